Source: an optimization exercise on an open RTL-to-GDS flow (aim: small area). Production flows keep margins and buffers that such runs may drop. RTL that was checked went through simulation tests only; none was proved equivalent to the original. The runs stand in the order in which they began. Some may have run side by side, so a run need not build on the results above it, and the first need not be the original design. Not every run is shown, and edits may drop behaviour that the tests do not exercise. Only the layout flow was run in runs 6 to 8; the RTL was not checked for function there. No driver is modelled on the clock port, so clocking that relies on it looks cheaper here than on a real chip.

--- flow/config.mk ---
export PLATFORM = sky130hd
export DESIGN_NAME = dbg_top
export DESIGN_NICKNAME = dbg_top
export VERILOG_FILES = /design/flow/design.v
export SDC_FILE = /design/flow/constraint.sdc
export NUM_CORES = 4
export LEC_CHECK = 0
export CAP_MARGIN = 20
export CORE_MARGIN = 2
export CORE_UTILIZATION = 40
export SLEW_MARGIN = 20
--- flow/constraint.sdc ---
create_clock -name core_clock -period 10.0 [get_ports {clk}]
set_input_delay 2.0000 -clock core_clock [delete_from_list [all_inputs] [get_ports {clk}]]
set_output_delay 2.0000 -clock core_clock [all_outputs]
set_load 0.01 [all_outputs]
--- flow/design.v ---
package dbg_pkg;
    localparam int unsigned CLKS_PER_BIT = 87;
    localparam int unsigned BYTE_GAP_CLKS = 20 * CLKS_PER_BIT;
    localparam int unsigned WAIT_TIMEOUT_CLKS = 50000;
    localparam int unsigned MAX_HW_BREAKPOINTS = 8;
    localparam int unsigned HB_IDX_WIDTH = $clog2(MAX_HW_BREAKPOINTS);
    typedef logic [31:0] word_t;
    typedef struct packed {
        word_t addr;
        word_t din;
        logic  en;
        logic  we;
    } mem_req_t;
    typedef struct packed {
        logic [HB_IDX_WIDTH-1:0] idx;
        word_t                   addr;
        logic                    set;
        logic                    clr;
    } hb_cmd_t;
    localparam word_t FAIL_RESPONSE = 32'hF00FF00F;
    localparam logic [23:0] CMD_RESET_ON     = 24'h0FF000;
    localparam logic [23:0] CMD_RESET_OFF    = 24'h0FF001;
    localparam logic [23:0] CMD_PAUSE        = 24'h0FF005;
    localparam logic [23:0] CMD_STEP         = 24'h0FF006;
    localparam logic [23:0] CMD_CONTINUE     = 24'h0FF007;
    localparam logic [23:0] CMD_STATUS       = 24'h0FF008;
    localparam logic [23:0] CMD_READ_MEM     = 24'h0FF009;
    localparam logic [23:0] CMD_WRITE_MEM    = 24'h0FF00A;
    localparam logic [23:0] CMD_SET_HW_BREAK = 24'h0FF00D;
    localparam logic [23:0] CMD_CLR_HW_BREAK = 24'h0FF00E;
endpackage
`timescale 1ns/1ps
module uart_rx_word (
    input  logic          clk,
    input  logic          clr_mcu_reset,
    input  logic          srx,
    output logic          rx_ready,
    output dbg_pkg::word_t rx_word
);
    typedef enum logic [1:0] {RX_IDLE, RX_START, RX_DATA, RX_STOP} rx_state_t;
    rx_state_t state;
    logic srx_meta;
    logic srx_sync;
    logic [$clog2(dbg_pkg::CLKS_PER_BIT)-1:0] clk_cnt;
    logic [$clog2(dbg_pkg::BYTE_GAP_CLKS)-1:0] gap_cnt;
    logic [2:0] bit_cnt;
    logic [1:0] byte_cnt;
    logic [7:0] byte_sr;
    logic [23:0] word_sr;
    always_ff @(posedge clk) begin
        if (clr_mcu_reset) begin
            srx_meta <= 1'b1;
            srx_sync <= 1'b1;
        end else begin
            srx_meta <= srx;
            srx_sync <= srx_meta;
        end
    end
    always_ff @(posedge clk) begin
        if (clr_mcu_reset) begin
            state <= RX_IDLE;
            clk_cnt <= '0;
            gap_cnt <= '0;
            bit_cnt <= '0;
            byte_cnt <= '0;
            rx_ready <= 1'b0;
        end else begin
            rx_ready <= 1'b0;
            case (state)
                RX_IDLE: begin
                    clk_cnt <= '0;
                    bit_cnt <= '0;
                    if (!srx_sync) begin
                        gap_cnt <= '0;
                        state <= RX_START;
                    end else if (byte_cnt != 2'd0) begin
                        if (gap_cnt == dbg_pkg::BYTE_GAP_CLKS - 1) begin
                            byte_cnt <= '0;
                            gap_cnt <= '0;
                        end else begin
                            gap_cnt <= gap_cnt + 1'b1;
                        end
                    end
                end
                RX_START: begin
                    if (clk_cnt == dbg_pkg::CLKS_PER_BIT / 2) begin
                        clk_cnt <= '0;
                        state <= srx_sync ? RX_IDLE : RX_DATA;
                    end else begin
                        clk_cnt <= clk_cnt + 1'b1;
                    end
                end
                RX_DATA: begin
                    if (clk_cnt == dbg_pkg::CLKS_PER_BIT - 1) begin
                        clk_cnt <= '0;
                        byte_sr <= {srx_sync, byte_sr[7:1]};
                        bit_cnt <= bit_cnt + 1'b1;
                        if (bit_cnt == 3'd7) begin
                            state <= RX_STOP;
                        end
                    end else begin
                        clk_cnt <= clk_cnt + 1'b1;
                    end
                end
                RX_STOP: begin
                    if (clk_cnt == dbg_pkg::CLKS_PER_BIT - 1) begin
                        clk_cnt <= '0;
                        state <= RX_IDLE;
                        if (srx_sync) begin
                            word_sr <= {word_sr[15:0], byte_sr};
                            byte_cnt <= byte_cnt + 1'b1;
                            if (byte_cnt == 2'd3) begin
                                rx_word <= {word_sr, byte_sr};
                                rx_ready <= 1'b1;
                            end
                        end else begin
                            byte_cnt <= '0;
                        end
                    end else begin
                        clk_cnt <= clk_cnt + 1'b1;
                    end
                end
                default: state <= RX_IDLE;
            endcase
        end
    end
endmodule
`timescale 1ns/1ps
module uart_tx_word (
    input  logic           clk,
    input  logic           clr_mcu_reset,
    input  logic           start,
    input  dbg_pkg::word_t tx_word,
    output logic           stx,
    output logic           tx_idle
);
    logic busy;
    logic [$clog2(dbg_pkg::CLKS_PER_BIT)-1:0] clk_cnt;
    logic [3:0] bit_cnt;
    logic [1:0] byte_cnt;
    logic [8:0] frame;
    logic [23:0] rest;
    assign tx_idle = !busy;
    always_ff @(posedge clk) begin
        if (clr_mcu_reset) begin
            busy <= 1'b0;
            stx <= 1'b1;
            clk_cnt <= '0;
            bit_cnt <= '0;
            byte_cnt <= '0;
        end else if (!busy) begin
            if (start) begin
                busy <= 1'b1;
                stx <= 1'b0;
                frame <= {1'b1, tx_word[31:24]};
                rest <= tx_word[23:0];
                clk_cnt <= '0;
                bit_cnt <= '0;
                byte_cnt <= '0;
            end
        end else if (clk_cnt == dbg_pkg::CLKS_PER_BIT - 1) begin
            clk_cnt <= '0;
            if (bit_cnt == 4'd9) begin
                bit_cnt <= '0;
                if (byte_cnt == 2'd3) begin
                    busy <= 1'b0;
                end else begin
                    byte_cnt <= byte_cnt + 1'b1;
                    stx <= 1'b0;
                    frame <= {1'b1, rest[23:16]};
                    rest <= {rest[15:0], 8'h00};
                end
            end else begin
                stx <= frame[0];
                frame <= {1'b1, frame[8:1]};
                bit_cnt <= bit_cnt + 1'b1;
            end
        end else begin
            clk_cnt <= clk_cnt + 1'b1;
        end
    end
endmodule
`timescale 1ns/1ps
module hw_breakpoints (
    input  logic             clk,
    input  logic             clr_mcu_reset,
    input  dbg_pkg::hb_cmd_t hb_cmd,
    input  dbg_pkg::word_t   pc_next,
    input  logic             cu_pausable,
    output logic             hb_pause
);
    dbg_pkg::word_t bp_addr [dbg_pkg::MAX_HW_BREAKPOINTS];
    logic [dbg_pkg::MAX_HW_BREAKPOINTS-1:0] bp_valid;
    always_ff @(posedge clk) begin
        if (clr_mcu_reset) begin
            bp_valid <= '0;
        end else if (hb_cmd.set) begin
            bp_valid[hb_cmd.idx] <= 1'b1;
        end else if (hb_cmd.clr) begin
            bp_valid[hb_cmd.idx] <= 1'b0;
        end
    end
    always_ff @(posedge clk) begin
        if (hb_cmd.set) begin
            bp_addr[hb_cmd.idx] <= hb_cmd.addr;
        end
    end
    always_comb begin
        logic hit;
        hit = 1'b0;
        for (int i = 0; i < dbg_pkg::MAX_HW_BREAKPOINTS; i++) begin
            hit |= bp_valid[i] && (bp_addr[i] == pc_next);
        end
        hb_pause = cu_pausable && hit;
    end
endmodule
`timescale 1ns/1ps
module dbg_cmd_fsm (
    input  logic              clk,
    input  logic              clr_mcu_reset,
    input  logic              rx_ready,
    input  dbg_pkg::word_t    rx_word,
    input  logic              tx_idle,
    output logic              tx_send,
    output dbg_pkg::word_t    tx_word,
    output dbg_pkg::mem_req_t mem_req,
    input  dbg_pkg::word_t    mem_dout,
    output dbg_pkg::hb_cmd_t  hb_cmd,
    input  logic              hb_pause,
    input  logic              cu_paused,
    output logic              cu_pause,
    output logic              mcu_reset
);
    typedef enum logic [3:0] {
        IDLE, FAILED, WAIT_PAUSED, S_PAUSE, ST_SEND_STATUS,
        RM_WAIT_ADDR, RM_READ_DATA, RM_SEND_DATA,
        WM_WAIT_ADDR, WM_WAIT_DATA,
        SHB_WAIT_INDEX, SHB_WAIT_ADDR,
        CHB_WAIT_INDEX, CHB_CLEAR,
        SEND_CKSUM
    } state_t;
    typedef enum logic [2:0] {SEL_ECHO, SEL_MEMD, SEL_STATUS, SEL_CKSUM, SEL_FAIL} tx_sel_t;
    state_t state;
    state_t next_state;
    tx_sel_t tx_sel;
    dbg_pkg::word_t r_addr;
    dbg_pkg::word_t r_cksum;
    logic [dbg_pkg::HB_IDX_WIDTH-1:0] r_idx;
    logic r_mcu_reset;
    logic r_cu_pause;
    logic [$clog2(dbg_pkg::WAIT_TIMEOUT_CLKS+1)-1:0] wait_cnt;
    logic rx_valid;
    logic waiting;
    logic timed_out;
    logic set_reset, clr_reset;
    logic set_pause, clr_pause;
    logic ld_addr, ld_idx;
    logic clr_cksum, acc_rx, acc_tx;
    assign rx_valid = (rx_word[7:0] ^ rx_word[15:8] ^ rx_word[23:16] ^ rx_word[31:24]) == 8'h00;
    assign timed_out = (wait_cnt == dbg_pkg::WAIT_TIMEOUT_CLKS);
    assign waiting = (state == RM_WAIT_ADDR) || (state == WM_WAIT_ADDR) || (state == WM_WAIT_DATA) ||
                     (state == SHB_WAIT_INDEX) || (state == SHB_WAIT_ADDR) || (state == CHB_WAIT_INDEX);
    assign mcu_reset = clr_mcu_reset || r_mcu_reset;
    assign cu_pause = r_cu_pause || hb_pause;
    always_comb begin
        case (tx_sel)
            SEL_ECHO:   tx_word = rx_word;
            SEL_MEMD:   tx_word = mem_dout;
            SEL_STATUS: tx_word = {30'b0, cu_pause, mcu_reset};
            SEL_CKSUM:  tx_word = r_cksum;
            default:    tx_word = dbg_pkg::FAIL_RESPONSE;
        endcase
    end
    always_comb begin
        next_state = state;
        tx_send = 1'b0;
        tx_sel = SEL_ECHO;
        mem_req.addr = r_addr;
        mem_req.din = rx_word;
        mem_req.en = 1'b0;
        mem_req.we = 1'b0;
        hb_cmd.idx = r_idx;
        hb_cmd.addr = rx_word;
        hb_cmd.set = 1'b0;
        hb_cmd.clr = 1'b0;
        {set_reset, clr_reset, set_pause, clr_pause} = '0;
        {ld_addr, ld_idx, clr_cksum, acc_rx, acc_tx} = '0;
        case (state)
            IDLE: begin
                if (rx_ready && rx_valid && tx_idle) begin
                    case (rx_word[31:8])
                        dbg_pkg::CMD_RESET_ON:  begin set_reset = 1'b1; tx_send = 1'b1; end
                        dbg_pkg::CMD_RESET_OFF: begin clr_reset = 1'b1; tx_send = 1'b1; end
                        dbg_pkg::CMD_CONTINUE:  begin clr_pause = 1'b1; tx_send = 1'b1; end
                        dbg_pkg::CMD_PAUSE: begin
                            set_pause = 1'b1;
                            next_state = WAIT_PAUSED;
                        end
                        dbg_pkg::CMD_STEP: begin
                            clr_pause = 1'b1;
                            next_state = S_PAUSE;
                        end
                        dbg_pkg::CMD_STATUS, dbg_pkg::CMD_READ_MEM, dbg_pkg::CMD_WRITE_MEM,
                        dbg_pkg::CMD_SET_HW_BREAK, dbg_pkg::CMD_CLR_HW_BREAK: begin
                            tx_send = 1'b1;
                            clr_cksum = 1'b1;
                            case (rx_word[31:8])
                                dbg_pkg::CMD_STATUS:       next_state = ST_SEND_STATUS;
                                dbg_pkg::CMD_READ_MEM:     next_state = RM_WAIT_ADDR;
                                dbg_pkg::CMD_WRITE_MEM:    next_state = WM_WAIT_ADDR;
                                dbg_pkg::CMD_SET_HW_BREAK: next_state = SHB_WAIT_INDEX;
                                default:          next_state = CHB_WAIT_INDEX;
                            endcase
                        end
                        default: ;
                    endcase
                end
            end
            FAILED: begin
                if (tx_idle) begin
                    tx_sel = SEL_FAIL;
                    tx_send = 1'b1;
                    next_state = IDLE;
                end
            end
            S_PAUSE: begin
                set_pause = 1'b1;
                next_state = WAIT_PAUSED;
            end
            WAIT_PAUSED: begin
                if (cu_paused || mcu_reset) begin
                    tx_send = 1'b1;
                    next_state = IDLE;
                end
            end
            ST_SEND_STATUS: begin
                if (tx_idle) begin
                    tx_sel = SEL_STATUS;
                    tx_send = 1'b1;
                    acc_tx = 1'b1;
                    next_state = SEND_CKSUM;
                end
            end
            RM_WAIT_ADDR, WM_WAIT_ADDR: begin
                if (timed_out) begin
                    next_state = FAILED;
                end else if (rx_ready) begin
                    ld_addr = 1'b1;
                    acc_rx = 1'b1;
                    next_state = (state == RM_WAIT_ADDR) ? RM_READ_DATA : WM_WAIT_DATA;
                end
            end
            RM_READ_DATA: begin
                if (tx_idle) begin
                    mem_req.en = 1'b1;
                    next_state = RM_SEND_DATA;
                end
            end
            RM_SEND_DATA: begin
                tx_sel = SEL_MEMD;
                tx_send = 1'b1;
                acc_tx = 1'b1;
                next_state = SEND_CKSUM;
            end
            WM_WAIT_DATA: begin
                if (timed_out) begin
                    next_state = FAILED;
                end else if (rx_ready) begin
                    mem_req.en = 1'b1;
                    mem_req.we = 1'b1;
                    acc_rx = 1'b1;
                    next_state = SEND_CKSUM;
                end
            end
            SHB_WAIT_INDEX, CHB_WAIT_INDEX: begin
                if (timed_out) begin
                    next_state = FAILED;
                end else if (rx_ready) begin
                    ld_idx = 1'b1;
                    acc_rx = 1'b1;
                    next_state = (state == SHB_WAIT_INDEX) ? SHB_WAIT_ADDR : CHB_CLEAR;
                end
            end
            SHB_WAIT_ADDR: begin
                if (timed_out) begin
                    next_state = FAILED;
                end else if (rx_ready) begin
                    hb_cmd.set = 1'b1;
                    acc_rx = 1'b1;
                    next_state = SEND_CKSUM;
                end
            end
            CHB_CLEAR: begin
                hb_cmd.clr = 1'b1;
                next_state = SEND_CKSUM;
            end
            SEND_CKSUM: begin
                if (tx_idle) begin
                    tx_sel = SEL_CKSUM;
                    tx_send = 1'b1;
                    next_state = IDLE;
                end
            end
            default: next_state = IDLE;
        endcase
    end
    always_ff @(posedge clk) begin
        if (clr_mcu_reset) begin
            state <= IDLE;
            r_mcu_reset <= 1'b0;
            r_cu_pause <= 1'b0;
            wait_cnt <= '0;
        end else begin
            state <= next_state;
            if (set_reset) begin
                r_mcu_reset <= 1'b1;
            end else if (clr_reset) begin
                r_mcu_reset <= 1'b0;
            end
            if (set_pause || hb_pause) begin
                r_cu_pause <= 1'b1;
            end else if (clr_pause) begin
                r_cu_pause <= 1'b0;
            end
            if (waiting && !rx_ready) begin
                if (!timed_out) begin
                    wait_cnt <= wait_cnt + 1'b1;
                end
            end else begin
                wait_cnt <= '0;
            end
        end
    end
    always_ff @(posedge clk) begin
        if (ld_addr) begin
            r_addr <= rx_word;
        end
        if (ld_idx) begin
            r_idx <= rx_word[dbg_pkg::HB_IDX_WIDTH-1:0];
        end
        if (clr_cksum) begin
            r_cksum <= '0;
        end else if (acc_rx) begin
            r_cksum <= r_cksum ^ rx_word;
        end else if (acc_tx) begin
            r_cksum <= r_cksum ^ tx_word;
        end
    end
endmodule
`timescale 1ns/1ps
module dbg_top (
    input  logic              clk,
    input  logic              clr_mcu_reset,
    input  logic              srx,
    output logic              stx,
    output logic              mcu_reset,
    output logic              cu_pause,
    input  logic              cu_pausable,
    input  logic              cu_paused,
    output logic [31:0]       mem_req_addr,
    output logic [31:0]       mem_req_din,
    output logic              mem_req_en,
    output logic              mem_req_we,
    input  logic [31:0]       mem_dout,
    input  logic [31:0]       pc_next
);
    logic    rx_ready;
    dbg_pkg::word_t   rx_word;
    logic    tx_send;
    dbg_pkg::word_t   tx_word;
    logic    tx_idle;
    dbg_pkg::hb_cmd_t hb_cmd;
    logic    hb_pause;
    dbg_pkg::mem_req_t mem_req;
    assign mem_req_addr = mem_req.addr;
    assign mem_req_din  = mem_req.din;
    assign mem_req_en   = mem_req.en;
    assign mem_req_we   = mem_req.we;
    uart_rx_word u_uart_rx (
        .clk           (clk),
        .clr_mcu_reset (clr_mcu_reset),
        .srx           (srx),
        .rx_ready      (rx_ready),
        .rx_word       (rx_word)
    );
    uart_tx_word u_uart_tx (
        .clk           (clk),
        .clr_mcu_reset (clr_mcu_reset),
        .start         (tx_send),
        .tx_word       (tx_word),
        .stx           (stx),
        .tx_idle       (tx_idle)
    );
    dbg_cmd_fsm u_cmd_fsm (
        .clk           (clk),
        .clr_mcu_reset (clr_mcu_reset),
        .rx_ready      (rx_ready),
        .rx_word       (rx_word),
        .tx_idle       (tx_idle),
        .tx_send       (tx_send),
        .tx_word       (tx_word),
        .mem_req       (mem_req),
        .mem_dout      (mem_dout),
        .hb_cmd        (hb_cmd),
        .hb_pause      (hb_pause),
        .cu_paused     (cu_paused),
        .cu_pause      (cu_pause),
        .mcu_reset     (mcu_reset)
    );
    hw_breakpoints u_hw_bp (
        .clk           (clk),
        .clr_mcu_reset (clr_mcu_reset),
        .hb_cmd        (hb_cmd),
        .pc_next       (pc_next),
        .cu_pausable   (cu_pausable),
        .hb_pause      (hb_pause)
    );
endmodule
--- flow/run.sh ---
#!/bin/bash
# synth_recipe.tcl (not shown) runs the flow's synth.tcl, then flattens the netlist and writes it again
# the make line also repeats each setting of config.mk as NAME=value (left out here)
make -C /OpenROAD-flow-scripts/flow DESIGN_CONFIG=/design/flow/config.mk WORK_HOME=/design/flow/orfs CLKGATE_MAP_FILE= SYNTH_SCRIPT=/design/flow/synth_recipe.tcl finish
==> results of run 1 <==
==> metrics by stage <==
stage,utilization (%),cells
after detailed placement,44.6,2381
after global routing,47.9,2480
final,47.9,2480
after floorplan,-,1633
after CTS,47.8,2478
after global placement,44.4,2378
==> how the worst max path moves through the flow <==
stage                  startpoint                              to  slack [ns]  cells past startpoint
finish                pc_next[28]                        cu_pause        2.43                     10
global route          pc_next[28]                        cu_pause        2.39                     10
CTS                   pc_next[10]                        cu_pause        2.50                      9
detailed placement    pc_next[10]                        cu_pause        2.52                      9
global placement      pc_next[10]                        cu_pause        2.47                      9
floorplan           clr_mcu_reset  u_uart_rx.rx_word[0]$_DFFE_PP_        4.66                      3
==> final cells by class <==
cell class | instances | area [um2]
Clock buffer | 65 | 1410
Tap cell | 688 | 861
Timing Repair Buffer | 178 | 1770
Clock inverter | 32 | 272
Multi-Input combinational cell | 989 | 7090
Fill cell | 4625 | 27500
Inverter | 36 | 135
Sequential cell | 492 | 13700
==> worst max-delay path: stages <==
cell and delay, ns:
clkdlybuf4s50_1 0.96, xnor2_1 0.22, nand4_1 0.22, nor4_1 0.13, nand4_1 0.11, o22ai_1 0.09
o41ai_1 0.96, buf_4 0.26, nand2_1 0.08, clkdlybuf4s50_1 0.54
==> kinds of logic after synthesis <==
| group | after synthesis | share of synthesized area [%] |
|---|---|---|
| buffers and inverters | 152 | 3.45 |
| AO/OA/AOI/OAI | 200 | 6.82 |
| XOR/XNOR | 340 | 13.9 |
| adder cells (fa/ha/maj) | 22 | 1.28 |
| multiplexers | 20 | 0.939 |
| flip-flops | 492 | 64.0 |
| AND/OR/NAND/NOR | 407 | 9.64 |
==> per-layer routing <==
layer,track usage (%),up-vias
li1,-,6156
met1,27.9,6813
met2,35.9,438
met3,2.94,78
met4,6.52,0
met5,0,-
==> cell usage in the layout (no fill, tap or decap), types with 36 or more instances in the layout <==
cell	Yosys	final
a21oi_1	43	43
buf_4	32	36
clkbuf_16	0	55
clkdlybuf4s50_1	0	136
dfxtp_1	105	104
edfxtp_1	387	387
inv_1	36	36
nand2_1	63	63
nand4_1	50	50
nor2_1	137	130
xnor2_1	161	161
xor2_1	179	179
==> notes.md, run 1 <==
status=complete, no violations; Rel. slew slack=25.0%; sequential share of the synthesized area=64.0%; CTS tree=built; Min-Delay Path Class=reg2reg; Hold Crit Depth=0; Port Buffers=137; diode count=0; Post-Syn Instances=1633; Hold Path End=u_uart_rx.rx_word[26]$_DFFE_PP_; total gr overflow=0; DR WL met3=3120 um; Most used DFF post-synth=edfxtp_1; DRC=0; Distinct cells, synth=65; Initial Util=40.7%; FMAX=132 MHz; clock latency (worst-skew pair)=0.61 ns; Setup crit start kind=input pin; Area Growth Syn to Fin=17.8%; Worst Path Required=8.00 ns; max-slew violation count=0; Longest Clk Path Bufs=3; M1 wire length=25400 um; Num CTS Buffers=54; DIE WIDTH=236 um; die area=55500 um2; worst slew pin tran=1.12 ns; maxcap violations=0; Antenna Nets Post-Route=0; RSZ-0062 raised after global routing=no; first-pass GRT wire length=87400 um; Pre-Repair DR Iteration Count=7; Syn Nets=1724; Worst Hold Launch=u_uart_rx.word_sr[18]$_DFFE_PP_; Yosys top cell by area=edfxtp_1; met2 wire len=29400 um; Hold Vio Cnt, Final=0; fraction of registers with async set/reset=0%; Final TNS setup=0 ns; total routed wirelength=59500 um; skew final=0.0212 ns; vias in the first global route=13.5k; post-route setup slack=2.43 ns; fin area=25300 um2; core area=52800 um2; gpl congestion=0.944; pre-CTS setup slack=2.52 ns; Vias/cell=5.44; max reg flops=256; crit path DAT=5.57 ns; HPWL Detailed=39800 um; All-Layer GR Usage=21.1%; Reg2Reg Depth=7; EDFF count, synth=387; Crit Reg-Reg Endpoint=u_uart_tx.frame[7]$_DFFE_PP_; hold_buf cts=0; largest net degree at the start of global routing=65; FF-to-FF Start=u_uart_rx.rx_word[15]$_DFFE_PP_; warnings from Yosys=4; Placement Cell Area=23500 um2; H-Tree Depth=2; area share of the largest cell type after synthesis=54.2%; Resized cells post-CTS=0; Clock Sinks=492; # rows=84; Synth Cell Area=21400 um2; # setup viols final=0; crit share post-route=75.7%; top cells by area, synth=edfxtp_1 (54%), dfxtp_1 (9.8%), xor2_1 (7.3%); share of cells above drive strength 1=8.37%; WS Path Type=in2out; die height=236 um; Final min period=7.57 ns; highest metal used=met4; hold_ws=0.407 ns; DR iter-0 viols=1128; Post-CTS Setup Bufs=0; Ports=138; Commonest cells post-synth=edfxtp_1 (387), xor2_1 (179), xnor2_1 (161); crit end category=output port; flop-to-flop setup slack=6.08 ns; cell with the most instances after synthesis=edfxtp_1; FF+latch count, synth=492; initial antenna violation count=0; fin nets=1842; vias=13.5k; worst-path fanout max=8; DR WL/cell=24.0 um; Root Buffer=clkbuf_16; clk slew on worst S/H paths=0.06 ns; mean area per synthesized cell=13.1 um2
Power of run 1 is not shown: the default activity estimate is doubtful for this run.
==> inputs of run 2 (changes only) <==
==> flow/design.v (replaced) <==
`timescale 1ns/1ps
module dbg_top (
    input  logic              clk,
    input  logic              clr_mcu_reset,
    input  logic              srx,
    output logic              stx,
    output logic              mcu_reset,
    output logic              cu_pause,
    input  logic              cu_pausable,
    input  logic              cu_paused,
    output logic [31:0]       mem_req_addr,
    output logic [31:0]       mem_req_din,
    output logic              mem_req_en,
    output logic              mem_req_we,
    input  logic [31:0]       mem_dout,
    input  logic [31:0]       pc_next
);
    localparam logic [1:0] RX_IDLE = 2'd0, RX_START = 2'd1, RX_DATA = 2'd2, RX_STOP = 2'd3;
    logic        srx_meta, srx_sync;
    logic [1:0]  rx_state;
    logic [10:0] rx_cnt;
    logic [2:0]  rx_bit;
    logic [1:0]  rx_byte;
    logic        rx_ready;
    logic [31:0] rx_sr;
    logic [31:0] rx_word;
    assign rx_word = {rx_sr[7:0], rx_sr[15:8], rx_sr[23:16], rx_sr[31:24]};
    logic rx_half, rx_full, rx_gap;
    assign rx_half = rx_cnt[5] & rx_cnt[3] & rx_cnt[1] & rx_cnt[0];                   
    assign rx_full = rx_cnt[6] & rx_cnt[4] & rx_cnt[2] & rx_cnt[1];                   
    assign rx_gap  = rx_cnt[10] & rx_cnt[9] & rx_cnt[7] & rx_cnt[6] & rx_cnt[3] &
                     rx_cnt[1] & rx_cnt[0];                                           
    always_ff @(posedge clk) begin
        if (clr_mcu_reset) begin
            srx_meta <= 1'b1;
            srx_sync <= 1'b1;
        end else begin
            srx_meta <= srx;
            srx_sync <= srx_meta;
        end
    end
    always_ff @(posedge clk) begin
        if (clr_mcu_reset) begin
            rx_state <= RX_IDLE;
            rx_cnt <= '0;
            rx_bit <= '0;
            rx_byte <= '0;
            rx_ready <= 1'b0;
        end else begin
            rx_ready <= 1'b0;
            case (rx_state)
                RX_IDLE: begin
                    if (srx_sync && rx_byte != 2'd0 && !rx_gap) begin
                        rx_cnt <= rx_cnt + 1'b1;
                    end else begin
                        rx_cnt <= '0;
                    end
                    if (!srx_sync) begin
                        rx_state <= RX_START;
                    end else if (rx_gap) begin
                        rx_byte <= '0;
                    end
                end
                RX_START: begin
                    if (rx_half) begin
                        rx_cnt <= '0;
                        rx_state <= srx_sync ? RX_IDLE : RX_DATA;
                    end else begin
                        rx_cnt <= rx_cnt + 1'b1;
                    end
                end
                RX_DATA: begin
                    if (rx_full) begin
                        rx_cnt <= '0;
                        rx_bit <= rx_bit + 1'b1;
                        if (rx_bit == 3'd7) begin
                            rx_state <= RX_STOP;
                        end
                    end else begin
                        rx_cnt <= rx_cnt + 1'b1;
                    end
                end
                default: begin
                    if (rx_full) begin
                        rx_cnt <= '0;
                        rx_state <= RX_IDLE;
                        if (srx_sync) begin
                            rx_byte <= rx_byte + 1'b1;
                            rx_ready <= (rx_byte == 2'd3);
                        end else begin
                            rx_byte <= '0;
                        end
                    end else begin
                        rx_cnt <= rx_cnt + 1'b1;
                    end
                end
            endcase
        end
    end
    always_ff @(posedge clk) begin
        if (rx_state == RX_DATA && rx_full) begin
            rx_sr <= {srx_sync, rx_sr[31:1]};
        end
    end
    localparam logic [3:0]
        IDLE           = 4'd0,
        FAILED         = 4'd1,
        WAIT_PAUSED    = 4'd2,
        S_PAUSE        = 4'd3,
        ST_SEND_STATUS = 4'd4,
        RM_WAIT_ADDR   = 4'd5,
        RM_READ_DATA   = 4'd6,
        RM_SEND_DATA   = 4'd7,
        WM_WAIT_ADDR   = 4'd8,
        WM_WAIT_DATA   = 4'd9,
        SHB_WAIT_INDEX = 4'd10,
        SHB_WAIT_ADDR  = 4'd11,
        CHB_WAIT_INDEX = 4'd12,
        CHB_CLEAR      = 4'd13,
        SEND_CKSUM     = 4'd14;
    localparam logic [2:0] SEL_ECHO = 3'd0, SEL_MEMD = 3'd1, SEL_STATUS = 3'd2,
                           SEL_CKSUM = 3'd3, SEL_FAIL = 3'd4;
    logic [3:0]  state, next_state;
    logic [31:0] r_acc;          
    logic        r_mcu_reset;
    logic        r_cu_pause;
    logic [15:0] wait_cnt;       
    logic        timed_out;
    logic        tx_idle;
    logic        tx_send;
    logic [2:0]  tx_sel;
    logic        hb_pause;
    logic        hb_set, hb_clr;
    logic        set_reset, clr_reset, set_pause, clr_pause;
    logic        acc_clr, acc_en;
    logic [1:0]  acc_src;        
    logic        cmd_ok;
    logic [31:0] status_word;
    assign timed_out = wait_cnt[15] & wait_cnt[14] & wait_cnt[9] & wait_cnt[8] &
                       wait_cnt[6] & wait_cnt[4];                                    
    assign mcu_reset = clr_mcu_reset | r_mcu_reset;
    assign cu_pause = r_cu_pause | hb_pause;
    assign status_word = {30'b0, cu_pause, mcu_reset};
    assign cmd_ok = rx_word[31:12] == 20'h0FF00 && rx_word[7:0] == ~rx_word[15:8];
    always_comb begin
        next_state = state;
        tx_send = 1'b0;
        tx_sel = SEL_ECHO;
        mem_req_en = 1'b0;
        hb_set = 1'b0;
        hb_clr = 1'b0;
        {set_reset, clr_reset, set_pause, clr_pause} = '0;
        acc_clr = 1'b0;
        acc_en = 1'b0;
        acc_src = 2'd0;
        case (state)
            IDLE: begin
                if (rx_ready && cmd_ok && tx_idle) begin
                    case (rx_word[11:8])
                        4'h0: begin set_reset = 1'b1; tx_send = 1'b1; end
                        4'h1: begin clr_reset = 1'b1; tx_send = 1'b1; end
                        4'h7: begin clr_pause = 1'b1; tx_send = 1'b1; end
                        4'h5: begin set_pause = 1'b1; next_state = WAIT_PAUSED; end
                        4'h6: begin clr_pause = 1'b1; next_state = S_PAUSE; end
                        4'h8: begin tx_send = 1'b1; next_state = ST_SEND_STATUS; end
                        4'h9: begin tx_send = 1'b1; next_state = RM_WAIT_ADDR; end
                        4'hA: begin tx_send = 1'b1; next_state = WM_WAIT_ADDR; end
                        4'hD: begin tx_send = 1'b1; next_state = SHB_WAIT_INDEX; end
                        4'hE: begin tx_send = 1'b1; next_state = CHB_WAIT_INDEX; end
                        default: ;
                    endcase
                end
            end
            FAILED: begin
                if (tx_idle) begin
                    tx_sel = SEL_FAIL;
                    tx_send = 1'b1;
                    next_state = IDLE;
                end
            end
            S_PAUSE: begin
                set_pause = 1'b1;
                next_state = WAIT_PAUSED;
            end
            WAIT_PAUSED: begin
                if (cu_paused || mcu_reset) begin
                    tx_send = 1'b1;
                    next_state = IDLE;
                end
            end
            ST_SEND_STATUS: begin
                if (tx_idle) begin
                    tx_sel = SEL_STATUS;
                    tx_send = 1'b1;
                    acc_clr = 1'b1;
                    acc_en = 1'b1;
                    acc_src = 2'd2;
                    next_state = SEND_CKSUM;
                end
            end
            RM_WAIT_ADDR, WM_WAIT_ADDR, SHB_WAIT_INDEX, CHB_WAIT_INDEX: begin
                if (timed_out) begin
                    next_state = FAILED;
                end else if (rx_ready) begin
                    acc_clr = 1'b1;
                    acc_en = 1'b1;
                    case (state)
                        RM_WAIT_ADDR:   next_state = RM_READ_DATA;
                        WM_WAIT_ADDR:   next_state = WM_WAIT_DATA;
                        SHB_WAIT_INDEX: next_state = SHB_WAIT_ADDR;
                        default:        next_state = CHB_CLEAR;
                    endcase
                end
            end
            RM_READ_DATA: begin
                if (tx_idle) begin
                    mem_req_en = 1'b1;
                    next_state = RM_SEND_DATA;
                end
            end
            RM_SEND_DATA: begin
                tx_sel = SEL_MEMD;
                tx_send = 1'b1;
                acc_en = 1'b1;
                acc_src = 2'd1;
                next_state = SEND_CKSUM;
            end
            WM_WAIT_DATA, SHB_WAIT_ADDR: begin
                if (timed_out) begin
                    next_state = FAILED;
                end else if (rx_ready) begin
                    mem_req_en = (state == WM_WAIT_DATA);
                    hb_set = (state == SHB_WAIT_ADDR);
                    acc_en = 1'b1;
                    next_state = SEND_CKSUM;
                end
            end
            CHB_CLEAR: begin
                hb_clr = 1'b1;
                next_state = SEND_CKSUM;
            end
            SEND_CKSUM: begin
                if (tx_idle) begin
                    tx_sel = SEL_CKSUM;
                    tx_send = 1'b1;
                    next_state = IDLE;
                end
            end
            default: next_state = IDLE;
        endcase
    end
    assign mem_req_we = (state == WM_WAIT_DATA);
    assign mem_req_addr = r_acc;
    assign mem_req_din = rx_word;
    logic [31:0] acc_in;
    always_comb begin
        case (acc_src)
            2'd1:    acc_in = mem_dout;
            2'd2:    acc_in = status_word;
            default: acc_in = rx_word;
        endcase
    end
    always_ff @(posedge clk) begin
        if (clr_mcu_reset) begin
            state <= IDLE;
            r_mcu_reset <= 1'b0;
            r_cu_pause <= 1'b0;
        end else begin
            state <= next_state;
            if (set_reset) begin
                r_mcu_reset <= 1'b1;
            end else if (clr_reset) begin
                r_mcu_reset <= 1'b0;
            end
            if (set_pause || hb_pause) begin
                r_cu_pause <= 1'b1;
            end else if (clr_pause) begin
                r_cu_pause <= 1'b0;
            end
        end
    end
    always_ff @(posedge clk) begin
        wait_cnt <= rx_ready ? 16'd0 : wait_cnt + 1'b1;
        if (acc_clr) begin
            r_acc <= acc_in;
        end else if (acc_en) begin
            r_acc <= r_acc ^ acc_in;
        end
    end
    logic        tx_busy;
    logic [6:0]  tx_cnt;
    logic [3:0]  tx_bit;
    logic [1:0]  tx_byte;
    logic [31:0] tx_sr;
    logic        tx_full;
    logic [31:0] tx_load;
    assign tx_idle = !tx_busy;
    assign tx_full = tx_cnt[6] & tx_cnt[4] & tx_cnt[2] & tx_cnt[1];                   
    always_comb begin
        logic [31:0] w;
        case (tx_sel)
            SEL_MEMD:   w = mem_dout;
            SEL_STATUS: w = status_word;
            SEL_CKSUM:  w = r_acc;
            default:    w = 32'hF00FF00F;
        endcase
        tx_load = {w[7:0], w[15:8], w[23:16], w[31:24]};
    end
    always_ff @(posedge clk) begin
        if (clr_mcu_reset) begin
            tx_busy <= 1'b0;
            stx <= 1'b1;
            tx_cnt <= '0;
            tx_bit <= '0;
            tx_byte <= '0;
        end else if (!tx_busy) begin
            if (tx_send) begin
                tx_busy <= 1'b1;
                stx <= 1'b0;
            end
        end else if (tx_full) begin
            tx_cnt <= '0;
            if (tx_bit[3] && tx_bit[0]) begin
                tx_bit <= '0;
                tx_byte <= tx_byte + 1'b1;
                if (tx_byte == 2'd3) begin
                    tx_busy <= 1'b0;
                end else begin
                    stx <= 1'b0;
                end
            end else begin
                stx <= tx_bit[3] | tx_sr[0];
                tx_bit <= tx_bit + 1'b1;
            end
        end else begin
            tx_cnt <= tx_cnt + 1'b1;
        end
    end
    always_ff @(posedge clk) begin
        if (!tx_busy) begin
            if (tx_send && tx_sel != SEL_ECHO) begin
                tx_sr <= tx_load;
            end else if (rx_ready) begin
                tx_sr <= rx_sr;
            end
        end else if (tx_full && !tx_bit[3]) begin
            tx_sr <= {1'b0, tx_sr[31:1]};
        end
    end
    logic [31:0] bp_addr [8];
    logic [7:0]  bp_valid;
    always_ff @(posedge clk) begin
        if (clr_mcu_reset) begin
            bp_valid <= '0;
        end else if (hb_set) begin
            bp_valid[r_acc[2:0]] <= 1'b1;
        end else if (hb_clr) begin
            bp_valid[r_acc[2:0]] <= 1'b0;
        end
    end
    always_ff @(posedge clk) begin
        if (hb_set) begin
            bp_addr[r_acc[2:0]] <= rx_word;
        end
    end
    always_comb begin
        logic hit;
        hit = 1'b0;
        for (int i = 0; i < 8; i++) begin
            hit |= bp_valid[i] && (bp_addr[i] == pc_next);
        end
        hb_pause = cu_pausable && hit;
    end
endmodule
==> notes.md, run 2 <==
status=complete, no violations; share of cells above drive strength 1=8.33% (-0.042 points); pre-CTS setup slack=2.23 ns (-0.291 ns); largest net degree at the start of global routing=81 (+25%); sequential share of the synthesized area=62.9% (-1.1 points); Longest Clk Path Bufs=3 (unchanged); skew final=0.0189 ns (-0.00231 ns); H-Tree Depth=2 (unchanged); fraction of registers with async set/reset=0% (unchanged); crit end category=output port; Worst Path Required=8.00 ns (about the same); die height=221 um (-6.0%); diode count=0 (unchanged); first-pass GRT wire length=82700 um (-5.4%); gpl congestion=0.883 (-6.4%); Rel. slew slack=31.3% (+6.2 points); Post-CTS Setup Bufs=0 (unchanged); Vias/cell=5.56 (+2.2%); DIE WIDTH=221 um (-6.0%); Most used DFF post-synth=edfxtp_1; die area=49000 um2 (-12%); FF+latch count, synth=418 (-15%); most frequent cells in the layout=edfxtp_1 (352), xor2_1 (164), xnor2_1 (152); Final TNS setup=0 ns (unchanged); Hold Vio Cnt, Final=0 (unchanged); DRC=0 (unchanged); fin nets=1719 (-6.7%); most common cell after layout, fill and taps aside=edfxtp_1; area share of the largest cell type after synthesis=55.9% (+1.7 points); warnings from Yosys=1 (-3); All-Layer GR Usage=22.7% (+1.6 points); Ports=138 (unchanged); Setup crit start kind=input pin; Clock Sinks=418 (-15%); clock latency (worst-skew pair)=0.58 ns (-0.03 ns); Area Growth Syn to Fin=19.8%; Resized cells post-CTS=0 (unchanged); max-slew violation count=0 (unchanged); Commonest cells post-synth=edfxtp_1 (352), xor2_1 (164), xnor2_1 (152); Pre-Repair DR Iteration Count=5 (-2); hold_buf cts=0 (unchanged); initial antenna violation count=3 (+3); Num CTS Buffers=46 (-15%); max reg flops=256 (unchanged); DP Cell Count=2187 (-8.1%); crit share post-route=78.2% (+2.5 points); Post-Syn Instances=1486 (-9.0%); worst-path fanout max=8 (unchanged); clk slew on worst S/H paths=0.06 ns (about the same); FMAX=128 MHz (-3.2%); DR WL/cell=24.6 um (+2.7%); WS Path Type=in2out; DR iter-0 viols=1230 (+9.0%); CTS tree=built; vias=12.7k (-6.2%); maxcap violations=0 (unchanged); core area=46600 um2 (-12%); cell with the most instances after synthesis=edfxtp_1; top cells by area, synth=edfxtp_1 (56%), xor2_1 (7.6%), xnor2_1 (7.0%); Min-Delay Path Class=reg2reg; Initial Util=40.6% (-0.043 points); post-route setup slack=2.18 ns (-0.247 ns); crit path DAT=5.82 ns (+0.25 ns); Layout Cells excl Fill=2276 (-8.2%); total routed wirelength=56100 um (-5.7%); Final Core Density=48.7% (+0.78 points); mean area per synthesized cell=12.7 um2 (-3.1%); RSZ-0062 raised after global routing=no; Yosys top cell by area=edfxtp_1; Synth Cell Area=18900 um2 (-12%); Antenna Nets Post-Route=0 (unchanged); worst slew pin tran=1.03 ns (-0.0906 ns); vias in the first global route=12.4k (-8.0%); # rows=79 (-6.0%); total gr overflow=0 (unchanged); HPWL Detailed=37300 um (-6.1%); Port Buffers=137 (unchanged); Final min period=7.82 ns (+0.247 ns); # setup viols final=0 (unchanged); Root Buffer=clkbuf_16; EDFF count, synth=352 (-9.0%); Syn Nets=1573 (-8.8%); Distinct cells, synth=65 (unchanged)
## run 2: through the flow
step | instance area (um2) | hold WS, ns
floorplan | 18900 | 0.389
global route | 22700 | 0.475
detailed placement | 21100 | 0.429
global placement | 21100 | 0.415
CTS | 22500 | 0.443
finish | 22700 | 0.440
## run 2: layer usage
| layer | wire, um | GRT usage, % |
|---|---|---|
| met3 | 4410 | 4.30 |
| met2 | 26000 | 36.2 |
| met4 | 1650 | 7.45 |
| met1 | 24000 | 31.2 |
| met5 | 26 | 0 |
## run 2: cell families (layout without fill, tap and decap cells)
group | after synthesis | in the layout | share of synthesized area, %
adders and majority gates | 18 | 18 | 1.19
buffers and inverters | 128 | 311 | 2.85
muxes | 7 | 7 | 0.371
xor gates and xnor gates | 316 | 316 | 14.6
DFF | 418 | 418 | 62.9
AOI/OAI and AO/OA | 225 | 225 | 8.11
and+or+nand+nor | 374 | 374 | 9.93
## run 2: worst paths after layout
check                           slack [ns]  cells after the start                     end                   start
worst max-delay path                  2.18                     11                cu_pause             pc_next[25]
worst min-delay path                  0.44                      1  wait_cnt[0]$_SDFF_PP0_  wait_cnt[0]$_SDFF_PP0_
worst max register to register        6.18                      9      r_acc[1]$_DFFE_PP_   state[3]$_SDFFE_PP0P_
worst min register to register        0.44                      1  wait_cnt[0]$_SDFF_PP0_  wait_cnt[0]$_SDFF_PP0_
## run 2: area by class of cell
| type | count | area, um2 |
|---|---|---|
| Clock inverter | 27 | 205 |
| Inverter | 40 | 150 |
| Multi-Input combinational cell | 940 | 6560 |
| Tap cell | 607 | 759 |
| Clock buffer | 58 | 1240 |
| Sequential cell | 418 | 11900 |
| Fill cell | 4071 | 23900 |
| Timing Repair Buffer | 186 | 1840 |
## run 2: critical path, cell delays in order
cell and delay [ns]:
clkdlybuf4s50_1 0.92, xnor2_1 0.38, nand4_1 0.18, nor4_1 0.74
nand4_1 0.17, o22ai_1 0.19, o41ai_1 0.20, buf_4 0.20
and2_1 0.16, inv_1 0.10, clkdlybuf4s50_1 0.55
Power of run 2 is not shown: the default activity estimate is doubtful for this run.
==> inputs of run 3 (changes only) <==
==> flow/flow/run.sh (new file) <==
#!/bin/bash
set -euo pipefail
export BUFFER_PORTS_ARGS="-buffer_cell sky130_fd_sc_hd__buf_1"
export CTS_ARGS="-sink_clustering_enable -repair_clock_nets -dont_use_dummy_load -buf_list {sky130_fd_sc_hd__clkbuf_4 sky130_fd_sc_hd__clkbuf_8}"
bash standard.sh > flow.log 2>&1
==> flow/standard.sh (new file) <==
#!/bin/bash
# synth_recipe.tcl (not shown) runs the flow's synth.tcl, then flattens the netlist and writes it again
# the make line also repeats each setting of config.mk as NAME=value (left out here)
make -C /OpenROAD-flow-scripts/flow DESIGN_CONFIG=/design/flow/config.mk WORK_HOME=/design/flow/orfs CLKGATE_MAP_FILE= SYNTH_SCRIPT=/design/flow/synth_recipe.tcl "${@:-finish}"
removed: flow/run.sh
==> notes.md, run 3 <==
cell with the most instances after synthesis=edfxtp_1; total routed wirelength=55900 um (-0.27%); largest net degree at the start of global routing=81 (unchanged); die area=49000 um2 (unchanged); Most used DFF post-synth=edfxtp_1; Num CTS Buffers=73 (+59%); most frequent cells in the layout=edfxtp_1 (352), xor2_1 (164), xnor2_1 (152); Hold Path End=srx_sync$_SDFF_PP1_; FF-to-FF Start=state[3]$_SDFFE_PP0P_; All-Layer GR Usage=22.6% (-0.10 points); Yosys top cell by area=edfxtp_1; RSZ-0062 raised after global routing=no; Worst Path Required=8.00 ns (about the same); crit share post-route=67.0% (-11 points); FMAX=149 MHz (+17%); Final TNS setup=0 ns (unchanged); Clock Sinks=418 (unchanged); Reg2Reg Depth=9 (unchanged); Antenna Nets Post-Route=0 (unchanged); CP cell instances=buf_1 > xnor2_1 > nand4_1 > nor4_1 > nand4_1 > o22ai_1 > o41ai_1 > buf_4 > and2_1 > inv_1 > buf_1; DRC=0 (unchanged); clock latency (worst-skew pair)=0.62 ns (+0.04 ns); Longest Clk Path Bufs=3 (unchanged); HPWL Detailed=37100 um (-0.66%); flop-to-flop setup slack=6.18 ns (about the same); top cells by area, synth=edfxtp_1 (56%), xor2_1 (7.6%), xnor2_1 (7.0%); crit end category=output port; vias=12.7k (+0.58%); skew final=0.0634 ns (+0.0445 ns); first-pass GRT wire length=82100 um (-0.82%); fin nets=1736 (+0.99%); Hold Vio Cnt, Final=0 (unchanged); worst-path fanout max=8 (unchanged); hold_ws=0.428 ns (-0.0112 ns); gpl congestion=0.876 (-0.78%); Placement Cell Area=20200 um2 (-4.2%); Worst Hold Launch=srx_meta$_SDFF_PP1_; fraction of registers with async set/reset=0% (unchanged); vias in the first global route=12.4k (-0.26%); Final Core Density=45.7% (-3.0 points); EDFF count, synth=352 (unchanged); worst slew pin tran=1.09 ns (+0.0618 ns); clk slew on worst S/H paths=0.05 ns (about the same); crit path DAT=4.70 ns (-1.12 ns); Hold Crit Depth=1 (unchanged); die height=221 um (unchanged); Area Growth Syn to Fin=12.4%; Min-Delay Path Class=reg2reg; status=complete, no violations; warnings from Yosys=1 (unchanged); WS Path Type=in2out; FF+latch count, synth=418 (unchanged); DR WL/cell=24.8 um (+0.66%); Distinct cells, synth=65 (unchanged); Syn Nets=1573 (unchanged); Synth Cell Area=18900 um2 (unchanged); max reg flops=256 (unchanged); sequential share of the synthesized area=62.9% (unchanged); Vias/cell=5.64 (+1.5%); Port Buffers=137 (unchanged); Post-CTS Setup Bufs=0 (unchanged); Commonest cells post-synth=edfxtp_1 (352), xor2_1 (164), xnor2_1 (152); Final min period=6.70 ns (-1.12 ns); Crit Reg-Reg Endpoint=r_acc[1]$_DFFE_PP_; max-slew violation count=0 (unchanged); total gr overflow=0 (unchanged); # setup viols final=0 (unchanged); Resized cells post-CTS=0 (unchanged); area share of the largest cell type after synthesis=55.9% (unchanged); maxcap violations=0 (unchanged); initial antenna violation count=5 (+2); # rows=79 (unchanged); CTS tree=built; Root Buffer=clkbuf_8; Rel. slew slack=27.0% (-4.3 points); DIE WIDTH=221 um (unchanged); Slowest cell on crit path=nor4_1; Pre-Repair DR Iteration Count=5 (unchanged); most common cell after layout, fill and taps aside=edfxtp_1; hold_buf cts=0 (unchanged); share of cells above drive strength 1=8.50% (+0.17 points); Setup crit start kind=input pin; DR iter-0 viols=1226 (-0.33%); max incr delay on CP=0.62 ns (-0.30 ns); Post-Syn Instances=1486 (unchanged); H-Tree Depth=3 (+1); fin area=21300 um2 (-6.2%); mean area per synthesized cell=12.7 um2 (unchanged); Initial Util=40.6% (unchanged); Ports=138 (unchanged); core area=46600 um2 (unchanged)
[run 3: cell types whose count changed in the layout (fill, tap and decap cells not counted), sizes merged]
cell,delta
clkbuf,+16
clkinv,-21
clkdlybuf4s50,-137
clkinvlp,-4
buf,+126
diode,+1
bufinv,-2
[run 3: routing by layer]
metal | vias up | share of wire, % | routed length [um] | GRT usage, %
li1 | 5726 | - | - | -
met1 | 6326 | 42 | 23500 | 30.3
met2 | 554 | 46 | 25800 | 35.5
met3 | 109 | 8.3 | 4660 | 5.60
met4 | 8 | 3.4 | 1900 | 8.25
met5 | - | 0.098 | 55 | 0
[run 3: cells by family after synthesis]
kind of cell    count (synthesis)  synth area share (%)
xor+xnor                      316                  14.6
buf+inv                       128                  2.85
flops                         418                  62.9
simple gates                  374                  9.93
compound gates                225                  8.11
mux                             7                 0.371
fa+ha+maj                      18                  1.19
[run 3: layout make-up]
cell class	instances	area, um2
Antenna cell	1	2.50
Tap cell	607	759
Clock buffer	73	1000
Multi-Input combinational cell	940	6560
Fill cell	4223	25300
Inverter	40	150
Sequential cell	418	11900
Timing Repair Buffer	176	881
[run 3: stage by stage]
stage | cells | setup slack [ns]
2_1_floorplan | 1486 | 4.61
3_3_place_gp | 2177 | 3.34
3_5_place_dp | 2180 | 3.35
4_1_cts | 2253 | 3.34
5_1_grt | 2254 | 3.19
6_report | 2255 | 3.30
[run 3: how the worst max path moves through the flow]
stage | start | endpoint | depth (start not counted)
2_1_floorplan | pc_next[12] | cu_pause | 9
3_3_place_gp | pc_next[25] | cu_pause | 11
3_5_place_dp | pc_next[25] | cu_pause | 11
4_1_cts | pc_next[25] | cu_pause | 11
5_1_grt | pc_next[25] | cu_pause | 11
6_report | pc_next[25] | cu_pause | 11
[run 3: critical path, delay by kind of cell]
kind,cells,cell delay (ns)
and+or+nand+nor,4,1.18
buffers and inverters,4,1.01
AOI/OAI and AO/OA,2,0.27
xor gates and xnor gates,1,0.22
Power of run 3 is not shown: the default activity estimate is doubtful for this run.
==> inputs of run 4 (changes only) <==
--- a/flow/design.v
+++ b/flow/design.v
@@ -25,11 +25,13 @@
     logic [31:0] rx_sr;
     logic [31:0] rx_word;
     assign rx_word = {rx_sr[7:0], rx_sr[15:8], rx_sr[23:16], rx_sr[31:24]};
+    logic [10:0] rx_cnt_inc;
     logic rx_half, rx_full, rx_gap;
-    assign rx_half = rx_cnt[5] & rx_cnt[3] & rx_cnt[1] & rx_cnt[0];                   
-    assign rx_full = rx_cnt[6] & rx_cnt[4] & rx_cnt[2] & rx_cnt[1];                   
-    assign rx_gap  = rx_cnt[10] & rx_cnt[9] & rx_cnt[7] & rx_cnt[6] & rx_cnt[3] &
-                     rx_cnt[1] & rx_cnt[0];                                           
+    assign rx_cnt_inc = {rx_cnt[9:0], ~(rx_cnt[10] ^ rx_cnt[7])};
+    assign rx_half = rx_cnt[10] & !rx_cnt[9] & rx_cnt[0];                             
+    assign rx_full = rx_cnt[9] & rx_cnt[5] & rx_cnt[2] & rx_cnt[0];                   
+    assign rx_gap  = !rx_cnt[9] & !rx_cnt[8] & rx_cnt[7] & !rx_cnt[6] & !rx_cnt[5] &
+                     !rx_cnt[4] & !rx_cnt[2] & rx_cnt[1] & !rx_cnt[0];                
     always_ff @(posedge clk) begin
         if (clr_mcu_reset) begin
             srx_meta <= 1'b1;
@@ -51,7 +53,7 @@
             case (rx_state)
                 RX_IDLE: begin
                     if (srx_sync && rx_byte != 2'd0 && !rx_gap) begin
-                        rx_cnt <= rx_cnt + 1'b1;
+                        rx_cnt <= rx_cnt_inc;
                     end else begin
                         rx_cnt <= '0;
                     end
@@ -66,7 +68,7 @@
                         rx_cnt <= '0;
                         rx_state <= srx_sync ? RX_IDLE : RX_DATA;
                     end else begin
-                        rx_cnt <= rx_cnt + 1'b1;
+                        rx_cnt <= rx_cnt_inc;
                     end
                 end
                 RX_DATA: begin
@@ -77,7 +79,7 @@
                             rx_state <= RX_STOP;
                         end
                     end else begin
-                        rx_cnt <= rx_cnt + 1'b1;
+                        rx_cnt <= rx_cnt_inc;
                     end
                 end
                 default: begin
@@ -91,7 +93,7 @@
                             rx_byte <= '0;
                         end
                     end else begin
-                        rx_cnt <= rx_cnt + 1'b1;
+                        rx_cnt <= rx_cnt_inc;
                     end
                 end
             endcase
@@ -136,8 +138,7 @@
     logic [1:0]  acc_src;        
     logic        cmd_ok;
     logic [31:0] status_word;
-    assign timed_out = wait_cnt[15] & wait_cnt[14] & wait_cnt[9] & wait_cnt[8] &
-                       wait_cnt[6] & wait_cnt[4];                                    
+    assign timed_out = (wait_cnt & 16'b1111001111111111) == 16'b1100001100010111;
     assign mcu_reset = clr_mcu_reset | r_mcu_reset;
     assign cu_pause = r_cu_pause | hb_pause;
     assign status_word = {30'b0, cu_pause, mcu_reset};
@@ -280,7 +281,7 @@
         end
     end
     always_ff @(posedge clk) begin
-        wait_cnt <= rx_ready ? 16'd0 : wait_cnt + 1'b1;
+        wait_cnt <= rx_ready ? 16'd0 : {wait_cnt[14:0], ~(wait_cnt[15] ^ wait_cnt[12])};
         if (acc_clr) begin
             r_acc <= acc_in;
         end else if (acc_en) begin
@@ -295,7 +296,7 @@
     logic        tx_full;
     logic [31:0] tx_load;
     assign tx_idle = !tx_busy;
-    assign tx_full = tx_cnt[6] & tx_cnt[4] & tx_cnt[2] & tx_cnt[1];                   
+    assign tx_full = (tx_cnt[4:0] == 5'b01000);
     always_comb begin
         logic [31:0] w;
         case (tx_sel)
@@ -333,7 +334,7 @@
                 tx_bit <= tx_bit + 1'b1;
             end
         end else begin
-            tx_cnt <= tx_cnt + 1'b1;
+            tx_cnt <= {tx_cnt[5:0], ~(tx_cnt[6] ^ tx_cnt[5])};
         end
     end
     always_ff @(posedge clk) begin
==> flow/flow/run.sh (replaced) <==
#!/bin/bash
# The standard layout, with two changes:
#  - ports are buffered with buf_1 instead of the delay buffer buffer_ports picks;
#  - the clock tree uses no dummy loads, and its buffer type and clustering are
#    picked by trying a few settings on the placed design (flow/cts_eval.tcl)
#    and keeping the one with the least buffer area whose estimated flip-flop
#    clock slew stays under 100 ps.
set -euo pipefail
export BUFFER_PORTS_ARGS="-buffer_cell sky130_fd_sc_hd__buf_1"
bash standard.sh synth floorplan place > flow_place.log 2>&1

export PLATFORM_DIR=$FLOW_HOME/platforms/sky130hd
export RES=$PWD/orfs/results/sky130hd/dbg_top/base
base="-sink_clustering_enable -repair_clock_nets -dont_use_dummy_load"
cands=(
  "$base -buf_list sky130_fd_sc_hd__clkbuf_8"
  "$base -buf_list sky130_fd_sc_hd__clkbuf_2"
  "$base -buf_list sky130_fd_sc_hd__clkbuf_4"
  "$base -buf_list sky130_fd_sc_hd__clkbuf_8 -sink_clustering_size 30 -sink_clustering_max_diameter 50"
  "$base -buf_list sky130_fd_sc_hd__clkbuf_16 -sink_clustering_size 30 -sink_clustering_max_diameter 80"
  "$base -buf_list sky130_fd_sc_hd__clkbuf_16 -sink_clustering_size 40 -sink_clustering_max_diameter 100"
  "$base -buf_list sky130_fd_sc_hd__clkbuf_4 -sink_clustering_size 30 -sink_clustering_max_diameter 30"
  "$base -buf_list sky130_fd_sc_hd__clkbuf_8 -sink_clustering_size 30 -sink_clustering_max_diameter 45"
)
for i in "${!cands[@]}"; do
  CTS_TRY="${cands[$i]}" openroad -no_init -exit flow/cts_eval.tcl > cts_eval_$i.log 2>&1 &
  if (( (i + 1) % 4 == 0 )); then wait; fi
done
wait
best=0; best_area=1e9
for i in "${!cands[@]}"; do
  read -r area slew < <(grep '^CTS_EVAL' cts_eval_$i.log | awk '{print $2, $3}') || continue
  echo "candidate $i: area $area slew $slew: ${cands[$i]}" >> cts_choice.log
  if awk -v s="$slew" -v a="$area" -v b="$best_area" 'BEGIN{exit !(s < 0.100 && a < b)}'; then
    best=$i; best_area=$area
  fi
done
echo "chosen $best" >> cts_choice.log
export CTS_ARGS="${cands[$best]}"
bash standard.sh > flow_finish.log 2>&1
==> flow/flow/cts_eval.tcl (new file) <==
# Try one clock tree setting on the placed design and print its buffer area and
# the worst flip-flop clock-pin slew. Nothing is written back.
read_lef $::env(PLATFORM_DIR)/lef/sky130_fd_sc_hd.tlef
read_lef $::env(PLATFORM_DIR)/lef/sky130_fd_sc_hd_merged.lef
read_liberty $::env(PLATFORM_DIR)/lib/sky130_fd_sc_hd__tt_025C_1v80.lib
read_db $::env(RES)/3_place.odb
read_sdc $::env(RES)/3_place.sdc
source $::env(PLATFORM_DIR)/setRC.tcl
set a0 [rsz::design_area]
eval clock_tree_synthesis $::env(CTS_TRY)
set_propagated_clock [all_clocks]
estimate_parasitics -placement
set a1 [rsz::design_area]
set mx 0
foreach pin [get_pins -hierarchical */CLK] {
  foreach p {slew_max_rise slew_max_fall} {
    set s [get_property $pin $p]
    if {$s > $mx} {set mx $s}
  }
}
puts "CTS_EVAL [expr {($a1-$a0)*1e12}] $mx"
==> notes.md, run 4 <==
status=complete, no violations; vias in the first global route=11.6k (-6.3%); total gr overflow=0 (unchanged); vias=12.0k (-5.4%); skew final=0.0988 ns (+0.0354 ns); Crit path depth=10 (-1); Slowest cell on crit path=nor4_1; fraction of registers with async set/reset=0% (unchanged); warnings from Yosys=1 (unchanged); Final TNS setup=0 ns (unchanged); Hold Vio Cnt, Final=0 (unchanged); Min-Delay Path Class=reg2reg; # setup viols final=0 (unchanged); Syn Nets=1491 (-5.2%); crit path from=pc_next[31]; Antenna Nets Post-Route=0 (unchanged); fin nets=1627 (-6.3%); post-route setup slack=3.26 ns (-0.0382 ns); cell with the most instances after synthesis=edfxtp_1; FF+latch count, synth=418 (unchanged); clock latency (worst-skew pair)=0.67 ns (+0.05 ns); Port Buffers=137 (unchanged); Reg2Reg Depth=9 (unchanged); area share of the largest cell type after synthesis=56.5% (+0.64 points); Num CTS Buffers=49 (-33%); crit end category=output port; clk slew on worst S/H paths=0.04 ns (about the same); share of cells above drive strength 1=7.33% (-1.2 points); CTS tree=built; Distinct cells, synth=68 (+4.6%); first-pass GRT wire length=78300 um (-4.6%); EDFF count, synth=352 (unchanged); worst-path fanout max=8 (unchanged); flop-to-flop setup slack=6.51 ns (+0.33 ns); Vias/cell=5.60 (-0.67%); sequential share of the synthesized area=63.6% (+0.72 points); Final min period=6.74 ns (+0.0382 ns); worst slew pin tran=0.892 ns (-0.201 ns); Crit Reg-Reg Endpoint=r_acc[22]$_DFFE_PP_; largest net degree at the start of global routing=67 (-17%); Area Growth Syn to Fin=9.75%; DR iter-0 viols=1239 (+1.1%); max incr delay on CP=0.53 ns (-0.09 ns); # rows=79 (unchanged); die height=220 um (-0.56%); CP cell instances=buf_1 > xnor2_1 > nand4_1 > nor4_1 > nand4_1 > o22ai_1 > o41ai_1 > buf_4 > nand2_1 > buf_1; Critical Path End=cu_pause; maxcap violations=0 (unchanged); gpl congestion=0.913 (+4.2%); Clock Sinks=418 (unchanged); max reg flops=256 (unchanged); die area=48500 um2 (-1.1%); DRC=0 (unchanged); core area=46400 um2 (-0.42%); crit path DAT=4.74 ns (+0.04 ns); WS Path Type=in2out; pre-CTS setup slack=3.36 ns (+0.00904 ns); Most used DFF post-synth=edfxtp_1; total routed wirelength=53800 um (-3.9%); Rel. slew slack=40.5% (+14 points); FF-to-FF Start=state[0]$_SDFFE_PP0P_; HPWL Detailed=36000 um (-3.0%); All-Layer GR Usage=22.3% (-0.25 points); Post-Syn Instances=1407 (-5.3%); Initial Util=40.3% (-0.29 points); delay-heaviest family, CP=simple AND/OR/NAND/NOR gates; diode count=0 (-1); Pre-Repair DR Iteration Count=8 (+3); Buf/Inv on CP=3 (-1); max-slew violation count=0 (unchanged); hold_buf cts=0 (unchanged); DR WL/cell=25.0 um (+0.89%); DIE WIDTH=220 um (-0.56%); Yosys top cell by area=edfxtp_1; Post-CTS Setup Bufs=0 (unchanged); crit share post-route=67.4% (+0.38 points); Ports=138 (unchanged); Worst Path Required=8.00 ns (about the same); Resized cells post-CTS=0 (unchanged); Setup crit start kind=input pin; top cells by area, synth=edfxtp_1 (57%), xor2_1 (7.9%), dfxtp_1 (7.1%); initial antenna violation count=2 (-3); mean area per synthesized cell=13.3 um2 (+4.4%); Synth Cell Area=18700 um2 (-1.1%); RSZ-0062 raised after global routing=no; most frequent cells in the layout=edfxtp_1 (352), xor2_1 (168), buf_1 (136); Commonest cells post-synth=edfxtp_1 (352), xor2_1 (168), xnor2_1 (131); FMAX=148 MHz (-0.57%); most common cell after layout, fill and taps aside=edfxtp_1
[run 4: worst min-delay path by stage]
| stage | start | cells after the start | to |
|---|---|---|---|
| 2_1_floorplan | srx_meta$_SDFF_PP1_ | 1 | srx_sync$_SDFF_PP1_ |
| 3_3_place_gp | srx_meta$_SDFF_PP1_ | 1 | srx_sync$_SDFF_PP1_ |
| 3_5_place_dp | srx_meta$_SDFF_PP1_ | 1 | srx_sync$_SDFF_PP1_ |
| 4_1_cts | srx_meta$_SDFF_PP1_ | 1 | srx_sync$_SDFF_PP1_ |
| 5_1_grt | srx_meta$_SDFF_PP1_ | 1 | srx_sync$_SDFF_PP1_ |
| 6_report | srx_meta$_SDFF_PP1_ | 1 | srx_sync$_SDFF_PP1_ |
[run 4: cell type report]
class / count / area (um2)
sequential: 418 / 11900
inverter: 23 / 86.3
multi-input combinational: 879 / 6260
tap: 607 / 759
timing repair buffer: 172 / 843
fill: 4266 / 25800
clock buffer: 49 / 674
[run 4: cell families (layout without fill, tap and decap cells)]
logic type / Yosys count / count (layout) / synth area share (%)
AOI/OAI and AO/OA: 200 / 200 / 7.79
xor gates and xnor gates: 299 / 299 / 14.0
adders and majority gates: 15 / 15 / 1.00
buffers and inverters: 110 / 244 / 3.36
DFF: 418 / 418 / 63.6
muxes: 8 / 8 / 0.428
and+or+nand+nor: 357 / 357 / 9.79
[run 4: metal layers]
| metal | track usage [%] | part of all wire (%) |
|---|---|---|
| met3 | 5.98 | 8.8 |
| met4 | 7.32 | 3.1 |
| met5 | 0 | 0 |
| met1 | 30.3 | 42 |
| met2 | 34.8 | 46 |
[run 4: per-stage QoR]
stage / std cells / cell area, um2 / util (%) / hold slack, ns
after floorplan: 1407 / 18700 / - / 0.389
after global placement: 2095 / 19700 / 42.6 / 0.409
after detailed placement: 2096 / 19800 / 42.6 / 0.401
after CTS: 2145 / 20400 / 44.1 / 0.412
after global routing: 2148 / 20500 / 44.3 / 0.425
final: 2148 / 20500 / 44.3 / 0.408
[run 4: worst register-to-register path, stage by stage (launching register included)]
cell	delay (ns)
dfxtp_1	0.57
nor2_1	0.29
nand2_1	0.08
nor3_1	0.66
inv_1	0.24
ha_1	0.38
nor2b_2	0.33
buf_4	0.37
a22oi_1	0.14
xor2_1	0.18
Power of run 4 is not shown: the default activity estimate is doubtful for this run.
==> inputs of run 5 (changes only) <==
--- a/flow/flow/run.sh
+++ b/flow/flow/run.sh
@@ -1,10 +1,4 @@
 #!/bin/bash
-# The standard layout, with two changes:
-#  - ports are buffered with buf_1 instead of the delay buffer buffer_ports picks;
-#  - the clock tree uses no dummy loads, and its buffer type and clustering are
-#    picked by trying a few settings on the placed design (flow/cts_eval.tcl)
-#    and keeping the one with the least buffer area whose estimated flip-flop
-#    clock slew stays under 100 ps.
 set -euo pipefail
 export BUFFER_PORTS_ARGS="-buffer_cell sky130_fd_sc_hd__buf_1"
 bash standard.sh synth floorplan place > flow_place.log 2>&1
@@ -31,7 +25,7 @@
 for i in "${!cands[@]}"; do
   read -r area slew < <(grep '^CTS_EVAL' cts_eval_$i.log | awk '{print $2, $3}') || continue
   echo "candidate $i: area $area slew $slew: ${cands[$i]}" >> cts_choice.log
-  if awk -v s="$slew" -v a="$area" -v b="$best_area" 'BEGIN{exit !(s < 0.100 && a < b)}'; then
+  if awk -v s="$slew" -v a="$area" -v b="$best_area" 'BEGIN{exit !(s < 0.112 && a < b)}'; then
     best=$i; best_area=$area
   fi
 done
==> notes.md, run 5 <==
status=complete, no violations; Clock Sinks=418 (unchanged); Ports=138 (unchanged); most frequent cells in the layout=edfxtp_1 (352), xor2_1 (168), buf_1 (136); DRC=0 (unchanged); max reg flops=256 (unchanged); worst slew pin tran=0.912 ns (+0.0194 ns); FF/Latch Area=11900 um2 (unchanged); Post-Syn Instances=1407 (unchanged); vias=12.3k (+2.3%); Synth Cell Area=18700 um2 (unchanged); share of cells above drive strength 1=10.8% (+3.4 points); clock latency (worst-skew pair)=1.15 ns (+0.48 ns); HPWL Detailed=36000 um (unchanged); mean area per synthesized cell=13.3 um2 (unchanged); top cells by area, synth=edfxtp_1 (57%), xor2_1 (7.9%), dfxtp_1 (7.1%); All-Layer GR Usage=22.6% (+0.28 points); Antenna Nets Post-Route=0 (unchanged); DP Cell Count=2096 (unchanged); Final Core Density=44.0% (-0.27 points); die area=48500 um2 (unchanged); vias in the first global route=12.0k (+3.6%); worst-path fanout max=8 (unchanged); Distinct cells, synth=68 (unchanged); Area Growth Syn to Fin=9.09%; Min-Delay Path Class=reg2reg; first-pass GRT wire length=79100 um (+1.1%); largest net degree at the start of global routing=67 (unchanged); Resized cells post-CTS=0 (unchanged); clk slew on worst S/H paths=0.11 ns (+0.07 ns); crit share post-route=67.4% (about the same); Port Buffers=137 (unchanged); warnings from Yosys=1 (unchanged); Initial Util=40.3% (unchanged); Worst Path Required=8.00 ns (about the same); sequential share of the synthesized area=63.6% (unchanged); # rows=79 (unchanged); EDFF count, synth=352 (unchanged); fin nets=1686 (+3.6%); Num CTS Buffers=108 (+120%); max-slew violation count=0 (unchanged); Hold Vio Cnt, Final=0 (unchanged); area used by multi-input combinational logic=6260 um2 (unchanged); Most used DFF post-synth=edfxtp_1; hold_buf cts=0 (unchanged); RSZ-0062 raised after global routing=no; cell with the most instances after synthesis=edfxtp_1; total routed wirelength=54200 um (+0.75%); Fillers=4295 (+0.68%); DIE WIDTH=220 um (unchanged); crit path DAT=4.74 ns (about the same); gpl congestion=0.913 (unchanged); Setup crit start kind=input pin; Final TNS setup=0 ns (unchanged); FMAX=148 MHz (about the same); Post-CTS Setup Bufs=0 (unchanged); Yosys top cell by area=edfxtp_1; # setup viols final=0 (unchanged); FF+latch count, synth=418 (unchanged); maxcap violations=0 (unchanged); core area=46400 um2 (unchanged); Layout Cells excl Fill=2211 (+2.9%); initial antenna violation count=4 (+2); Syn Nets=1491 (unchanged); fraction of registers with async set/reset=0% (unchanged); DR WL/cell=24.5 um (-2.1%); die height=220 um (unchanged); CTS tree=built; Rel. slew slack=37.7% (-2.9 points); total gr overflow=0 (unchanged); Pre-Repair DR Iteration Count=6 (-2); DR iter-0 viols=1292 (+4.3%); crit end category=output port; area share of the largest cell type after synthesis=56.5% (unchanged); most common cell after layout, fill and taps aside=edfxtp_1; Final min period=6.74 ns (+0.00519 ns); WS Path Type=in2out; skew final=0.230 ns (+0.131 ns); Hold Crit Depth=1 (unchanged); Vias/cell=5.57 (-0.58%); Reg2Reg Depth=9 (unchanged); Commonest cells post-synth=edfxtp_1 (352), xor2_1 (168), xnor2_1 (131)
## run 5: critical path, stage by stage
cell	delay, ns
buf_1	0.52
xnor2_1	0.22
nand4_1	0.30
nor4_1	0.55
nand4_1	0.26
o22ai_1	0.23
o41ai_1	0.16
buf_4	0.20
nand2_1	0.13
buf_1	0.17
## run 5: worst paths after layout
| path | startpoint | endpoint | slack, ns |
|---|---|---|---|
| hold / removal | wait_cnt[7]$_SDFF_PP0_ | wait_cnt[8]$_SDFF_PP0_ | 0.39 |
| hold reg to reg | wait_cnt[7]$_SDFF_PP0_ | wait_cnt[8]$_SDFF_PP0_ | 0.39 |
| setup / recovery | pc_next[31] | cu_pause | 3.26 |
| setup reg to reg | state[0]$_SDFFE_PP0P_ | r_acc[23]$_DFFE_PP_ | 6.52 |
## run 5: through the flow
step | setup slack [ns] | area [um2] | hold WS, ns
5_1_grt | 3.20 | 20400 | 0.417
3_3_place_gp | 3.33 | 19700 | 0.409
6_report | 3.26 | 20400 | 0.393
4_1_cts | 3.34 | 20300 | 0.381
2_1_floorplan | 4.67 | 18700 | 0.389
3_5_place_dp | 3.36 | 19800 | 0.401
## run 5: metal layers
metal  GRT usage (%)  wire, um  vias up
li1                -         -     5548
met1            30.2     22500     6070
met2            35.4     25100      619
met3            6.39      5180       82
met4            7.56      1310        0
met5               0         0        -
## run 5: logic make-up (layout without fill, tap and decap cells)
family                   Yosys count  after routing  synth area share [%]
AND/OR/NAND/NOR                  357            357                  9.79
flip-flops                       418            418                  63.6
buffers and inverters            110            303                  3.36
other                              0              4                     0
XOR/XNOR                         299            299                  14.0
AO/OA/AOI/OAI                    200            200                  7.79
adder cells (fa/ha/maj)           15             15                  1.00
multiplexers                       8              8                 0.428
## run 5: area by class of cell
cell class                      count  share of cell area, %
Antenna cell                        4                 0.0491
Clock buffer                      108                   2.65
Inverter                           23                  0.423
Multi-Input combinational cell    879                   30.7
Sequential cell                   418                   58.3
Tap cell                          607                   3.72
Timing Repair Buffer              172                   4.14
Power of run 5 is not shown: the default activity estimate is doubtful for this run.
==> inputs of run 6 (changes only) <==
--- a/flow/design.v
+++ b/flow/design.v
@@ -44,7 +44,6 @@
     always_ff @(posedge clk) begin
         if (clr_mcu_reset) begin
             rx_state <= RX_IDLE;
-            rx_cnt <= '0;
             rx_bit <= '0;
             rx_byte <= '0;
             rx_ready <= 1'b0;
@@ -52,11 +51,6 @@
             rx_ready <= 1'b0;
             case (rx_state)
                 RX_IDLE: begin
-                    if (srx_sync && rx_byte != 2'd0 && !rx_gap) begin
-                        rx_cnt <= rx_cnt_inc;
-                    end else begin
-                        rx_cnt <= '0;
-                    end
                     if (!srx_sync) begin
                         rx_state <= RX_START;
                     end else if (rx_gap) begin
@@ -65,26 +59,19 @@
                 end
                 RX_START: begin
                     if (rx_half) begin
-                        rx_cnt <= '0;
                         rx_state <= srx_sync ? RX_IDLE : RX_DATA;
-                    end else begin
-                        rx_cnt <= rx_cnt_inc;
                     end
                 end
                 RX_DATA: begin
                     if (rx_full) begin
-                        rx_cnt <= '0;
                         rx_bit <= rx_bit + 1'b1;
                         if (rx_bit == 3'd7) begin
                             rx_state <= RX_STOP;
                         end
-                    end else begin
-                        rx_cnt <= rx_cnt_inc;
                     end
                 end
                 default: begin
                     if (rx_full) begin
-                        rx_cnt <= '0;
                         rx_state <= RX_IDLE;
                         if (srx_sync) begin
                             rx_byte <= rx_byte + 1'b1;
@@ -92,14 +79,20 @@
                         end else begin
                             rx_byte <= '0;
                         end
-                    end else begin
-                        rx_cnt <= rx_cnt_inc;
                     end
                 end
             endcase
         end
     end
     always_ff @(posedge clk) begin
+        if (rx_state == RX_IDLE ? (!srx_sync || rx_byte == 2'd0 || rx_gap) :
+            rx_state == RX_START ? rx_half : rx_full) begin
+            rx_cnt <= '0;
+        end else begin
+            rx_cnt <= rx_cnt_inc;
+        end
+    end
+    always_ff @(posedge clk) begin
         if (rx_state == RX_DATA && rx_full) begin
             rx_sr <= {srx_sync, rx_sr[31:1]};
         end
@@ -120,43 +113,50 @@
         CHB_WAIT_INDEX = 4'd12,
         CHB_CLEAR      = 4'd13,
         SEND_CKSUM     = 4'd14;
-    localparam logic [2:0] SEL_ECHO = 3'd0, SEL_MEMD = 3'd1, SEL_STATUS = 3'd2,
-                           SEL_CKSUM = 3'd3, SEL_FAIL = 3'd4;
+    localparam logic [2:0] SRC_FAIL = 3'b000, SRC_CMD = 3'b001, SRC_MD = 3'b010,
+                           SRC_R = 3'b100, SRC_RMD = 3'b110;
     logic [3:0]  state, next_state;
-    logic [31:0] r_acc;          
+    logic [31:0] r_acc;
+    logic [31:0] md_reg;
     logic        r_mcu_reset;
     logic        r_cu_pause;
     logic [15:0] wait_cnt;       
     logic        timed_out;
     logic        tx_idle;
     logic        tx_send;
-    logic [2:0]  tx_sel;
+    logic [2:0]  tx_src, next_src;
     logic        hb_pause;
     logic        hb_set, hb_clr;
     logic        set_reset, clr_reset, set_pause, clr_pause;
-    logic        acc_clr, acc_en;
-    logic [1:0]  acc_src;        
+    logic        acc_en, acc_clr, acc_st;
+    logic        ld_cmd, ld_md;
     logic        cmd_ok;
-    logic [31:0] status_word;
+    logic [1:0]  status;
     assign timed_out = (wait_cnt & 16'b1111001111111111) == 16'b1100001100010111;
     assign mcu_reset = clr_mcu_reset | r_mcu_reset;
     assign cu_pause = r_cu_pause | hb_pause;
-    assign status_word = {30'b0, cu_pause, mcu_reset};
+    assign status = {cu_pause, mcu_reset};
     assign cmd_ok = rx_word[31:12] == 20'h0FF00 && rx_word[7:0] == ~rx_word[15:8];
     always_comb begin
         next_state = state;
         tx_send = 1'b0;
-        tx_sel = SEL_ECHO;
+        next_src = SRC_R;
         mem_req_en = 1'b0;
         hb_set = 1'b0;
         hb_clr = 1'b0;
         {set_reset, clr_reset, set_pause, clr_pause} = '0;
-        acc_clr = 1'b0;
         acc_en = 1'b0;
-        acc_src = 2'd0;
+        acc_clr = 1'b0;
+        acc_st = 1'b0;
+        ld_cmd = 1'b0;
+        ld_md = 1'b0;
         case (state)
             IDLE: begin
                 if (rx_ready && cmd_ok && tx_idle) begin
+                    acc_en = 1'b1;
+                    acc_clr = 1'b1;
+                    ld_cmd = 1'b1;
+                    next_src = SRC_CMD;
                     case (rx_word[11:8])
                         4'h0: begin set_reset = 1'b1; tx_send = 1'b1; end
                         4'h1: begin clr_reset = 1'b1; tx_send = 1'b1; end
@@ -174,7 +174,7 @@
             end
             FAILED: begin
                 if (tx_idle) begin
-                    tx_sel = SEL_FAIL;
+                    next_src = SRC_FAIL;
                     tx_send = 1'b1;
                     next_state = IDLE;
                 end
@@ -182,8 +182,12 @@
             S_PAUSE: begin
                 set_pause = 1'b1;
                 next_state = WAIT_PAUSED;
+                acc_en = rx_ready;
+                acc_clr = 1'b1;
             end
             WAIT_PAUSED: begin
+                acc_en = rx_ready;
+                acc_clr = 1'b1;
                 if (cu_paused || mcu_reset) begin
                     tx_send = 1'b1;
                     next_state = IDLE;
@@ -191,11 +195,10 @@
             end
             ST_SEND_STATUS: begin
                 if (tx_idle) begin
-                    tx_sel = SEL_STATUS;
                     tx_send = 1'b1;
-                    acc_clr = 1'b1;
                     acc_en = 1'b1;
-                    acc_src = 2'd2;
+                    acc_clr = 1'b1;
+                    acc_st = 1'b1;
                     next_state = SEND_CKSUM;
                 end
             end
@@ -203,8 +206,8 @@
                 if (timed_out) begin
                     next_state = FAILED;
                 end else if (rx_ready) begin
-                    acc_clr = 1'b1;
                     acc_en = 1'b1;
+                    acc_clr = 1'b1;
                     case (state)
                         RM_WAIT_ADDR:   next_state = RM_READ_DATA;
                         WM_WAIT_ADDR:   next_state = WM_WAIT_DATA;
@@ -220,10 +223,9 @@
                 end
             end
             RM_SEND_DATA: begin
-                tx_sel = SEL_MEMD;
+                ld_md = 1'b1;
+                next_src = SRC_MD;
                 tx_send = 1'b1;
-                acc_en = 1'b1;
-                acc_src = 2'd1;
                 next_state = SEND_CKSUM;
             end
             WM_WAIT_DATA, SHB_WAIT_ADDR: begin
@@ -242,7 +244,7 @@
             end
             SEND_CKSUM: begin
                 if (tx_idle) begin
-                    tx_sel = SEL_CKSUM;
+                    next_src = (tx_src == SRC_MD) ? SRC_RMD : SRC_R;
                     tx_send = 1'b1;
                     next_state = IDLE;
                 end
@@ -253,14 +255,6 @@
     assign mem_req_we = (state == WM_WAIT_DATA);
     assign mem_req_addr = r_acc;
     assign mem_req_din = rx_word;
-    logic [31:0] acc_in;
-    always_comb begin
-        case (acc_src)
-            2'd1:    acc_in = mem_dout;
-            2'd2:    acc_in = status_word;
-            default: acc_in = rx_word;
-        endcase
-    end
     always_ff @(posedge clk) begin
         if (clr_mcu_reset) begin
             state <= IDLE;
@@ -282,30 +276,34 @@
     end
     always_ff @(posedge clk) begin
         wait_cnt <= rx_ready ? 16'd0 : {wait_cnt[14:0], ~(wait_cnt[15] ^ wait_cnt[12])};
-        if (acc_clr) begin
-            r_acc <= acc_in;
-        end else if (acc_en) begin
-            r_acc <= r_acc ^ acc_in;
+        if (acc_en) begin
+            r_acc <= (acc_clr ? 32'd0 : r_acc) ^ (acc_st ? {30'd0, status} : rx_word);
+        end
+        if (ld_md) begin
+            md_reg <= mem_dout;
+        end else if (ld_cmd) begin
+            md_reg[11:8] <= rx_word[11:8];
         end
     end
     logic        tx_busy;
     logic [6:0]  tx_cnt;
-    logic [3:0]  tx_bit;
+    logic [3:0]  tx_bit;         
     logic [1:0]  tx_byte;
-    logic [31:0] tx_sr;
     logic        tx_full;
-    logic [31:0] tx_load;
+    logic [4:0]  tx_idx;         
+    logic [31:0] cmd_word;
+    logic [31:0] fail_word;
+    logic        tx_data;
     assign tx_idle = !tx_busy;
     assign tx_full = (tx_cnt[4:0] == 5'b01000);
+    assign tx_idx = {~tx_byte, tx_bit[2:0]};
+    assign cmd_word = {16'h0FF0, 4'h0, md_reg[11:8], 4'hF, ~md_reg[11:8]};
+    assign fail_word = 32'hF00FF00F;
     always_comb begin
-        logic [31:0] w;
-        case (tx_sel)
-            SEL_MEMD:   w = mem_dout;
-            SEL_STATUS: w = status_word;
-            SEL_CKSUM:  w = r_acc;
-            default:    w = 32'hF00FF00F;
-        endcase
-        tx_load = {w[7:0], w[15:8], w[23:16], w[31:24]};
+        tx_data = (tx_src[2] & r_acc[tx_idx]) ^ (tx_src[1] & md_reg[tx_idx]);
+        if (tx_src[2:1] == 2'b00) begin
+            tx_data = tx_src[0] ? cmd_word[tx_idx] : fail_word[tx_idx];
+        end
     end
     always_ff @(posedge clk) begin
         if (clr_mcu_reset) begin
@@ -330,7 +328,7 @@
                     stx <= 1'b0;
                 end
             end else begin
-                stx <= tx_bit[3] | tx_sr[0];
+                stx <= tx_bit[3] | tx_data;
                 tx_bit <= tx_bit + 1'b1;
             end
         end else begin
@@ -338,14 +336,8 @@
         end
     end
     always_ff @(posedge clk) begin
-        if (!tx_busy) begin
-            if (tx_send && tx_sel != SEL_ECHO) begin
-                tx_sr <= tx_load;
-            end else if (rx_ready) begin
-                tx_sr <= rx_sr;
-            end
-        end else if (tx_full && !tx_bit[3]) begin
-            tx_sr <= {1'b0, tx_sr[31:1]};
+        if (!tx_busy && tx_send) begin
+            tx_src <= next_src;
         end
     end
     logic [31:0] bp_addr [8];
@@ -364,11 +356,27 @@
             bp_addr[r_acc[2:0]] <= rx_word;
         end
     end
+    bp_match u_bp_match (
+        .bp_addr     ({bp_addr[7], bp_addr[6], bp_addr[5], bp_addr[4],
+                       bp_addr[3], bp_addr[2], bp_addr[1], bp_addr[0]}),
+        .bp_valid    (bp_valid),
+        .pc_next     (pc_next),
+        .cu_pausable (cu_pausable),
+        .hb_pause    (hb_pause)
+    );
+endmodule
+module bp_match (
+    input  logic [255:0] bp_addr,
+    input  logic [7:0]   bp_valid,
+    input  logic [31:0]  pc_next,
+    input  logic         cu_pausable,
+    output logic         hb_pause
+);
     always_comb begin
         logic hit;
         hit = 1'b0;
         for (int i = 0; i < 8; i++) begin
-            hit |= bp_valid[i] && (bp_addr[i] == pc_next);
+            hit |= bp_valid[i] && (bp_addr[32*i +: 32] == pc_next);
         end
         hb_pause = cu_pausable && hit;
     end
--- a/flow/config.mk
+++ b/flow/config.mk
@@ -9,3 +9,4 @@
 export CORE_MARGIN = 2
 export CORE_UTILIZATION = 40
 export SLEW_MARGIN = 20
+export SYNTH_HIERARCHICAL = 1
==> notes.md, run 6 <==
area share of the largest cell type after synthesis=58.3% (+1.8 points); first-pass GRT wire length=75400 um (-4.8%); FMAX=145 MHz (-2.0%); total gr overflow=0 (unchanged); die height=218 um (-1.1%); skew final=0.141 ns (-0.0889 ns); top cells by area, synth=edfxtp_1 (58%), xor2_1 (7.7%), dfxtp_1 (7.2%); most frequent cells in the layout=edfxtp_1 (355), xor2_1 (161), xnor2_1 (139); worst slew pin tran=1.11 ns (+0.195 ns); HPWL Detailed=34600 um (-3.6%); initial antenna violation count=3 (-1); crit path DAT=4.88 ns (+0.14 ns); hold_ws=0.387 ns (-0.00562 ns); share of cells above drive strength 1=11.9% (+1.2 points); crit end category=output port; Clock Sinks=421 (+0.72%); DR iter-0 viols=1005 (-22%); Area Growth Syn to Fin=9.28%; die area=47400 um2 (-2.2%); Most used DFF post-synth=edfxtp_1; core area=45300 um2 (-2.3%); Hold Vio Cnt, Final=0 (unchanged); cell with the most instances after synthesis=edfxtp_1; Final min period=6.88 ns (+0.134 ns); Post-Syn Instances=1318 (-6.3%); CTS tree=built; max reg flops=256 (unchanged); DRC=0 (unchanged); WS Path Type=in2out; most common cell after layout, fill and taps aside=edfxtp_1; gpl congestion=0.910 (-0.33%); Ports=138 (unchanged); Pre-Repair DR Iteration Count=5 (-1); Yosys top cell by area=edfxtp_1; Commonest cells post-synth=edfxtp_1 (355), xor2_1 (161), xnor2_1 (139); sequential share of the synthesized area=65.6% (+1.9 points); vias in the first global route=11.4k (-5.2%); clk slew on worst S/H paths=0.10 ns (about the same); total routed wirelength=51700 um (-4.6%); status=complete, no violations; # rows=78 (-1.3%); hold_buf cts=0 (unchanged); Antenna Nets Post-Route=0 (unchanged); Vias/cell=5.38 (-3.5%); Synth Cell Area=18300 um2 (-2.2%); Setup crit start kind=input pin; FF+latch count, synth=421 (+0.72%); Post-CTS Setup Bufs=0 (unchanged); mean area per synthesized cell=13.9 um2 (+4.4%); Min-Delay Path Class=reg2reg; Rel. slew slack=26.2% (-11 points); clock latency (worst-skew pair)=1.10 ns (-0.05 ns); max-slew violation count=0 (unchanged); All-Layer GR Usage=22.1% (-0.51 points); Final TNS setup=0 ns (unchanged); largest net degree at the start of global routing=42 (-37%); worst-path fanout max=8 (unchanged); warnings from Yosys=8 (+7); EDFF count, synth=355 (+0.85%); DR WL/cell=24.4 um (-0.46%); Port Buffers=137 (unchanged); DIE WIDTH=218 um (-1.1%); Worst Path Required=8.00 ns (about the same); vias=11.4k (-7.5%); Syn Nets=1399 (-6.2%); Initial Util=40.4% (about the same); fin nets=1601 (-5.0%); Distinct cells, synth=71 (+4.4%); RSZ-0062 raised after global routing=no; Num CTS Buffers=111 (+2.8%); crit share post-route=68.8% (+1.3 points); # setup viols final=0 (unchanged); Resized cells post-CTS=0 (unchanged); maxcap violations=0 (unchanged); fraction of registers with async set/reset=0% (unchanged)
==> run 6: changes by cell type after synthesis, sizes merged, moves of 12 or more <==
| cell | delta |
|---|---|
| o21ai | -31 |
| a221oi | -18 |
| a221o | -15 |
| clkbuf | -12 |
| a22oi | -30 |
| a2bb2oi | -14 |
| mux4 | +15 |
==> run 6: area by class of cell <==
type	instances	area [um2]
fillers	4198	25300
flip-flops and latches	421	12000
multi-input cells	809	5920
well taps	600	751
repair buffers	157	686
clock buffers	111	556
inverters	20	75.1
diodes	1	2.50
==> run 6: per-stage QoR <==
stage                     instance area (um2)  cells  util, %  setup slack (ns)
after floorplan                         18300   1318        -              4.32
after global placement                  19400   2005     42.8              3.16
after detailed placement                19400   2007     42.9              3.13
after CTS                               20000   2118     44.1              3.13
after global routing                    20000   2119     44.1              3.04
final                                   20000   2119     44.1              3.12
==> run 6: per-module statistics from Yosys (local to each module, per instance) <==
module / times used / cells inside
dbg_top: 1 / 937
bp_match: 1 / 381
==> run 6: worst max-delay path: stages <==
cell,delay (ns)
buf_1,0.79
xnor2_1,0.19
nand4_1,0.13
nor4_1,0.67
nand4_1,0.17
o22ai_1,0.21
o41a_1,0.31
or2_2,0.17
buf_1,0.22
==> run 6: cell families after synthesis <==
| family | after synthesis | synth area share (%) |
|---|---|---|
| and+or+nand+nor | 367 | 10.5 |
| DFF | 421 | 65.6 |
| xor gates and xnor gates | 300 | 14.4 |
| adders and majority gates | 12 | 0.822 |
| AOI/OAI and AO/OA | 99 | 3.69 |
| muxes | 31 | 2.74 |
| buffers and inverters | 88 | 2.29 |
==> run 6: path summary, 6_finish.rpt <==
kind                            slack, ns  cells past startpoint                    from                      to
worst min-delay path                 0.39                      2  tx_cnt[3]$_SDFFE_PP0P_  tx_cnt[4]$_SDFFE_PP0P_
worst min register to register       0.39                      2  tx_cnt[3]$_SDFFE_PP0P_  tx_cnt[4]$_SDFFE_PP0P_
worst max-delay path                 3.12                      9             pc_next[12]                cu_pause
worst max register to register       6.59                      8      rx_sr[6]$_DFFE_PP_      r_acc[0]$_DFFE_PP_
==> run 6: per-layer routing <==
metal	up-vias	wire length [um]	part of all wire (%)	GRT usage, %
li1	5185	-	-	-
met3	80	3620	7.0	5.90
met2	420	25100	49	36.4
met4	4	1310	2.5	7.39
met1	5708	21600	42	28.2
met5	-	68	0.13	0.938
Power of run 6 is not shown: the default activity estimate is doubtful for this run.
==> inputs of run 7 (changes only) <==
--- a/flow/design.v
+++ b/flow/design.v
@@ -114,7 +114,7 @@
         CHB_CLEAR      = 4'd13,
         SEND_CKSUM     = 4'd14;
     localparam logic [2:0] SRC_FAIL = 3'b000, SRC_CMD = 3'b001, SRC_MD = 3'b010,
-                           SRC_R = 3'b100, SRC_RMD = 3'b110;
+                           SRC_R = 3'b100, SRC_ST = 3'b101, SRC_RMD = 3'b110;
     logic [3:0]  state, next_state;
     logic [31:0] r_acc;
     logic [31:0] md_reg;
@@ -136,7 +136,8 @@
     assign mcu_reset = clr_mcu_reset | r_mcu_reset;
     assign cu_pause = r_cu_pause | hb_pause;
     assign status = {cu_pause, mcu_reset};
-    assign cmd_ok = rx_word[31:12] == 20'h0FF00 && rx_word[7:0] == ~rx_word[15:8];
+    assign cmd_ok = rx_word[31:12] == 20'h0FF00 && rx_word[7:4] == 4'hF &&
+                    rx_word[3:0] == ~rx_word[11:8];
     always_comb begin
         next_state = state;
         tx_send = 1'b0;
@@ -195,6 +196,7 @@
             end
             ST_SEND_STATUS: begin
                 if (tx_idle) begin
+                    next_src = SRC_ST;
                     tx_send = 1'b1;
                     acc_en = 1'b1;
                     acc_clr = 1'b1;
@@ -244,7 +246,8 @@
             end
             SEND_CKSUM: begin
                 if (tx_idle) begin
-                    next_src = (tx_src == SRC_MD) ? SRC_RMD : SRC_R;
+                    next_src = (tx_src == SRC_MD) ? SRC_RMD :
+                               (tx_src == SRC_ST) ? SRC_ST : SRC_R;
                     tx_send = 1'b1;
                     next_state = IDLE;
                 end
@@ -277,7 +280,8 @@
     always_ff @(posedge clk) begin
         wait_cnt <= rx_ready ? 16'd0 : {wait_cnt[14:0], ~(wait_cnt[15] ^ wait_cnt[12])};
         if (acc_en) begin
-            r_acc <= (acc_clr ? 32'd0 : r_acc) ^ (acc_st ? {30'd0, status} : rx_word);
+            r_acc[31:2] <= (acc_clr ? 30'd0 : r_acc[31:2]) ^ rx_word[31:2];
+            r_acc[1:0] <= (acc_clr ? 2'd0 : r_acc[1:0]) ^ (acc_st ? status : rx_word[1:0]);
         end
         if (ld_md) begin
             md_reg <= mem_dout;
@@ -303,13 +307,14 @@
         tx_data = (tx_src[2] & r_acc[tx_idx]) ^ (tx_src[1] & md_reg[tx_idx]);
         if (tx_src[2:1] == 2'b00) begin
             tx_data = tx_src[0] ? cmd_word[tx_idx] : fail_word[tx_idx];
+        end else if (tx_src == SRC_ST) begin
+            tx_data = (tx_idx[4:1] == 4'd0) & r_acc[tx_idx[0]];
         end
     end
     always_ff @(posedge clk) begin
         if (clr_mcu_reset) begin
             tx_busy <= 1'b0;
             stx <= 1'b1;
-            tx_cnt <= '0;
             tx_bit <= '0;
             tx_byte <= '0;
         end else if (!tx_busy) begin
@@ -318,7 +323,6 @@
                 stx <= 1'b0;
             end
         end else if (tx_full) begin
-            tx_cnt <= '0;
             if (tx_bit[3] && tx_bit[0]) begin
                 tx_bit <= '0;
                 tx_byte <= tx_byte + 1'b1;
@@ -331,8 +335,13 @@
                 stx <= tx_bit[3] | tx_data;
                 tx_bit <= tx_bit + 1'b1;
             end
-        end else begin
+        end
+    end
+    always_ff @(posedge clk) begin
+        if (tx_busy && !tx_full) begin
             tx_cnt <= {tx_cnt[5:0], ~(tx_cnt[6] ^ tx_cnt[5])};
+        end else begin
+            tx_cnt <= '0;
         end
     end
     always_ff @(posedge clk) begin
==> notes.md, run 7 <==
status=complete, no violations; fraction of registers with async set/reset=0% (unchanged); Initial Util=40.5% (+0.14 points); worst slew pin tran=0.980 ns (-0.127 ns); highest metal used=met4; max-slew violation count=0 (unchanged); FF+latch count, synth=421 (unchanged); most common cell after layout, fill and taps aside=edfxtp_1; Ports=138 (unchanged); vias in the first global route=11.3k (-1.2%); skew final=0.105 ns (-0.0361 ns); RSZ-0062 raised after global routing=no; crit end category=output port; DRC=0 (unchanged); cell with the most instances after synthesis=edfxtp_1; Final min period=6.81 ns (-0.0650 ns); area share of the largest cell type after synthesis=58.1% (-0.20 points); hold_buf cts=0 (unchanged); Pre-Repair DR Iteration Count=5 (unchanged); Commonest cells post-synth=edfxtp_1 (355), xnor2_1 (169), xor2_1 (130); sequential share of the synthesized area=65.3% (-0.23 points); # setup viols final=0 (unchanged); warnings from Yosys=8 (unchanged); mean area per synthesized cell=14.2 um2 (+2.1%); top cells by area, synth=edfxtp_1 (58%), xnor2_1 (8.1%), dfxtp_1 (7.2%); total gr overflow=0 (unchanged); Hold Vio Cnt, Final=0 (unchanged); Most used DFF post-synth=edfxtp_1; Num CTS Buffers=108 (-2.7%); Post-CTS Setup Bufs=0 (unchanged); clock latency (worst-skew pair)=1.05 ns (-0.05 ns); Worst Path Required=8.00 ns (about the same); Distinct cells, synth=75 (+5.6%); Port Buffers=137 (unchanged); share of cells above drive strength 1=12.3% (+0.34 points); first-pass GRT wire length=73500 um (-2.4%); core area=45300 um2 (unchanged); Min-Delay Path Class=reg2reg; die area=47600 um2 (+0.34%); HPWL Detailed=34000 um (-1.8%); Rel. slew slack=34.7% (+8.5 points); Clock Sinks=421 (unchanged); total routed wirelength=50300 um (-2.6%); Vias/cell=5.35 (-0.45%); met2 wire len=24300 um (-3.2%); Antenna Nets Post-Route=0 (unchanged); Area Growth Syn to Fin=9.56%; fin nets=1592 (-0.56%); Post-Syn Instances=1295 (-1.7%); Synth Cell Area=18300 um2 (+0.35%); All-Layer GR Usage=21.5% (-0.62 points); DIE WIDTH=218 um (+0.17%); vias=11.3k (-0.82%); worst-path fanout max=8 (unchanged); die height=218 um (+0.17%); most frequent cells in the layout=edfxtp_1 (355), xnor2_1 (169), buf_1 (137); EDFF count, synth=355 (unchanged); maxcap violations=0 (unchanged); Final TNS setup=0 ns (unchanged); # rows=78 (unchanged); clk slew on worst S/H paths=0.07 ns (-0.03 ns); crit share post-route=68.1% (-0.65 points); crit path DAT=4.81 ns (-0.07 ns); Syn Nets=1376 (-1.6%); max reg flops=256 (unchanged); initial antenna violation count=3 (unchanged); WS Path Type=in2out; Resized cells post-CTS=0 (unchanged); CTS tree=built; M1 wire length=20800 um (-3.4%); gpl congestion=0.905 (-0.51%); DR iter-0 viols=1172 (+17%); Yosys top cell by area=edfxtp_1; Setup crit start kind=input pin; largest net degree at the start of global routing=34 (-19%); FMAX=147 MHz (+0.95%); DR WL met3=3990 um (+10%); DR WL/cell=23.8 um (-2.3%)
run 7: stage by stage:
stage	utilization, %	hold slack, ns	setup slack, ns	cells	instance area (um2)
6_report	44.4	0.435	3.19	2111	20100
5_1_grt	44.4	0.462	3.04	2111	20100
4_1_cts	44.3	0.438	3.12	2108	20100
3_5_place_dp	43.1	0.405	3.12	2000	19500
3_3_place_gp	43.1	0.400	3.14	1999	19500
2_1_floorplan	-	0.389	4.32	1295	18300
run 7: worst paths after layout:
| check | from | endpoint | slack (ns) | depth (start not counted) |
|---|---|---|---|---|
| worst max register to register | rx_sr[7]$_DFFE_PP_ | r_acc[14]$_DFFE_PP_ | 6.59 | 6 |
| worst min-delay path | srx_meta$_SDFF_PP1_ | srx_sync$_SDFF_PP1_ | 0.43 | 1 |
| worst min register to register | srx_meta$_SDFF_PP1_ | srx_sync$_SDFF_PP1_ | 0.43 | 1 |
| worst max-delay path | pc_next[23] | cu_pause | 3.19 | 9 |
run 7: kinds of logic after synthesis:
family | Yosys count | synth area share [%]
muxes | 36 | 2.80
buffers and inverters | 82 | 2.46
adders and majority gates | 12 | 0.819
and+or+nand+nor | 352 | 10.7
xor gates and xnor gates | 299 | 14.3
AOI/OAI and AO/OA | 93 | 3.58
DFF | 421 | 65.3
run 7: worst max-delay path, stage by stage:
cell	delay [ns]
buf_1	0.59
xor2_1	0.14
nor4_1	0.50
nand4_1	0.23
or4_1	0.56
o22ai_1	0.16
o41a_1	0.29
or2_2	0.19
buf_1	0.15
run 7: Yosys stat by module (local to each module, per instance):
module	cells inside	times used
dbg_top	914	1
bp_match	381	1
run 7: layer usage:
layer  vias up  global-route usage [%]
met4         0                    7.01
met1      5601                    27.8
met2       467                    35.1
li1       5157                       -
met3        78                    5.58
met5         -                       0
run 7: layout make-up:
class                   instances  area (um2)
inverters                      17        63.8
fillers                      4229       25200
diodes                          2        5.00
clock buffers                 108         541
multi-input cells             792        5960
flip-flops and latches        421       12000
well taps                     600         751
repair buffers                171         795
Power of run 7 is not shown: the default activity estimate is doubtful for this run.
==> inputs of run 8 (changes only) <==
--- a/flow/config.mk
+++ b/flow/config.mk
@@ -7,6 +7,6 @@
 export LEC_CHECK = 0
 export CAP_MARGIN = 20
 export CORE_MARGIN = 2
-export CORE_UTILIZATION = 40
+export CORE_UTILIZATION = 65
 export SLEW_MARGIN = 20
 export SYNTH_HIERARCHICAL = 1
==> notes.md, run 8 <==
vias=10.9k (-3.5%); worst-path fanout max=8 (unchanged); FMAX=150 MHz (+1.9%); status=complete, no violations; Syn Nets=1376 (unchanged); WS Path Type=in2out; EDFF count, synth=355 (unchanged); diode count=0 (-2); most common cell after layout, fill and taps aside=edfxtp_1; DR iter-0 viols=1231 (+5.0%); Resized cells post-CTS=0 (unchanged); die area=29600 um2 (-38%); All-Layer GR Usage=30.5% (+9.1 points); Buf/Inv on CP=2 (unchanged); clk slew on worst S/H paths=0.11 ns (+0.04 ns); crit end category=output port; DRC=0 (unchanged); RSZ-0062 raised after global routing=no; Final TNS setup=0 ns (unchanged); warnings from Yosys=8 (unchanged); Rel. slew slack=34.5% (-0.16 points); crit path DAT=4.69 ns (-0.12 ns); fraction of registers with async set/reset=0% (unchanged); share of cells above drive strength 1=6.17% (-6.1 points); CP cell instances=buf_1 > xor2_1 > nor4_1 > nand4_1 > or4_1 > o22ai_1 > o41a_1 > or2_2 > buf_1; gpl congestion=0.913 (+0.78%); # rows=61 (-22%); skew final=0.0555 ns (-0.0494 ns); Post-CTS Setup Bufs=0 (unchanged); cell with the most instances after synthesis=edfxtp_1; Slowest cell on crit path=nor4_1; Yosys top cell by area=edfxtp_1; total gr overflow=0 (unchanged); max reg flops=256 (unchanged); Commonest cells post-synth=edfxtp_1 (355), xnor2_1 (169), xor2_1 (130); vias in the first global route=10.2k (-9.5%); die height=172 um (-21%); Port Buffers=137 (unchanged); clock latency (worst-skew pair)=0.54 ns (-0.51 ns); Antenna Nets Post-Route=0 (unchanged); Num CTS Buffers=18 (-83%); HPWL Detailed=31000 um (-8.9%); worst slew pin tran=0.981 ns (+0.000990 ns); most frequent cells in the layout=edfxtp_1 (355), xnor2_1 (169), buf_1 (137); Post-Syn Instances=1295 (unchanged); Vias/cell=6.10 (+14%); core area=27800 um2 (-39%); sequential share of the synthesized area=65.3% (unchanged); # setup viols final=0 (unchanged); max-slew violation count=0 (unchanged); delay-heaviest family, CP=simple AND/OR/NAND/NOR gates; largest net degree at the start of global routing=34 (unchanged); CTS tree=built; top cells by area, synth=edfxtp_1 (58%), xnor2_1 (8.1%), dfxtp_1 (7.2%); first-pass GRT wire length=64800 um (-12%); Setup crit start kind=input pin; Ports=138 (unchanged); total routed wirelength=44900 um (-11%); Synth Cell Area=18300 um2 (unchanged); area share of the largest cell type after synthesis=58.1% (unchanged); DIE WIDTH=172 um (-21%); Worst Path Required=8.00 ns (about the same); Clock Sinks=421 (unchanged); DR WL/cell=25.1 um (+5.3%); crit share post-route=66.9% (-1.2 points); mean area per synthesized cell=14.2 um2 (unchanged); FF+latch count, synth=421 (unchanged); Min-Delay Path Class=reg2reg; most frequent CP cell=buf_1; Hold Vio Cnt, Final=0 (unchanged); Pre-Repair DR Iteration Count=7 (+2); maxcap violations=0 (unchanged); Area Growth Syn to Fin=7.37%; Most used DFF post-synth=edfxtp_1; fin nets=1494 (-6.2%); Initial Util=66.0% (+26 points); hold_buf cts=0 (unchanged); Distinct cells, synth=75 (unchanged); max incr delay on CP=0.57 ns (-0.02 ns); Final min period=6.69 ns (-0.124 ns); initial antenna violation count=1 (-2)
run 8: layout make-up:
type	instances	area (um2)
Tap cell	378	473
Inverter	17	63.8
Clock buffer	18	450
Sequential cell	421	12000
Fill cell	1986	8090
Timing Repair Buffer	163	764
Multi-Input combinational cell	792	5960
run 8: logic make-up after synthesis:
kind of cell / after synthesis / synth area share, %
flops: 421 / 65.3
simple gates: 352 / 10.7
xor+xnor: 299 / 14.3
compound gates: 93 / 3.58
buf+inv: 82 / 2.46
mux: 36 / 2.80
fa+ha+maj: 12 / 0.819
run 8: worst register-to-register path, cell delays in order (launching register included):
cell      delay [ns]
edfxtp_1        0.78
or4b_1          0.55
nor4_4          0.39
nand4_1         0.31
and2_1          0.28
nand2_1         0.06
buf_4           0.40
run 8: path summary, 6_finish.rpt:
check | from | to | slack [ns] | cells past startpoint
worst max register to register | rx_sr[2]$_DFFE_PP_ | r_acc[27]$_DFFE_PP_ | 6.85 | 6
worst max-delay path | pc_next[15] | cu_pause | 3.31 | 9
worst min register to register | tx_cnt[4]$_SDFF_PN0_ | tx_cnt[5]$_SDFF_PN0_ | 0.41 | 1
worst min-delay path | tx_cnt[4]$_SDFF_PN0_ | tx_cnt[5]$_SDFF_PN0_ | 0.41 | 1
run 8: per-stage QoR:
stage / area [um2] / setup WS, ns / util (%) / hold WS (ns) / std cells
detailed placement: 19200 / 3.36 / 69.1 / 0.418 / 1769
global placement: 19100 / 3.41 / 68.9 / 0.409 / 1766
floorplan: 18300 / 4.32 / - / 0.389 / 1295
CTS: 19700 / 3.34 / 70.8 / 0.410 / 1787
global route: 19700 / 3.25 / 70.9 / 0.421 / 1789
finish: 19700 / 3.31 / 70.9 / 0.408 / 1789
run 8: per-layer routing:
layer  global-route usage [%]  part of all wire (%)
met1                     42.6                    40
met2                     50.1                    48
met3                     3.75                   7.2
met4                     11.1                   4.0
met5                        0                     0
run 8: per-module statistics from Yosys (local to each module, per instance):
module | flip-flops and latches | cell area (um2)
bp_match | 0 | 2980
dbg_top | 421 | 15400
Power of run 8 is not shown: the default activity estimate is doubtful for this run.
==> inputs of run 9 (changes only) <==
--- a/flow/design.v
+++ b/flow/design.v
@@ -351,18 +351,18 @@
     end
     logic [31:0] bp_addr [8];
     logic [7:0]  bp_valid;
-    always_ff @(posedge clk) begin
-        if (clr_mcu_reset) begin
-            bp_valid <= '0;
-        end else if (hb_set) begin
-            bp_valid[r_acc[2:0]] <= 1'b1;
-        end else if (hb_clr) begin
-            bp_valid[r_acc[2:0]] <= 1'b0;
+    logic [7:0] bp_sel;
+    always_comb begin
+        for (int i = 0; i < 8; i++) begin
+            bp_sel[i] = (r_acc[2:0] == i);
         end
     end
     always_ff @(posedge clk) begin
-        if (hb_set) begin
-            bp_addr[r_acc[2:0]] <= rx_word;
+        for (int i = 0; i < 8; i++) begin
+            bp_valid[i] <= !clr_mcu_reset && ((hb_set && bp_sel[i]) || (bp_valid[i] && !(hb_clr && bp_sel[i])));
+            if (hb_set && bp_sel[i]) begin
+                bp_addr[i] <= rx_word;
+            end
         end
     end
     bp_match u_bp_match (
--- a/flow/flow/run.sh
+++ b/flow/flow/run.sh
@@ -1,6 +1,8 @@
 #!/bin/bash
 set -euo pipefail
 export BUFFER_PORTS_ARGS="-buffer_cell sky130_fd_sc_hd__buf_1"
+# downsize gates that have timing slack, once the design is placed and routed globally
+export RECOVER_POWER=100
 bash standard.sh synth floorplan place > flow_place.log 2>&1
 
 export PLATFORM_DIR=$FLOW_HOME/platforms/sky130hd
--- a/flow/config.mk
+++ b/flow/config.mk
@@ -7,6 +7,6 @@
 export LEC_CHECK = 0
 export CAP_MARGIN = 20
 export CORE_MARGIN = 2
-export CORE_UTILIZATION = 65
+export CORE_UTILIZATION = 40
 export SLEW_MARGIN = 20
 export SYNTH_HIERARCHICAL = 1
==> notes.md, run 9 <==
status=finished with violations; Failed Checks=max-capacitance violations, max-slew violations; delay-heaviest family, CP=simple AND/OR/NAND/NOR gates; DR iter-0 viols=1053 (-14%); DRC=0 (unchanged); Most used DFF post-synth=edfxtp_1; worst slew pin tran=2.62 ns (+1.63 ns); DR WL/cell=24.4 um (-2.7%); CTS tree=built; Final TNS setup=0 ns (unchanged); Rel. slew slack=-74.3% (-110 points); CP cell instances=clkbuf_1 > xnor2_1 > nand4_1 > nor4_1 > nand4_1 > o22ai_1 > o41a_1 > or2_2 > buf_1; fraction of registers with async set/reset=0% (unchanged); Crit path depth=9 (unchanged); sequential share of the synthesized area=65.9% (+0.58 points); most frequent CP cell=nand4_1; max-slew violation count=398 (+398); mean area per synthesized cell=14.2 um2 (+0.36%); most common cell after layout, fill and taps aside=edfxtp_1; Num CTS Buffers=106 (+88); Slowest cell on crit path=nor4_1; share of cells above drive strength 1=11.8% (+5.7 points); Post-CTS Setup Bufs=0 (unchanged); DIE WIDTH=217 um (+26%); die height=217 um (+26%); Pre-Repair DR Iteration Count=5 (-2); Crit Reg-Reg Endpoint=r_acc[1]$_DFFE_PP_; fin nets=1561 (+4.5%); total gr overflow=0 (unchanged); Resized cells post-CTS=0 (unchanged); FF+latch count, synth=421 (unchanged); warnings from Yosys=9 (+1); EDFF count, synth=355 (unchanged); core area=45100 um2 (+62%); initial antenna violation count=2 (+1); Vias/cell=5.31 (-13%); busiest grt layer=met2; hold_buf cts=0 (unchanged); flop-to-flop setup slack=5.19 ns (-1.66 ns); vias=11.1k (+1.3%); Final min period=6.80 ns (+0.109 ns); Setup crit start kind=input pin; worst-path fanout max=8 (unchanged); gpl congestion=0.915 (+0.24%); first-pass GRT wire length=74000 um (+14%); crit end category=output port; total routed wirelength=50800 um (+13%); skew final=0.132 ns (+0.0769 ns); Hold Vio Cnt, Final=0 (unchanged); Post-Syn Instances=1279 (-1.2%); Buf/Inv on CP=2 (unchanged); area share of the largest cell type after synthesis=58.6% (+0.52 points); most frequent cells in the layout=edfxtp_1 (355), xnor2_1 (166), xor2_1 (134), buf_1 (134), clkbuf_2 (106); FMAX=147 MHz (-1.6%); max incr delay on CP=0.65 ns (+0.08 ns); All-Layer GR Usage=21.8% (-8.8 points); Hold Crit Depth=1 (unchanged); crit share post-route=68.0% (+1.1 points); RSZ-0062 raised after global routing=no; Yosys top cell by area=edfxtp_1; Port Buffers=137 (unchanged); Synth Cell Area=18200 um2 (-0.88%); HPWL Detailed=34500 um (+11%); Area Growth Syn to Fin=8.51%; GR Layer Usage met1=28.7% (-14 points); WS Path Type=in2out; Clock Sinks=421 (unchanged); Syn Nets=1358 (-1.3%); Global Route met2 Usage=35.0% (-15 points); Worst Path Required=8.00 ns (about the same); max reg flops=256 (unchanged); Worst Hold Launch=wait_cnt[11]$_SDFF_PP0_; maxcap violations=12 (+12); Initial Util=40.3% (-26 points); crit path DAT=4.80 ns (+0.11 ns); # setup viols final=0 (unchanged); largest net degree at the start of global routing=35 (+2.9%); Distinct cells, synth=68 (-9.3%); vias in the first global route=11.1k (+9.1%); hold_ws=0.429 ns (+0.0215 ns); die area=47200 um2 (+59%); clock latency (worst-skew pair)=1.08 ns (+0.54 ns); Commonest cells post-synth=edfxtp_1 (355), xnor2_1 (166), xor2_1 (134); Reg2Reg Depth=9 (+3); cell with the most instances after synthesis=edfxtp_1; Antenna Nets Post-Route=0 (unchanged); Hold Path End=wait_cnt[12]$_SDFF_PP0_; Ports=138 (unchanged); met3 usage=5.30% (+1.5 points); Min-Delay Path Class=reg2reg; clk slew on worst S/H paths=0.06 ns (-0.05 ns); # rows=78 (+28%); FF-to-FF Start=rx_sr[19]$_DFFE_PP_; top cells by area, synth=edfxtp_1 (59%), xnor2_1 (8.0%), dfxtp_1 (7.3%)
==> run 9: cell count changes in the layout (fill, tap and decap cells not counted), sizes merged, moves of 5 or more <==
| cell | delta |
|---|---|
| clkbuf | +111 |
| buf | -26 |
| a21oi | +16 |
| nor2 | -16 |
| nand2 | +13 |
| mux2i | -9 |
| nand2b | -8 |
| inv | +7 |
| o21ai | +6 |
| a22oi | -5 |
==> run 9: layer usage <==
| metal | vias to the layer above | part of all wire (%) |
|---|---|---|
| met5 | - | 0 |
| met4 | 0 | 2.8 |
| met3 | 95 | 7.1 |
| met2 | 425 | 48 |
| met1 | 5495 | 43 |
| li1 | 5041 | - |
==> run 9: logic make-up (layout without fill, tap and decap cells) <==
family          Yosys count  in the layout  share of synthesized area, %
compound gates          102            102                          3.73
other cells               0              1                             0
fa+ha+maj                10             10                         0.688
flops                   421            421                          65.9
simple gates            324            324                          10.1
xor+xnor                300            300                          14.5
buf+inv                  90            291                          2.39
mux                      32             32                          2.70
==> run 9: area by class of cell <==
cell class	instances	area [um2]
fill	4214	25400
sequential	421	12000
multi-input combinational	768	5750
tap	600	751
timing repair buffer	160	612
clock buffer	106	531
inverter	25	93.8
antenna	1	2.50
==> run 9: worst max path at each step <==
stage                      startpoint        to  slack (ns)
after CTS                 pc_next[29]  cu_pause        3.22
after global placement    pc_next[29]  cu_pause        3.25
final                     pc_next[29]  cu_pause        3.20
after floorplan            pc_next[2]  cu_pause        4.32
after global routing      pc_next[29]  cu_pause        3.14
after detailed placement  pc_next[29]  cu_pause        3.22
==> run 9: metrics by stage <==
stage	setup slack (ns)	cells	area, um2	utilization (%)
finish	3.20	2081	19700	43.7
global route	3.14	2081	19700	43.7
CTS	3.22	2079	19800	43.9
detailed placement	3.22	1973	19300	42.7
global placement	3.25	1973	19300	42.7
floorplan	4.32	1279	18200	-
==> run 9: per-module statistics from Yosys (local to each module, per instance) <==
module,cells inside,times used,flops+latches,cell area [um2]
dbg_top,898,1,421,15200
bp_match,381,1,0,2980
Power of run 9 is not shown: the default activity estimate is doubtful for this run.
==> inputs of run 10 (changes only) <==
--- a/flow/flow/run.sh
+++ b/flow/flow/run.sh
@@ -1,8 +1,6 @@
 #!/bin/bash
 set -euo pipefail
 export BUFFER_PORTS_ARGS="-buffer_cell sky130_fd_sc_hd__buf_1"
-# downsize gates that have timing slack, once the design is placed and routed globally
-export RECOVER_POWER=100
 bash standard.sh synth floorplan place > flow_place.log 2>&1
 
 export PLATFORM_DIR=$FLOW_HOME/platforms/sky130hd
==> notes.md, run 10 <==
status=complete, no violations; RSZ-0062 raised after global routing=no; FF+latch count, synth=421 (unchanged); Pre-Repair DR Iteration Count=5 (unchanged); HPWL Detailed=34500 um (unchanged); post-route setup slack=3.18 ns (-0.0206 ns); clk slew on worst S/H paths=0.07 ns (about the same); Port Buffers=137 (unchanged); Hold Vio Cnt, Final=0 (unchanged); mean area per synthesized cell=14.2 um2 (unchanged); fin nets=1561 (unchanged); Slowest cell on crit path=nor4_1; die height=217 um (unchanged); skew final=0.125 ns (-0.00694 ns); total gr overflow=0 (unchanged); Distinct cells, synth=68 (unchanged); crit path DAT=4.82 ns (+0.02 ns); # rows=78 (unchanged); top cells by area, synth=edfxtp_1 (59%), xnor2_1 (8.0%), dfxtp_1 (7.3%); initial antenna violation count=2 (unchanged); WS Path Type=in2out; largest net degree at the start of global routing=35 (unchanged); Post-CTS Setup Bufs=0 (unchanged); area used by multi-input combinational logic=5770 um2 (+0.24%); Syn Nets=1358 (unchanged); Setup crit start kind=input pin; Area Growth Syn to Fin=9.11%; FMAX=147 MHz (-0.30%); crit end category=output port; DRC=0 (unchanged); Post-Syn Instances=1279 (unchanged); Rel. slew slack=30.9% (+110 points); All-Layer GR Usage=21.8% (unchanged); DR iter-0 viols=1055 (+0.19%); DR WL/cell=24.3 um (-0.33%); Worst Path Required=8.00 ns (about the same); cell with the most instances after synthesis=edfxtp_1; warnings from Yosys=9 (unchanged); total routed wirelength=50600 um (-0.33%); # setup viols final=0 (unchanged); Vias/cell=5.31 (about the same); DIE WIDTH=217 um (unchanged); Fillers=4191 (-0.55%); vias=11.1k (+0.018%); max incr delay on CP=0.69 ns (+0.04 ns); gpl congestion=0.915 (unchanged); CTS tree=built; CP cell instances=buf_1 > xnor2_1 > nand4_1 > nor4_1 > nand4_1 > o22ai_1 > o41a_1 > or2_2 > buf_1; FF/Latch Area=12000 um2 (unchanged); Final TNS setup=0 ns (unchanged); worst-path fanout max=8 (unchanged); Num CTS Buffers=106 (unchanged); die area=47200 um2 (unchanged); Ports=138 (unchanged); Resized cells post-CTS=0 (unchanged); first-pass GRT wire length=74000 um (unchanged); Min-Delay Path Class=reg2reg; Final min period=6.82 ns (+0.0206 ns); clock latency (worst-skew pair)=1.07 ns (about the same); max-slew violation count=0 (-100%); Synth Cell Area=18200 um2 (unchanged); max reg flops=256 (unchanged); Antenna Nets Post-Route=0 (unchanged); share of cells above drive strength 1=13.4% (+1.6 points); pre-CTS setup slack=3.22 ns (unchanged); sequential share of the synthesized area=65.9% (unchanged); Yosys top cell by area=edfxtp_1; Most used DFF post-synth=edfxtp_1; most frequent cells in the layout=edfxtp_1 (355), xnor2_1 (166), buf_1 (137); maxcap violations=0 (-12); hold_buf cts=0 (unchanged); crit share post-route=68.2% (+0.21 points); Commonest cells post-synth=edfxtp_1 (355), xnor2_1 (166), xor2_1 (134); most common cell after layout, fill and taps aside=edfxtp_1; fraction of registers with async set/reset=0% (unchanged); worst slew pin tran=1.04 ns (-1.58 ns); vias in the first global route=11.1k (unchanged); Clock Sinks=421 (unchanged); core area=45100 um2 (unchanged); area share of the largest cell type after synthesis=58.6% (unchanged); EDFF count, synth=355 (unchanged); Initial Util=40.3% (unchanged)
[run 10: cell count changes in the layout (fill, tap and decap cells not counted), sizes merged]
cell,change
clkbuf,-23
buf,+23
[run 10: critical path, delay by kind of cell]
kind	cells	cell delay [ns]
buffers and inverters	2	0.77
AND/OR/NAND/NOR	4	1.30
XOR/XNOR	1	0.19
AO/OA/AOI/OAI	2	0.54
[run 10: logic make-up (layout without fill, tap and decap cells)]
kind of cell             Yosys count  in the layout  synth area share [%]
XOR/XNOR                         300            300                  14.5
adder cells (fa/ha/maj)           10             10                 0.688
flip-flops                       421            421                  65.9
AO/OA/AOI/OAI                    102            102                  3.73
AND/OR/NAND/NOR                  324            324                  10.1
buffers and inverters             90            291                  2.39
other                              0              1                     0
multiplexers                      32             32                  2.70
[run 10: layout make-up]
type                       count  area share [%]
antenna                        1          0.0126
clock buffer                 106            2.67
inverter                      25           0.473
multi-input combinational    768            29.1
sequential                   421            60.4
tap                          600            3.79
timing repair buffer         160            3.56
[run 10: metrics by stage]
stage | instances | area (um2) | hold WS (ns) | utilization [%]
detailed placement | 1973 | 19300 | 0.409 | 42.7
global placement | 1973 | 19300 | 0.410 | 42.7
floorplan | 1279 | 18200 | 0.389 | -
global route | 2081 | 19800 | 0.433 | 44.0
finish | 2081 | 19800 | 0.423 | 44.0
CTS | 2079 | 19800 | 0.428 | 43.9
[run 10: Yosys stat by module, one instance, submodules excluded]
module / cell area, um2 / times used
dbg_top: 15200 / 1
bp_match: 2980 / 1
[run 10: path summary, 6_finish.rpt]
kind,from,end,slack [ns],depth (start not counted)
min reg2reg,srx_meta$_SDFF_PP1_,srx_sync$_SDFF_PP1_,0.42,1
max,pc_next[29],cu_pause,3.18,9
min,srx_meta$_SDFF_PP1_,srx_sync$_SDFF_PP1_,0.42,1
max reg2reg,rx_sr[24]$_DFFE_PP_,r_acc[13]$_DFFE_PP_,6.88,4
[run 10: metal layers]
metal | GRT usage, % | vias up | wire length, um
met5 | 0 | - | 0
met4 | 7.81 | 0 | 1410
met3 | 5.30 | 96 | 3750
met2 | 35.0 | 434 | 24100
met1 | 28.7 | 5487 | 21400
li1 | - | 5041 | -
Power of run 10 is not shown: the default activity estimate is doubtful for this run.
==> inputs of run 11 (changes only) <==
--- a/flow/flow/run.sh
+++ b/flow/flow/run.sh
@@ -1,10 +1,42 @@
 #!/bin/bash
+# The standard layout (standard.sh), with these changes:
+#  - ports are buffered with buf_1 instead of the delay buffer buffer_ports picks;
 set -euo pipefail
 export BUFFER_PORTS_ARGS="-buffer_cell sky130_fd_sc_hd__buf_1"
-bash standard.sh synth floorplan place > flow_place.log 2>&1
+RES=$PWD/orfs/results/sky130hd/dbg_top/base
+LOGS=$PWD/orfs/logs/sky130hd/dbg_top/base
+
+bash standard.sh synth > flow_synth_std.log 2>&1
+cp "$RES/1_2_yosys.v" std_1_2_yosys.v
+cp "$LOGS/1_2_yosys.log" std_1_2_yosys.log
+
+sed "s|  log_cmd abc {\*}\$abc_args|  source $PWD/flow/abc_pick.tcl|" \
+  "$FLOW_HOME/scripts/synth.tcl" > own_synth_core.tcl
+sed "s|source \$::env(SCRIPTS_DIR)/synth.tcl|source $PWD/own_synth_core.tcl|" \
+  synth_recipe.tcl > own_synth.tcl
+own_ok=0
+if grep -q abc_pick.tcl own_synth_core.tcl && grep -q own_synth_core.tcl own_synth.tcl; then
+  mk=$(grep '^make ' standard.sh | sed "s|SYNTH_SCRIPT=[^ ]*|SYNTH_SCRIPT=$PWD/own_synth.tcl|; s|\"\${@:-finish}\"|do-yosys|")
+  if eval "$mk" > flow_synth_own.log 2>&1; then
+    own_ok=1
+  fi
+fi
+regs() { awk '$1 ~ /^sky130_fd_sc_hd__(s?e?df|dl[rx]|s?dlclkp)/ {print $1, $2}' "$1" | sort; }
+if [[ $own_ok == 1 ]] && [[ -s "$RES/1_2_yosys.v" ]] &&
+   cmp -s <(regs std_1_2_yosys.v) <(regs "$RES/1_2_yosys.v") &&
+   [[ $(regs std_1_2_yosys.v | wc -l) -gt 0 ]]; then
+  echo "own synthesis kept" > synth_choice.log
+  cp "$LOGS/1_2_yosys.log" own_1_2_yosys.log
+else
+  echo "own synthesis dropped, standard netlist restored" > synth_choice.log
+  cp std_1_2_yosys.v "$RES/1_2_yosys.v"
+fi
+touch "$RES/1_2_yosys.v"
+
+bash standard.sh floorplan place > flow_place.log 2>&1
 
 export PLATFORM_DIR=$FLOW_HOME/platforms/sky130hd
-export RES=$PWD/orfs/results/sky130hd/dbg_top/base
+export RES
 base="-sink_clustering_enable -repair_clock_nets -dont_use_dummy_load"
 cands=(
   "$base -buf_list sky130_fd_sc_hd__clkbuf_8"
==> flow/flow/abc_nf_a.script (new file) <==
&get -n
&st
&synch2
&nf -R 1000
&put
&get -n
&st
&dch -f
&nf -R 1000
&put
&get -n
&st
&dch -f
&nf -R 1000
&put
topo
==> flow/flow/abc_nf_b.script (new file) <==
&get -n
&st
&dc2
&synch2
&nf -R 1000 -p
&put
&get -n
&st
&dch -f
&nf -R 1000 -p
&put
topo
==> flow/flow/abc_nf_c.script (new file) <==
&get -n
&st
&synch2
&nf -R 1000
&put
&get -n
&st
&dch -f
&nf -R 1000
&put
topo
==> flow/flow/abc_pick.tcl (new file) <==
# Sourced by own_synth_core.tcl in place of ORFS's single abc call: map the
# combinational logic with each ABC script below and keep the result with the
# least standard-cell area, not counting buffers (placement removes those).
# Flip-flops are mapped before this point, so every choice keeps the same
# registers, names and cell types as the standard synthesis.
proc my_logic_area {} {
  set rpt [tee -q -s result.string stat {*}$::lib_args]
  set area 0.0
  set in_modules 1
  foreach line [split $rpt "\n"] {
    if {[string match "*design hierarchy*" $line]} { set in_modules 0 }
    if {$in_modules && [regexp {^\s*\d+\s+([0-9.eE+]+)\s+(sky130_fd_sc_hd__\S+)} $line -> a cell]} {
      if {![string match "*buf_*" $cell]} { set area [expr {$area + $a}] }
    }
  }
  return $area
}

set my_abc_dir [file dirname [info script]]
set my_abc_scripts [list $abc_script]
foreach s {abc_nf_a.script abc_nf_b.script abc_nf_c.script} {
  lappend my_abc_scripts [file join $my_abc_dir $s]
}
design -save my_pre_abc
set my_best_area 1e30
set my_best 0
set my_i 0
foreach s $my_abc_scripts {
  design -load my_pre_abc
  log_cmd abc {*}[lreplace $abc_args 1 1 $s]
  set a [my_logic_area]
  puts "FLOW_ABC $s logic area $a"
  if {$a < $my_best_area} {
    set my_best_area $a
    set my_best $my_i
  }
  design -save my_abc_$my_i
  incr my_i
}
puts "FLOW_ABC chosen [lindex $my_abc_scripts $my_best]"
design -load my_abc_$my_best
==> notes.md, run 11 <==
largest net degree at the start of global routing=34 (-2.9%); Ports=138 (unchanged); Final Core Density=45.7% (+1.7 points); Distinct cells, synth=52 (-24%); Min-Delay Path Class=reg2reg; worst slew pin tran=1.10 ns (+0.0613 ns); DR WL/cell=29.1 um (+20%); maxcap violations=0 (unchanged); max-slew violation count=0 (unchanged); most common cell after layout, fill and taps aside=edfxtp_1; FF+latch count, synth=421 (unchanged); fin area=19700 um2 (-0.56%); xor/xnor share of the synthesized area=6.04% (-8.4 points); top cells by area, synth=edfxtp_1 (61%), dfxtp_1 (7.5%), xnor2_1 (3.1%); Final TNS setup=0 ns (unchanged); crit path from=pc_next[7]; WS Path Type=in2out; die height=213 um (-1.8%); Worst Hold Launch=wait_cnt[10]$_SDFF_PP0_; Initial Util=40.6% (+0.30 points); RSZ-0062 raised after global routing=no; flop-to-flop setup slack=6.16 ns (-0.72 ns); HPWL Detailed=43000 um (+25%); mean area per synthesized cell=13.9 um2 (-1.9%); FF-to-FF Start=bp_addr[2][15]$_DFFE_PP_; DR iter-0 viols=1595 (+51%); worst-path fanout max=7 (-1); first-pass GRT wire length=88300 um (+19%); clock latency (worst-skew pair)=1.10 ns (+0.03 ns); simple logic cell fraction of the synthesized area=8.98% (-1.1 points); DRC=0 (unchanged); Most used DFF post-synth=edfxtp_1; FMAX=123 MHz (-16%); vias in the first global route=12.7k (+14%); hold_buf cts=0 (unchanged); Commonest cells post-synth=edfxtp_1 (355), clkinv_1 (112), nand2_1 (86); Synth Cell Area=17500 um2 (-3.5%); Pre-Repair DR Iteration Count=8 (+3); Critical Path End=cu_pause; Worst Path Required=8.00 ns (about the same); gpl congestion=1.01 (+11%); Setup crit start kind=input pin; vias=12.9k (+16%); area share of the largest cell type after synthesis=60.8% (+2.2 points); Antenna Nets Post-Route=0 (unchanged); sequential share of the synthesized area=68.3% (+2.4 points); fin nets=1635 (+4.7%); cell with the most instances after synthesis=edfxtp_1; DIE WIDTH=213 um (-1.8%); mux contribution to synthesized area=2.66% (-0.043 points); Hold Vio Cnt, Final=0 (unchanged); die area=45500 um2 (-3.5%); Syn Nets=1337 (-1.5%); Port Buffers=137 (unchanged); Num CTS Buffers=109 (+2.8%); total routed wirelength=62400 um (+23%); initial antenna violation count=5 (+3); # setup viols final=0 (unchanged); # rows=76 (-2.6%); Rel. slew slack=26.9% (-4.1 points); share of cells above drive strength 1=11.6% (-1.8 points); Post-Syn Instances=1258 (-1.6%); crit share post-route=81.0% (+13 points); Vias/cell=6.00 (+13%); Placement Cell Area=19200 um2 (-0.56%); warnings from Yosys=9 (unchanged); total gr overflow=0 (unchanged); Resized cells post-CTS=0 (unchanged); Final min period=8.10 ns (+1.28 ns); fraction of registers with async set/reset=0% (unchanged); All-Layer GR Usage=27.8% (+6.0 points); most frequent cells in the layout=edfxtp_1 (355), buf_1 (137), clkinv_1 (111); max reg flops=256 (unchanged); status=complete, no violations; Reg2Reg Depth=12 (+8); Crit Reg-Reg Endpoint=r_acc[1]$_DFFE_PP_; Clock Sinks=421 (unchanged); post-synthesis compound-gate area fraction=10.9% (+7.1 points); Area Growth Syn to Fin=12.5%; core area=43200 um2 (-4.3%); EDFF count, synth=355 (unchanged); CTS tree=built; Yosys top cell by area=edfxtp_1; Post-CTS Setup Bufs=0 (unchanged); DP Cell Count=2030 (+2.9%); largest family of logic cells by synthesized area=compound AO/OA/AOI/OAI gates; clk slew on worst S/H paths=0.10 ns (+0.03 ns); crit path DAT=6.10 ns (+1.28 ns); crit end category=output port; skew final=0.109 ns (-0.0161 ns); Layout Cells excl Fill=2144 (+3.0%); adder-cell area share of the yosys netlist=0.714% (+0.025 points)
-- run 11: metrics by stage --
stage | hold slack [ns] | setup WS, ns
finish | 0.425 | 1.90
global route | 0.449 | 1.83
CTS | 0.439 | 2.00
detailed placement | 0.425 | 2.01
global placement | 0.410 | 1.80
floorplan | 0.391 | 4.35
-- run 11: cell type report --
class | count | area (um2)
inverter | 112 | 420
fill | 4041 | 23400
timing repair buffer | 187 | 890
clock buffer | 109 | 546
multi-input combinational | 725 | 5140
tap | 585 | 732
sequential | 421 | 12000
antenna | 5 | 12.5
-- run 11: Yosys stat by module (local to each module, per instance) --
module / flops+latches / cell area [um2]
dbg_top: 421 / 14700
bp_match: 0 / 2850
-- run 11: cells by family after synthesis --
group	count (synthesis)
flops	421
simple gates	307
compound gates	263
xor+xnor	121
buf+inv	112
mux	24
fa+ha+maj	10
-- run 11: per-layer routing --
layer / track usage (%) / routed length (um) / up-vias
li1: - / - / 5510
met1: 35.6 / 24500 / 6382
met4: 14.4 / 3140 / 0
met5: 0 / 0 / -
met3: 7.18 / 5910 / 184
met2: 43.7 / 28900 / 798
-- run 11: worst min-delay path by stage --
stage,to,cells past startpoint
3_3_place_gp,srx_sync$_SDFF_PP1_,1
6_report,wait_cnt[11]$_SDFF_PP0_,1
4_1_cts,wait_cnt[11]$_SDFF_PP0_,1
5_1_grt,wait_cnt[11]$_SDFF_PP0_,1
2_1_floorplan,srx_sync$_SDFF_PP1_,1
3_5_place_dp,srx_sync$_SDFF_PP1_,1
-- run 11: worst max-delay path: stages --
cell and delay, ns:
buf_1 0.51, clkinv_1 0.50, a221oi_1 0.36, nand3_1 0.17
nor4_1 0.49, nand4_1 0.16, nor4_1 0.64, nor4_1 0.14
a21boi_0 0.62, or2_0 0.28, buf_1 0.21
Power of run 11 is not shown: the default activity estimate is doubtful for this run.
==> inputs of run 12 (changes only) <==
--- a/flow/config.mk
+++ b/flow/config.mk
@@ -5,8 +5,8 @@
 export SDC_FILE = /design/flow/constraint.sdc
 export NUM_CORES = 4
 export LEC_CHECK = 0
-export CAP_MARGIN = 20
+export CAP_MARGIN = 5
 export CORE_MARGIN = 2
 export CORE_UTILIZATION = 40
-export SLEW_MARGIN = 20
+export SLEW_MARGIN = 5
 export SYNTH_HIERARCHICAL = 1
==> notes.md, run 12 <==
Initial Util=40.6% (unchanged); max-slew violation count=0 (unchanged); vias=12.9k (-0.054%); Min-Delay Path Class=reg2reg; Syn Nets=1337 (unchanged); hold_buf cts=0 (unchanged); Commonest cells post-synth=edfxtp_1 (355), clkinv_1 (112), nand2_1 (86); Distinct cells, synth=52 (unchanged); cell with the most instances after synthesis=edfxtp_1; clk slew on worst S/H paths=0.10 ns (about the same); skew final=0.109 ns (-0.000718 ns); gpl congestion=1.01 (unchanged); Post-Syn Instances=1258 (unchanged); All-Layer GR Usage=27.8% (unchanged); top cells by area, synth=edfxtp_1 (61%), dfxtp_1 (7.5%), xnor2_1 (3.1%); CTS tree=built; Synth Cell Area=17500 um2 (unchanged); status=complete, no violations; Most used DFF post-synth=edfxtp_1; Worst Path Required=8.00 ns (about the same); Rel. slew slack=26.9% (+0.050 points); largest net degree at the start of global routing=34 (unchanged); most frequent cells in the layout=edfxtp_1 (355), buf_1 (137), clkinv_1 (112); Buf/Inv on CP=3 (unchanged); Area Growth Syn to Fin=12.5% (unchanged); RSZ-0062 raised after global routing=no; most common cell after layout, fill and taps aside=edfxtp_1; sequential share of the synthesized area=68.3% (unchanged); share of cells above drive strength 1=11.5% (-0.064 points); Hold Crit Depth=1 (unchanged); FF-to-FF Start=bp_addr[2][15]$_DFFE_PP_; HPWL Detailed=43000 um (unchanged); mean area per synthesized cell=13.9 um2 (unchanged); DIE WIDTH=213 um (unchanged); max incr delay on CP=0.64 ns (about the same); crit share post-route=81.0% (about the same); Crit Reg-Reg Endpoint=r_acc[1]$_DFFE_PP_; total gr overflow=0 (unchanged); die height=213 um (unchanged); Setup crit start kind=input pin; Hold Vio Cnt, Final=0 (unchanged); fin area=19700 um2 (unchanged); Clock Sinks=421 (unchanged); Worst Hold Launch=wait_cnt[10]$_SDFF_PP0_; # rows=76 (unchanged); DR iter-0 viols=1595 (unchanged); fin nets=1635 (unchanged); Reg2Reg Depth=12 (unchanged); max reg flops=256 (unchanged); DRC=0 (unchanged); Placement Cell Area=19200 um2 (unchanged); vias in the first global route=12.7k (unchanged); FF+latch count, synth=421 (unchanged); met3 usage=7.18% (unchanged); FMAX=123 MHz (about the same); delay-heaviest family, CP=simple AND/OR/NAND/NOR gates; flop-to-flop setup slack=6.15 ns (about the same); first-pass GRT wire length=88300 um (unchanged); Port Buffers=137 (unchanged); hold_ws=0.425 ns (+0.00000200 ns); Ports=138 (unchanged); warnings from Yosys=9 (unchanged); initial antenna violation count=5 (unchanged); # setup viols final=0 (unchanged); WS Path Type=in2out; worst-path fanout max=7 (unchanged); Hold Path End=wait_cnt[11]$_SDFF_PP0_; Antenna Nets Post-Route=0 (unchanged); maxcap violations=0 (unchanged); area share of the largest cell type after synthesis=60.8% (unchanged); worst slew pin tran=1.10 ns (-0.000744 ns); Final TNS setup=0 ns (unchanged); Pre-Repair DR Iteration Count=9 (+1); GR Layer Usage met1=35.6% (unchanged); core area=43200 um2 (unchanged); busiest grt layer=met2; DR WL/cell=29.1 um (about the same); Resized cells post-CTS=0 (unchanged); die area=45500 um2 (unchanged); Post-CTS Setup Bufs=0 (unchanged); EDFF count, synth=355 (unchanged); crit path DAT=6.10 ns (about the same); Num CTS Buffers=109 (unchanged); Global Route met2 Usage=43.7% (unchanged); clock latency (worst-skew pair)=1.10 ns (about the same); Yosys top cell by area=edfxtp_1; total routed wirelength=62400 um (about the same); Final min period=8.10 ns (+0.00372 ns); fraction of registers with async set/reset=0% (unchanged); Slowest cell on crit path=nor4_1; CP cell instances=buf_1 > clkinv_1 > a221oi_1 > nand3_1 > nor4_1 > nand4_1 > nor4_1 > nor4_1 > a21boi_0 > or2_0 > buf_1; crit end category=output port; Vias/cell=6.00 (about the same); most frequent CP cell=nor4_1
[run 12: cell counts after synthesis]
No cell type changed its count.
[run 12: layout make-up]
type                       count  area, um2
multi-input combinational    725       5140
antenna                        5       12.5
tap                          585        732
fill                        4041      23400
inverter                     112        420
clock buffer                 109        546
timing repair buffer         187        890
sequential                   421      12000
[run 12: metal layers]
layer	wire, um	up-vias	share of wire, %
met5	0	-	0
met4	3140	0	5.0
met3	5800	186	9.3
met2	28900	797	46
met1	24600	6374	39
li1	-	5510	-
[run 12: kinds of logic after synthesis]
kind of cell               after synthesis  synth area share (%)
AOI/OAI and AO/OA                      263                  10.9
xor gates and xnor gates               121                  6.04
adders and majority gates               10                 0.714
buffers and inverters                  112                  2.40
DFF                                    421                  68.3
muxes                                   24                  2.66
and+or+nand+nor                        307                  8.98
[run 12: per-stage QoR]
step / utilization [%] / setup WS [ns] / std cells
after floorplan: - / 4.35 / 1258
after global placement: 44.4 / 1.80 / 2030
after detailed placement: 44.4 / 2.01 / 2030
after CTS: 45.7 / 2.00 / 2139
after global routing: 45.7 / 1.83 / 2144
final: 45.7 / 1.90 / 2144
[run 12: how the worst max path moves through the flow]
stage	start	to	slack [ns]	depth (start not counted)
final	pc_next[7]	cu_pause	1.90	11
after floorplan	pc_next[22]	cu_pause	4.35	8
after global placement	pc_next[7]	cu_pause	1.80	11
after CTS	pc_next[7]	cu_pause	2.00	11
after detailed placement	pc_next[7]	cu_pause	2.01	11
after global routing	pc_next[7]	cu_pause	1.83	11
[run 12: modules after synthesis (local to each module, per instance)]
module	cells inside	copies in the design	flops+latches	area [um2]
bp_match	424	1	0	2850
dbg_top	834	1	421	14700
Power of run 12 is not shown: the default activity estimate is doubtful for this run.
==> inputs of run 13 (changes only) <==
--- a/flow/config.mk
+++ b/flow/config.mk
@@ -5,8 +5,9 @@
 export SDC_FILE = /design/flow/constraint.sdc
 export NUM_CORES = 4
 export LEC_CHECK = 0
-export CAP_MARGIN = 5
+export CAP_MARGIN = 20
 export CORE_MARGIN = 2
 export CORE_UTILIZATION = 40
-export SLEW_MARGIN = 5
+export GPL_TIMING_DRIVEN = 0
+export SLEW_MARGIN = 20
 export SYNTH_HIERARCHICAL = 1
==> notes.md, run 13 <==
status=complete, no violations; share of cells above drive strength 1=9.84% (-1.7 points); DIE WIDTH=213 um (unchanged); Hold Vio Cnt, Final=0 (unchanged); skew final=0.113 ns (+0.00474 ns); Antenna Nets Post-Route=0 (unchanged); vias=12.8k (-0.58%); Distinct cells, synth=52 (unchanged); Most used DFF post-synth=edfxtp_1; DRC=0 (unchanged); FMAX=120 MHz (-2.6%); top cells by area, synth=edfxtp_1 (61%), dfxtp_1 (7.5%), xnor2_1 (3.1%); die height=213 um (unchanged); total routed wirelength=58200 um (-6.8%); worst slew pin tran=1.11 ns (+0.0104 ns); pre-CTS setup slack=2.00 ns (-0.0134 ns); Final min period=8.32 ns (+0.219 ns); Area Growth Syn to Fin=11.3%; core area=43200 um2 (unchanged); total gr overflow=0 (unchanged); RSZ-0062 raised after global routing=no; Vias/cell=6.09 (+1.5%); crit end category=output port; most common cell after layout, fill and taps aside=edfxtp_1; Port Buffers=137 (unchanged); post-route setup slack=1.68 ns (-0.219 ns); gpl congestion=0.925 (-8.5%); Final TNS setup=0 ns (unchanged); hold_ws=0.416 ns (-0.00903 ns); # rows=76 (unchanged); WS Path Type=in2out; Clock Sinks=421 (unchanged); first-pass GRT wire length=82100 um (-7.0%); Yosys top cell by area=edfxtp_1; Resized cells post-CTS=0 (unchanged); crit path DAT=6.32 ns (+0.22 ns); initial antenna violation count=3 (-2); DR WL/cell=27.7 um (-4.9%); mean area per synthesized cell=13.9 um2 (unchanged); EDFF count, synth=355 (unchanged); Worst Path Required=8.00 ns (about the same); HPWL Detailed=37900 um (-12%); FF+latch count, synth=421 (unchanged); Num CTS Buffers=106 (-2.8%); Post-CTS Setup Bufs=0 (unchanged); Fillers=3998 (-1.1%); max-slew violation count=0 (unchanged); worst-path fanout max=8 (+1); Min-Delay Path Class=reg2reg; Ports=138 (unchanged); Commonest cells post-synth=edfxtp_1 (355), clkinv_1 (112), nand2_1 (86); crit share post-route=83.2% (+2.2 points); fraction of registers with async set/reset=0% (unchanged); largest net degree at the start of global routing=34 (unchanged); sequential share of the synthesized area=68.3% (unchanged); area share of the largest cell type after synthesis=60.8% (unchanged); Pre-Repair DR Iteration Count=8 (-1); # setup viols final=0 (unchanged); All-Layer GR Usage=25.7% (-2.1 points); hold_buf cts=0 (unchanged); most frequent cells in the layout=edfxtp_1 (355), buf_1 (136), clkbuf_2 (106); Synth Cell Area=17500 um2 (unchanged); clk slew on worst S/H paths=0.08 ns (-0.02 ns); Rel. slew slack=26.2% (-0.69 points); Post-Syn Instances=1258 (unchanged); DR iter-0 viols=1659 (+4.0%); Syn Nets=1337 (unchanged); warnings from Yosys=9 (unchanged); CTS tree=built; clock latency (worst-skew pair)=1.09 ns (about the same); fin nets=1595 (-2.4%); cell with the most instances after synthesis=edfxtp_1; Setup crit start kind=input pin; maxcap violations=0 (unchanged); die area=45500 um2 (unchanged); Initial Util=40.6% (unchanged); vias in the first global route=12.3k (-3.0%); max reg flops=256 (unchanged)
[run 13: cell counts after synthesis]
No cell type changed its count.
[run 13: kinds of logic after synthesis]
logic type / Yosys count / share of synthesized area, %
adders and majority gates: 10 / 0.714
xor gates and xnor gates: 121 / 6.04
AOI/OAI and AO/OA: 263 / 10.9
and+or+nand+nor: 307 / 8.98
buffers and inverters: 112 / 2.40
DFF: 421 / 68.3
muxes: 24 / 2.66
[run 13: Yosys stat by module (local to each module, per instance)]
module	area, um2	flops+latches
dbg_top	14700	421
bp_match	2850	0
[run 13: area by class of cell]
| class | count | area, um2 | area share [%] |
|---|---|---|---|
| flip-flops and latches | 421 | 12000 | 61.4 |
| multi-input cells | 725 | 5140 | 26.4 |
| well taps | 585 | 732 | 3.75 |
| repair buffers | 150 | 703 | 3.60 |
| clock buffers | 106 | 531 | 2.72 |
| inverters | 112 | 424 | 2.17 |
| diodes | 1 | 2.50 | 0.0128 |
[run 13: worst paths after layout]
path	from	endpoint	slack (ns)	depth (start not counted)
hold reg to reg	srx_meta$_SDFF_PP1_	srx_sync$_SDFF_PP1_	0.42	1
hold / removal	srx_meta$_SDFF_PP1_	srx_sync$_SDFF_PP1_	0.42	1
setup / recovery	pc_next[17]	cu_pause	1.68	11
setup reg to reg	bp_addr[0][16]$_DFFE_PP_	r_acc[1]$_DFFE_PP_	6.18	11
[run 13: layer usage]
metal | global-route usage (%) | wire length [um]
met1 | 34.5 | 22900
met2 | 38.5 | 25300
met3 | 6.99 | 6960
met4 | 12.8 | 3050
met5 | 0 | 0
[run 13: through the flow]
step	cell area (um2)	instances	utilization, %
6_report	19500	2100	45.2
5_1_grt	19500	2100	45.2
4_1_cts	19500	2099	45.2
3_5_place_dp	19000	1993	44.0
3_3_place_gp	18800	1980	43.5
2_1_floorplan	17500	1258	-
[run 13: worst max-delay path, stage by stage]
cell      delay (ns)
buf_1           0.78
clkinv_1        0.61
a22oi_1         0.32
o221ai_1        0.17
nor3_1          0.57
nand3_1         0.23
nor4_1          0.42
nor4_1          0.09
a21boi_0        0.63
or2_0           0.29
buf_1           0.19
Power of run 13 is not shown: the default activity estimate is doubtful for this run.
==> inputs of run 14 (changes only) <==
--- a/flow/config.mk
+++ b/flow/config.mk
@@ -7,7 +7,7 @@
 export LEC_CHECK = 0
 export CAP_MARGIN = 20
 export CORE_MARGIN = 2
-export CORE_UTILIZATION = 40
+export CORE_UTILIZATION = 60
 export GPL_TIMING_DRIVEN = 0
 export SLEW_MARGIN = 20
 export SYNTH_HIERARCHICAL = 1
==> notes.md, run 14 <==
vias in the first global route=12.1k (-2.0%); Final TNS setup=0 ns (unchanged); worst slew pin tran=1.20 ns (+0.0930 ns); Distinct cells, synth=52 (unchanged); Min-Delay Path Class=reg2reg; flop-to-flop setup slack=6.39 ns (+0.21 ns); worst-path fanout max=8 (unchanged); warnings from Yosys=9 (unchanged); fin nets=1588 (-0.44%); crit share post-route=80.7% (-2.5 points); fin area=19200 um2 (-1.4%); met3 usage=8.90% (+1.9 points); EDFF count, synth=355 (unchanged); share of cells above drive strength 1=9.36% (-0.49 points); FF+latch count, synth=421 (unchanged); pre-CTS setup slack=2.04 ns (+0.0428 ns); fraction of registers with async set/reset=0% (unchanged); total gr overflow=0 (unchanged); Global Route met2 Usage=52.9% (+14 points); Resized cells post-CTS=0 (unchanged); Pre-Repair DR Iteration Count=6 (-2); Worst Path Required=8.00 ns (about the same); # rows=62 (-18%); CTS tree=built; Commonest cells post-synth=edfxtp_1 (355), clkinv_1 (112), nand2_1 (86); Clock Sinks=421 (unchanged); crit end category=output port; Initial Util=61.1% (+20 points); total routed wirelength=53900 um (-7.3%); max reg flops=256 (unchanged); mean area per synthesized cell=13.9 um2 (unchanged); DR WL/cell=28.5 um (+2.7%); Port Buffers=137 (unchanged); Placement Cell Area=18600 um2 (-1.8%); delay-heaviest family, CP=simple AND/OR/NAND/NOR gates; Area Growth Syn to Fin=9.78%; clock latency (worst-skew pair)=0.94 ns (-0.15 ns); busiest grt layer=met2; crit path DAT=6.07 ns (-0.25 ns); clk slew on worst S/H paths=0.09 ns (about the same); All-Layer GR Usage=35.5% (+9.9 points); status=complete, no violations; skew final=0.110 ns (-0.00302 ns); Post-CTS Setup Bufs=0 (unchanged); max incr delay on CP=0.75 ns (-0.03 ns); die height=175 um (-18%); maxcap violations=0 (unchanged); top cells by area, synth=edfxtp_1 (61%), dfxtp_1 (7.5%), xnor2_1 (3.1%); area share of the largest cell type after synthesis=60.8% (unchanged); largest net degree at the start of global routing=35 (+2.9%); most frequent CP cell=nor4_1; GR Layer Usage met1=47.3% (+13 points); Rel. slew slack=20.0% (-6.2 points); cell with the most instances after synthesis=edfxtp_1; CP cell instances=buf_1 > clkinv_1 > o2bb2ai_1 > nor4_1 > nand4_1 > nor4_1 > nor4_1 > a21boi_0 > or2_0 > buf_1; sequential share of the synthesized area=68.3% (unchanged); Antenna Nets Post-Route=0 (unchanged); Yosys top cell by area=edfxtp_1; core area=28700 um2 (-34%); DRC=0 (unchanged); Post-Syn Instances=1258 (unchanged); HPWL Detailed=34500 um (-9.0%); max-slew violation count=0 (unchanged); Most used DFF post-synth=edfxtp_1; vias=12.7k (-0.98%); # setup viols final=0 (unchanged); post-route setup slack=1.93 ns (+0.252 ns); Synth Cell Area=17500 um2 (unchanged); die area=30600 um2 (-33%); Vias/cell=6.69 (+9.8%); DIE WIDTH=175 um (-18%); RSZ-0062 raised after global routing=no; WS Path Type=in2out; gpl congestion=0.949 (+2.5%); initial antenna violation count=6 (+3); hold_buf cts=0 (unchanged); FMAX=124 MHz (+3.1%); Syn Nets=1337 (unchanged); Ports=138 (unchanged); Num CTS Buffers=101 (-4.7%); Buf/Inv on CP=3 (unchanged); Hold Vio Cnt, Final=0 (unchanged); DR iter-0 viols=1682 (+1.4%); first-pass GRT wire length=77400 um (-5.7%); most frequent cells in the layout=edfxtp_1 (355), buf_1 (136), clkinv_1 (106); Slowest cell on crit path=nor4_1; most common cell after layout, fill and taps aside=edfxtp_1; Final min period=8.07 ns (-0.252 ns); Setup crit start kind=input pin
[run 14: per-module statistics from Yosys, one instance, submodules excluded]
module / cells inside / flip-flops and latches / times used
dbg_top: 834 / 421 / 1
bp_match: 424 / 0 / 1
[run 14: layout make-up]
| class | instances | area (um2) |
|---|---|---|
| multi-input cells | 725 | 5140 |
| well taps | 384 | 480 |
| repair buffers | 148 | 703 |
| clock buffers | 101 | 505 |
| inverters | 112 | 425 |
| fillers | 2127 | 9450 |
| diodes | 3 | 7.51 |
| flip-flops and latches | 421 | 12000 |
[run 14: metrics by stage]
stage                     hold WS (ns)  util, %  instances
after floorplan                  0.391        -       1258
after global placement           0.398     64.6       1779
after detailed placement         0.398     64.9       1786
after CTS                        0.368     66.7       1887
after global routing             0.370     67.1       1893
final                            0.374     67.1       1894
[run 14: worst paths after layout]
check,from,endpoint,cells after the start
worst max-delay path,pc_next[18],cu_pause,10
worst max register to register,rx_sr[9]$_DFFE_PP_,r_acc[1]$_DFFE_PP_,7
worst min-delay path,wait_cnt[7]$_SDFF_PP0_,wait_cnt[8]$_SDFF_PP0_,1
worst min register to register,wait_cnt[7]$_SDFF_PP0_,wait_cnt[8]$_SDFF_PP0_,1
[run 14: per-layer routing]
layer / share of wire, % / up-vias
met3: 13 / 228
met4: 7.1 / 2
met2: 44 / 936
met5: 0.024 / -
met1: 36 / 6087
li1: - / 5415
[run 14: kinds of logic after synthesis]
logic type | synth area share, %
buf+inv | 2.40
fa+ha+maj | 0.714
simple gates | 8.98
mux | 2.66
xor+xnor | 6.04
flops | 68.3
compound gates | 10.9
Power of run 14 is not shown: the default activity estimate is doubtful for this run.
==> inputs of run 15 (changes only) <==
--- a/flow/design.v
+++ b/flow/design.v
@@ -98,21 +98,21 @@
         end
     end
     localparam logic [3:0]
-        IDLE           = 4'd0,
-        FAILED         = 4'd1,
-        WAIT_PAUSED    = 4'd2,
-        S_PAUSE        = 4'd3,
-        ST_SEND_STATUS = 4'd4,
-        RM_WAIT_ADDR   = 4'd5,
-        RM_READ_DATA   = 4'd6,
-        RM_SEND_DATA   = 4'd7,
-        WM_WAIT_ADDR   = 4'd8,
-        WM_WAIT_DATA   = 4'd9,
-        SHB_WAIT_INDEX = 4'd10,
-        SHB_WAIT_ADDR  = 4'd11,
-        CHB_WAIT_INDEX = 4'd12,
-        CHB_CLEAR      = 4'd13,
-        SEND_CKSUM     = 4'd14;
+        IDLE           = 4'b0000,
+        FAILED         = 4'b0001,
+        WAIT_PAUSED    = 4'b0010,
+        S_PAUSE        = 4'b0011,
+        ST_SEND_STATUS = 4'b0100,
+        RM_SEND_DATA   = 4'b0101,
+        SEND_CKSUM     = 4'b0110,
+        RM_WAIT_ADDR   = 4'b1000,
+        WM_WAIT_ADDR   = 4'b1001,
+        SHB_WAIT_INDEX = 4'b1010,
+        CHB_WAIT_INDEX = 4'b1011,
+        RM_READ_DATA   = 4'b1100,
+        WM_WAIT_DATA   = 4'b1101,
+        SHB_WAIT_ADDR  = 4'b1110,
+        CHB_CLEAR      = 4'b1111;
     localparam logic [2:0] SRC_FAIL = 3'b000, SRC_CMD = 3'b001, SRC_MD = 3'b010,
                            SRC_R = 3'b100, SRC_ST = 3'b101, SRC_RMD = 3'b110;
     logic [3:0]  state, next_state;
@@ -210,12 +210,7 @@
                 end else if (rx_ready) begin
                     acc_en = 1'b1;
                     acc_clr = 1'b1;
-                    case (state)
-                        RM_WAIT_ADDR:   next_state = RM_READ_DATA;
-                        WM_WAIT_ADDR:   next_state = WM_WAIT_DATA;
-                        SHB_WAIT_INDEX: next_state = SHB_WAIT_ADDR;
-                        default:        next_state = CHB_CLEAR;
-                    endcase
+                    next_state = state | 4'b0100;
                 end
             end
             RM_READ_DATA: begin
@@ -255,7 +250,7 @@
             default: next_state = IDLE;
         endcase
     end
-    assign mem_req_we = (state == WM_WAIT_DATA);
+    assign mem_req_we = state[0];
     assign mem_req_addr = r_acc;
     assign mem_req_din = rx_word;
     always_ff @(posedge clk) begin
--- a/flow/flow/run.sh
+++ b/flow/flow/run.sh
@@ -42,11 +42,15 @@
   "$base -buf_list sky130_fd_sc_hd__clkbuf_8"
   "$base -buf_list sky130_fd_sc_hd__clkbuf_2"
   "$base -buf_list sky130_fd_sc_hd__clkbuf_4"
-  "$base -buf_list sky130_fd_sc_hd__clkbuf_8 -sink_clustering_size 30 -sink_clustering_max_diameter 50"
+  "$base -buf_list sky130_fd_sc_hd__clkbuf_8 -sink_clustering_size 15 -sink_clustering_max_diameter 100"
+  "$base -buf_list sky130_fd_sc_hd__clkbuf_8 -sink_clustering_size 15 -sink_clustering_max_diameter 60"
+  "$base -buf_list sky130_fd_sc_hd__clkbuf_8 -sink_clustering_size 20 -sink_clustering_max_diameter 80"
+  "$base -buf_list sky130_fd_sc_hd__clkbuf_16 -sink_clustering_size 25 -sink_clustering_max_diameter 100"
+  "$base -buf_list sky130_fd_sc_hd__clkbuf_16 -sink_clustering_size 20 -sink_clustering_max_diameter 100"
   "$base -buf_list sky130_fd_sc_hd__clkbuf_16 -sink_clustering_size 30 -sink_clustering_max_diameter 80"
-  "$base -buf_list sky130_fd_sc_hd__clkbuf_16 -sink_clustering_size 40 -sink_clustering_max_diameter 100"
+  "$base -buf_list sky130_fd_sc_hd__clkbuf_8 -sink_clustering_size 30 -sink_clustering_max_diameter 45"
   "$base -buf_list sky130_fd_sc_hd__clkbuf_4 -sink_clustering_size 30 -sink_clustering_max_diameter 30"
-  "$base -buf_list sky130_fd_sc_hd__clkbuf_8 -sink_clustering_size 30 -sink_clustering_max_diameter 45"
+  "$base -buf_list sky130_fd_sc_hd__clkbuf_4 -sink_clustering_size 12 -sink_clustering_max_diameter 60"
 )
 for i in "${!cands[@]}"; do
   CTS_TRY="${cands[$i]}" openroad -no_init -exit flow/cts_eval.tcl > cts_eval_$i.log 2>&1 &
@@ -57,7 +61,7 @@
 for i in "${!cands[@]}"; do
   read -r area slew < <(grep '^CTS_EVAL' cts_eval_$i.log | awk '{print $2, $3}') || continue
   echo "candidate $i: area $area slew $slew: ${cands[$i]}" >> cts_choice.log
-  if awk -v s="$slew" -v a="$area" -v b="$best_area" 'BEGIN{exit !(s < 0.112 && a < b)}'; then
+  if awk -v s="$slew" -v a="$area" -v b="$best_area" 'BEGIN{exit !(s < 0.105 && a < b)}'; then
     best=$i; best_area=$area
   fi
 done
--- a/flow/config.mk
+++ b/flow/config.mk
@@ -7,7 +7,7 @@
 export LEC_CHECK = 0
 export CAP_MARGIN = 20
 export CORE_MARGIN = 2
-export CORE_UTILIZATION = 60
+export CORE_UTILIZATION = 40
 export GPL_TIMING_DRIVEN = 0
 export SLEW_MARGIN = 20
 export SYNTH_HIERARCHICAL = 1
==> notes.md, run 15 <==
Crit Reg-Reg Endpoint=stx$_SDFFE_PP1P_; core area=43000 um2 (+50%); cell with the most instances after synthesis=edfxtp_1; FF-to-FF Start=rx_sr[4]$_DFFE_PP_; maxcap violations=0 (unchanged); max-slew violation count=0 (unchanged); RSZ-0062 raised after global routing=no; top cells by area, synth=edfxtp_1 (61%), dfxtp_1 (7.6%), a221oi_1 (2.9%); met3 usage=5.28% (-3.6 points); die height=213 um (+22%); Hold Vio Cnt, Final=0 (unchanged); Worst Path Required=8.00 ns (about the same); initial antenna violation count=2 (-4); clk slew on worst S/H paths=0.09 ns (about the same); first-pass GRT wire length=79100 um (+2.2%); All-Layer GR Usage=24.6% (-11 points); share of cells above drive strength 1=5.03% (-4.3 points); most frequent cells in the layout=edfxtp_1 (355), buf_1 (136), clkinv_1 (95); Pre-Repair DR Iteration Count=6 (unchanged); busiest grt layer=met2; Slowest cell on crit path=a21boi_0; delay-heaviest family, CP=simple AND/OR/NAND/NOR gates; max reg flops=256 (unchanged); HPWL Detailed=38000 um (+10%); CTS tree=built; Post-Syn Instances=1234 (-1.9%); Final min period=8.08 ns (+0.00566 ns); area share of the largest cell type after synthesis=61.2% (+0.41 points); FF+latch count, synth=421 (unchanged); Setup crit start kind=input pin; max incr delay on CP=0.65 ns (-0.10 ns); DP Cell Count=1976 (+11%); DR WL/cell=28.0 um (-1.5%); clock latency (worst-skew pair)=0.54 ns (-0.40 ns); crit path from=pc_next[22]; CP cell instances=buf_1 > clkinv_1 > a221oi_1 > o2111ai_1 > nor4_1 > nand4_1 > nor4_1 > nor4_1 > a21boi_0 > or2_0 > buf_1; Commonest cells post-synth=edfxtp_1 (355), clkinv_1 (95), dfxtp_1 (66), nor2_1 (66), o22ai_1 (63); total routed wirelength=56000 um (+3.9%); die area=45200 um2 (+48%); Buf/Inv on CP=3 (unchanged); Critical Path End=cu_pause; Synth Cell Area=17400 um2 (-0.66%); Num CTS Buffers=20 (-80%); # rows=76 (+23%); vias=12.0k (-4.9%); Initial Util=40.5% (-21 points); crit end category=output port; pre-CTS setup slack=2.12 ns (+0.0758 ns); most frequent CP cell=nor4_1; Antenna Nets Post-Route=0 (unchanged); worst slew pin tran=1.13 ns (-0.0740 ns); WS Path Type=in2out; Post-CTS Setup Bufs=0 (unchanged); Syn Nets=1312 (-1.9%); FMAX=124 MHz (about the same); total gr overflow=0 (unchanged); DIE WIDTH=213 um (+22%); fraction of registers with async set/reset=0% (unchanged); Ports=138 (unchanged); worst-path fanout max=8 (unchanged); gpl congestion=0.922 (-2.8%); Crit path depth=11 (+1); GR Layer Usage met1=33.3% (-14 points); Reg2Reg Depth=10 (+3); skew final=0.0169 ns (-0.0935 ns); DRC=0 (unchanged); Final TNS setup=0 ns (unchanged); mean area per synthesized cell=14.1 um2 (+1.3%); hold_buf cts=0 (unchanged); post-route setup slack=1.92 ns (-0.00566 ns); crit path DAT=6.08 ns (about the same); Min-Delay Path Class=reg2reg; Clock Sinks=421 (unchanged); Distinct cells, synth=51 (-1.9%); Area Growth Syn to Fin=12.4%; status=complete, no violations; crit share post-route=80.8% (about the same); warnings from Yosys=9 (unchanged); EDFF count, synth=355 (unchanged); Yosys top cell by area=edfxtp_1; most common cell after layout, fill and taps aside=edfxtp_1; flop-to-flop setup slack=6.09 ns (-0.30 ns); Layout Cells excl Fill=1998 (+5.5%); Resized cells post-CTS=0 (unchanged); fin nets=1492 (-6.0%); # setup viols final=0 (unchanged); Vias/cell=6.03 (-9.9%); largest net degree at the start of global routing=34 (-2.9%); DR iter-0 viols=1145 (-32%); Global Route met2 Usage=39.3% (-14 points); Port Buffers=137 (unchanged); Most used DFF post-synth=edfxtp_1; sequential share of the synthesized area=68.8% (+0.46 points); Rel. slew slack=25.0% (+4.9 points); vias in the first global route=11.5k (-5.0%)
## run 15: stage by stage
stage                     hold slack [ns]  utilization [%]  area (um2)
after detailed placement            0.410             44.4       19100
after floorplan                     0.391                -       17400
after global placement              0.411             43.4       18700
after CTS                           0.433             45.5       19600
after global routing                0.465             45.6       19600
final                               0.429             45.6       19600
## run 15: cell families (layout without fill, tap and decap cells)
group / Yosys count / count (layout) / synth area share (%)
DFF: 421 / 421 / 68.8
adders and majority gates: 9 / 9 / 0.647
and+or+nand+nor: 307 / 307 / 9.15
muxes: 24 / 24 / 2.55
buffers and inverters: 95 / 273 / 2.05
AOI/OAI and AO/OA: 274 / 274 / 11.6
xor gates and xnor gates: 104 / 104 / 5.23
other: 0 / 1 / 0
## run 15: per-layer routing
metal	vias up	share of wire (%)
li1	5202	-
met1	5982	39
met2	741	46
met3	114	11
met4	2	3.8
met5	-	0.021
## run 15: final cells by class
| type | instances | area [um2] |
|---|---|---|
| Clock buffer | 20 | 500 |
| Timing Repair Buffer | 158 | 843 |
| Fill cell | 3926 | 23400 |
| Antenna cell | 1 | 2.50 |
| Inverter | 95 | 357 |
| Multi-Input combinational cell | 718 | 5170 |
| Sequential cell | 421 | 12000 |
| Tap cell | 585 | 732 |
## run 15: how the worst min path moves through the flow
stage	from	end	slack, ns	cells past startpoint
floorplan	srx_meta$_SDFF_PP1_	srx_sync$_SDFF_PP1_	0.39	1
global placement	srx_meta$_SDFF_PP1_	srx_sync$_SDFF_PP1_	0.41	1
detailed placement	srx_meta$_SDFF_PP1_	srx_sync$_SDFF_PP1_	0.41	1
CTS	srx_meta$_SDFF_PP1_	srx_sync$_SDFF_PP1_	0.43	1
global route	srx_meta$_SDFF_PP1_	srx_sync$_SDFF_PP1_	0.46	1
finish	srx_meta$_SDFF_PP1_	srx_sync$_SDFF_PP1_	0.43	1
## run 15: Yosys stat by module, one instance, submodules excluded
module | flops+latches | cells
bp_match | 0 | 415
dbg_top | 421 | 819
## run 15: worst reg2reg max path: stages (launching register included)
cell	delay (ns)
edfxtp_1	0.79
or4_1	0.66
nor4_1	0.22
nor4b_1	0.60
nand2_1	0.35
nor3b_1	0.38
nand3_1	0.16
o211ai_1	0.16
nand3_1	0.16
a31oi_1	0.21
o21ai_0	0.11
Power of run 15 is not shown: the default activity estimate is doubtful for this run.

[port drivers added, routing unchanged]
In the flow no input, the clock included, has a driving cell. The finished layouts below were timed again as built, in two steps. Step 1 sets driving cells, clkbuf_16 on the clock port and buf_2 on the other inputs (assumed; they add their load-dependent delay and slew). Step 2 adds t to the input delays and takes it off the output delays; t is the mean of the earliest and latest rising clock arrival at the registers after step 1. Input paths then give back, and output paths get back, about the clock's delay inside the block. Slacks: ideal ports / drivers / drivers and shift; pairs: ideal ports / drivers.
| run | t, ns | slack for setup (ns) | worst setup path at the end | pins driven straight from the clock port |
|---|---|---|---|---|
| run 1 | 0.657 | 2.429 / 2.399 / 2.399 | input to output | 1 |
| run 2 | 0.629 | 2.182 / 2.161 / 2.161 | input to output | 1 |
| run 3 | 0.643 | 3.300 / 3.276 / 3.276 | input to output | 1 |
| run 4 | 0.671 | 3.262 / 3.228 / 3.228 | input to output | 1 |
| run 5 | 1.085 | 3.257 / 3.223 / 3.223 | input to output | 1 |
| run 6 | 1.083 | 3.123 / 3.083 / 3.083 | input to output | 1 |
| run 7 | 1.048 | 3.188 / 3.157 / 3.157 | input to output | 1 |
| run 8 | 0.559 | 3.312 / 3.270 / 3.270 | input to output | 1 |
| run 9 | 1.058 | 3.202 / 3.176 / 3.176 | input to output | 1 |
| run 10 | 1.056 | 3.182 / 3.158 / 3.158 | input to output | 1 |
| run 11 | 1.099 | 1.901 / 1.867 / 1.867 | input to output | 1 |
| run 12 | 1.099 | 1.897 / 1.863 / 1.863 | input to output | 1 |
| run 13 | 1.086 | 1.678 / 1.647 / 1.647 | input to output | 1 |
| run 14 | 0.932 | 1.930 / 1.903 / 1.903 | input to output | 1 |
| run 15 | 0.585 | 1.925 / 1.898 / 1.898 | input to output | 1 |
The setup slack of run 8, which loses most, moves by -0.042 ns with the drivers and by -0.042 ns with both steps.
